Source: an optimization exercise on an open RTL-to-GDS flow (aim: small area, a short achievable clock period and few clock cycles per item). Production flows keep margins and buffers that such runs may drop. Where RTL was checked, it was by simulation tests only, not by an equivalence proof against the original. The runs stand in the order in which they began. Some may have run side by side, so a run need not build on the results above it, and the first need not be the original design. The series may have gaps, and a smaller design here may also do less where the tests do not look. Only the layout flow was run in runs 2, 7, 10, 15 to 17 and 21; the RTL was not checked for function there. Power is estimated from default activity; no workload was simulated.

<file path="flow/config.mk">
export PLATFORM = sky130hd
export DESIGN_NAME = modular_exponentiation_core
export DESIGN_NICKNAME = modular_exponentiation_core
export VERILOG_FILES = /design/flow/design.v
export SDC_FILE = /design/flow/constraint.sdc
export NUM_CORES = 4
export LEC_CHECK = 0
export CAP_MARGIN = 20
export CORE_MARGIN = 2
export CORE_UTILIZATION = 40
export SLEW_MARGIN = 20
</file>
<file path="flow/constraint.sdc">
create_clock -name core_clock -period 8.0 [get_ports {clk}]
set_input_delay 1.6000 -clock core_clock [delete_from_list [all_inputs] [get_ports {clk}]]
set_output_delay 1.6000 -clock core_clock [all_outputs]
set_load 0.01 [all_outputs]
</file>
<file path="flow/design.v">
package mexp_pkg;
	localparam int OPERAND_WIDTH = 32;
	localparam int FIELD_W = 32;
	localparam int RES_W = OPERAND_WIDTH + 1;
	localparam int CS_W = OPERAND_WIDTH + 2;
	localparam int T_W = OPERAND_WIDTH + 3;
endpackage
module mexp_lane
(
	input logic [mexp_pkg::CS_W-1:0] s,
	input logic [mexp_pkg::CS_W-1:0] c,
	input logic b,
	input logic [mexp_pkg::RES_W-1:0] a,
	input logic [mexp_pkg::OPERAND_WIDTH-1:0] m,
	input logic q_force,
	input logic q_add,
	output logic [mexp_pkg::CS_W-1:0] s_next,
	output logic [mexp_pkg::CS_W-1:0] c_next
);
	localparam int TW = mexp_pkg::T_W;
	logic [TW-1:0] x, y, ba, s1, c1, qm, s2, c2;
	logic [4:0] te;
	logic pos, mag1, mag2;
	always_comb begin
		x = {s, 1'b0};
		y = {c, 1'b0};
		ba = b ? {{(TW-mexp_pkg::RES_W){a[mexp_pkg::RES_W-1]}}, a} : '0;
		s1 = x ^ y ^ ba;
		c1 = {((x[TW-2:0] & y[TW-2:0]) | (x[TW-2:0] & ba[TW-2:0]) | (y[TW-2:0] & ba[TW-2:0])), 1'b0};
		te = s1[TW-1:TW-5] + c1[TW-1:TW-5];
		pos = 1'b0;
		mag1 = 1'b0;
		mag2 = 1'b0;
		if (q_force) begin
			mag1 = q_add;
		end else begin
			unique case (te)
				5'd1, 5'd2: mag1 = 1'b1;
				5'd3: begin
					mag1 = m[30];
					mag2 = !m[30];
				end
				5'd4, 5'd5, 5'd6, 5'd7, 5'd8, 5'd9, 5'd10, 5'd11,
				5'd12, 5'd13, 5'd14, 5'd15: mag2 = 1'b1;
				5'd0, 5'd31, 5'd30: ;
				5'd29, 5'd28: mag1 = 1'b1;
				5'd27: begin
					mag1 = m[30];
					mag2 = !m[30];
				end
				default: mag2 = 1'b1;
			endcase
			pos = !te[4] && (te != 5'd0);
		end
		qm = mag2 ? {2'b00, m, 1'b0} : (mag1 ? {3'b000, m} : '0);
		qm = qm ^ {TW{pos}};
		s2 = s1 ^ c1 ^ qm;
		c2 = {((s1[TW-2:0] & c1[TW-2:0]) | (s1[TW-2:0] & qm[TW-2:0]) | (c1[TW-2:0] & qm[TW-2:0])), pos};
		s_next = s2[mexp_pkg::CS_W-1:0];
		c_next = c2[mexp_pkg::CS_W-1:0];
	end
endmodule
module modular_exponentiation_core
(
	input logic clk,
	input logic arst_n,
	input logic cfg_valid,
	output logic cfg_ready,
	input logic [mexp_pkg::FIELD_W-1:0] cfg_modulus,
	input logic req_valid,
	output logic req_ready,
	input logic [mexp_pkg::FIELD_W-1:0] req_message,
	input logic [mexp_pkg::FIELD_W-1:0] req_exponent,
	output logic rsp_valid,
	input logic rsp_ready,
	output logic [mexp_pkg::FIELD_W-1:0] rsp_power_mod
);
	localparam int N = mexp_pkg::OPERAND_WIDTH;
	localparam int RW = mexp_pkg::RES_W;
	localparam int CW = mexp_pkg::CS_W;
	typedef enum logic [3:0] {
		S_IDLE,    
		S_PREP,    
		S_RED,     
		S_CRED,    
		S_SCAN,    
		S_SQR,     
		S_MUL,     
		S_CMUL,    
		S_FIX,     
		S_DBL,     
		S_CFIX,    
		S_SHR,     
		S_ONE,     
		S_ZERO,    
		S_RSP      
	} state_t;
	state_t state_q, state_d, state_n;
	logic ready_q, ready_d;
	logic rsp_valid_q, rsp_valid_d;
	logic cfg_ready_q;
	logic m_def_q;     
	logic m_norm_q;    
	logic sq_q;        
	logic fixed_q;     
	logic [N-1:0] m_q;
	logic [4:0] k_q;
	logic [RW-1:0] ac_q;
	logic [RW-1:0] x_q;
	logic [N:0] e_q;      
	logic [CW-1:0] s_q, c_q;
	logic [4:0] cnt_q;
	logic b_q;
	logic step_b;
	logic q_force;
	logic [CW-1:0] s_step, c_step;
	logic [RW-1:0] v;
	logic cin;
	logic init;
	logic init_neg;
	mexp_lane u_lane (
		.s (s_q),
		.c (c_q),
		.b (step_b),
		.a (ac_q),
		.m (m_q),
		.q_force (q_force),
		.q_add (ac_q[RW-1]),
		.s_next (s_step),
		.c_next (c_step)
	);
	assign v = s_q[RW-1:0] + c_q[RW-1:0] + {{(RW-1){1'b0}}, cin};
	logic e_top, e_rest_zero, e_last;
	assign e_top = e_q[N];
	assign e_rest_zero = e_q[N-1:0] == '0;
	assign e_last = e_q[N-1] && (e_q[N-2:0] == '0);
	logic m_zero;
	assign m_zero = m_q == '0;
	logic [4:0] cnt_dec;
	assign cnt_dec = cnt_q - 5'd1;
	logic bit_next;
	logic [N-1:0] ac_lo, x_lo;
	assign ac_lo = ac_q[N-1:0];
	assign x_lo = x_q[N-1:0];
	assign bit_next = sq_q ? ac_lo[cnt_dec] : x_lo[cnt_dec];
	logic step_q, qf_q;
	assign init = !step_q;
	assign step_b = b_q;
	assign q_force = qf_q;
	assign cin = state_q == S_ONE;
	always_comb begin
		state_d = state_q;
		ready_d = 1'b0;
		rsp_valid_d = rsp_valid_q && !rsp_ready;
		case (state_q)
			S_IDLE: ;
			S_PREP: begin
				if (m_norm_q && !m_def_q) begin
					if (m_zero || k_q == 5'd31) begin
						state_d = S_ZERO;
					end else begin
						state_d = S_RED;
					end
				end
			end
			S_RED: state_d = S_CRED;
			S_CRED: begin
				if (!e_top) begin
					state_d = S_SCAN;
				end else if (e_rest_zero) begin
					state_d = S_ONE;
				end else if (e_last) begin
					state_d = S_FIX;
				end else begin
					state_d = S_SQR;
				end
			end
			S_SCAN: begin
				if (e_top) begin
					state_d = S_RED;
				end
			end
			S_SQR, S_MUL: begin
				if (cnt_q == 5'd0) begin
					state_d = S_CMUL;
				end
			end
			S_CMUL: begin
				if (sq_q && e_top) begin
					state_d = S_MUL;
				end else if (e_last) begin
					state_d = S_FIX;
				end else begin
					state_d = S_SQR;
				end
			end
			S_ONE: state_d = S_FIX;
			S_FIX: begin
				if (k_q != 5'd0 && !fixed_q) begin
					state_d = S_DBL;
				end else begin
					state_d = S_CFIX;
				end
			end
			S_DBL: begin
				if (cnt_q == 5'd1) begin
					state_d = S_CFIX;
				end
			end
			S_CFIX: begin
				if (k_q != 5'd0 && !fixed_q) begin
					state_d = S_FIX;
				end else if (k_q != 5'd0) begin
					state_d = S_SHR;
				end else begin
					state_d = S_RSP;
					rsp_valid_d = 1'b1;
				end
			end
			S_SHR: begin
				if (cnt_q == 5'd1) begin
					state_d = S_RSP;
					rsp_valid_d = 1'b1;
				end
			end
			S_ZERO: begin
				state_d = S_RSP;
				rsp_valid_d = 1'b1;
			end
			S_RSP: ;
			default: state_d = S_IDLE;
		endcase
		state_n = state_d;
		if (state_q == S_IDLE) begin
			if (req_valid && ready_q) begin
				state_d = S_PREP;
			end else begin
				ready_d = 1'b1;
			end
		end
		if (state_q == S_RSP && rsp_ready) begin
			state_d = S_IDLE;
			ready_d = 1'b1;
		end
	end
	always_comb begin
		init_neg = 1'b0;
		if (state_q == S_CMUL || state_q == S_CRED) begin
			if (state_n == S_SQR) begin
				init_neg = v[RW-1];
			end else if (state_n == S_MUL) begin
				init_neg = x_q[RW-1];
			end
		end
	end
	always_ff @(posedge clk or negedge arst_n) begin
		if (!arst_n) begin
			state_q <= S_IDLE;
			ready_q <= 1'b0;
			rsp_valid_q <= 1'b0;
			cfg_ready_q <= 1'b0;
			m_def_q <= 1'b1;
			m_norm_q <= 1'b0;
		end else begin
			state_q <= state_d;
			ready_q <= ready_d;
			rsp_valid_q <= rsp_valid_d;
			cfg_ready_q <= cfg_valid && !cfg_ready_q && state_q == S_IDLE;
			if (cfg_ready_q) begin
				m_def_q <= 1'b0;
				m_norm_q <= 1'b0;
			end else if (state_q == S_PREP) begin
				if (m_def_q) begin
					m_def_q <= 1'b0;
					m_norm_q <= 1'b1;
				end else if (m_q[N-1] || m_zero) begin
					m_norm_q <= 1'b1;
				end
			end
		end
	end
	always_ff @(posedge clk) begin
		if (cfg_ready_q) begin
			m_q <= cfg_modulus;
			k_q <= '0;
		end else if (state_q == S_PREP && m_def_q) begin
			m_q <= 32'h8000_0000;
			k_q <= 5'd30;
		end else if (state_q == S_PREP && !m_norm_q && !m_q[N-1] && !m_zero) begin
			m_q <= m_q << 1;
			k_q <= k_q + 5'd1;
		end
		if (state_q == S_IDLE) begin
			ac_q <= {1'b0, req_message};
		end else if (state_q == S_CRED || state_q == S_CMUL || state_q == S_CFIX || state_q == S_ONE) begin
			ac_q <= v;
		end
		if (state_q == S_CRED || state_q == S_ZERO || (state_q == S_CFIX && (fixed_q || k_q == 5'd0))) begin
			x_q <= v;
		end else if (state_q == S_SHR) begin
			x_q <= x_q >> 1;
		end
		if (state_q == S_IDLE) begin
			e_q <= {req_exponent, 1'b1};
		end else if ((state_q == S_SCAN || state_q == S_PREP || state_q == S_RED) && !e_top) begin
			e_q <= e_q << 1;
		end else if (state_q == S_CRED && e_top && !e_rest_zero) begin
			e_q <= e_q << 1;
		end else if (state_q == S_CMUL && !(sq_q && e_top)) begin
			e_q <= e_q << 1;
		end
		if (init) begin
			s_q <= init_neg ? ~{v[RW-1], v} : '0;
			c_q <= {{(CW-1){1'b0}}, init_neg};
		end else begin
			s_q <= s_step;
			c_q <= c_step;
		end
		if (state_q == S_SQR || state_q == S_MUL || state_q == S_DBL || state_q == S_SHR) begin
			cnt_q <= cnt_dec;
		end else if (state_q == S_FIX || state_q == S_CFIX) begin
			cnt_q <= k_q;
		end else begin
			cnt_q <= 5'd31;
		end
		step_q <= state_n == S_RED || state_n == S_SQR || state_n == S_MUL || state_n == S_FIX || state_n == S_DBL;
		qf_q <= state_n == S_FIX;
		if (state_n == S_RED || state_n == S_FIX) begin
			b_q <= 1'b1;
		end else if (state_q == S_SQR || state_q == S_MUL) begin
			b_q <= bit_next;
		end else if (state_n == S_SQR) begin
			b_q <= v[N-1];
		end else if (state_n == S_MUL) begin
			b_q <= x_q[N-1];
		end else begin
			b_q <= 1'b0;
		end
		if (state_q == S_CRED || state_q == S_CMUL) begin
			sq_q <= state_n == S_SQR;
		end
		if (state_q == S_IDLE) begin
			fixed_q <= 1'b0;
		end else if (state_q == S_CFIX) begin
			fixed_q <= 1'b1;
		end
	end
	assign cfg_ready = cfg_ready_q;
	assign req_ready = ready_q;
	assign rsp_valid = rsp_valid_q;
	assign rsp_power_mod = x_q[N-1:0];
endmodule
</file>
<file path="flow/run.sh">
#!/bin/bash
# synth_recipe.tcl (not shown) runs the flow's synth.tcl, then flattens the netlist and writes it again
# the make line also repeats each setting of config.mk as NAME=value (left out here)
make -C /OpenROAD-flow-scripts/flow DESIGN_CONFIG=/design/flow/config.mk WORK_HOME=/design/flow/orfs CLKGATE_MAP_FILE= SYNTH_SCRIPT=/design/flow/synth_recipe.tcl finish
</file>
==> flow_metrics.py, run 1 <==
metrics = {
    "run_status": {
        "outcome": "complete, no violations",
    },
    "critical_path": {
        "crit_type": "reg -> reg",
        "crit_family": "adder cells",
        "start_kind": "flip-flop",
        "startpoint": "b_q",
        "cpMostUsedCell": "fa_1",
        "crit_required_ns": 8.44,
        "r2r_slack_ns": 2.54,
        "crit_path_max_fanout": 33,
        "worstSetupEndpointType": "flip-flop",
        "reg2reg_from": "b_q",
        "arrival_ns": 5.90,
        "cp_cell_sequence": "buf_4 -> nand2_1 -> fa_1 -> inv_1 -> ha_1 -> inv_1 -> fa_1 -> nor2b_1 -> o21ai_0 -> and3_1 -> or2_1 -> xor2_1 -> or4_4 -> a21oi_4 -> a22oi_1 -> xor2_1 -> fa_1 -> a22o_1",
        "critical-path-max-stage-delay_ns": 0.79,
        "crit_slowest_cell": "a21oi_4",
        "critical_path_buf_inv_count": 3,
    },
    "timing": {
        "fin_tns_setup_ns": 0,
        "min_period_ns": 5.46,
        "min_period_over_period": 0.682,
        "rsz0062_at_grt": "no",
        "finalHoldViolCount": 0,
        "max_slew_margin": 0.346,
        "worst_pin_slew_ns": 0.979,
        "clock.fmax_mhz": 183,
        "clock_skew_ns": 0.0111,
        "drv_slew": 0,
        "report.final.setup_viol": 0,
    },
    "grt": {
        "grt_pass1_wl_um": 60100,
        "grt_max_degree": 74,
        "antenna_found_initial": 0,
        "grt_usage": 0.209,
        "grt_pass1_vias": 10700,
        "overflow": 0,
    },
    "finish": {
        "finalNetCount": 1775,
        "layout_common_cells": "329 x nand2_1, 138 x inv_1, 135 x clkdlybuf4s50_1",
        "area.growth.synth_to_final_pct": 17.7,
        "final_common_cell": "nand2_1",
        "fin_util": 0.481,
        "drive_gt1_frac": 0.0826,
        "n_antenna_cell": 0,
    },
    "place": {
        "io_buffers": 135,
        "gp_congestion": 0.901,
        "dpl.hpwl_um": 27400,
    },
    "cts": {
        "insertion_delay_ns": 0.55,
        "cts_buffers": 28,
        "postCtsHoldBufs": 0,
        "clk_pin_slew_ns": 0.06,
        "htree_num_levels": 1,
        "cts-root-buf": "clkbuf_16",
        "cts.sinks": 223,
        "postCtsResizedCells": 0,
        "cts_tree": "done",
        "clk_path_buf_depth": 3,
        "post_cts.repair.setup_buffers": 0,
    },
    "yosys": {
        "ys_ff_latch": 223,
        "syn_area_per_cell_um2": 9.59,
        "yosysSeqAreaShare": 0.410,
        "synth.distinct_cells": 74,
        "yosys_warnings": 2,
        "synth_edf_count": 130,
        "synth_async_sr_flop_share": 0.0404,
        "syn-instance-count": 1479,
        "syn-cell-area_um2": 14200,
        "syn-num-nets": 1690,
        "synth_ff_type": "edfxtp_1",
    },
    "die": {
        "num_io_pins": 136,
        "die_height_um": 192,
        "start_util": 0.409,
        "die_x_um": 192,
        "core-area_um2": 34700,
        "rows": 68,
        "die_area_um2": 37000,
    },
    "drt": {
        "drt-initial-drc-count": 723,
        "drt_wl_total_um": 38000,
        "viasPerCell": 5.25,
        "first_pass_iters": 5,
        "wl_per_cell_um": 18.6,
        "ant_nets": 0,
        "drcViolationCount": 0,
        "vias": 10700,
    },
    "min_path": {
        "holdCritStartpoint": "e_q[0]",
        "hp-class": "reg -> reg",
    },
    "flow_run": {
        "maxCapViolCount": 0,
    },
}
Yosys cell counts (all sizes together) (3+ instances only):
cell / number / area (um^2)
nand2: 331 / 1240
inv: 138 / 518
edfxtp: 130 / 3900
o21ai: 95 / 479
dfxtp: 84 / 1680
fa: 67 / 1340
a21oi: 59 / 307
clkbuf: 53 / 199
buf: 46 / 309
nor2: 46 / 173
xor2: 46 / 403
and2: 43 / 269
ha: 43 / 538
a22oi: 33 / 248
mux2: 29 / 327
xnor2: 29 / 254
mux4: 21 / 473
nor4: 19 / 119
a21o: 18 / 135
and3: 11 / 68.8
nand3: 10 / 50.1
nor3: 10 / 50.1
dfrtp: 8 / 200
nand4: 8 / 50.1
nor2b: 8 / 50.1
a211oi: 6 / 50.1
a21boi: 5 / 37.5
o21bai: 5 / 37.5
o31ai: 5 / 37.5
a22o: 4 / 35.0
a31oi: 4 / 25.0
nand2b: 4 / 25.0
nor3b: 4 / 30.0
o211ai: 4 / 30.0
o22ai: 4 / 25.0
or2: 4 / 25.0
a32oi: 3 / 26.3
mux2i: 3 / 30.0
nand3b: 3 / 22.5
nor4b: 3 / 32.5
o21a: 3 / 22.5
o221ai: 3 / 26.3
flip-flops by register name, indices dropped and copies added (netlist names), 4 cells and up:
name and cells:
ac_q 33, c_q 34, cnt_q 5, e_q 33, k_q 5, m_q 32
s_q 34, state_q 4, x_q 33
cells by family (layout without fill, tap and decap cells):
| group | Yosys count | in the layout | share of synthesized area |
|---|---|---|---|
| and+or+nand+nor | 510 | 510 | 0.159 |
| AOI/OAI and AO/OA | 269 | 269 | 0.119 |
| buffers and inverters | 238 | 345 | 0.0726 |
| DFF | 223 | 223 | 0.410 |
| adders and majority gates | 110 | 110 | 0.133 |
| xor gates and xnor gates | 76 | 76 | 0.0479 |
| muxes | 53 | 53 | 0.0585 |
cell type report:
type | instances | area, um^2
Sequential cell | 223 | 5810
Timing Repair Buffer | 154 | 1490
Clock buffer | 43 | 860
Multi-Input combinational cell | 1018 | 7380
Tap cell | 455 | 569
Fill cell | 3286 | 18000
Clock inverter | 9 | 48.8
Inverter | 139 | 522
stage by stage:
step	setup WS (ns)	std cells	cell area, um^2	hold WS (ns)
2_1_floorplan	3.39	1479	14200	0.457
3_3_place_gp	2.69	1989	15800	0.478
3_5_place_dp	2.55	1989	15800	0.501
4_1_cts	2.56	2041	16700	0.505
5_1_grt	2.21	2041	16700	0.524
6_report	2.54	2041	16700	0.500
tightest hold or removal path, stage by stage, from the launching register on:
cell     delay [ns]
dfxtp_1        0.31
inv_1          0.06
o21ai_0        0.07
routing by layer:
metal  wire length (um)  vias up  share of wire  track usage
li1                   -     5188              -            -
met1              18200     5156           0.48        0.305
met2              16400      323           0.43        0.318
met3               2640       56          0.069       0.0433
met4                743        0          0.020       0.0464
met5                  0        -              0            0
path summary, 6_finish.rpt:
kind                            cells past startpoint          end
min in group asynchronous                           1   state_q[3]
worst min-delay path                                2       e_q[0]
worst max-delay path                               18      s_q[21]
max in group asynchronous                           1  cfg_ready_q
worst min register to register                      2       e_q[0]
worst max register to register                     18      s_q[21]
Testbench counts, summed over its fixed seeds: cycles 288,092, items 192.
Power of run 1 is not shown: the default activity estimate is doubtful for this run.
==> run 2: changes to the inputs <==
--- a/flow/design.v
+++ b/flow/design.v
@@ -2,62 +2,93 @@
 	localparam int OPERAND_WIDTH = 32;
 	localparam int FIELD_W = 32;
 	localparam int RES_W = OPERAND_WIDTH + 1;
-	localparam int CS_W = OPERAND_WIDTH + 2;
-	localparam int T_W = OPERAND_WIDTH + 3;
+	localparam int LOW_W = 28;
+	localparam int TOP_W = 7;
 endpackage
 module mexp_lane
 (
-	input logic [mexp_pkg::CS_W-1:0] s,
-	input logic [mexp_pkg::CS_W-1:0] c,
+	input logic [mexp_pkg::TOP_W-1:0] h,
+	input logic [mexp_pkg::LOW_W-1:0] ls,
+	input logic [mexp_pkg::LOW_W-1:0] lc,
 	input logic b,
 	input logic [mexp_pkg::RES_W-1:0] a,
 	input logic [mexp_pkg::OPERAND_WIDTH-1:0] m,
 	input logic q_force,
 	input logic q_add,
-	output logic [mexp_pkg::CS_W-1:0] s_next,
-	output logic [mexp_pkg::CS_W-1:0] c_next
+	output logic [mexp_pkg::TOP_W-1:0] h_next,
+	output logic [mexp_pkg::LOW_W-1:0] ls_next,
+	output logic [mexp_pkg::LOW_W-1:0] lc_next
 );
-	localparam int TW = mexp_pkg::T_W;
-	logic [TW-1:0] x, y, ba, s1, c1, qm, s2, c2;
-	logic [4:0] te;
+	localparam int L = mexp_pkg::LOW_W;
+	localparam int HW = mexp_pkg::TOP_W;
+	localparam int RW = mexp_pkg::RES_W;
+	logic [HW-1:0] bah, te;
+	logic [L-1:0] bal;
 	logic pos, mag1, mag2;
 	always_comb begin
-		x = {s, 1'b0};
-		y = {c, 1'b0};
-		ba = b ? {{(TW-mexp_pkg::RES_W){a[mexp_pkg::RES_W-1]}}, a} : '0;
-		s1 = x ^ y ^ ba;
-		c1 = {((x[TW-2:0] & y[TW-2:0]) | (x[TW-2:0] & ba[TW-2:0]) | (y[TW-2:0] & ba[TW-2:0])), 1'b0};
-		te = s1[TW-1:TW-5] + c1[TW-1:TW-5];
+		bah = b ? {{(HW-(RW-L)){a[RW-1]}}, a[RW-1:L]} : '0;
+		bal = b ? a[L-1:0] : '0;
+		te = {h[HW-2:0], 1'b0} + bah;
+	end
+	always_comb begin
 		pos = 1'b0;
 		mag1 = 1'b0;
 		mag2 = 1'b0;
 		if (q_force) begin
 			mag1 = q_add;
+		end else if ($signed(te) >= 4) begin
+			pos = 1'b1;
+			if ($signed(te) >= (m[30] ? 16 : 12)) begin
+				mag2 = 1'b1;
+			end else begin
+				mag1 = 1'b1;
+			end
+		end else if ($signed(te) <= -5) begin
+			if ($signed(te) <= (m[30] ? -21 : -17)) begin
+				mag2 = 1'b1;
+			end else begin
+				mag1 = 1'b1;
+			end
+		end
+	end
+	logic [L-1:0] x, y, s1, c1f, c1, qml, s2, c2f;
+	logic c1_out;
+	always_comb begin
+		x = {ls[L-2:0], 1'b0};
+		y = {lc[L-2:0], 1'b0};
+		s1 = x ^ y ^ bal;
+		c1f = (x & y) | (x & bal) | (y & bal);
+		c1 = {c1f[L-2:0], 1'b0};
+		c1_out = c1f[L-1];
+		qml = mag2 ? {m[L-2:0], 1'b0} : (mag1 ? m[L-1:0] : '0);
+		qml = qml ^ {L{pos}};
+		s2 = s1 ^ c1 ^ qml;
+		c2f = (s1 & c1) | (s1 & qml) | (c1 & qml);
+		ls_next = s2;
+		lc_next = {c2f[L-2:0], pos};
+	end
+	logic [HW-1:0] base, k1, k2, h0, hm1, hm2, hp1, hp2;
+	logic s1t, c1t;
+	always_comb begin
+		s1t = s1[L-1];
+		c1t = c1[L-1];
+		base = te + {{(HW-1){1'b0}}, ls[L-1]} + {{(HW-1){1'b0}}, lc[L-1]} + {{(HW-1){1'b0}}, c1_out};
+		k1 = {{(HW-(mexp_pkg::OPERAND_WIDTH-L)){1'b0}}, m[mexp_pkg::OPERAND_WIDTH-1:L]};
+		k2 = {{(HW-(mexp_pkg::OPERAND_WIDTH-L+1)){1'b0}}, m[mexp_pkg::OPERAND_WIDTH-1:L-1]};
+		h0 = base + {{(HW-1){1'b0}}, s1t & c1t};
+		hm1 = base + k1 + {{(HW-1){1'b0}}, (s1t & c1t) | (s1t & m[L-1]) | (c1t & m[L-1])};
+		hm2 = base + k2 + {{(HW-1){1'b0}}, (s1t & c1t) | (s1t & m[L-2]) | (c1t & m[L-2])};
+		hp1 = base + ~k1 + {{(HW-1){1'b0}}, (s1t & c1t) | (s1t & !m[L-1]) | (c1t & !m[L-1])};
+		hp2 = base + ~k2 + {{(HW-1){1'b0}}, (s1t & c1t) | (s1t & !m[L-2]) | (c1t & !m[L-2])};
+		if (pos) begin
+			h_next = mag2 ? hp2 : hp1;
+		end else if (mag2) begin
+			h_next = hm2;
+		end else if (mag1) begin
+			h_next = hm1;
 		end else begin
-			unique case (te)
-				5'd1, 5'd2: mag1 = 1'b1;
-				5'd3: begin
-					mag1 = m[30];
-					mag2 = !m[30];
-				end
-				5'd4, 5'd5, 5'd6, 5'd7, 5'd8, 5'd9, 5'd10, 5'd11,
-				5'd12, 5'd13, 5'd14, 5'd15: mag2 = 1'b1;
-				5'd0, 5'd31, 5'd30: ;
-				5'd29, 5'd28: mag1 = 1'b1;
-				5'd27: begin
-					mag1 = m[30];
-					mag2 = !m[30];
-				end
-				default: mag2 = 1'b1;
-			endcase
-			pos = !te[4] && (te != 5'd0);
-		end
-		qm = mag2 ? {2'b00, m, 1'b0} : (mag1 ? {3'b000, m} : '0);
-		qm = qm ^ {TW{pos}};
-		s2 = s1 ^ c1 ^ qm;
-		c2 = {((s1[TW-2:0] & c1[TW-2:0]) | (s1[TW-2:0] & qm[TW-2:0]) | (c1[TW-2:0] & qm[TW-2:0])), pos};
-		s_next = s2[mexp_pkg::CS_W-1:0];
-		c_next = c2[mexp_pkg::CS_W-1:0];
+			h_next = h0;
+		end
 	end
 endmodule
 module modular_exponentiation_core
@@ -77,7 +108,8 @@
 );
 	localparam int N = mexp_pkg::OPERAND_WIDTH;
 	localparam int RW = mexp_pkg::RES_W;
-	localparam int CW = mexp_pkg::CS_W;
+	localparam int L = mexp_pkg::LOW_W;
+	localparam int HW = mexp_pkg::TOP_W;
 	typedef enum logic [3:0] {
 		S_IDLE,    
 		S_PREP,    
@@ -108,28 +140,32 @@
 	logic [RW-1:0] ac_q;
 	logic [RW-1:0] x_q;
 	logic [N:0] e_q;      
-	logic [CW-1:0] s_q, c_q;
+	logic [HW-1:0] h_q;
+	logic [L-1:0] ls_q, lc_q;
 	logic [4:0] cnt_q;
 	logic b_q;
 	logic step_b;
 	logic q_force;
-	logic [CW-1:0] s_step, c_step;
+	logic [HW-1:0] h_step;
+	logic [L-1:0] ls_step, lc_step;
 	logic [RW-1:0] v;
 	logic cin;
 	logic init;
 	logic init_neg;
 	mexp_lane u_lane (
-		.s (s_q),
-		.c (c_q),
+		.h (h_q),
+		.ls (ls_q),
+		.lc (lc_q),
 		.b (step_b),
 		.a (ac_q),
 		.m (m_q),
 		.q_force (q_force),
 		.q_add (ac_q[RW-1]),
-		.s_next (s_step),
-		.c_next (c_step)
+		.h_next (h_step),
+		.ls_next (ls_step),
+		.lc_next (lc_step)
 	);
-	assign v = s_q[RW-1:0] + c_q[RW-1:0] + {{(RW-1){1'b0}}, cin};
+	assign v = {h_q[RW-L-1:0], ls_q} + {{(RW-L){1'b0}}, lc_q} + {{(RW-1){1'b0}}, cin};
 	logic e_top, e_rest_zero, e_last;
 	assign e_top = e_q[N];
 	assign e_rest_zero = e_q[N-1:0] == '0;
@@ -310,11 +346,13 @@
 			e_q <= e_q << 1;
 		end
 		if (init) begin
-			s_q <= init_neg ? ~{v[RW-1], v} : '0;
-			c_q <= {{(CW-1){1'b0}}, init_neg};
+			h_q <= init_neg ? ~{{(HW-(RW-L)){v[RW-1]}}, v[RW-1:L]} : '0;
+			ls_q <= init_neg ? ~v[L-1:0] : '0;
+			lc_q <= {{(L-1){1'b0}}, init_neg};
 		end else begin
-			s_q <= s_step;
-			c_q <= c_step;
+			h_q <= h_step;
+			ls_q <= ls_step;
+			lc_q <= lc_step;
 		end
 		if (state_q == S_SQR || state_q == S_MUL || state_q == S_DBL || state_q == S_SHR) begin
 			cnt_q <= cnt_dec;
--- a/flow/config.mk
+++ b/flow/config.mk
@@ -8,4 +8,5 @@
 export CAP_MARGIN = 20
 export CORE_MARGIN = 2
 export CORE_UTILIZATION = 40
+export SETUP_SLACK_MARGIN = 5
 export SLEW_MARGIN = 20
==> flow_metrics.py, run 2 <==
metrics = {
    "run_status": {
        "outcome": "complete, no violations",
    },
    "cts": {
        "cts-root-buf": "clkbuf_16",
        "cts.sinks": 217,
        "htree_num_levels": 1,
        "cts_buffers": 27,
        "postCtsHoldBufs": 0,
        "cts_tree": "done",
        "clk_path_buf_depth": 3,
        "clk_pin_slew_ns": 0.06,
        "insertion_delay_ns": 0.55,
    },
    "finish": {
        "n_antenna_cell": 0,
        "reg.largest.list": "ac_q x33, e_q x33, x_q x33",
        "final_common_cell": "nand2_1",
        "finalNetCount": 2042,
        "drive_gt1_frac": 0.202,
        "layout_common_cells": "402 x nand2_1, 140 x inv_1, 130 x edfxtp_1",
        "fin_util": 0.529,
        "area.growth.synth_to_final_pct": 30.2,
    },
    "timing": {
        "finalHoldViolCount": 0,
        "min_period_over_period": 0.521,
        "report.final.setup_viol": 0,
        "drv_slew": 0,
        "fin_tns_setup_ns": 0,
        "rsz0062_at_grt": "yes",
        "max_slew_margin": 0.423,
        "worst_pin_slew_ns": 0.857,
        "min_period_ns": 4.17,
        "clock.fmax_mhz": 240,
        "clock_skew_ns": 0.0277,
    },
    "yosys": {
        "syn-num-nets": 1872,
        "yosys_warnings": 2,
        "synth.area.top_cells": "edfxtp_1 26%, dfxtp_1 10%, nand2_1 10%, fa_1 8.7%, ha_1 5.0%",
        "synth.distinct_cells": 75,
        "synth_edf_count": 130,
        "yosys.area.top_type": "edfxtp_1",
        "syn-cell-area_um2": 14900,
        "syn-instance-count": 1646,
        "synth_most_common_cell": "nand2_1",
        "syn_area_per_cell_um2": 9.06,
        "yosysSeqAreaShare": 0.382,
        "synthTopCellsByCount": "408 x nand2_1, 144 x inv_1, 130 x edfxtp_1",
        "synth_ff_type": "edfxtp_1",
        "netlist.area_leader.share": 0.262,
        "synth_async_sr_flop_share": 0.0415,
        "ys_ff_latch": 217,
    },
    "critical_path": {
        "crit_type": "reg -> reg",
        "crit_slowest_cell": "fa_2",
        "crit_path_max_fanout": 7,
        "cp_cell_sequence": "buf_12 -> and2_4 -> ha_4 -> fa_2 -> inv_2 -> ha_4 -> nand4_1 -> and3_1 -> or3b_4 -> a2111o_1 -> o211ai_4 -> buf_12 -> buf_6 -> a22oi_1 -> xnor2_1 -> fa_1 -> a22o_1",
        "crit_required_ns": 8.42,
        "critical-path-max-stage-delay_ns": 0.57,
        "worstSetupEndpointType": "flip-flop",
        "start_kind": "flip-flop",
        "arrival_ns": 4.59,
    },
    "die": {
        "core-area_um2": 36700,
        "start_util": 0.406,
        "num_io_pins": 136,
        "die_height_um": 197,
        "rows": 70,
        "die_area_um2": 38800,
        "die_x_um": 197,
    },
    "drt": {
        "wl_per_cell_um": 20.0,
        "drt_wl_total_um": 46100,
        "viasPerCell": 5.47,
        "first_pass_iters": 5,
        "ant_nets": 0,
        "drcViolationCount": 0,
        "drt-initial-drc-count": 1023,
        "vias": 12600,
    },
    "grt": {
        "grt_max_degree": 66,
        "grt_pass1_wl_um": 70400,
        "grt_usage": 0.233,
        "antenna_found_initial": 0,
        "overflow": 0,
        "grt_pass1_vias": 12400,
    },
    "place": {
        "io_buffers": 135,
        "gp_congestion": 0.882,
        "dpl.hpwl_um": 31300,
    },
    "pwr": {
        "ir_worst_vdd_uv": 257,
        "p_leak_uw": 0.00812,
        "p_per_area_nw_per_um2": 522,
    },
    "min_path": {
        "hp-class": "reg -> reg",
    },
    "flow_run": {
        "maxCapViolCount": 0,
    },
}
==> run 2: cell count changes after synthesis, sizes merged, moves of 7 or more <==
cell / previous run / this run
xor2: 46 / 21
xnor2: 29 / 61
nand2: 331 / 408
o211ai: 4 / 11
nor2: 46 / 63
mux2: 29 / 8
o21ai: 95 / 105
a21oi: 59 / 67
ha: 43 / 60
clkbuf: 53 / 62
and3: 11 / 3
==> run 2: critical path, delay by kind of cell (launching register included) <==
kind            cells  cell delay [ns]
compound gates      4             0.85
xor+xnor            1             0.22
fa+ha+maj           4             1.39
buf+inv             4             0.49
flops               1             0.35
simple gates        4             0.78
==> run 2: cells by family after synthesis <==
| logic type | count (synthesis) | share of synthesized area |
|---|---|---|
| compound gates | 314 | 0.135 |
| buf+inv | 250 | 0.0715 |
| mux | 36 | 0.0425 |
| simple gates | 622 | 0.183 |
| xor+xnor | 82 | 0.0482 |
| flops | 217 | 0.382 |
| fa+ha+maj | 125 | 0.138 |
==> run 2: stage by stage <==
step	cells	cell area, um^2	hold WS (ns)	power (uW)	worst slack [ns]
floorplan	1646	15200	0.436	6360	3.86
global placement	2165	16700	0.463	7620	3.22
detailed placement	2165	16700	0.463	7760	3.04
CTS	2269	18600	0.473	9550	3.92
global route	2305	19400	0.513	10900	3.74
finish	2305	19400	0.469	10100	3.83
==> run 2: power breakdown <==
part	leakage [uW]	switching (uW)	internal [uW]
Clock	0.000418	486	707
Sequential	0.00198	404	1930
Combinational	0.00572	3700	2900
==> run 2: metal layers <==
metal  vias to the layer above  wire length [um]  global-route usage
li1                       5944                 -                   -
met1                      6183             20700               0.329
met2                       412             21400               0.374
met3                        77              2610              0.0289
met4                         0              1460              0.0760
met5                         -                 0                   0
==> run 2: layout make-up <==
type | instances | area, um^2
fill | 3310 | 17300
inverter | 145 | 554
timing repair buffer | 245 | 2450
clock buffer | 42 | 785
clock inverter | 8 | 75.1
sequential | 217 | 5710
multi-input combinational | 1180 | 9260
tap | 468 | 586
==> run 2: path summary, 6_finish.rpt <==
| path | start | endpoint | slack (ns) | cells past startpoint |
|---|---|---|---|---|
| worst max-delay path | b_q | ls_q[25] | 3.83 | 17 |
| worst min-delay path | e_q[0] | e_q[0] | 0.47 | 2 |
| worst max register to register | b_q | ls_q[25] | 3.83 | 17 |
| worst min register to register | e_q[0] | e_q[0] | 0.47 | 2 |
| max in group asynchronous | arst_n | state_q[2] | 6.27 | 1 |
| min in group asynchronous | arst_n | rsp_valid_q | 1.37 | 1 |
==> run 2: timing repair <==
action | in CTS | in global routing
cloned | 6 | 1
endpoints found under the setup margin | 158 | 147
resized for setup | 152 | 113
setup buffers | 48 | 35
pin swaps | 39 | 53
==> run 3: changes to the inputs <==
==> flow/design.v: back to that of run 1 <==
--- a/flow/config.mk
+++ b/flow/config.mk
@@ -5,8 +5,9 @@
 export SDC_FILE = /design/flow/constraint.sdc
 export NUM_CORES = 4
 export LEC_CHECK = 0
+export ABC_CLOCK_PERIOD_IN_PS = 2500
 export CAP_MARGIN = 20
 export CORE_MARGIN = 2
 export CORE_UTILIZATION = 40
-export SETUP_SLACK_MARGIN = 5
+export SETUP_SLACK_MARGIN = 4.5
 export SLEW_MARGIN = 20
==> flow_metrics.py, run 3 <==
metrics = {
    "timing": {
        "min_period_over_period": 0.553,
        "drv_slew": 0,
        "fin_tns_setup_ns": 0,
        "max_slew_margin": 0.377,
        "finalHoldViolCount": 0,
        "clock.fmax_mhz": 226,
        "min_period_ns": 4.42,
        "worst_pin_slew_ns": 0.933,
        "rsz0062_at_grt": "yes",
        "report.final.setup_viol": 0,
        "clock_skew_ns": 0.0271,
    },
    "yosys": {
        "synth.distinct_cells": 74,
        "yosys_warnings": 2,
        "synthTopCellsByCount": "331 x nand2_1, 138 x inv_1, 130 x edfxtp_1",
        "synth.area.top_cells": "edfxtp_1 28%, dfxtp_1 12%, fa_1 9.5%, nand2_1 8.8%, ha_1 3.8%",
        "synth_most_common_cell": "nand2_1",
        "synth_ff_type": "edfxtp_1",
        "ys_ff_latch": 223,
        "synthSimpleGateAreaFrac": 0.159,
        "synth-xor-area-share": 0.0479,
        "synth_compound_area_frac": 0.119,
        "netlist.area_leader.share": 0.275,
        "synth_edf_count": 130,
        "syn-instance-count": 1479,
        "synth_comb_area_leader": "simple AND/OR/NAND/NOR gates",
        "yosys.area.top_type": "edfxtp_1",
        "synthMuxAreaShare": 0.0585,
        "synth_async_sr_flop_share": 0.0404,
        "yosysSeqAreaShare": 0.410,
        "synthAdderAreaFrac": 0.133,
        "syn-cell-area_um2": 14200,
        "syn-num-nets": 1690,
        "syn_area_per_cell_um2": 9.59,
    },
    "finish": {
        "regArea_um2": 5830,
        "final_common_cell": "nand2_1",
        "fill_cells": 3259,
        "n_antenna_cell": 0,
        "drive_gt1_frac": 0.175,
        "reg.largest.list": "c_q x34, s_q x34",
        "multi_input_area_um2": 7910,
        "finalNetCount": 1819,
        "layout_common_cells": "327 x nand2_1, 135 x inv_1, 135 x clkdlybuf4s50_1",
        "area.growth.synth_to_final_pct": 24.8,
    },
    "critical_path": {
        "start_kind": "flip-flop",
        "worstSetupEndpointType": "flip-flop",
        "crit_path_max_fanout": 9,
        "arrival_ns": 4.85,
        "crit_type": "reg -> reg",
        "crit_required_ns": 8.43,
    },
    "drt": {
        "ant_nets": 0,
        "drt-initial-drc-count": 719,
        "vias": 11200,
        "drcViolationCount": 0,
        "wl_per_cell_um": 19.6,
        "drt_wl_total_um": 40800,
        "viasPerCell": 5.36,
        "first_pass_iters": 5,
    },
    "grt": {
        "grt_pass1_vias": 11100,
        "antenna_found_initial": 0,
        "grt_max_degree": 73,
        "overflow": 0,
        "grt_usage": 0.221,
        "grt_pass1_wl_um": 63200,
    },
    "die": {
        "num_io_pins": 136,
        "core-area_um2": 34700,
        "die_area_um2": 37000,
        "die_x_um": 192,
        "die_height_um": 192,
        "rows": 68,
        "start_util": 0.409,
    },
    "cts": {
        "cts_buffers": 28,
        "cts-root-buf": "clkbuf_16",
        "clk_pin_slew_ns": 0.06,
        "htree_num_levels": 1,
        "clk_path_buf_depth": 3,
        "postCtsHoldBufs": 0,
        "cts.sinks": 223,
        "insertion_delay_ns": 0.55,
        "cts_tree": "done",
    },
    "place": {
        "io_buffers": 135,
        "dpl.hpwl_um": 28100,
        "gp_congestion": 0.927,
    },
    "run_status": {
        "outcome": "complete, no violations",
    },
    "min_path": {
        "hp-class": "reg -> reg",
    },
    "flow_run": {
        "maxCapViolCount": 0,
    },
}
run 3: changes by cell type in the layout (fill, tap and decap cells not counted), sizes merged, moves of 21 or more:
cell | previous run | this run
buf | 105 | 56
clkdlybuf4s50 | 100 | 135
dlygate4sd2 | 33 | 0
mux2 | 8 | 29
nand2 | 408 | 331
xnor2 | 61 | 29
xor2 | 21 | 46
run 3: routing by layer:
metal  GRT usage  share of wire
met4      0.0464          0.020
met1       0.321           0.45
met5           0              0
met3      0.0311          0.069
met2       0.353           0.46
run 3: critical path, stage by stage, from the launching register on:
cell,delay [ns]
edfxtp_1,0.40
and2_4,0.16
fa_2,0.57
inv_2,0.05
fa_2,0.39
nor2b_2,0.13
o21ai_2,0.07
and3_4,0.16
or2_4,0.26
xor2_2,0.16
or4_4,0.51
a21oi_4,0.22
buf_12,0.15
clkbuf_16,0.17
a22oi_2,0.06
xor2_1,0.19
fa_2,0.45
a22o_1,0.21
run 3: kinds of logic after synthesis:
group	after synthesis
compound gates	269
simple gates	510
mux	53
xor+xnor	76
fa+ha+maj	110
buf+inv	238
flops	223
run 3: timing repair:
item | in CTS | in global routing
setup endpoints to repair | 102 | 86
gates cloned | 4 | 3
resized for setup | 43 | 61
setup buffers | 31 | 8
pin swaps | 22 | 37
run 3: path summary, 6_finish.rpt:
check	endpoint	slack [ns]	depth (start not counted)	from
setup / recovery	s_q[21]	3.58	17	ac_q[31]
hold / removal	e_q[0]	0.50	2	e_q[0]
setup reg to reg	s_q[21]	3.58	17	ac_q[31]
hold reg to reg	e_q[0]	0.50	2	e_q[0]
max in group asynchronous	state_q[1]	6.25	1	arst_n
min in group asynchronous	cfg_ready_q	1.39	1	arst_n
run 3: cell type report:
class | instances | share of cell area
multi-input combinational | 1021 | 0.447
clock inverter | 9 | 0.00226
inverter | 139 | 0.0295
clock buffer | 43 | 0.0468
sequential | 223 | 0.330
tap | 455 | 0.0322
timing repair buffer | 195 | 0.113
run 3: stage by stage:
step                instance area, um^2  hold slack, ns  setup slack, ns   util  std cells
floorplan                         14400           0.457             3.73      -       1479
global placement                  15900           0.479             2.58  0.459       1985
detailed placement                16000           0.485             2.55  0.460       1987
CTS                               17400           0.497             3.67  0.500       2074
global route                      17700           0.541             3.42  0.510       2085
finish                            17700           0.498             3.58  0.510       2085
Testbench counts for the RTL of run 3, summed over its fixed seeds: cycles 288,092, items 192.
Power of run 3 is not shown: the default activity estimate is doubtful for this run.
==> run 4: changes to the inputs <==
--- a/flow/design.v
+++ b/flow/design.v
@@ -2,62 +2,87 @@
 	localparam int OPERAND_WIDTH = 32;
 	localparam int FIELD_W = 32;
 	localparam int RES_W = OPERAND_WIDTH + 1;
-	localparam int CS_W = OPERAND_WIDTH + 2;
-	localparam int T_W = OPERAND_WIDTH + 3;
+	localparam int LOW_W = 28;
+	localparam int TOP_W = 7;
 endpackage
 module mexp_lane
 (
-	input logic [mexp_pkg::CS_W-1:0] s,
-	input logic [mexp_pkg::CS_W-1:0] c,
+	input logic [mexp_pkg::TOP_W-1:0] h,
+	input logic e,
+	input logic [mexp_pkg::LOW_W-1:0] ls,
+	input logic [mexp_pkg::LOW_W-1:0] lc,
 	input logic b,
 	input logic [mexp_pkg::RES_W-1:0] a,
 	input logic [mexp_pkg::OPERAND_WIDTH-1:0] m,
 	input logic q_force,
 	input logic q_add,
-	output logic [mexp_pkg::CS_W-1:0] s_next,
-	output logic [mexp_pkg::CS_W-1:0] c_next
+	output logic [mexp_pkg::TOP_W-1:0] h_next,
+	output logic e_next,
+	output logic [mexp_pkg::LOW_W-1:0] ls_next,
+	output logic [mexp_pkg::LOW_W-1:0] lc_next
 );
-	localparam int TW = mexp_pkg::T_W;
-	logic [TW-1:0] x, y, ba, s1, c1, qm, s2, c2;
-	logic [4:0] te;
-	logic pos, mag1, mag2;
+	localparam int L = mexp_pkg::LOW_W;
+	localparam int HW = mexp_pkg::TOP_W;
+	localparam int RW = mexp_pkg::RES_W;
+	localparam int N = mexp_pkg::OPERAND_WIDTH;
+	logic [HW-1:0] bah, te;
+	logic [HW-2:0] te_hi;
+	logic [L-1:0] bal;
+	logic pos, neg, p2, n2, mag1, mag2;
 	always_comb begin
-		x = {s, 1'b0};
-		y = {c, 1'b0};
-		ba = b ? {{(TW-mexp_pkg::RES_W){a[mexp_pkg::RES_W-1]}}, a} : '0;
-		s1 = x ^ y ^ ba;
-		c1 = {((x[TW-2:0] & y[TW-2:0]) | (x[TW-2:0] & ba[TW-2:0]) | (y[TW-2:0] & ba[TW-2:0])), 1'b0};
-		te = s1[TW-1:TW-5] + c1[TW-1:TW-5];
-		pos = 1'b0;
-		mag1 = 1'b0;
-		mag2 = 1'b0;
+		bah = b ? {{(HW-(RW-L)){a[RW-1]}}, a[RW-1:L]} : '0;
+		bal = b ? a[L-1:0] : '0;
+		te_hi = h[HW-2:0] + bah[HW-1:1] + {{(HW-2){1'b0}}, e};
+		te = {te_hi, bah[0]};
+	end
+	always_comb begin
+		pos = !te[6] && (te[5] || te[4] || te[3] || te[2]);
+		p2 = !te[6] && (te[5] || te[4] || (!m[30] && te[3] && te[2]));
+		neg = te[6] && !(te[5] && te[4] && te[3] && te[2]);
+		n2 = te[6] && !(te[5] && (te[4] || (m[30] && te[3])));
 		if (q_force) begin
+			pos = 1'b0;
 			mag1 = q_add;
+			mag2 = 1'b0;
 		end else begin
-			unique case (te)
-				5'd1, 5'd2: mag1 = 1'b1;
-				5'd3: begin
-					mag1 = m[30];
-					mag2 = !m[30];
-				end
-				5'd4, 5'd5, 5'd6, 5'd7, 5'd8, 5'd9, 5'd10, 5'd11,
-				5'd12, 5'd13, 5'd14, 5'd15: mag2 = 1'b1;
-				5'd0, 5'd31, 5'd30: ;
-				5'd29, 5'd28: mag1 = 1'b1;
-				5'd27: begin
-					mag1 = m[30];
-					mag2 = !m[30];
-				end
-				default: mag2 = 1'b1;
-			endcase
-			pos = !te[4] && (te != 5'd0);
+			mag1 = (pos && !p2) || (neg && !n2);
+			mag2 = p2 || n2;
 		end
-		qm = mag2 ? {2'b00, m, 1'b0} : (mag1 ? {3'b000, m} : '0);
-		qm = qm ^ {TW{pos}};
-		s2 = s1 ^ c1 ^ qm;
-		c2 = {((s1[TW-2:0] & c1[TW-2:0]) | (s1[TW-2:0] & qm[TW-2:0]) | (c1[TW-2:0] & qm[TW-2:0])), pos};
-		s_next = s2[mexp_pkg::CS_W-1:0];
-		c_next = c2[mexp_pkg::CS_W-1:0];
+	end
+	logic [L-1:0] x, y, s1, c1f, c1, qml, s2, c2f;
+	logic c1_out;
+	always_comb begin
+		x = {ls[L-2:0], 1'b0};
+		y = {lc[L-2:0], 1'b0};
+		s1 = x ^ y ^ bal;
+		c1f = (x & y) | (x & bal) | (y & bal);
+		c1 = {c1f[L-2:0], 1'b0};
+		c1_out = c1f[L-1];
+		qml = mag2 ? {m[L-2:0], 1'b0} : (mag1 ? m[L-1:0] : '0);
+		qml = qml ^ {L{pos}};
+		s2 = s1 ^ c1 ^ qml;
+		c2f = (s1 & c1) | (s1 & qml) | (c1 & qml);
+		ls_next = s2;
+		lc_next = {c2f[L-2:0], pos};
+		e_next = c2f[L-1];
+	end
+	logic [1:0] sl;
+	logic [HW-1:0] base, k1, k2;
+	logic [HW-1:0] h0, hm1, hm2, hp1, hp2;
+	always_comb begin
+		sl[0] = ls[L-1] ^ lc[L-1] ^ c1_out;
+		sl[1] = (ls[L-1] & lc[L-1]) | (ls[L-1] & c1_out) | (lc[L-1] & c1_out);
+		base = te + {{(HW-2){1'b0}}, sl};
+		k1 = {{(HW-(N-L)){1'b0}}, m[N-1:L]};
+		k2 = {{(HW-(N-L+1)){1'b0}}, m[N-1:L-1]};
+		h0 = base;
+		hm1 = base + k1;
+		hm2 = base + k2;
+		hp1 = base + ~k1;
+		hp2 = base + ~k2;
+		h_next = (hp2 & {HW{pos && mag2}}) | (hp1 & {HW{pos && !mag2}})
+			| (hm2 & {HW{!pos && mag2}}) | (hm1 & {HW{!pos && mag1}})
+			| (h0 & {HW{!mag1 && !mag2}});
 	end
 endmodule
 module modular_exponentiation_core
@@ -77,7 +102,8 @@
 );
 	localparam int N = mexp_pkg::OPERAND_WIDTH;
 	localparam int RW = mexp_pkg::RES_W;
-	localparam int CW = mexp_pkg::CS_W;
+	localparam int L = mexp_pkg::LOW_W;
+	localparam int HW = mexp_pkg::TOP_W;
 	typedef enum logic [3:0] {
 		S_IDLE,    
 		S_PREP,    
@@ -108,28 +134,36 @@
 	logic [RW-1:0] ac_q;
 	logic [RW-1:0] x_q;
 	logic [N:0] e_q;      
-	logic [CW-1:0] s_q, c_q;
+	logic [HW-1:0] h_q;
+	logic hc_q;    
+	logic [L-1:0] ls_q, lc_q;
 	logic [4:0] cnt_q;
 	logic b_q;
 	logic step_b;
 	logic q_force;
-	logic [CW-1:0] s_step, c_step;
+	logic [HW-1:0] h_step;
+	logic e_step;
+	logic [L-1:0] ls_step, lc_step;
 	logic [RW-1:0] v;
 	logic cin;
 	logic init;
 	logic init_neg;
 	mexp_lane u_lane (
-		.s (s_q),
-		.c (c_q),
+		.h (h_q),
+		.e (hc_q),
+		.ls (ls_q),
+		.lc (lc_q),
 		.b (step_b),
 		.a (ac_q),
 		.m (m_q),
 		.q_force (q_force),
 		.q_add (ac_q[RW-1]),
-		.s_next (s_step),
-		.c_next (c_step)
+		.h_next (h_step),
+		.e_next (e_step),
+		.ls_next (ls_step),
+		.lc_next (lc_step)
 	);
-	assign v = s_q[RW-1:0] + c_q[RW-1:0] + {{(RW-1){1'b0}}, cin};
+	assign v = {h_q[RW-L-1:0], ls_q} + {{(RW-L-1){1'b0}}, hc_q, lc_q} + {{(RW-1){1'b0}}, cin};
 	logic e_top, e_rest_zero, e_last;
 	assign e_top = e_q[N];
 	assign e_rest_zero = e_q[N-1:0] == '0;
@@ -310,11 +344,15 @@
 			e_q <= e_q << 1;
 		end
 		if (init) begin
-			s_q <= init_neg ? ~{v[RW-1], v} : '0;
-			c_q <= {{(CW-1){1'b0}}, init_neg};
+			h_q <= init_neg ? ~{{(HW-(RW-L)){v[RW-1]}}, v[RW-1:L]} : '0;
+			hc_q <= 1'b0;
+			ls_q <= init_neg ? ~v[L-1:0] : '0;
+			lc_q <= {{(L-1){1'b0}}, init_neg};
 		end else begin
-			s_q <= s_step;
-			c_q <= c_step;
+			h_q <= h_step;
+			hc_q <= e_step;
+			ls_q <= ls_step;
+			lc_q <= lc_step;
 		end
 		if (state_q == S_SQR || state_q == S_MUL || state_q == S_DBL || state_q == S_SHR) begin
 			cnt_q <= cnt_dec;
--- a/flow/config.mk
+++ b/flow/config.mk
@@ -5,7 +5,6 @@
 export SDC_FILE = /design/flow/constraint.sdc
 export NUM_CORES = 4
 export LEC_CHECK = 0
-export ABC_CLOCK_PERIOD_IN_PS = 2500
 export CAP_MARGIN = 20
 export CORE_MARGIN = 2
 export CORE_UTILIZATION = 40
==> flow_metrics.py, run 4 <==
metrics = {
    "drt": {
        "drt-initial-drc-count": 1067,
        "viasPerCell": 5.43,
        "first_pass_iters": 5,
        "vias": 12000,
        "wl_per_cell_um": 20.4,
        "drt_wl_total_um": 45100,
        "ant_nets": 0,
        "drcViolationCount": 0,
    },
    "grt": {
        "grt_max_degree": 74,
        "grt_pass1_vias": 12000,
        "grt_usage": 0.226,
        "grt_pass1_wl_um": 68300,
        "overflow": 0,
        "antenna_found_initial": 0,
    },
    "die": {
        "start_util": 0.407,
        "die_height_um": 197,
        "num_io_pins": 136,
        "die_area_um2": 38800,
        "rows": 70,
        "die_x_um": 197,
        "core-area_um2": 36600,
    },
    "yosys": {
        "syn-instance-count": 1575,
        "yosysSeqAreaShare": 0.384,
        "yosys_warnings": 2,
        "ys_ff_latch": 218,
        "synth_edf_count": 130,
        "syn-num-nets": 1801,
        "synth_ff_type": "edfxtp_1",
        "syn_area_per_cell_um2": 9.45,
        "synth_most_common_cell": "nand2_1",
        "synth.area.top_cells": "edfxtp_1 26%, dfxtp_1 11%, fa_1 8.5%, nand2_1 8.1%, ha_1 5.2%",
        "netlist.area_leader.share": 0.262,
        "syn-cell-area_um2": 14900,
        "synth.distinct_cells": 82,
        "yosys.area.top_type": "edfxtp_1",
        "synthTopCellsByCount": "320 x nand2_1, 148 x inv_1, 130 x edfxtp_1",
        "synth_async_sr_flop_share": 0.0413,
    },
    "pwr": {
        "p_per_area_nw_per_um2": 514,
        "ir_worst_vdd_uv": 281,
        "p_leak_uw": 0.00780,
        "total_power_uw": 9800,
    },
    "finish": {
        "area.growth.synth_to_final_pct": 28.1,
        "drive_gt1_frac": 0.197,
        "final_area_um2": 19100,
        "finalNonFillerCells": 2210,
        "reg.largest.list": "ac_q x33, e_q x33, x_q x33",
        "final_common_cell": "nand2_1",
        "finalNetCount": 1948,
        "n_antenna_cell": 0,
        "layout_common_cells": "317 x nand2_1, 142 x inv_1, 135 x clkdlybuf4s50_1",
    },
    "cts": {
        "postCtsHoldBufs": 0,
        "cts-root-buf": "clkbuf_16",
        "clk_path_buf_depth": 3,
        "cts_buffers": 27,
        "clk_pin_slew_ns": 0.06,
        "cts.sinks": 218,
        "insertion_delay_ns": 0.55,
        "cts_tree": "done",
        "htree_num_levels": 1,
    },
    "timing": {
        "max_slew_margin": 0.202,
        "report.final.setup_viol": 0,
        "fin_ws_ns": 4.30,
        "rsz0062_at_grt": "yes",
        "clock.fmax_mhz": 270,
        "finalHoldViolCount": 0,
        "drv_slew": 0,
        "min_period_ns": 3.70,
        "min_period_over_period": 0.463,
        "clock_skew_ns": 0.0206,
        "worst_pin_slew_ns": 1.20,
        "fin_tns_setup_ns": 0,
    },
    "critical_path": {
        "crit_type": "reg -> reg",
        "crit_path_max_fanout": 6,
        "worstSetupEndpointType": "flip-flop",
        "crit_required_ns": 8.43,
        "start_kind": "flip-flop",
        "arrival_ns": 4.13,
    },
    "place": {
        "place_inst": 2094,
        "placed_area_um2": 16500,
        "io_buffers": 135,
        "dpl.hpwl_um": 30300,
        "dp_slack_ns": 3.55,
        "gp_congestion": 0.940,
    },
    "min_path": {
        "hp-class": "reg -> reg",
    },
    "run_status": {
        "outcome": "complete, no violations",
    },
    "flow_run": {
        "maxCapViolCount": 0,
    },
}
## run 4: cells by family after synthesis
kind of cell    count (synthesis)  share of synthesized area
simple gates                  524                      0.160
compound gates                327                      0.147
buf+inv                       251                     0.0740
flops                         218                      0.384
fa+ha+maj                     125                      0.137
xor+xnor                       86                     0.0506
mux                            44                     0.0487
## run 4: repair_timing
action	4_1_cts	5_1_grt
setup buffers	29	27
cloned	8	2
pin swaps	54	60
resized for setup	109	85
endpoints found under the setup margin	110	91
## run 4: per-layer routing
layer,wire [um],GRT usage
met5,0,0
met4,1560,0.0732
met3,3280,0.0327
met2,20400,0.355
met1,19800,0.322
## run 4: area by class of cell
type,count,area [um^2]
fill,3228,17500
inverter,148,556
multi-input combinational,1108,9010
clock buffer,33,728
sequential,218,5720
clock inverter,16,143
timing repair buffer,219,2330
tap,468,586
## run 4: power breakdown
part           leakage [uW]  switching (uW)  internal [uW]
clock network      0.000429             515            710
registers           0.00199             345           1830
logic               0.00538            3450           2950
## run 4: final timing paths
kind	startpoint	to	slack, ns	cells past startpoint
hold / removal	e_q[0]	e_q[0]	0.47	2
setup / recovery	b_q	ls_q[15]	4.30	15
setup reg to reg	b_q	ls_q[15]	4.30	15
hold reg to reg	e_q[0]	e_q[0]	0.47	2
max in group asynchronous	arst_n	state_q[3]	6.30	1
min in group asynchronous	arst_n	rsp_valid_q	1.36	1
## run 4: stage by stage
stage	hold WS, ns	utilization
after floorplan	0.436	-
after global placement	0.457	0.451
final	0.471	0.521
after detailed placement	0.463	0.452
after CTS	0.474	0.502
after global routing	0.494	0.521
## run 4: critical path: stages, from the launching register on
cell and delay (ns):
dfxtp_4 0.39, and2_4 0.15, fa_2 0.24, inv_2 0.05, fa_2 0.38, nand2b_4 0.17, a21oi_4 0.16, xor2_2 0.21
o2bb2ai_2 0.12, o32ai_4 0.31, buf_6 0.16, buf_12 0.14, a22oi_2 0.08, xnor2_2 0.29, fa_2 0.48, a22o_1 0.23
Testbench counts for the RTL of run 4, summed over its fixed seeds: cycles 288,092, items 192.
==> run 5: changes to the inputs <==
--- a/flow/config.mk
+++ b/flow/config.mk
@@ -7,6 +7,7 @@
 export LEC_CHECK = 0
 export CAP_MARGIN = 20
 export CORE_MARGIN = 2
-export CORE_UTILIZATION = 40
+export CORE_UTILIZATION = 60
+export PLACE_DENSITY = 0.75
 export SETUP_SLACK_MARGIN = 4.5
 export SLEW_MARGIN = 20
==> flow_metrics.py, run 5 <==
metrics = {
    "finish": {
        "final_common_cell": "nand2_1",
        "final_area_um2": 18800,
        "finalNetCount": 1939,
        "reg.largest.list": "ac_q x33, e_q x33, x_q x33",
        "finalNonFillerCells": 2056,
        "layout_common_cells": "318 x nand2_1, 143 x inv_1, 135 x clkdlybuf4s50_1",
        "fill_cells": 1578,
        "n_antenna_cell": 0,
        "drive_gt1_frac": 0.197,
        "area.growth.synth_to_final_pct": 26.5,
    },
    "place": {
        "place_inst": 1948,
        "io_buffers": 135,
        "gp_congestion": 0.893,
        "dpl.hpwl_um": 28400,
        "placed_area_um2": 16400,
    },
    "critical_path": {
        "crit_path_max_fanout": 5,
        "crit_required_ns": 8.41,
        "start_kind": "flip-flop",
        "r2r_slack_ns": 4.19,
        "startpoint": "ac_q[29]",
        "reg2reg_from": "ac_q[29]",
        "reg2reg_depth": 17,
        "worstSetupEndpointType": "flip-flop",
        "crit_type": "reg -> reg",
        "arrival_ns": 4.22,
    },
    "grt": {
        "overflow": 0,
        "grt_max_degree": 74,
        "grt_pass1_vias": 12100,
        "grt_pass1_wl_um": 66700,
        "grt_usage": 0.326,
        "antenna_found_initial": 0,
    },
    "yosys": {
        "ys_ff_latch": 218,
        "syn-instance-count": 1575,
        "synth_most_common_cell": "nand2_1",
        "synth_async_sr_flop_share": 0.0413,
        "synthSimpleGateAreaFrac": 0.160,
        "synth_compound_area_frac": 0.147,
        "synthMuxAreaShare": 0.0487,
        "yosys_warnings": 2,
        "netlist.area_leader.share": 0.262,
        "syn_area_per_cell_um2": 9.45,
        "yosys.area.top_type": "edfxtp_1",
        "synth_comb_area_leader": "simple AND/OR/NAND/NOR gates",
        "synth_ff_type": "edfxtp_1",
        "yosysSeqAreaShare": 0.384,
        "synth.area.top_cells": "edfxtp_1 26%, dfxtp_1 11%, fa_1 8.5%, nand2_1 8.1%, ha_1 5.2%",
        "syn-num-nets": 1801,
        "synth_edf_count": 130,
        "synthAdderAreaFrac": 0.137,
        "synth.distinct_cells": 82,
        "synth-xor-area-share": 0.0506,
        "synthTopCellsByCount": "320 x nand2_1, 148 x inv_1, 130 x edfxtp_1",
        "syn-cell-area_um2": 14900,
    },
    "timing": {
        "clock_skew_ns": 0.0156,
        "min_period_ns": 3.81,
        "clock.fmax_mhz": 262,
        "max_slew_margin": 0.190,
        "finalHoldViolCount": 0,
        "worst_pin_slew_ns": 1.21,
        "rsz0062_at_grt": "yes",
        "drv_slew": 0,
        "report.final.setup_viol": 0,
        "fin_tns_setup_ns": 0,
        "min_period_over_period": 0.476,
    },
    "min_path": {
        "holdCritStartpoint": "e_q[0]",
        "holdPathStages": 2,
        "hp-class": "reg -> reg",
    },
    "drt": {
        "drt-initial-drc-count": 1257,
        "top_layer": "met4",
        "drt_wl_total_um": 44200,
        "wl_per_cell_um": 21.5,
        "wl_met1_um": 17800,
        "viasPerCell": 6.10,
        "first_pass_iters": 6,
        "wl_met2_um": 20700,
        "vias": 12500,
        "drcViolationCount": 0,
        "ant_nets": 0,
        "met3_length_um": 3830,
    },
    "die": {
        "rows": 57,
        "die_area_um2": 26100,
        "die_height_um": 162,
        "core-area_um2": 24300,
        "die_x_um": 162,
        "num_io_pins": 136,
        "start_util": 0.612,
    },
    "cts": {
        "htree_num_levels": 1,
        "cts_tree": "done",
        "clk_pin_slew_ns": 0.06,
        "cts-root-buf": "clkbuf_16",
        "cts_buffers": 25,
        "clk_path_buf_depth": 3,
        "cts.sinks": 218,
        "insertion_delay_ns": 0.54,
    },
    "pwr": {
        "p_per_area_nw_per_um2": 534,
        "ir_worst_vdd_uv": 423,
        "p_leak_uw": 0.00775,
    },
    "flow_run": {
        "maxCapViolCount": 0,
    },
    "run_status": {
        "outcome": "complete, no violations",
    },
}
-- run 5: cell types whose count changed in the layout (fill, tap and decap cells not counted), sizes merged --
cell,delta
clkinvlp,+1
buf,-7
clkinv,-3
bufinv,+3
o21a,+2
bufbuf,-1
clkbuf,-3
a21o,-2
-- run 5: power by group --
group	total (uW)	internal [uW]	switching [uW]
Clock	1230	750	476
Sequential	2190	1840	356
Combinational	6640	3020	3620
Total	10100	5600	4450
-- run 5: final timing paths --
path | end
min in group asynchronous | state_q[0]
setup / recovery | ls_q[22]
setup reg to reg | ls_q[22]
max in group asynchronous | state_q[1]
hold reg to reg | e_q[0]
hold / removal | e_q[0]
-- run 5: area by class of cell --
cell class              count  area, um^2  share of cell area
well taps                 324         405              0.0215
repair buffers            212        2270               0.120
multi-input cells        1108        9000               0.478
clock inverters            17         213              0.0113
clock buffers              29         661              0.0351
inverters                 148         556              0.0295
flip-flops and latches    218        5730               0.304
-- run 5: what timing repair did --
item,in CTS,in global routing
cloned,4,3
endpoints found under the setup margin,109,90
setup buffers,32,22
hold buffers,0,0
pin swaps,47,64
gates resized for setup,104,97
-- run 5: critical path: stages (launching register included) --
cell and delay [ns]:
edfxtp_1 0.42, and2_4 0.16, fa_2 0.36, a211oi_2 0.34, nor2_2 0.12, xnor2_2 0.15
buf_4 0.17, o41ai_4 0.30, o32ai_4 0.14, buf_4 0.17, buf_8 0.13, buf_16 0.14
buf_12 0.12, a22oi_2 0.17, xnor2_2 0.14, fa_1 0.44, nand2_1 0.13, o21ai_2 0.07
-- run 5: per-stage QoR --
step	utilization	hold slack (ns)	total power (uW)	setup slack (ns)
3_5_place_dp	0.673	0.468	7020	3.33
5_1_grt	0.774	0.517	10600	4.10
4_1_cts	0.746	0.476	9140	4.32
3_3_place_gp	0.671	0.457	6830	3.50
6_report	0.774	0.471	10100	4.19
2_1_floorplan	-	0.436	5760	4.48
-- run 5: logic make-up (layout without fill, tap and decap cells) --
family / after synthesis / count (layout)
xor+xnor: 86 / 86
simple gates: 524 / 524
mux: 44 / 44
fa+ha+maj: 125 / 125
buf+inv: 251 / 406
compound gates: 327 / 329
flops: 218 / 218
-- run 5: layer usage --
metal,track usage,up-vias
li1,-,5670
met1,0.456,6017
met2,0.520,717
met3,0.0467,143
met4,0.121,0
met5,0,-
==> run 6: changes to the inputs <==
--- a/flow/config.mk
+++ b/flow/config.mk
@@ -7,7 +7,6 @@
 export LEC_CHECK = 0
 export CAP_MARGIN = 20
 export CORE_MARGIN = 2
-export CORE_UTILIZATION = 60
-export PLACE_DENSITY = 0.75
-export SETUP_SLACK_MARGIN = 4.5
+export CORE_UTILIZATION = 40
+export SETUP_SLACK_MARGIN = 3.5
 export SLEW_MARGIN = 20
==> flow_metrics.py, run 6 <==
metrics = {
    "run_status": {
        "outcome": "complete, no violations",
    },
    "critical_path": {
        "crit_type": "reg -> reg",
        "start_kind": "flip-flop",
        "worstSetupEndpointType": "flip-flop",
        "critical-path-max-stage-delay_ns": 0.48,
        "crit_path_max_fanout": 23,
        "r2r-end": "ls_q[10]",
        "cp_cell_sequence": "buf_6 -> and2_1 -> fa_1 -> inv_1 -> fa_1 -> nand2b_1 -> a21oi_2 -> xor2_1 -> o2bb2ai_2 -> o32ai_4 -> buf_8 -> a22oi_1 -> xnor2_1 -> fa_1 -> a22o_1",
        "r2r_slack_ns": 3.75,
        "cpMostUsedCell": "fa_1",
        "reg2reg_depth": 15,
        "crit_slowest_cell": "dfxtp_4",
        "reg2reg_from": "b_q",
        "arrival_ns": 4.69,
        "crit_required_ns": 8.45,
    },
    "finish": {
        "drive_gt1_frac": 0.0847,
        "reg.largest.list": "ac_q x33, e_q x33, x_q x33",
        "multi_input_area_um2": 8180,
        "finalNonFillerCells": 2145,
        "layout_common_cells": "320 x nand2_1, 148 x inv_1, 135 x clkdlybuf4s50_1",
        "area.growth.synth_to_final_pct": 16.6,
        "n_antenna_cell": 0,
        "final_area_um2": 17400,
        "regArea_um2": 5720,
        "fin_util": 0.474,
        "final_common_cell": "nand2_1",
        "finalNetCount": 1883,
        "fill_cells": 3543,
    },
    "timing": {
        "drv_slew": 0,
        "report.final.setup_viol": 0,
        "max_slew_margin": 0.350,
        "min_period_over_period": 0.531,
        "clock.fmax_mhz": 235,
        "finalHoldViolCount": 0,
        "min_period_ns": 4.25,
        "fin_tns_setup_ns": 0,
        "worst_pin_slew_ns": 0.964,
        "rsz0062_at_grt": "no",
        "clock_skew_ns": 0.0328,
    },
    "cts": {
        "cts-root-buf": "clkbuf_16",
        "clk_path_buf_depth": 3,
        "insertion_delay_ns": 0.55,
        "cts_buffers": 26,
        "cts.sinks": 218,
        "clk_pin_slew_ns": 0.06,
        "postCtsHoldBufs": 0,
        "htree_num_levels": 1,
        "cts_tree": "done",
    },
    "die": {
        "start_util": 0.407,
        "core-area_um2": 36600,
        "die_height_um": 197,
        "die_area_um2": 38800,
        "die_x_um": 197,
        "rows": 70,
        "num_io_pins": 136,
    },
    "drt": {
        "first_pass_iters": 5,
        "drcViolationCount": 0,
        "ant_nets": 0,
        "wl_per_cell_um": 19.3,
        "drt_wl_total_um": 41300,
        "drt-initial-drc-count": 892,
        "viasPerCell": 5.36,
        "vias": 11500,
    },
    "yosys": {
        "syn-instance-count": 1575,
        "synth_edf_count": 130,
        "synth_most_common_cell": "nand2_1",
        "ys_ff_latch": 218,
        "syn-num-nets": 1801,
        "synth_async_sr_flop_share": 0.0413,
        "syn_area_per_cell_um2": 9.45,
        "synth_ff_type": "edfxtp_1",
        "yosys_warnings": 2,
        "synthTopCellsByCount": "320 x nand2_1, 148 x inv_1, 130 x edfxtp_1",
        "syn-cell-area_um2": 14900,
        "synth.area.top_cells": "edfxtp_1 26%, dfxtp_1 11%, fa_1 8.5%, nand2_1 8.1%, ha_1 5.2%",
        "synth.distinct_cells": 82,
        "netlist.area_leader.share": 0.262,
        "yosys.area.top_type": "edfxtp_1",
        "yosysSeqAreaShare": 0.384,
    },
    "min_path": {
        "holdCritStartpoint": "e_q[0]",
        "hold_end": "e_q[0]",
        "holdPathStages": 2,
        "hp-class": "reg -> reg",
    },
    "place": {
        "placed_area_um2": 16500,
        "gp_congestion": 0.924,
        "place_inst": 2094,
        "io_buffers": 135,
        "dpl.hpwl_um": 30200,
    },
    "grt": {
        "grt_pass1_wl_um": 64800,
        "grt_max_degree": 74,
        "grt_usage": 0.213,
        "overflow": 0,
        "grt_pass1_vias": 11400,
        "antenna_found_initial": 0,
    },
    "pwr": {
        "p_per_area_nw_per_um2": 471,
        "ir_worst_vdd_uv": 204,
        "total_power_uw": 8180,
        "p_leak_uw": 0.00709,
    },
    "flow_run": {
        "maxCapViolCount": 0,
    },
}
-- run 6: changes by cell type in the layout (fill, tap and decap cells not counted), moves of 27 or more --
cell | before | now
buf_4 | 48 | 18
a22oi_1 | 3 | 30
xnor2_1 | 36 | 65
xnor2_2 | 28 | 0
a22oi_2 | 27 | 0
-- run 6: power breakdown --
| part | leakage [uW] | switching [uW] | internal [uW] |
|---|---|---|---|
| combinational | 0.00470 | 2870 | 2040 |
| clock | 0.000391 | 483 | 633 |
| sequential | 0.00199 | 319 | 1840 |
| total | 0.00709 | 3670 | 4510 |
-- run 6: per-layer routing --
metal	track usage	up-vias	share of wire
met3	0.0205	54	0.052
met5	0	-	0
li1	-	5551	-
met4	0.0551	0	0.026
met2	0.328	345	0.44
met1	0.321	5542	0.48
-- run 6: critical path: cells and delay by family, from the launching register on --
kind,cells,cell delay (ns)
AO/OA/AOI/OAI,5,1.11
adder cells (fa/ha/maj),3,1.10
XOR/XNOR,2,0.56
buffers and inverters,3,0.54
flip-flops,1,0.48
AND/OR/NAND/NOR,2,0.34
-- run 6: final cells by class --
cell class                      count  share of cell area
Timing Repair Buffer              156              0.0880
Inverter                          148              0.0320
Multi-Input combinational cell   1107               0.471
Clock inverter                     14             0.00613
Tap cell                          468              0.0337
Clock buffer                       34              0.0392
Sequential cell                   218               0.330
-- run 6: per-stage QoR --
stage | setup WS (ns) | hold slack, ns
6_report | 3.75 | 0.474
5_1_grt | 3.55 | 0.491
4_1_cts | 3.58 | 0.476
3_5_place_dp | 2.87 | 0.464
3_3_place_gp | 3.10 | 0.458
2_1_floorplan | 3.93 | 0.436
-- run 6: repair_timing --
action                                  in CTS  in global routing
gates cloned                                 0                  1
hold endpoints to repair                     0                  0
gates resized for setup                      4                  9
pin swaps                                    1                  1
endpoints found under the setup margin      63                 32
setup buffers                                1                  0
-- run 6: worst max path at each step --
stage / slack [ns] / startpoint / end
after floorplan: 3.93 / state_q[1] / ac_q[0]
after global placement: 3.10 / b_q / ls_q[10]
after detailed placement: 2.87 / b_q / ls_q[10]
after CTS: 3.58 / b_q / ls_q[17]
after global routing: 3.55 / b_q / h_q[5]
final: 3.75 / b_q / ls_q[10]
-- run 6: cells by family after synthesis --
logic type	count (synthesis)	synth area share
AOI/OAI and AO/OA	327	0.147
muxes	44	0.0487
adders and majority gates	125	0.137
DFF	218	0.384
buffers and inverters	251	0.0740
and+or+nand+nor	524	0.160
xor gates and xnor gates	86	0.0506
==> run 7: changes to the inputs <==
--- a/flow/design.v
+++ b/flow/design.v
@@ -109,15 +109,12 @@
 		S_PREP,    
 		S_RED,     
 		S_CRED,    
-		S_SCAN,    
-		S_SQR,     
 		S_MUL,     
 		S_CMUL,    
 		S_FIX,     
 		S_DBL,     
 		S_CFIX,    
 		S_SHR,     
-		S_ONE,     
 		S_ZERO,    
 		S_RSP      
 	} state_t;
@@ -127,61 +124,61 @@
 	logic cfg_ready_q;
 	logic m_def_q;     
 	logic m_norm_q;    
-	logic sq_q;        
 	logic fixed_q;     
 	logic [N-1:0] m_q;
 	logic [4:0] k_q;
-	logic [RW-1:0] ac_q;
-	logic [RW-1:0] x_q;
-	logic [N:0] e_q;      
-	logic [HW-1:0] h_q;
-	logic hc_q;    
-	logic [L-1:0] ls_q, lc_q;
+	logic [RW-1:0] ac_q;    
+	logic [RW-1:0] x_q;     
+	logic [N-1:0] e_q;      
 	logic [4:0] cnt_q;
-	logic b_q;
-	logic step_b;
-	logic q_force;
-	logic [HW-1:0] h_step;
-	logic e_step;
-	logic [L-1:0] ls_step, lc_step;
-	logic [RW-1:0] v;
-	logic cin;
-	logic init;
-	logic init_neg;
-	mexp_lane u_lane (
-		.h (h_q),
-		.e (hc_q),
-		.ls (ls_q),
-		.lc (lc_q),
-		.b (step_b),
+	logic b_q;              
+	logic [HW-1:0] ha_q, hb_q, ha_step, hb_step;
+	logic ea_q, eb_q, ea_step, eb_step;
+	logic [L-1:0] lsa_q, lca_q, lsb_q, lcb_q, lsa_step, lca_step, lsb_step, lcb_step;
+	logic step_q, qf_q;
+	mexp_lane u_lane_a (
+		.h (ha_q),
+		.e (ea_q),
+		.ls (lsa_q),
+		.lc (lca_q),
+		.b (b_q),
 		.a (ac_q),
 		.m (m_q),
-		.q_force (q_force),
+		.q_force (qf_q),
 		.q_add (ac_q[RW-1]),
-		.h_next (h_step),
-		.e_next (e_step),
-		.ls_next (ls_step),
-		.lc_next (lc_step)
+		.h_next (ha_step),
+		.e_next (ea_step),
+		.ls_next (lsa_step),
+		.lc_next (lca_step)
+	);
+	mexp_lane u_lane_b (
+		.h (hb_q),
+		.e (eb_q),
+		.ls (lsb_q),
+		.lc (lcb_q),
+		.b (b_q),
+		.a (x_q),
+		.m (m_q),
+		.q_force (1'b0),
+		.q_add (1'b0),
+		.h_next (hb_step),
+		.e_next (eb_step),
+		.ls_next (lsb_step),
+		.lc_next (lcb_step)
 	);
-	assign v = {h_q[RW-L-1:0], ls_q} + {{(RW-L-1){1'b0}}, hc_q, lc_q} + {{(RW-1){1'b0}}, cin};
-	logic e_top, e_rest_zero, e_last;
-	assign e_top = e_q[N];
-	assign e_rest_zero = e_q[N-1:0] == '0;
-	assign e_last = e_q[N-1] && (e_q[N-2:0] == '0);
+	logic [RW-1:0] va, vb;
+	assign va = {ha_q[RW-L-1:0], lsa_q} + {{(RW-L-1){1'b0}}, ea_q, lca_q};
+	assign vb = {hb_q[RW-L-1:0], lsb_q} + {{(RW-L-1){1'b0}}, eb_q, lcb_q};
+	logic e_rest_zero;
+	assign e_rest_zero = e_q[N-1:1] == '0;
 	logic m_zero;
 	assign m_zero = m_q == '0;
 	logic [4:0] cnt_dec;
 	assign cnt_dec = cnt_q - 5'd1;
+	logic [N-1:0] x_lo;
 	logic bit_next;
-	logic [N-1:0] ac_lo, x_lo;
-	assign ac_lo = ac_q[N-1:0];
 	assign x_lo = x_q[N-1:0];
-	assign bit_next = sq_q ? ac_lo[cnt_dec] : x_lo[cnt_dec];
-	logic step_q, qf_q;
-	assign init = !step_q;
-	assign step_b = b_q;
-	assign q_force = qf_q;
-	assign cin = state_q == S_ONE;
+	assign bit_next = x_lo[cnt_dec];
 	always_comb begin
 		state_d = state_q;
 		ready_d = 1'b0;
@@ -199,36 +196,24 @@
 			end
 			S_RED: state_d = S_CRED;
 			S_CRED: begin
-				if (!e_top) begin
-					state_d = S_SCAN;
-				end else if (e_rest_zero) begin
-					state_d = S_ONE;
-				end else if (e_last) begin
+				if (e_q == '0) begin
 					state_d = S_FIX;
 				end else begin
-					state_d = S_SQR;
-				end
-			end
-			S_SCAN: begin
-				if (e_top) begin
-					state_d = S_RED;
+					state_d = S_MUL;
 				end
 			end
-			S_SQR, S_MUL: begin
+			S_MUL: begin
 				if (cnt_q == 5'd0) begin
 					state_d = S_CMUL;
 				end
 			end
 			S_CMUL: begin
-				if (sq_q && e_top) begin
-					state_d = S_MUL;
-				end else if (e_last) begin
+				if (e_rest_zero) begin
 					state_d = S_FIX;
 				end else begin
-					state_d = S_SQR;
+					state_d = S_MUL;
 				end
 			end
-			S_ONE: state_d = S_FIX;
 			S_FIX: begin
 				if (k_q != 5'd0 && !fixed_q) begin
 					state_d = S_DBL;
@@ -277,15 +262,13 @@
 			ready_d = 1'b1;
 		end
 	end
+	logic to_mul, init_neg, acc_take;
+	logic [RW-1:0] a_next;
 	always_comb begin
-		init_neg = 1'b0;
-		if (state_q == S_CMUL || state_q == S_CRED) begin
-			if (state_n == S_SQR) begin
-				init_neg = v[RW-1];
-			end else if (state_n == S_MUL) begin
-				init_neg = x_q[RW-1];
-			end
-		end
+		to_mul = (state_q == S_CRED || state_q == S_CMUL) && state_n == S_MUL;
+		init_neg = to_mul && vb[RW-1];
+		acc_take = state_q == S_CMUL && e_q[0];
+		a_next = acc_take ? va : ac_q;
 	end
 	always_ff @(posedge clk or negedge arst_n) begin
 		if (!arst_n) begin
@@ -325,58 +308,59 @@
 			k_q <= k_q + 5'd1;
 		end
 		if (state_q == S_IDLE) begin
-			ac_q <= {1'b0, req_message};
-		end else if (state_q == S_CRED || state_q == S_CMUL || state_q == S_CFIX || state_q == S_ONE) begin
-			ac_q <= v;
-		end
-		if (state_q == S_CRED || state_q == S_ZERO || (state_q == S_CFIX && (fixed_q || k_q == 5'd0))) begin
-			x_q <= v;
+			ac_q <= {{(RW-1){1'b0}}, 1'b1};
+		end else if (acc_take || state_q == S_CFIX || state_q == S_ZERO) begin
+			ac_q <= va;
 		end else if (state_q == S_SHR) begin
-			x_q <= x_q >> 1;
+			ac_q <= ac_q >> 1;
 		end
 		if (state_q == S_IDLE) begin
-			e_q <= {req_exponent, 1'b1};
-		end else if ((state_q == S_SCAN || state_q == S_PREP || state_q == S_RED) && !e_top) begin
-			e_q <= e_q << 1;
-		end else if (state_q == S_CRED && e_top && !e_rest_zero) begin
-			e_q <= e_q << 1;
-		end else if (state_q == S_CMUL && !(sq_q && e_top)) begin
-			e_q <= e_q << 1;
-		end
-		if (init) begin
-			h_q <= init_neg ? ~{{(HW-(RW-L)){v[RW-1]}}, v[RW-1:L]} : '0;
-			hc_q <= 1'b0;
-			ls_q <= init_neg ? ~v[L-1:0] : '0;
-			lc_q <= {{(L-1){1'b0}}, init_neg};
+			x_q <= {1'b0, req_message};
+		end else if (state_q == S_CRED || state_q == S_CMUL) begin
+			x_q <= vb;
+		end
+		if (state_q == S_IDLE) begin
+			e_q <= req_exponent;
+		end else if (state_q == S_CMUL) begin
+			e_q <= e_q >> 1;
+		end
+		if (!step_q) begin
+			ha_q <= init_neg ? ~{{(HW-(RW-L)){a_next[RW-1]}}, a_next[RW-1:L]} : '0;
+			lsa_q <= init_neg ? ~a_next[L-1:0] : '0;
+			lca_q <= {{(L-1){1'b0}}, init_neg};
+			ea_q <= 1'b0;
+			hb_q <= init_neg ? ~{{(HW-(RW-L)){vb[RW-1]}}, vb[RW-1:L]} : '0;
+			lsb_q <= init_neg ? ~vb[L-1:0] : '0;
+			lcb_q <= {{(L-1){1'b0}}, init_neg};
+			eb_q <= 1'b0;
 		end else begin
-			h_q <= h_step;
-			hc_q <= e_step;
-			ls_q <= ls_step;
-			lc_q <= lc_step;
+			ha_q <= ha_step;
+			lsa_q <= lsa_step;
+			lca_q <= lca_step;
+			ea_q <= ea_step;
+			hb_q <= hb_step;
+			lsb_q <= lsb_step;
+			lcb_q <= lcb_step;
+			eb_q <= eb_step;
 		end
-		if (state_q == S_SQR || state_q == S_MUL || state_q == S_DBL || state_q == S_SHR) begin
+		if (state_q == S_MUL || state_q == S_DBL || state_q == S_SHR) begin
 			cnt_q <= cnt_dec;
 		end else if (state_q == S_FIX || state_q == S_CFIX) begin
 			cnt_q <= k_q;
 		end else begin
 			cnt_q <= 5'd31;
 		end
-		step_q <= state_n == S_RED || state_n == S_SQR || state_n == S_MUL || state_n == S_FIX || state_n == S_DBL;
+		step_q <= state_n == S_RED || state_n == S_MUL || state_n == S_FIX || state_n == S_DBL;
 		qf_q <= state_n == S_FIX;
 		if (state_n == S_RED || state_n == S_FIX) begin
 			b_q <= 1'b1;
-		end else if (state_q == S_SQR || state_q == S_MUL) begin
+		end else if (state_q == S_MUL) begin
 			b_q <= bit_next;
-		end else if (state_n == S_SQR) begin
-			b_q <= v[N-1];
 		end else if (state_n == S_MUL) begin
-			b_q <= x_q[N-1];
+			b_q <= vb[N-1];
 		end else begin
 			b_q <= 1'b0;
 		end
-		if (state_q == S_CRED || state_q == S_CMUL) begin
-			sq_q <= state_n == S_SQR;
-		end
 		if (state_q == S_IDLE) begin
 			fixed_q <= 1'b0;
 		end else if (state_q == S_CFIX) begin
@@ -386,5 +370,5 @@
 	assign cfg_ready = cfg_ready_q;
 	assign req_ready = ready_q;
 	assign rsp_valid = rsp_valid_q;
-	assign rsp_power_mod = x_q[N-1:0];
+	assign rsp_power_mod = ac_q[N-1:0];
 endmodule
--- a/flow/config.mk
+++ b/flow/config.mk
@@ -8,5 +8,5 @@
 export CAP_MARGIN = 20
 export CORE_MARGIN = 2
 export CORE_UTILIZATION = 40
-export SETUP_SLACK_MARGIN = 3.5
+export SETUP_SLACK_MARGIN = 4.0
 export SLEW_MARGIN = 20
==> flow_metrics.py, run 7 <==
metrics = {
    "run_status": {
        "outcome": "complete, no violations",
    },
    "min_path": {
        "hp-class": "reg -> reg",
    },
    "finish": {
        "multi_input_area_um2": 14400,
        "area.growth.synth_to_final_pct": 24.3,
        "finalNonFillerCells": 3321,
        "regArea_um2": 6600,
        "layout_common_cells": "378 x nand2_1, 264 x inv_1, 172 x dfxtp_1",
        "drive_gt1_frac": 0.149,
        "fill_cells": 4866,
        "finalNetCount": 2952,
        "n_antenna_cell": 0,
        "final_common_cell": "nand2_1",
        "reg.largest.list": "ac_q x33, x_q x33",
    },
    "yosys": {
        "synthAdderAreaFrac": 0.188,
        "synth_comb_area_leader": "adder cells",
        "synthTopCellsByCount": "379 x nand2_1, 271 x inv_1, 174 x dfxtp_1",
        "synth.distinct_cells": 88,
        "syn-num-nets": 2797,
        "yosys_warnings": 2,
        "yosysSeqAreaShare": 0.309,
        "synth_ff_type": "dfxtp_1",
        "synth_edf_count": 96,
        "synth_compound_area_frac": 0.169,
        "syn-cell-area_um2": 21300,
        "synth-xor-area-share": 0.0608,
        "netlist.area_leader.share": 0.163,
        "synth.area.top_cells": "dfxtp_1 16%, edfxtp_1 14%, fa_1 12%, ha_1 7.1%, nand2_1 6.7%",
        "syn-instance-count": 2451,
        "synthMuxAreaShare": 0.0319,
        "synth_most_common_cell": "nand2_1",
        "yosys.area.top_type": "dfxtp_1",
        "synthSimpleGateAreaFrac": 0.168,
        "synth_async_sr_flop_share": 0.0323,
        "syn_area_per_cell_um2": 8.70,
        "ys_ff_latch": 279,
    },
    "drt": {
        "drt_wl_total_um": 66000,
        "viasPerCell": 5.50,
        "vias": 18300,
        "wl_per_cell_um": 19.9,
        "ant_nets": 0,
        "drt-initial-drc-count": 1347,
        "drcViolationCount": 0,
        "first_pass_iters": 5,
    },
    "cts": {
        "insertion_delay_ns": 0.57,
        "cts-root-buf": "clkbuf_16",
        "cts_buffers": 36,
        "cts_tree": "done",
        "htree_num_levels": 2,
        "clk_pin_slew_ns": 0.06,
        "cts.sinks": 279,
        "clk_path_buf_depth": 3,
    },
    "grt": {
        "grt_pass1_wl_um": 104000,
        "grt_pass1_vias": 18600,
        "antenna_found_initial": 0,
        "grt_usage": 0.236,
        "overflow": 0,
        "grt_max_degree": 78,
    },
    "place": {
        "gp_congestion": 0.864,
        "place_inst": 3178,
        "io_buffers": 135,
        "dpl.hpwl_um": 44600,
    },
    "die": {
        "rows": 84,
        "start_util": 0.405,
        "die_area_um2": 55100,
        "num_io_pins": 136,
        "die_height_um": 235,
        "core-area_um2": 52700,
        "die_x_um": 235,
    },
    "critical_path": {
        "cp_cell_sequence": "buf_16 -> and2_4 -> fa_2 -> a21o_1 -> a21o_1 -> a2111oi_4 -> nor3_2 -> buf_4 -> or4_1 -> nand4_1 -> buf_6 -> buf_12 -> buf_16 -> mux2i_2 -> nor2_2 -> xor2_1 -> fa_1 -> a22o_1",
        "critical_path_buf_inv_count": 5,
        "start_kind": "flip-flop",
        "arrival_ns": 4.68,
        "crit_slowest_cell": "or4_1",
        "crit_family": "compound AO/OA/AOI/OAI gates",
        "crit_type": "reg -> reg",
        "worstSetupEndpointType": "flip-flop",
        "crit_path_max_fanout": 8,
        "crit_required_ns": 8.44,
        "critical-path-max-stage-delay_ns": 0.46,
    },
    "timing": {
        "rsz0062_at_grt": "yes",
        "clock.fmax_mhz": 236,
        "min_period_ns": 4.24,
        "fin_tns_setup_ns": 0,
        "report.final.setup_viol": 0,
        "worst_pin_slew_ns": 1.08,
        "min_period_over_period": 0.530,
        "max_slew_margin": 0.277,
        "drv_slew": 0,
        "clock_skew_ns": 0.0329,
        "finalHoldViolCount": 0,
    },
    "flow_run": {
        "maxCapViolCount": 0,
    },
    "pwr": {
        "p_per_area_nw_per_um2": 427,
        "p_leak_uw": 0.0111,
        "ir_worst_vdd_uv": 192,
    },
}
## run 7: cell count changes after synthesis, moves of 43 or more
cell     previous run  this run
a21oi_1            65       128
and2_1             39        82
dfxtp_1            79       174
fa_1               63       124
ha_1               62       121
inv_1             148       271
nand2_1           320       379
nor2_1             57       147
o21ai_0            95       146
xor2_1             21        99
## run 7: area by class of cell
type,count,area share
Multi-Input combinational cell,1787,0.543
Inverter,271,0.0384
Tap cell,688,0.0325
Sequential cell,279,0.249
Timing Repair Buffer,231,0.0931
Clock inverter,15,0.00628
Clock buffer,50,0.0371
## run 7: final timing paths
| check | startpoint | end | slack (ns) | cells after the start |
|---|---|---|---|---|
| setup reg to reg | b_q | lsb_q[25] | 3.76 | 18 |
| hold reg to reg | m_def_q | m_def_q | 0.52 | 1 |
| min in group asynchronous | arst_n | cfg_ready_q | 1.34 | 1 |
| hold / removal | m_def_q | m_def_q | 0.52 | 1 |
| setup / recovery | b_q | lsb_q[25] | 3.76 | 18 |
| max in group asynchronous | arst_n | m_def_q | 6.33 | 1 |
## run 7: report_power, final
group,internal (uW),total (uW),switching [uW],leakage (uW)
Sequential,2160,2800,633,0.00246
Combinational,3000,6890,3880,0.00807
Clock,959,1640,678,0.000558
Total,6130,11300,5190,0.0111
## run 7: cells by family after synthesis
kind of cell    after synthesis
mux                          55
xor+xnor                    148
buf+inv                     389
compound gates              549
flops                       279
fa+ha+maj                   245
simple gates                786
## run 7: timing repair
item,CTS,global route
setup endpoints to repair,125,122
resized for setup,130,116
pin swaps,42,66
gates cloned,8,1
hold buffers,0,0
setup buffers,42,26
hold endpoints to repair,0,0
## run 7: stage by stage
stage	power (uW)	hold slack [ns]	cell area (um^2)	setup slack, ns	util
2_1_floorplan	6720	0.465	21500	3.97	-
3_3_place_gp	8180	0.489	23300	2.52	0.443
3_5_place_dp	8320	0.499	23300	2.39	0.443
4_1_cts	10800	0.512	25700	3.77	0.488
5_1_grt	12100	0.535	26500	3.65	0.503
6_report	11300	0.517	26500	3.76	0.503
## run 7: metal layers
metal / vias up / wire length [um] / track usage
met3: 133 / 3840 / 0.0290
li1: 8619 / - / -
met4: 0 / 2290 / 0.0871
met1: 8926 / 29300 / 0.325
met2: 604 / 30600 / 0.381
met5: - / 0 / 0
==> run 8: changes to the inputs <==
==> flow/design.v: back to that of run 4 <==
--- a/flow/config.mk
+++ b/flow/config.mk
@@ -5,6 +5,7 @@
 export SDC_FILE = /design/flow/constraint.sdc
 export NUM_CORES = 4
 export LEC_CHECK = 0
+export ABC_AREA = 1
 export CAP_MARGIN = 20
 export CORE_MARGIN = 2
 export CORE_UTILIZATION = 40
==> flow_metrics.py, run 8 <==
metrics = {
    "run_status": {
        "outcome": "complete, no violations",
    },
    "finish": {
        "drive_gt1_frac": 0.0720,
        "finalNetCount": 2358,
        "n_antenna_cell": 0,
        "area.growth.synth_to_final_pct": 18.6,
        "layout_common_cells": "585 x nand2_1, 294 x inv_1, 162 x nor2_1",
        "regArea_um2": 5720,
        "fill_cells": 3844,
        "finalNonFillerCells": 2670,
        "multi_input_area_um2": 8350,
        "reg.largest.list": "ac_q x33, e_q x33, x_q x33",
        "final_common_cell": "nand2_1",
    },
    "critical_path": {
        "critical-path-max-stage-delay_ns": 0.45,
        "crit_end": "ls_q[3]",
        "r2r-end": "ls_q[3]",
        "cpMostUsedCell": "nand2_1",
        "reg2reg_depth": 19,
        "arrival_ns": 4.24,
        "reg2reg_from": "ac_q[29]",
        "cp_cell_sequence": "nand2_1 -> inv_1 -> fa_1 -> inv_1 -> fa_2 -> nand3b_1 -> nand2_1 -> xor2_2 -> nand2_1 -> nand2_1 -> nand2_1 -> nand2_2 -> clkbuf_16 -> o21ai_1 -> nand2_1 -> xor2_1 -> fa_1 -> nand2_1 -> nand2_1",
        "worstSetupEndpointType": "flip-flop",
        "r2r_slack_ns": 4.21,
        "crit_type": "reg -> reg",
        "start_kind": "flip-flop",
        "crit_path_max_fanout": 34,
        "startpoint": "ac_q[29]",
        "crit_slowest_cell": "edfxtp_1",
        "crit_required_ns": 8.45,
    },
    "place": {
        "gp_congestion": 0.900,
        "dpl.hpwl_um": 34900,
        "io_buffers": 135,
        "place_inst": 2606,
    },
    "yosys": {
        "synth_async_sr_flop_share": 0.0413,
        "synth_edf_count": 130,
        "syn-instance-count": 2039,
        "synthTopCellsByCount": "585 x nand2_1, 294 x inv_1, 181 x o21ai_0",
        "synth_most_common_cell": "nand2_1",
        "yosys_warnings": 2,
        "ys_ff_latch": 218,
        "synth_ff_type": "edfxtp_1",
        "syn-cell-area_um2": 15500,
        "netlist.area_leader.share": 0.252,
        "yosys.area.top_type": "edfxtp_1",
        "synth.distinct_cells": 46,
        "yosysSeqAreaShare": 0.368,
        "syn-num-nets": 2265,
        "syn_area_per_cell_um2": 7.61,
        "synth.area.top_cells": "edfxtp_1 25%, nand2_1 14%, dfxtp_1 10%, fa_1 8.1%, inv_1 7.1%",
    },
    "die": {
        "rows": 72,
        "start_util": 0.403,
        "core-area_um2": 38500,
        "die_x_um": 201,
        "die_area_um2": 40400,
        "die_height_um": 201,
        "num_io_pins": 136,
    },
    "timing": {
        "rsz0062_at_grt": "yes",
        "worst_pin_slew_ns": 0.993,
        "clock_skew_ns": 0.0114,
        "drv_slew": 0,
        "finalHoldViolCount": 0,
        "min_period_over_period": 0.474,
        "fin_tns_setup_ns": 0,
        "max_slew_margin": 0.338,
        "min_period_ns": 3.79,
        "report.final.setup_viol": 0,
        "clock.fmax_mhz": 264,
    },
    "drt": {
        "drt-initial-drc-count": 946,
        "first_pass_iters": 6,
        "drt_wl_total_um": 45900,
        "ant_nets": 0,
        "vias": 13300,
        "wl_per_cell_um": 17.2,
        "viasPerCell": 4.98,
        "drcViolationCount": 0,
    },
    "cts": {
        "clk_pin_slew_ns": 0.07,
        "htree_num_levels": 1,
        "cts_buffers": 27,
        "postCtsHoldBufs": 0,
        "cts_tree": "done",
        "insertion_delay_ns": 0.55,
        "cts-root-buf": "clkbuf_16",
        "clk_path_buf_depth": 3,
        "cts.sinks": 218,
    },
    "pwr": {
        "ir_worst_vdd_uv": 243,
        "p_leak_uw": 0.00845,
        "p_per_area_nw_per_um2": 486,
    },
    "grt": {
        "grt_pass1_wl_um": 71600,
        "grt_pass1_vias": 13200,
        "antenna_found_initial": 0,
        "grt_max_degree": 101,
        "overflow": 0,
        "grt_usage": 0.224,
    },
    "min_path": {
        "hp-class": "reg -> reg",
    },
    "flow_run": {
        "maxCapViolCount": 0,
    },
}
==> run 8: changes by cell type in the layout (fill, tap and decap cells not counted), moves of 30 or more <==
| cell | change |
|---|---|
| inv_1 | +30 |
| fa_1 | -31 |
| nand3_1 | +72 |
| a21oi_1 | -58 |
| fa_2 | -30 |
| ha_1 | -50 |
| dfxtp_1 | -95 |
| nand2_1 | +207 |
| edfxtp_1 | +34 |
| a22o_1 | -31 |
| buf_4 | -36 |
| nor2_1 | +37 |
| and2_1 | -78 |
==> run 8: critical path: cells and delay by family, from the launching register on <==
kind	cells	cell delay [ns]
buffers and inverters	3	0.40
adder cells (fa/ha/maj)	3	1.12
flip-flops	1	0.45
XOR/XNOR	2	0.38
AND/OR/NAND/NOR	10	1.00
AO/OA/AOI/OAI	1	0.34
==> run 8: stage by stage <==
step	instance area (um^2)	hold slack (ns)	utilization	setup slack, ns	power, uW
finish	18400	0.469	0.479	4.21	8950
global placement	17100	0.458	0.444	3.66	7180
floorplan	15500	0.439	-	4.03	5840
CTS	18100	0.472	0.469	4.01	8640
detailed placement	17100	0.461	0.444	3.48	7290
global route	18400	0.508	0.479	3.98	9800
==> run 8: report_power, final <==
group          switching (uW)  internal [uW]
clock                     508            739
combinational            3560           1890
sequential                328           1930
==> run 8: final cells by class <==
class	instances	share of cell area
Clock buffer	34	0.0394
Inverter	307	0.0626
Sequential cell	218	0.311
Timing Repair Buffer	163	0.0893
Clock inverter	15	0.00904
Multi-Input combinational cell	1415	0.454
Tap cell	518	0.0352
==> run 8: what timing repair did <==
action                     in CTS  in global routing
setup endpoints to repair      66                 65
setup buffers                   3                  8
gates cloned                    0                  4
gates resized for setup        13                 56
pin swaps                       1                  6
==> run 8: how the worst min path moves through the flow <==
stage	slack (ns)	endpoint	startpoint	cells past startpoint
4_1_cts	0.47	e_q[0]	e_q[0]	2
6_report	0.47	e_q[0]	e_q[0]	2
2_1_floorplan	0.44	e_q[0]	e_q[0]	2
3_5_place_dp	0.46	e_q[0]	e_q[0]	2
5_1_grt	0.51	e_q[0]	e_q[0]	2
3_3_place_gp	0.46	e_q[0]	e_q[0]	2
==> run 8: cells by family (layout without fill, tap and decap cells) <==
kind of cell / Yosys count / count (layout) / synth area share
buffers and inverters: 407 / 519 / 0.110
and+or+nand+nor: 916 / 917 / 0.241
adders and majority gates: 125 / 125 / 0.131
xor gates and xnor gates: 75 / 75 / 0.0438
DFF: 218 / 218 / 0.368
AOI/OAI and AO/OA: 298 / 298 / 0.106
==> run 8: layer usage <==
metal	global-route usage	wire [um]	vias to the layer above
met5	0	0	-
met4	0.115	2530	0
met3	0.0304	2040	99
met2	0.365	21100	340
met1	0.292	20200	6222
li1	-	-	6639
Testbench counts for the RTL of run 8, summed over its fixed seeds: cycles 288,092, items 192.
==> run 9: changes to the inputs <==
--- a/flow/config.mk
+++ b/flow/config.mk
@@ -5,7 +5,6 @@
 export SDC_FILE = /design/flow/constraint.sdc
 export NUM_CORES = 4
 export LEC_CHECK = 0
-export ABC_AREA = 1
 export CAP_MARGIN = 20
 export CORE_MARGIN = 2
 export CORE_UTILIZATION = 40
==> flow_metrics.py, run 9 <==
metrics = {
    "run_status": {
        "outcome": "complete, no violations",
    },
    "timing": {
        "clock_skew_ns": 0.0277,
        "min_period_ns": 3.83,
        "clock.fmax_mhz": 261,
        "rsz0062_at_grt": "no",
        "min_period_over_period": 0.479,
        "drv_slew": 0,
        "worst_pin_slew_ns": 0.972,
        "fin_ws_ns": 4.17,
        "fin_tns_setup_ns": 0,
        "max_slew_margin": 0.344,
        "report.final.setup_viol": 0,
        "finalHoldViolCount": 0,
    },
    "yosys": {
        "synth.area.top_cells": "edfxtp_1 26%, dfxtp_1 11%, fa_1 8.5%, nand2_1 8.1%, ha_1 5.2%",
        "yosys.area.top_type": "edfxtp_1",
        "netlist.area_leader.share": 0.262,
        "synth_async_sr_flop_share": 0.0413,
        "synth_edf_count": 130,
        "yosys_warnings": 2,
        "syn_area_per_cell_um2": 9.45,
        "syn-instance-count": 1575,
        "syn-cell-area_um2": 14900,
        "synth_ff_type": "edfxtp_1",
        "ys_ff_latch": 218,
        "synth_most_common_cell": "nand2_1",
        "syn-num-nets": 1801,
        "synth.distinct_cells": 82,
        "synthTopCellsByCount": "320 x nand2_1, 148 x inv_1, 130 x edfxtp_1",
        "yosysSeqAreaShare": 0.384,
    },
    "cts": {
        "cts.sinks": 218,
        "clk_pin_slew_ns": 0.06,
        "htree_num_levels": 1,
        "cts_buffers": 26,
        "postCtsHoldBufs": 0,
        "clk_path_buf_depth": 3,
        "insertion_delay_ns": 0.55,
        "cts-root-buf": "clkbuf_16",
        "cts_tree": "done",
    },
    "min_path": {
        "hp-class": "reg -> reg",
    },
    "critical_path": {
        "crit_required_ns": 8.41,
        "crit_type": "reg -> reg",
        "arrival_ns": 4.25,
        "worstSetupEndpointType": "flip-flop",
        "crit_path_max_fanout": 11,
        "start_kind": "flip-flop",
    },
    "die": {
        "die_x_um": 197,
        "rows": 70,
        "num_io_pins": 136,
        "die_area_um2": 38800,
        "die_height_um": 197,
        "start_util": 0.407,
        "core-area_um2": 36600,
    },
    "finish": {
        "multi_input_area_um2": 8370,
        "fill_cells": 3450,
        "layout_common_cells": "319 x nand2_1, 147 x inv_1, 135 x clkdlybuf4s50_1",
        "n_antenna_cell": 0,
        "reg.largest.list": "ac_q x33, e_q x33, x_q x33",
        "drive_gt1_frac": 0.114,
        "regArea_um2": 5720,
        "final_common_cell": "nand2_1",
        "area.growth.synth_to_final_pct": 19.8,
        "finalNetCount": 1896,
    },
    "drt": {
        "drt_wl_total_um": 41600,
        "top_layer": "met4",
        "first_pass_iters": 5,
        "met3_length_um": 2790,
        "drcViolationCount": 0,
        "ant_nets": 0,
        "drt-initial-drc-count": 874,
        "viasPerCell": 5.35,
        "vias": 11600,
        "wl_met1_um": 19300,
        "wl_met2_um": 18300,
        "wl_per_cell_um": 19.3,
    },
    "pwr": {
        "p_leak_uw": 0.00729,
        "total_power_uw": 8590,
        "p_per_area_nw_per_um2": 482,
        "ir_worst_vdd_uv": 226,
    },
    "place": {
        "dp_slack_ns": 3.18,
        "io_buffers": 135,
        "dpl.hpwl_um": 29900,
        "gp_congestion": 0.945,
    },
    "grt": {
        "grt_usage": 0.212,
        "grt_pass1_vias": 11400,
        "grt_max_degree": 74,
        "overflow": 0,
        "grt_pass1_wl_um": 64700,
        "antenna_found_initial": 0,
    },
    "flow_run": {
        "maxCapViolCount": 0,
    },
}
## run 9: metrics by stage
stage / hold slack [ns] / util / std cells / area (um^2)
2_1_floorplan: 0.436 / - / 1575 / 14900
3_3_place_gp: 0.456 / 0.450 / 2094 / 16500
3_5_place_dp: 0.457 / 0.450 / 2094 / 16500
4_1_cts: 0.470 / 0.477 / 2145 / 17400
5_1_grt: 0.517 / 0.487 / 2158 / 17800
6_report: 0.469 / 0.487 / 2158 / 17800
## run 9: metal layers
metal,up-vias,global-route usage
met4,0,0.0599
met5,-,0
met1,5543,0.314
met2,377,0.324
li1,5570,-
met3,62,0.0294
## run 9: kinds of logic (layout without fill, tap and decap cells)
group	Yosys count	in the layout	synth area share
compound gates	327	327	0.147
xor+xnor	86	86	0.0506
fa+ha+maj	125	125	0.137
buf+inv	251	366	0.0740
flops	218	218	0.384
mux	44	44	0.0487
simple gates	524	524	0.160
## run 9: report_power, final
part	total [uW]	internal, uW	switching (uW)
registers	2160	1840	326
clock network	1180	694	483
logic	5250	2260	2990
total	8590	4790	3800
## run 9: path summary, 6_finish.rpt
| path | from | endpoint | slack, ns | depth (start not counted) |
|---|---|---|---|---|
| setup / recovery | b_q | h_q[5] | 4.17 | 17 |
| hold / removal | e_q[0] | e_q[0] | 0.47 | 2 |
| setup reg to reg | b_q | h_q[5] | 4.17 | 17 |
| hold reg to reg | e_q[0] | e_q[0] | 0.47 | 2 |
| max in group asynchronous | arst_n | state_q[3] | 6.29 | 1 |
| min in group asynchronous | arst_n | rsp_valid_q | 1.35 | 1 |
## run 9: cell type report
| class | instances | area share |
|---|---|---|
| clock buffers | 42 | 0.0455 |
| flip-flops and latches | 218 | 0.321 |
| inverters | 148 | 0.0311 |
| repair buffers | 170 | 0.0979 |
| multi-input cells | 1106 | 0.469 |
| clock inverters | 6 | 0.00267 |
| well taps | 468 | 0.0328 |
## run 9: what timing repair did
action	in CTS	in global routing
pin swaps	2	15
gates resized for setup	15	49
endpoints found under the setup margin	82	58
gates cloned	0	2
setup buffers	3	10
## run 9: worst max-delay path, stage by stage, from the launching register on
cell,delay [ns]
dfxtp_4,0.36
buf_12,0.14
and2_1,0.15
fa_1,0.36
inv_1,0.08
fa_1,0.42
inv_2,0.08
ha_4,0.13
fa_2,0.51
buf_6,0.16
ha_1,0.28
a21oi_1,0.15
nor2_1,0.06
nor2_1,0.17
nor2_1,0.06
o41ai_1,0.31
xor2_1,0.18
o211ai_1,0.09
==> run 10: changes to the inputs <==
--- a/flow/design.v
+++ b/flow/design.v
@@ -12,6 +12,7 @@
 	input logic [mexp_pkg::LOW_W-1:0] ls,
 	input logic [mexp_pkg::LOW_W-1:0] lc,
 	input logic b,
+	input logic [mexp_pkg::TOP_W-1:0] bah,
 	input logic [mexp_pkg::RES_W-1:0] a,
 	input logic [mexp_pkg::OPERAND_WIDTH-1:0] m,
 	input logic q_force,
@@ -23,14 +24,13 @@
 );
 	localparam int L = mexp_pkg::LOW_W;
 	localparam int HW = mexp_pkg::TOP_W;
-	localparam int RW = mexp_pkg::RES_W;
 	localparam int N = mexp_pkg::OPERAND_WIDTH;
-	logic [HW-1:0] bah, te;
+	logic [HW-1:0] te;
 	logic [HW-2:0] te_hi;
 	logic [L-1:0] bal;
-	logic pos, neg, p2, n2, mag1, mag2;
+	logic pos, neg, p2, n2;
+	logic sp1, sp2, sm1, sm2;
 	always_comb begin
-		bah = b ? {{(HW-(RW-L)){a[RW-1]}}, a[RW-1:L]} : '0;
 		bal = b ? a[L-1:0] : '0;
 		te_hi = h[HW-2:0] + bah[HW-1:1] + {{(HW-2){1'b0}}, e};
 		te = {te_hi, bah[0]};
@@ -40,14 +40,10 @@
 		p2 = !te[6] && (te[5] || te[4] || (!m[30] && te[3] && te[2]));
 		neg = te[6] && !(te[5] && te[4] && te[3] && te[2]);
 		n2 = te[6] && !(te[5] && (te[4] || (m[30] && te[3])));
-		if (q_force) begin
-			pos = 1'b0;
-			mag1 = q_add;
-			mag2 = 1'b0;
-		end else begin
-			mag1 = (pos && !p2) || (neg && !n2);
-			mag2 = p2 || n2;
-		end
+		sp2 = !q_force && p2;
+		sp1 = !q_force && pos && !p2;
+		sm2 = !q_force && n2;
+		sm1 = q_force ? q_add : (neg && !n2);
 	end
 	logic [L-1:0] x, y, s1, c1f, c1, qml, s2, c2f;
 	logic c1_out;
@@ -58,12 +54,12 @@
 		c1f = (x & y) | (x & bal) | (y & bal);
 		c1 = {c1f[L-2:0], 1'b0};
 		c1_out = c1f[L-1];
-		qml = mag2 ? {m[L-2:0], 1'b0} : (mag1 ? m[L-1:0] : '0);
-		qml = qml ^ {L{pos}};
+		qml = (~m[L-1:0] & {L{sp1}}) | (~{m[L-2:0], 1'b0} & {L{sp2}})
+			| (m[L-1:0] & {L{sm1}}) | ({m[L-2:0], 1'b0} & {L{sm2}});
 		s2 = s1 ^ c1 ^ qml;
 		c2f = (s1 & c1) | (s1 & qml) | (c1 & qml);
 		ls_next = s2;
-		lc_next = {c2f[L-2:0], pos};
+		lc_next = {c2f[L-2:0], sp1 || sp2};
 		e_next = c2f[L-1];
 	end
 	logic [1:0] sl;
@@ -80,9 +76,8 @@
 		hm2 = base + k2;
 		hp1 = base + ~k1;
 		hp2 = base + ~k2;
-		h_next = (hp2 & {HW{pos && mag2}}) | (hp1 & {HW{pos && !mag2}})
-			| (hm2 & {HW{!pos && mag2}}) | (hm1 & {HW{!pos && mag1}})
-			| (h0 & {HW{!mag1 && !mag2}});
+		h_next = (hp2 & {HW{sp2}}) | (hp1 & {HW{sp1}}) | (hm2 & {HW{sm2}}) | (hm1 & {HW{sm1}})
+			| (h0 & {HW{!sp1 && !sp2 && !sm1 && !sm2}});
 	end
 endmodule
 module modular_exponentiation_core
@@ -139,6 +134,7 @@
 	logic [L-1:0] ls_q, lc_q;
 	logic [4:0] cnt_q;
 	logic b_q;
+	logic [HW-1:0] bah_q;   
 	logic step_b;
 	logic q_force;
 	logic [HW-1:0] h_step;
@@ -154,6 +150,7 @@
 		.ls (ls_q),
 		.lc (lc_q),
 		.b (step_b),
+		.bah (bah_q),
 		.a (ac_q),
 		.m (m_q),
 		.q_force (q_force),
@@ -287,6 +284,26 @@
 			end
 		end
 	end
+	logic b_d;
+	logic [HW-1:0] ah_next;
+	always_comb begin
+		if (state_n == S_RED || state_n == S_FIX) begin
+			b_d = 1'b1;
+		end else if (state_q == S_SQR || state_q == S_MUL) begin
+			b_d = bit_next;
+		end else if (state_n == S_SQR) begin
+			b_d = v[N-1];
+		end else if (state_n == S_MUL) begin
+			b_d = x_q[N-1];
+		end else begin
+			b_d = 1'b0;
+		end
+		if (state_q == S_CRED || state_q == S_CMUL || state_q == S_CFIX || state_q == S_ONE) begin
+			ah_next = {{(HW-(RW-L)){v[RW-1]}}, v[RW-1:L]};
+		end else begin
+			ah_next = {{(HW-(RW-L)){ac_q[RW-1]}}, ac_q[RW-1:L]};
+		end
+	end
 	always_ff @(posedge clk or negedge arst_n) begin
 		if (!arst_n) begin
 			state_q <= S_IDLE;
@@ -363,17 +380,8 @@
 		end
 		step_q <= state_n == S_RED || state_n == S_SQR || state_n == S_MUL || state_n == S_FIX || state_n == S_DBL;
 		qf_q <= state_n == S_FIX;
-		if (state_n == S_RED || state_n == S_FIX) begin
-			b_q <= 1'b1;
-		end else if (state_q == S_SQR || state_q == S_MUL) begin
-			b_q <= bit_next;
-		end else if (state_n == S_SQR) begin
-			b_q <= v[N-1];
-		end else if (state_n == S_MUL) begin
-			b_q <= x_q[N-1];
-		end else begin
-			b_q <= 1'b0;
-		end
+		b_q <= b_d;
+		bah_q <= b_d ? ah_next : '0;
 		if (state_q == S_CRED || state_q == S_CMUL) begin
 			sq_q <= state_n == S_SQR;
 		end
==> flow_metrics.py, run 10 <==
metrics = {
    "cts": {
        "postCtsHoldBufs": 0,
        "cts.sinks": 223,
        "insertion_delay_ns": 0.54,
        "htree_num_levels": 1,
        "clk_path_buf_depth": 3,
        "cts_buffers": 27,
        "cts-root-buf": "clkbuf_16",
        "cts_tree": "done",
        "clk_pin_slew_ns": 0.06,
    },
    "timing": {
        "drv_slew": 0,
        "min_period_over_period": 0.491,
        "rsz0062_at_grt": "yes",
        "fin_ws_ns": 4.07,
        "report.final.setup_viol": 0,
        "min_period_ns": 3.93,
        "clock_skew_ns": 0.0106,
        "worst_pin_slew_ns": 0.839,
        "clock.fmax_mhz": 254,
        "max_slew_margin": 0.437,
        "fin_tns_setup_ns": 0,
        "finalHoldViolCount": 0,
    },
    "yosys": {
        "ys_ff_latch": 223,
        "synth_async_sr_flop_share": 0.0404,
        "yosys.area.top_type": "edfxtp_1",
        "synth_ff_type": "edfxtp_1",
        "yosysSeqAreaShare": 0.389,
        "synth_edf_count": 130,
        "yosys_warnings": 2,
        "netlist.area_leader.share": 0.261,
        "syn_area_per_cell_um2": 9.42,
        "syn-num-nets": 1813,
        "synth_most_common_cell": "nand2_1",
        "synthTopCellsByCount": "313 x nand2_1, 149 x inv_1, 130 x edfxtp_1",
        "syn-cell-area_um2": 14900,
        "syn-instance-count": 1587,
        "synth.area.top_cells": "edfxtp_1 26%, dfxtp_1 11%, fa_1 8.4%, nand2_1 7.9%, ha_1 5.2%",
        "synth.distinct_cells": 85,
    },
    "min_path": {
        "hp-class": "reg -> reg",
    },
    "drt": {
        "first_pass_iters": 6,
        "drt_wl_total_um": 42900,
        "wl_per_cell_um": 19.8,
        "vias": 11900,
        "viasPerCell": 5.49,
        "drcViolationCount": 0,
        "drt-initial-drc-count": 919,
        "ant_nets": 0,
    },
    "die": {
        "start_util": 0.407,
        "die_x_um": 197,
        "die_area_um2": 38900,
        "rows": 70,
        "die_height_um": 197,
        "core-area_um2": 36700,
        "num_io_pins": 136,
    },
    "grt": {
        "grt_max_degree": 73,
        "antenna_found_initial": 0,
        "grt_pass1_wl_um": 66100,
        "grt_usage": 0.218,
        "grt_pass1_vias": 11500,
        "overflow": 0,
    },
    "finish": {
        "final_common_cell": "nand2_1",
        "layout_common_cells": "313 x nand2_1, 146 x inv_1, 135 x clkdlybuf4s50_1",
        "fin_util": 0.483,
        "area.growth.synth_to_final_pct": 18.6,
        "final_area_um2": 17700,
        "n_antenna_cell": 0,
        "drive_gt1_frac": 0.0998,
        "finalNetCount": 1909,
        "reg.largest.list": "ac_q x33, e_q x33, x_q x33",
        "fill_cells": 3462,
    },
    "place": {
        "io_buffers": 135,
        "dpl.hpwl_um": 30400,
        "gp_congestion": 0.908,
        "placed_area_um2": 16500,
        "dp_slack_ns": 2.90,
    },
    "run_status": {
        "outcome": "complete, no violations",
    },
    "pwr": {
        "total_power_uw": 8310,
        "ir_worst_vdd_uv": 268,
        "p_leak_uw": 0.00734,
        "p_per_area_nw_per_um2": 469,
    },
    "flow_run": {
        "maxCapViolCount": 0,
    },
    "critical_path": {
        "crit_required_ns": 8.43,
        "crit_type": "reg -> reg",
        "arrival_ns": 4.36,
        "crit_path_max_fanout": 5,
        "start_kind": "flip-flop",
        "r2r_slack_ns": 4.07,
        "worstSetupEndpointType": "flip-flop",
    },
}
run 10: changes by cell type after synthesis, moves of 17 or more:
cell / previous run / this run
a221oi_1: 4 / 28
o21ai_1: 2 / 21
xnor2_1: 65 / 32
a22oi_1: 30 / 5
nor2_1: 57 / 83
a21oi_1: 65 / 48
run 10: area by class of cell:
cell class	count	area, um^2	share of cell area
sequential	223	5830	0.329
inverter	150	563	0.0318
clock buffer	34	712	0.0402
multi-input combinational	1116	8320	0.470
clock inverter	15	121	0.00685
tap	468	586	0.0330
timing repair buffer	165	1600	0.0900
run 10: logic make-up after synthesis:
| logic type | synth area share |
|---|---|
| flip-flops | 0.389 |
| multiplexers | 0.0567 |
| XOR/XNOR | 0.0286 |
| AND/OR/NAND/NOR | 0.164 |
| buffers and inverters | 0.0746 |
| adder cells (fa/ha/maj) | 0.136 |
| AO/OA/AOI/OAI | 0.151 |
run 10: worst max-delay path, stage by stage, from the launching register on:
cell and delay (ns):
edfxtp_1 0.44, and2_4 0.19, fa_2 0.34, inv_2 0.07, fa_1 0.42, inv_2 0.08, ha_4 0.14, fa_2 0.48
buf_4 0.17, fa_2 0.37, a311oi_2 0.25, xnor2_1 0.16, o32ai_1 0.11, a221o_1 0.28, a211oi_2 0.22, o2bb2ai_1 0.11
run 10: where the power goes:
| group | switching, uW | internal [uW] |
|---|---|---|
| logic | 3010 | 1810 |
| clock network | 488 | 689 |
| registers | 381 | 1930 |
| total | 3880 | 4430 |
run 10: repair_timing:
item	CTS	global route
endpoints found under the setup margin	56	74
resized for setup	21	54
setup buffers	7	8
pin swaps	6	9
cloned	1	2
run 10: path summary, 6_finish.rpt:
| path | start | to | depth (start not counted) |
|---|---|---|---|
| worst min-delay path | e_q[0] | e_q[0] | 2 |
| max in group asynchronous | arst_n | state_q[0] | 1 |
| worst min register to register | e_q[0] | e_q[0] | 2 |
| worst max-delay path | ac_q[27] | h_q[4] | 15 |
| worst max register to register | ac_q[27] | h_q[4] | 15 |
| min in group asynchronous | arst_n | state_q[2] | 1 |
run 10: per-layer routing:
layer  vias up  GRT usage  wire length (um)
met5         -          0                 0
met4         0     0.0529              1010
met3        54     0.0444              3240
met2       417      0.322             18400
met1      5750      0.326             20300
li1       5708          -                 -
run 10: metrics by stage:
stage / hold slack (ns) / cells
2_1_floorplan: 0.456 / 1587
3_3_place_gp: 0.487 / 2104
3_5_place_dp: 0.492 / 2104
4_1_cts: 0.505 / 2161
5_1_grt: 0.525 / 2171
6_report: 0.499 / 2171
==> run 11: changes to the inputs <==
--- a/flow/design.v
+++ b/flow/design.v
@@ -141,7 +141,6 @@
 	logic e_step;
 	logic [L-1:0] ls_step, lc_step;
 	logic [RW-1:0] v;
-	logic cin;
 	logic init;
 	logic init_neg;
 	mexp_lane u_lane (
@@ -160,7 +159,28 @@
 		.ls_next (ls_step),
 		.lc_next (lc_step)
 	);
-	assign v = {h_q[RW-L-1:0], ls_q} + {{(RW-L-1){1'b0}}, hc_q, lc_q} + {{(RW-1){1'b0}}, cin};
+	function automatic logic [RW-1:0] add_bk(input logic [RW-1:0] x1, input logic [RW-1:0] x2);
+		logic [RW-1:0] g, p, gg, pp, c;
+		g = x1 & x2;
+		p = x1 ^ x2;
+		gg = g;
+		pp = p;
+		for (int d = 1; d < RW; d = d * 2) begin
+			for (int i = 2 * d - 1; i < RW; i = i + 2 * d) begin
+				gg[i] = gg[i] | (pp[i] & gg[i-d]);
+				pp[i] = pp[i] & pp[i-d];
+			end
+		end
+		for (int d = 16; d >= 1; d = d / 2) begin
+			for (int i = 3 * d - 1; i < RW; i = i + 2 * d) begin
+				gg[i] = gg[i] | (pp[i] & gg[i-d]);
+				pp[i] = pp[i] & pp[i-d];
+			end
+		end
+		c = {gg[RW-2:0], 1'b0};
+		add_bk = p ^ c;
+	endfunction
+	assign v = add_bk({h_q[RW-L-1:0], ls_q}, {{(RW-L-1){1'b0}}, hc_q, lc_q});
 	logic e_top, e_rest_zero, e_last;
 	assign e_top = e_q[N];
 	assign e_rest_zero = e_q[N-1:0] == '0;
@@ -178,7 +198,6 @@
 	assign init = !step_q;
 	assign step_b = b_q;
 	assign q_force = qf_q;
-	assign cin = state_q == S_ONE;
 	always_comb begin
 		state_d = state_q;
 		ready_d = 1'b0;
@@ -364,7 +383,7 @@
 			h_q <= init_neg ? ~{{(HW-(RW-L)){v[RW-1]}}, v[RW-1:L]} : '0;
 			hc_q <= 1'b0;
 			ls_q <= init_neg ? ~v[L-1:0] : '0;
-			lc_q <= {{(L-1){1'b0}}, init_neg};
+			lc_q <= {{(L-1){1'b0}}, init_neg || state_n == S_ONE};
 		end else begin
 			h_q <= h_step;
 			hc_q <= e_step;
==> flow_metrics.py, run 11 <==
metrics = {
    "yosys": {
        "syn-num-nets": 1804,
        "syn-cell-area_um2": 14700,
        "syn_area_per_cell_um2": 9.43,
        "synthTopCellsByCount": "353 x nand2_1, 140 x inv_1, 130 x edfxtp_1",
        "synth_edf_count": 130,
        "netlist.area_leader.share": 0.265,
        "ys_ff_latch": 223,
        "syn-instance-count": 1564,
        "synth.area.top_cells": "edfxtp_1 26%, dfxtp_1 11%, fa_1 10%, nand2_1 9.0%, ha_1 5.3%",
        "synth_ff_type": "edfxtp_1",
        "yosys.area.top_type": "edfxtp_1",
        "synth_async_sr_flop_share": 0.0404,
        "synth.distinct_cells": 73,
        "yosysSeqAreaShare": 0.394,
        "yosys_warnings": 2,
        "synth_most_common_cell": "nand2_1",
    },
    "die": {
        "die_x_um": 196,
        "die_height_um": 196,
        "core-area_um2": 36400,
        "start_util": 0.405,
        "rows": 70,
        "num_io_pins": 136,
        "die_area_um2": 38400,
    },
    "cts": {
        "cts.sinks": 223,
        "clk_pin_slew_ns": 0.06,
        "htree_num_levels": 1,
        "cts_tree": "done",
        "insertion_delay_ns": 0.56,
        "postCtsHoldBufs": 0,
        "cts-root-buf": "clkbuf_16",
        "clk_path_buf_depth": 3,
        "cts_buffers": 27,
    },
    "timing": {
        "min_period_over_period": 0.490,
        "fin_tns_setup_ns": 0,
        "clock.fmax_mhz": 255,
        "rsz0062_at_grt": "yes",
        "max_slew_margin": 0.300,
        "drv_slew": 0,
        "finalHoldViolCount": 0,
        "worst_pin_slew_ns": 1.05,
        "clock_skew_ns": 0.0181,
        "report.final.setup_viol": 0,
        "timing.hold.ws_ns": 0.499,
        "min_period_ns": 3.92,
    },
    "place": {
        "io_buffers": 135,
        "dpl.hpwl_um": 29100,
        "gp_congestion": 0.836,
    },
    "pwr": {
        "pwr-share-comb": 0.497,
        "pwr-share-clk": 0.182,
        "p_leak_uw": 0.00741,
        "p_per_area_nw_per_um2": 409,
        "p_sw_frac": 0.434,
        "p_int_uw": 4050,
        "p_sw_uw": 3100,
        "ir_worst_vdd_uv": 191,
        "seqPwrFrac": 0.321,
    },
    "drt": {
        "vias": 11300,
        "first_pass_iters": 5,
        "drcViolationCount": 0,
        "viasPerCell": 5.29,
        "ant_nets": 0,
        "wl_per_cell_um": 18.7,
        "drt-initial-drc-count": 1031,
        "drt_wl_total_um": 39900,
    },
    "min_path": {
        "hp-class": "reg -> reg",
    },
    "grt": {
        "grt_max_degree": 73,
        "grt_usage": 0.209,
        "overflow": 0,
        "grt_pass1_vias": 11100,
        "grt_pass1_wl_um": 63000,
        "antenna_found_initial": 0,
    },
    "run_status": {
        "outcome": "complete, no violations",
    },
    "critical_path": {
        "worstSetupEndpointType": "flip-flop",
        "start_kind": "flip-flop",
        "crit_required_ns": 8.39,
        "crit_type": "reg -> reg",
        "arrival_ns": 4.30,
        "crit_path_max_fanout": 6,
    },
    "finish": {
        "drive_gt1_frac": 0.0930,
        "reg.largest.list": "ac_q x33, e_q x33, x_q x33",
        "area.growth.synth_to_final_pct": 18.4,
        "n_antenna_cell": 0,
        "finalNetCount": 1886,
        "layout_common_cells": "353 x nand2_1, 140 x inv_1, 135 x clkdlybuf4s50_1",
        "final_common_cell": "nand2_1",
    },
    "flow_run": {
        "maxCapViolCount": 0,
    },
}
## run 11: power by group through the flow
stage | clock (uW) | sequential, uW | combinational, uW
2_1_floorplan | 0 | 2130 | 2530
3_3_place_gp | 0 | 2300 | 3410
3_5_place_dp | 0 | 2300 | 3460
4_1_cts | 1330 | 2290 | 3500
5_1_grt | 1370 | 2360 | 4000
6_report | 1300 | 2290 | 3550
## run 11: what timing repair did
item,CTS,global route
setup endpoints to repair,6,24
hold endpoints to repair,0,0
setup buffers,1,1
gates cloned,0,1
pin swaps,1,4
gates resized for setup,6,24
## run 11: kinds of logic (layout without fill, tap and decap cells)
| logic type | after synthesis | in the layout | share of synthesized area |
|---|---|---|---|
| simple gates | 584 | 584 | 0.172 |
| compound gates | 280 | 280 | 0.122 |
| buf+inv | 242 | 345 | 0.0717 |
| flops | 223 | 223 | 0.394 |
| fa+ha+maj | 139 | 139 | 0.157 |
| mux | 62 | 62 | 0.0630 |
| xor+xnor | 34 | 34 | 0.0202 |
## run 11: critical path: stages (launching register included)
cell and delay [ns]:
dfxtp_4 0.37, buf_12 0.13, and2_1 0.14, fa_1 0.37
inv_1 0.07, fa_1 0.41, inv_1 0.10, ha_4 0.15
fa_2 0.52, ha_4 0.26, a21o_1 0.17, a21o_1 0.20
a221o_1 0.36, a222oi_1 0.38, o22ai_1 0.13
## run 11: layout make-up
type,count,area (um^2)
Sequential cell,223,5820
Clock inverter,16,189
Tap cell,468,586
Timing Repair Buffer,154,1530
Inverter,141,529
Clock buffer,34,752
Multi-Input combinational cell,1099,8060
Fill cell,3424,19000
## run 11: metrics by stage
step,utilization,setup slack [ns],power [uW],area (um^2),cells
2_1_floorplan,-,4.08,4660,14700,1564
3_3_place_gp,0.448,3.77,5710,16300,2082
3_5_place_dp,0.448,3.72,5770,16300,2082
4_1_cts,0.475,4.00,7120,17300,2133
5_1_grt,0.479,3.95,7730,17500,2135
6_report,0.479,4.08,7150,17500,2135
## run 11: worst paths after layout
| path | start | to | slack, ns | cells past startpoint |
|---|---|---|---|---|
| setup reg to reg | b_q | h_q[3] | 4.08 | 14 |
| hold / removal | e_q[0] | e_q[0] | 0.50 | 2 |
| min in group asynchronous | arst_n | state_q[2] | 1.35 | 1 |
| max in group asynchronous | arst_n | m_def_q | 6.31 | 1 |
| hold reg to reg | e_q[0] | e_q[0] | 0.50 | 2 |
| setup / recovery | b_q | h_q[3] | 4.08 | 14 |
## run 11: layer usage
metal,routed length [um],global-route usage,share of wire
met5,0,0,0
met4,902,0.0539,0.023
met1,19200,0.310,0.48
met2,17800,0.324,0.45
met3,2080,0.0253,0.052
Testbench counts for the RTL of run 11, summed over its fixed seeds: cycles 288,092, items 192.
==> run 12: changes to the inputs <==
--- a/flow/config.mk
+++ b/flow/config.mk
@@ -8,5 +8,5 @@
 export CAP_MARGIN = 20
 export CORE_MARGIN = 2
 export CORE_UTILIZATION = 40
-export SETUP_SLACK_MARGIN = 4.0
+export SETUP_SLACK_MARGIN = 3.8
 export SLEW_MARGIN = 20
==> flow_metrics.py, run 12 <==
metrics = {
    "yosys": {
        "synth_edf_count": 130,
        "syn-instance-count": 1564,
        "yosysSeqAreaShare": 0.394,
        "syn_area_per_cell_um2": 9.43,
        "yosys_warnings": 2,
        "synth.distinct_cells": 73,
        "synth_ff_type": "edfxtp_1",
        "synth_async_sr_flop_share": 0.0404,
        "yosys.area.top_type": "edfxtp_1",
        "netlist.area_leader.share": 0.265,
        "synth_most_common_cell": "nand2_1",
        "synthTopCellsByCount": "353 x nand2_1, 140 x inv_1, 130 x edfxtp_1",
        "syn-cell-area_um2": 14700,
        "synth.area.top_cells": "edfxtp_1 26%, dfxtp_1 11%, fa_1 10%, nand2_1 9.0%, ha_1 5.3%",
        "syn-num-nets": 1804,
        "ys_ff_latch": 223,
    },
    "grt": {
        "grt_max_degree": 73,
        "grt_usage": 0.209,
        "antenna_found_initial": 0,
        "overflow": 0,
        "grt_pass1_vias": 11000,
        "grt_pass1_wl_um": 63000,
    },
    "critical_path": {
        "worstSetupEndpointType": "flip-flop",
        "start_kind": "flip-flop",
        "arrival_ns": 4.41,
        "crit_type": "reg -> reg",
        "crit_required_ns": 8.38,
        "crit_path_max_fanout": 28,
    },
    "die": {
        "die_height_um": 196,
        "die_x_um": 196,
        "core-area_um2": 36400,
        "num_io_pins": 136,
        "rows": 70,
        "start_util": 0.405,
        "die_area_um2": 38400,
    },
    "timing": {
        "min_period_ns": 4.03,
        "fin_tns_setup_ns": 0,
        "max_slew_margin": 0.306,
        "finalHoldViolCount": 0,
        "rsz0062_at_grt": "yes",
        "drv_slew": 0,
        "min_period_over_period": 0.504,
        "fin_ws_ns": 3.97,
        "clock_skew_ns": 0.0186,
        "report.final.setup_viol": 0,
        "worst_pin_slew_ns": 1.04,
        "clock.fmax_mhz": 248,
    },
    "drt": {
        "viasPerCell": 5.31,
        "drt-initial-drc-count": 900,
        "drt_wl_total_um": 39700,
        "ant_nets": 0,
        "first_pass_iters": 6,
        "vias": 11300,
        "wl_per_cell_um": 18.6,
        "drcViolationCount": 0,
    },
    "pwr": {
        "ir_worst_vdd_uv": 190,
        "p_per_area_nw_per_um2": 409,
        "total_power_uw": 7090,
        "p_leak_uw": 0.00737,
    },
    "cts": {
        "clk_path_buf_depth": 3,
        "insertion_delay_ns": 0.56,
        "htree_num_levels": 1,
        "clk_pin_slew_ns": 0.06,
        "cts_buffers": 27,
        "cts_tree": "done",
        "cts.sinks": 223,
        "cts-root-buf": "clkbuf_16",
    },
    "place": {
        "dp_slack_ns": 3.72,
        "placed_area_um2": 16300,
        "dpl.hpwl_um": 29100,
        "io_buffers": 135,
        "gp_congestion": 0.836,
    },
    "finish": {
        "final_area_um2": 17300,
        "layout_common_cells": "353 x nand2_1, 140 x inv_1, 135 x clkdlybuf4s50_1",
        "finalNetCount": 1884,
        "reg.largest.list": "ac_q x33, e_q x33, x_q x33",
        "area.growth.synth_to_final_pct": 17.6,
        "n_antenna_cell": 0,
        "final_common_cell": "nand2_1",
        "drive_gt1_frac": 0.0847,
    },
    "flow_run": {
        "maxCapViolCount": 0,
    },
    "min_path": {
        "hp-class": "reg -> reg",
    },
    "run_status": {
        "outcome": "complete, no violations",
    },
}
[run 12: cell count changes in the layout (fill, tap and decap cells not counted), moves of 2 or more]
cell / delta
ha_4: -2
a21oi_1: +3
xor2_2: -2
buf_6: -2
a21oi_2: -3
ha_1: +2
xor2_1: +2
[run 12: metal layers]
layer | vias up | share of wire | global-route usage
li1 | 5474 | - | -
met1 | 5473 | 0.47 | 0.310
met2 | 328 | 0.44 | 0.324
met3 | 58 | 0.058 | 0.0253
met4 | 0 | 0.023 | 0.0539
met5 | - | 0 | 0
[run 12: cell families after synthesis]
group                    Yosys count  synth area share
AND/OR/NAND/NOR                  584             0.172
AO/OA/AOI/OAI                    280             0.122
buffers and inverters            242            0.0717
flip-flops                       223             0.394
adder cells (fa/ha/maj)          139             0.157
multiplexers                      62            0.0630
XOR/XNOR                          34            0.0202
[run 12: metrics by stage]
step / utilization / hold WS [ns] / instances
after CTS: 0.474 / 0.503 / 2132
after global routing: 0.476 / 0.540 / 2133
after detailed placement: 0.448 / 0.490 / 2082
after global placement: 0.448 / 0.489 / 2082
after floorplan: - / 0.460 / 1564
final: 0.476 / 0.499 / 2133
[run 12: what timing repair did]
action / in CTS / in global routing
gates resized for setup: 2 / 9
setup buffers: 0 / 1
hold buffers: 0 / 0
setup endpoints to repair: 2 / 5
pin swaps: 0 / 2
endpoints found under the hold margin: 0 / 0
[run 12: report_power, final]
group,total [uW],internal (uW),switching [uW]
Sequential,2290,1880,408
Combinational,3500,1340,2160
Clock,1300,792,510
[run 12: final timing paths]
| path | start | end | slack [ns] | depth (start not counted) |
|---|---|---|---|---|
| worst min register to register | e_q[0] | e_q[0] | 0.50 | 2 |
| worst min-delay path | e_q[0] | e_q[0] | 0.50 | 2 |
| max in group asynchronous | arst_n | m_def_q | 6.31 | 1 |
| worst max register to register | b_q | h_q[3] | 3.97 | 14 |
| min in group asynchronous | arst_n | state_q[2] | 1.35 | 1 |
| worst max-delay path | b_q | h_q[3] | 3.97 | 14 |
[run 12: final cells by class]
type	instances	area, um^2
Sequential cell	223	5810
Fill cell	3441	19100
Timing Repair Buffer	152	1490
Inverter	141	529
Multi-Input combinational cell	1099	7980
Clock inverter	16	189
Clock buffer	34	752
Tap cell	468	586
[run 12: critical path, cell delays in order (launching register included)]
cell	delay, ns
dfxtp_1	0.33
buf_12	0.17
and2_1	0.16
fa_1	0.37
inv_1	0.07
fa_1	0.41
inv_1	0.07
ha_1	0.17
fa_2	0.54
ha_1	0.33
o21bai_1	0.19
a21oi_1	0.14
a221o_1	0.36
a222oi_1	0.40
o22ai_1	0.13
==> run 13: changes to the inputs <==
--- a/flow/config.mk
+++ b/flow/config.mk
@@ -8,5 +8,5 @@
 export CAP_MARGIN = 20
 export CORE_MARGIN = 2
 export CORE_UTILIZATION = 40
-export SETUP_SLACK_MARGIN = 3.8
+export SETUP_SLACK_MARGIN = 4.4
 export SLEW_MARGIN = 20
==> flow_metrics.py, run 13 <==
metrics = {
    "run_status": {
        "outcome": "complete, no violations",
    },
    "pwr": {
        "ir_worst_vdd_uv": 225,
        "p_leak_uw": 0.00758,
        "p_per_area_nw_per_um2": 411,
    },
    "timing": {
        "worst_pin_slew_ns": 1.04,
        "finalHoldViolCount": 0,
        "min_period_over_period": 0.477,
        "clock.fmax_mhz": 262,
        "max_slew_margin": 0.306,
        "rsz0062_at_grt": "yes",
        "min_period_ns": 3.82,
        "report.final.setup_viol": 0,
        "fin_tns_setup_ns": 0,
        "clock_skew_ns": 0.0159,
        "drv_slew": 0,
    },
    "finish": {
        "area.growth.synth_to_final_pct": 22.0,
        "n_antenna_cell": 0,
        "fill_cells": 3375,
        "final_common_cell": "nand2_1",
        "finalNetCount": 1911,
        "drive_gt1_frac": 0.134,
        "multi_input_area_um2": 8380,
        "fin_util": 0.494,
        "reg.largest.list": "ac_q x33, e_q x33, x_q x33",
        "regArea_um2": 5820,
        "layout_common_cells": "352 x nand2_1, 136 x inv_1, 135 x clkdlybuf4s50_1",
    },
    "cts": {
        "postCtsHoldBufs": 0,
        "cts-root-buf": "clkbuf_16",
        "cts_buffers": 26,
        "insertion_delay_ns": 0.55,
        "cts_tree": "done",
        "htree_num_levels": 1,
        "cts.sinks": 223,
        "clk_path_buf_depth": 3,
        "clk_pin_slew_ns": 0.06,
    },
    "yosys": {
        "synthTopCellsByCount": "353 x nand2_1, 140 x inv_1, 130 x edfxtp_1",
        "ys_ff_latch": 223,
        "yosys_warnings": 2,
        "synth_most_common_cell": "nand2_1",
        "yosys.area.top_type": "edfxtp_1",
        "synth.area.top_cells": "edfxtp_1 26%, dfxtp_1 11%, fa_1 10%, nand2_1 9.0%, ha_1 5.3%",
        "syn-cell-area_um2": 14700,
        "yosysSeqAreaShare": 0.394,
        "synth_async_sr_flop_share": 0.0404,
        "synth_edf_count": 130,
        "syn-instance-count": 1564,
        "netlist.area_leader.share": 0.265,
        "syn_area_per_cell_um2": 9.43,
        "synth.distinct_cells": 73,
        "synth_ff_type": "edfxtp_1",
        "syn-num-nets": 1804,
    },
    "grt": {
        "grt_max_degree": 74,
        "antenna_found_initial": 0,
        "overflow": 0,
        "grt_pass1_wl_um": 65000,
        "grt_pass1_vias": 11300,
        "grt_usage": 0.215,
    },
    "die": {
        "die_x_um": 196,
        "num_io_pins": 136,
        "rows": 70,
        "start_util": 0.405,
        "die_area_um2": 38400,
        "die_height_um": 196,
        "core-area_um2": 36400,
    },
    "critical_path": {
        "reg2reg_depth": 14,
        "r2r_slack_ns": 4.18,
        "r2r-end": "h_q[3]",
        "reg2reg_from": "b_q",
        "crit_path_max_fanout": 6,
        "worstSetupEndpointType": "flip-flop",
        "crit_required_ns": 8.40,
        "start_kind": "flip-flop",
        "crit_end": "h_q[3]",
        "startpoint": "b_q",
        "crit_type": "reg -> reg",
        "arrival_ns": 4.22,
    },
    "drt": {
        "first_pass_iters": 5,
        "drt-initial-drc-count": 983,
        "vias": 11600,
        "drcViolationCount": 0,
        "wl_per_cell_um": 19.8,
        "viasPerCell": 5.35,
        "drt_wl_total_um": 42800,
        "ant_nets": 0,
    },
    "place": {
        "io_buffers": 135,
        "dpl.hpwl_um": 30000,
        "gp_congestion": 0.869,
    },
    "min_path": {
        "hp-class": "reg -> reg",
    },
    "flow_run": {
        "maxCapViolCount": 0,
    },
}
[run 13: cell types whose count changed in the layout (fill, tap and decap cells not counted), moves of 5 or more]
| cell | previous run | this run |
|---|---|---|
| clkinv_1 | 7 | 1 |
| clkbuf_1 | 2 | 9 |
| a21oi_1 | 44 | 36 |
| xor2_1 | 21 | 16 |
| buf_4 | 16 | 33 |
| fa_1 | 75 | 65 |
| fa_2 | 1 | 11 |
[run 13: cell type report]
class | count | area share
Clock inverter | 6 | 0.00466
Timing Repair Buffer | 178 | 0.0989
Multi-Input combinational cell | 1101 | 0.466
Sequential cell | 223 | 0.324
Tap cell | 468 | 0.0325
Inverter | 141 | 0.0294
Clock buffer | 42 | 0.0447
[run 13: report_power, final]
group	switching [uW]	internal, uW
clock	493	749
sequential	431	1880
combinational	2300	1550
[run 13: cells by family (layout without fill, tap and decap cells)]
logic type,count (synthesis),count (layout),synth area share
DFF,223,223,0.394
muxes,62,62,0.0630
buffers and inverters,242,367,0.0717
and+or+nand+nor,584,585,0.172
AOI/OAI and AO/OA,280,281,0.122
adders and majority gates,139,139,0.157
xor gates and xnor gates,34,34,0.0202
[run 13: critical path, cell delays in order (launching register included)]
cell	delay, ns
dfxtp_4	0.36
buf_12	0.10
and2_4	0.13
fa_2	0.18
inv_2	0.03
fa_1	0.49
inv_2	0.05
ha_4	0.15
fa_2	0.68
ha_4	0.25
a21o_1	0.16
a21o_1	0.18
a221o_1	0.33
a222oi_1	0.45
o22ai_1	0.15
[run 13: what timing repair did]
item	4_1_cts	5_1_grt
hold endpoints to repair	0	0
endpoints found under the setup margin	61	69
setup buffers	5	19
gates cloned	1	4
pin swaps	17	48
gates resized for setup	27	82
[run 13: worst min path at each step]
stage                  end  slack, ns         from  cells past startpoint
6_report       rsp_valid_q       0.51  rsp_valid_q                      2
3_3_place_gp   rsp_valid_q       0.50  rsp_valid_q                      2
4_1_cts             e_q[0]       0.51       e_q[0]                      2
2_1_floorplan       e_q[0]       0.46       e_q[0]                      2
3_5_place_dp        e_q[0]       0.50       e_q[0]                      2
5_1_grt            m_def_q       0.54      m_def_q                      1
[run 13: stage by stage]
step / cells / power, uW / worst slack, ns / hold WS [ns] / cell area, um^2
detailed placement: 2082 / 5750 / 3.81 / 0.503 / 16400
global placement: 2082 / 5700 / 3.75 / 0.501 / 16300
floorplan: 1564 / 4670 / 4.42 / 0.460 / 14800
global route: 2159 / 7970 / 4.09 / 0.536 / 18000
finish: 2159 / 7400 / 4.18 / 0.510 / 18000
CTS: 2136 / 7100 / 4.14 / 0.514 / 17400
[run 13: per-layer routing]
layer / up-vias / routed length (um) / global-route usage
met5: - / 0 / 0
met4: 0 / 1280 / 0.0561
met3: 73 / 2780 / 0.0354
met2: 377 / 19300 / 0.338
met1: 5559 / 19500 / 0.310
li1: 5541 / - / -
==> run 14: changes to the inputs <==
--- a/flow/config.mk
+++ b/flow/config.mk
@@ -8,5 +8,5 @@
 export CAP_MARGIN = 20
 export CORE_MARGIN = 2
 export CORE_UTILIZATION = 40
-export SETUP_SLACK_MARGIN = 4.4
+export SETUP_SLACK_MARGIN = 4.6
 export SLEW_MARGIN = 20
==> flow_metrics.py, run 14 <==
metrics = {
    "cts": {
        "htree_num_levels": 1,
        "cts_tree": "done",
        "postCtsHoldBufs": 0,
        "clk_path_buf_depth": 3,
        "clk_pin_slew_ns": 0.07,
        "cts.sinks": 223,
        "insertion_delay_ns": 0.54,
        "cts_buffers": 27,
        "cts-root-buf": "clkbuf_16",
    },
    "flow_run": {
        "maxCapViolCount": 0,
    },
    "finish": {
        "reg.largest.list": "ac_q x33, e_q x33, x_q x33",
        "final_common_cell": "nand2_1",
        "drive_gt1_frac": 0.156,
        "layout_common_cells": "352 x nand2_1, 138 x inv_1, 135 x clkdlybuf4s50_1",
        "area.growth.synth_to_final_pct": 25.2,
        "fin_util": 0.507,
        "n_antenna_cell": 0,
        "final_area_um2": 18500,
        "finalNetCount": 1930,
    },
    "die": {
        "core-area_um2": 36400,
        "num_io_pins": 136,
        "start_util": 0.405,
        "die_x_um": 196,
        "die_height_um": 196,
        "die_area_um2": 38400,
        "rows": 70,
    },
    "timing": {
        "fin_tns_setup_ns": 0,
        "worst_pin_slew_ns": 0.790,
        "fin_ws_ns": 4.32,
        "clock_skew_ns": 0.0185,
        "min_period_ns": 3.68,
        "clock.fmax_mhz": 272,
        "rsz0062_at_grt": "yes",
        "min_period_over_period": 0.460,
        "report.final.setup_viol": 0,
        "finalHoldViolCount": 0,
        "max_slew_margin": 0.473,
        "drv_slew": 0,
    },
    "drt": {
        "drt-initial-drc-count": 1027,
        "wl_per_cell_um": 19.6,
        "vias": 11800,
        "ant_nets": 0,
        "viasPerCell": 5.40,
        "drcViolationCount": 0,
        "drt_wl_total_um": 42700,
        "first_pass_iters": 5,
    },
    "grt": {
        "grt_pass1_wl_um": 65400,
        "overflow": 0,
        "use_met3": 0.0227,
        "grt_usage": 0.217,
        "met2_usage": 0.355,
        "antenna_found_initial": 0,
        "grt_pass1_vias": 11700,
        "gr-max-usage-layer": "met2",
        "grt_use_met1": 0.304,
        "grt_max_degree": 73,
    },
    "pwr": {
        "p_per_area_nw_per_um2": 410,
        "p_leak_uw": 0.00775,
        "ir_worst_vdd_uv": 178,
        "total_power_uw": 7570,
    },
    "yosys": {
        "synth_ff_type": "edfxtp_1",
        "syn-instance-count": 1564,
        "synth_comb_area_leader": "simple AND/OR/NAND/NOR gates",
        "synth-xor-area-share": 0.0202,
        "syn-num-nets": 1804,
        "synth.area.top_cells": "edfxtp_1 26%, dfxtp_1 11%, fa_1 10%, nand2_1 9.0%, ha_1 5.3%",
        "yosys.area.top_type": "edfxtp_1",
        "synthAdderAreaFrac": 0.157,
        "synthTopCellsByCount": "353 x nand2_1, 140 x inv_1, 130 x edfxtp_1",
        "synth.distinct_cells": 73,
        "syn_area_per_cell_um2": 9.43,
        "netlist.area_leader.share": 0.265,
        "yosys_warnings": 2,
        "ys_ff_latch": 223,
        "yosysSeqAreaShare": 0.394,
        "synth_compound_area_frac": 0.122,
        "synth_edf_count": 130,
        "syn-cell-area_um2": 14700,
        "synth_async_sr_flop_share": 0.0404,
        "synthMuxAreaShare": 0.0630,
        "synthSimpleGateAreaFrac": 0.172,
        "synth_most_common_cell": "nand2_1",
    },
    "place": {
        "gp_congestion": 0.855,
        "placed_area_um2": 16400,
        "io_buffers": 135,
        "dpl.hpwl_um": 29400,
        "dp_slack_ns": 3.28,
    },
    "critical_path": {
        "crit_required_ns": 8.43,
        "worstSetupEndpointType": "flip-flop",
        "arrival_ns": 4.11,
        "crit_path_max_fanout": 6,
        "start_kind": "flip-flop",
        "r2r_slack_ns": 4.32,
        "crit_type": "reg -> reg",
    },
    "run_status": {
        "outcome": "complete, no violations",
    },
    "min_path": {
        "hp-class": "reg -> reg",
    },
}
==> run 14: cell counts after synthesis <==
No cell type changed its count.
==> run 14: layout make-up <==
class,count,area [um^2]
fillers,3347,18000
multi-input cells,1104,8630
flip-flops and latches,223,5840
repair buffers,193,1930
clock buffers,36,751
well taps,468,586
inverters,141,532
clock inverters,13,199
==> run 14: where the power goes <==
part           leakage [uW]  switching, uW  internal, uW
combinational       0.00525           2360          1580
sequential          0.00204            433          1890
clock              0.000461            496           819
total               0.00775           3290          4280
==> run 14: critical path, cell delays in order (launching register included) <==
cell and delay [ns]:
edfxtp_1 0.43, and2_4 0.17, fa_2 0.33, inv_2 0.06, fa_1 0.40, inv_1 0.07
ha_2 0.18, fa_2 0.52, buf_4 0.19, fa_2 0.34, a21o_1 0.17, a21o_1 0.20
a221o_1 0.35, nand3_1 0.09, nand3_1 0.08
==> run 14: final timing paths <==
check,endpoint,start,depth (start not counted)
max in group asynchronous,state_q[3],arst_n,1
worst min-delay path,e_q[0],e_q[0],2
min in group asynchronous,cfg_ready_q,arst_n,1
worst min register to register,e_q[0],e_q[0],2
worst max register to register,h_q[4],ac_q[27],14
worst max-delay path,h_q[4],ac_q[27],14
==> run 14: cells by family after synthesis <==
kind of cell / after synthesis
DFF: 223
xor gates and xnor gates: 34
AOI/OAI and AO/OA: 280
and+or+nand+nor: 584
adders and majority gates: 139
buffers and inverters: 242
muxes: 62
==> run 14: metal layers <==
metal | wire, um | up-vias | share of wire
met1 | 19600 | 5699 | 0.46
met5 | 0 | - | 0
met4 | 1450 | 0 | 0.034
met3 | 2040 | 99 | 0.048
met2 | 19600 | 383 | 0.46
li1 | - | 5583 | -
==> run 14: repair_timing <==
item	4_1_cts	5_1_grt
setup buffers	23	15
pin swaps	46	51
setup endpoints to repair	89	88
resized for setup	72	67
cloned	8	3
==> run 14: through the flow <==
stage,instances,hold WS (ns)
after detailed placement,2080,0.488
after global routing,2178,0.530
after floorplan,1564,0.460
after CTS,2160,0.500
final,2178,0.496
after global placement,2080,0.488
==> run 15: changes to the inputs <==
==> flow/design.v (replaced) <==
package mexp_pkg;
	localparam int OPERAND_WIDTH = 32;
	localparam int FIELD_W = 32;
	localparam int RES_W = OPERAND_WIDTH + 1;
	localparam int LOW_W = 27;
	localparam int TOP_W = 8;
endpackage
module mexp_lane
(
	input logic [mexp_pkg::TOP_W-1:0] te,
	input logic [1:0] p,
	input logic [mexp_pkg::LOW_W-1:0] ls,
	input logic [mexp_pkg::LOW_W-1:0] lc,
	input logic b,
	input logic [mexp_pkg::TOP_W-1:0] c0,
	input logic [mexp_pkg::TOP_W-1:0] cm1,
	input logic [mexp_pkg::TOP_W-1:0] cm2,
	input logic [mexp_pkg::TOP_W-1:0] cp1,
	input logic [mexp_pkg::TOP_W-1:0] cp2,
	input logic [mexp_pkg::LOW_W-1:0] a_low,
	input logic [mexp_pkg::OPERAND_WIDTH-1:0] m,
	input logic q_force,
	input logic q_add,
	output logic [mexp_pkg::TOP_W-1:0] te_next,
	output logic [1:0] p_next,
	output logic [mexp_pkg::LOW_W-1:0] ls_next,
	output logic [mexp_pkg::LOW_W-1:0] lc_next
);
	localparam int L = mexp_pkg::LOW_W;
	localparam int TW = mexp_pkg::TOP_W;
	logic pos, p2, neg, n2;
	logic sp1, sp2, sm1, sm2, sz;
	always_comb begin
		pos = !te[7];
		if (m[30] || m[29]) begin
			p2 = !te[7] && (te[6] || te[5]);
		end else begin
			p2 = !te[7] && (te[6] || te[5] || (te[4] && te[3]));
		end
		neg = te[7] && !(te[6] && te[5] && te[4]);
		if (m[30]) begin
			n2 = te[7] && !(te[6] && (te[5] || te[4]));
		end else begin
			n2 = te[7] && !(te[6] && te[5]);
		end
		sp2 = !q_force && p2;
		sp1 = !q_force && pos && !p2;
		sm2 = !q_force && n2;
		sm1 = q_force ? q_add : (neg && !n2);
		sz = !sp1 && !sp2 && !sm1 && !sm2;
	end
	logic [L-1:0] bal, x, y, s1, c1f, c1, qml, s2, c2f;
	always_comb begin
		bal = b ? a_low : '0;
		x = {ls[L-2:0], 1'b0};
		y = {lc[L-2:0], 1'b0};
		s1 = x ^ y ^ bal;
		c1f = (x & y) | (x & bal) | (y & bal);
		c1 = {c1f[L-2:0], 1'b0};
		qml = (~m[L-1:0] & {L{sp1}}) | (~{m[L-2:0], 1'b0} & {L{sp2}})
			| (m[L-1:0] & {L{sm1}}) | ({m[L-2:0], 1'b0} & {L{sm2}});
		s2 = s1 ^ c1 ^ qml;
		c2f = (s1 & c1) | (s1 & qml) | (c1 & qml);
		ls_next = s2;
		lc_next = {c2f[L-2:0], sp1 || sp2};
		p_next = {c1f[L-1] & c2f[L-1], c1f[L-1] ^ c2f[L-1]};
	end
	logic [2:0] u;
	logic [TW-1:0] tu, t0, tm1, tm2, tp1, tp2;
	always_comb begin
		u = {p, 1'b0} + {2'b00, ls[L-1]} + {2'b00, lc[L-1]};
		tu = {te[TW-2:0], 1'b0} + {{(TW-4){1'b0}}, u, 1'b0};
		t0 = tu + c0;
		tm1 = tu + cm1;
		tm2 = tu + cm2;
		tp1 = tu + cp1;
		tp2 = tu + cp2;
		te_next = (tp2 & {TW{sp2}}) | (tp1 & {TW{sp1}}) | (tm2 & {TW{sm2}}) | (tm1 & {TW{sm1}})
			| (t0 & {TW{sz}});
	end
endmodule
module modular_exponentiation_core
(
	input logic clk,
	input logic arst_n,
	input logic cfg_valid,
	output logic cfg_ready,
	input logic [mexp_pkg::FIELD_W-1:0] cfg_modulus,
	input logic req_valid,
	output logic req_ready,
	input logic [mexp_pkg::FIELD_W-1:0] req_message,
	input logic [mexp_pkg::FIELD_W-1:0] req_exponent,
	output logic rsp_valid,
	input logic rsp_ready,
	output logic [mexp_pkg::FIELD_W-1:0] rsp_power_mod
);
	localparam int N = mexp_pkg::OPERAND_WIDTH;
	localparam int RW = mexp_pkg::RES_W;
	localparam int L = mexp_pkg::LOW_W;
	localparam int TW = mexp_pkg::TOP_W;
	localparam int AW = RW - L;     
	typedef enum logic [3:0] {
		S_IDLE,    
		S_PREP,    
		S_INIT,    
		S_RED,     
		S_CRED,    
		S_SCAN,    
		S_SQR,     
		S_MUL,     
		S_CMUL,    
		S_FIX,     
		S_DBL,     
		S_CFIX,    
		S_SHR,     
		S_ONE,     
		S_ZERO,    
		S_RSP      
	} state_t;
	state_t state_q, state_d, state_n, nxt_q, nxt_d;
	logic ready_q, ready_d;
	logic rsp_valid_q, rsp_valid_d;
	logic cfg_ready_q;
	logic m_def_q;     
	logic m_norm_q;    
	logic sq_q;        
	logic fixed_q;     
	logic [N-1:0] m_q;
	logic [4:0] k_q;
	logic [RW-1:0] ac_q;    
	logic [RW-1:0] x_q;     
	logic [N:0] e_q;        
	logic [4:0] cnt_q;
	logic b_q;              
	logic bn_q;             
	logic [TW-1:0] te_q, te_step;
	logic [1:0] p_q, p_step;
	logic [L-1:0] ls_q, lc_q, ls_step, lc_step;
	logic [TW-1:0] cm1_q, cm2_q, cp1_q, cp2_q, c0;
	logic init_q, qf_q;
	logic [TW-1:0] ah;
	assign ah = {{(TW-AW){ac_q[RW-1]}}, ac_q[RW-1:L]};
	assign c0 = bn_q ? ah : '0;
	mexp_lane u_lane (
		.te (te_q),
		.p (p_q),
		.ls (ls_q),
		.lc (lc_q),
		.b (b_q),
		.c0 (c0),
		.cm1 (cm1_q),
		.cm2 (cm2_q),
		.cp1 (cp1_q),
		.cp2 (cp2_q),
		.a_low (ac_q[L-1:0]),
		.m (m_q),
		.q_force (qf_q),
		.q_add (ac_q[RW-1]),
		.te_next (te_step),
		.p_next (p_step),
		.ls_next (ls_step),
		.lc_next (lc_step)
	);
	function automatic logic [RW-1:0] add_bk(input logic [RW-1:0] x1, input logic [RW-1:0] x2);
		logic [RW-1:0] g, pr, gg, pp, c;
		g = x1 & x2;
		pr = x1 ^ x2;
		gg = g;
		pp = pr;
		for (int d = 1; d < RW; d = d * 2) begin
			for (int i = 2 * d - 1; i < RW; i = i + 2 * d) begin
				gg[i] = gg[i] | (pp[i] & gg[i-d]);
				pp[i] = pp[i] & pp[i-d];
			end
		end
		for (int d = 16; d >= 1; d = d / 2) begin
			for (int i = 3 * d - 1; i < RW; i = i + 2 * d) begin
				gg[i] = gg[i] | (pp[i] & gg[i-d]);
				pp[i] = pp[i] & pp[i-d];
			end
		end
		c = {gg[RW-2:0], 1'b0};
		add_bk = pr ^ c;
	endfunction
	logic [RW-1:0] v;
	assign v = add_bk({te_q[AW:1], ls_q}, {{(AW-2){1'b0}}, p_q, lc_q});
	logic e_top, e_rest_zero, e_last;
	assign e_top = e_q[N];
	assign e_rest_zero = e_q[N-1:0] == '0;
	assign e_last = e_q[N-1] && (e_q[N-2:0] == '0);
	logic m_zero;
	assign m_zero = m_q == '0;
	logic [4:0] cnt_dec, cnt_dec2;
	assign cnt_dec = cnt_q - 5'd1;
	assign cnt_dec2 = cnt_q - 5'd2;
	logic [N-1:0] ac_lo, x_lo;
	logic bit_nn;
	assign ac_lo = ac_q[N-1:0];
	assign x_lo = x_q[N-1:0];
	assign bit_nn = cnt_q > 5'd1 && (sq_q ? ac_lo[cnt_dec2] : x_lo[cnt_dec2]);
	always_comb begin
		state_d = state_q;
		nxt_d = nxt_q;
		ready_d = 1'b0;
		rsp_valid_d = rsp_valid_q && !rsp_ready;
		case (state_q)
			S_IDLE: ;
			S_PREP: begin
				if (m_norm_q && !m_def_q) begin
					state_d = S_INIT;
					if (m_zero || k_q == 5'd31) begin
						nxt_d = S_ZERO;
					end else begin
						nxt_d = S_RED;
					end
				end
			end
			S_INIT: state_d = nxt_q;
			S_RED: state_d = S_CRED;
			S_CRED: begin
				if (!e_top) begin
					state_d = S_SCAN;
				end else begin
					state_d = S_INIT;
					if (e_rest_zero) begin
						nxt_d = S_ONE;
					end else if (e_last) begin
						nxt_d = S_FIX;
					end else begin
						nxt_d = S_SQR;
					end
				end
			end
			S_SCAN: begin
				if (e_top) begin
					state_d = S_INIT;
					nxt_d = S_RED;
				end
			end
			S_SQR, S_MUL: begin
				if (cnt_q == 5'd0) begin
					state_d = S_CMUL;
				end
			end
			S_CMUL: begin
				state_d = S_INIT;
				if (sq_q && e_top) begin
					nxt_d = S_MUL;
				end else if (e_last) begin
					nxt_d = S_FIX;
				end else begin
					nxt_d = S_SQR;
				end
			end
			S_ONE: begin
				state_d = S_INIT;
				nxt_d = S_FIX;
			end
			S_FIX: begin
				if (k_q != 5'd0 && !fixed_q) begin
					state_d = S_DBL;
				end else begin
					state_d = S_CFIX;
				end
			end
			S_DBL: begin
				if (cnt_q == 5'd1) begin
					state_d = S_CFIX;
				end
			end
			S_CFIX: begin
				if (k_q != 5'd0 && !fixed_q) begin
					state_d = S_INIT;
					nxt_d = S_FIX;
				end else if (k_q != 5'd0) begin
					state_d = S_SHR;
				end else begin
					state_d = S_RSP;
					rsp_valid_d = 1'b1;
				end
			end
			S_SHR: begin
				if (cnt_q == 5'd1) begin
					state_d = S_RSP;
					rsp_valid_d = 1'b1;
				end
			end
			S_ZERO: begin
				state_d = S_RSP;
				rsp_valid_d = 1'b1;
			end
			S_RSP: ;
			default: state_d = S_IDLE;
		endcase
		state_n = state_d;
		if (state_q == S_IDLE) begin
			if (req_valid && ready_q) begin
				state_d = S_PREP;
			end else begin
				ready_d = 1'b1;
			end
		end
		if (state_q == S_RSP && rsp_ready) begin
			state_d = S_IDLE;
			ready_d = 1'b1;
		end
	end
	logic i_neg, i_b1, i_b2, i_one;
	logic [TW-1:0] i_h, i_te;
	always_comb begin
		i_neg = 1'b0;
		i_b1 = 1'b0;
		i_b2 = 1'b0;
		case (nxt_q)
			S_SQR: begin
				i_neg = ac_q[RW-1];
				i_b1 = ac_q[N-1];
				i_b2 = ac_q[N-2];
			end
			S_MUL: begin
				i_neg = x_q[RW-1];
				i_b1 = x_q[N-1];
				i_b2 = x_q[N-2];
			end
			S_RED, S_FIX: i_b1 = 1'b1;
			default: ;
		endcase
		i_one = nxt_q == S_ONE;
		i_h = i_neg ? ~ah : '0;
		i_te = {i_h[TW-2:0], 1'b0} + (i_b1 ? ah : '0);
	end
	logic [TW-1:0] k1, k2, cs_m1, cs_m2, cs_p1, cs_p2;
	logic cbit;
	always_comb begin
		k1 = {{(TW-(N-L)){1'b0}}, m_q[N-1:L]};
		k2 = {{(TW-(N-L+1)){1'b0}}, m_q[N-1:L-1]};
		cs_m1 = {k1[TW-2:0], 1'b0} + ah;
		cs_m2 = {k2[TW-2:0], 1'b0} + ah;
		cs_p1 = {~k1[TW-2:0], 1'b0} + ah;
		cs_p2 = {~k2[TW-2:0], 1'b0} + ah;
		if (state_q == S_INIT) begin
			cbit = i_b2;
		end else if (state_q == S_SQR || state_q == S_MUL) begin
			cbit = bit_nn;
		end else begin
			cbit = 1'b0;
		end
	end
	always_ff @(posedge clk or negedge arst_n) begin
		if (!arst_n) begin
			state_q <= S_IDLE;
			ready_q <= 1'b0;
			rsp_valid_q <= 1'b0;
			cfg_ready_q <= 1'b0;
			m_def_q <= 1'b1;
			m_norm_q <= 1'b0;
		end else begin
			state_q <= state_d;
			ready_q <= ready_d;
			rsp_valid_q <= rsp_valid_d;
			cfg_ready_q <= cfg_valid && !cfg_ready_q && state_q == S_IDLE;
			if (cfg_ready_q) begin
				m_def_q <= 1'b0;
				m_norm_q <= 1'b0;
			end else if (state_q == S_PREP) begin
				if (m_def_q) begin
					m_def_q <= 1'b0;
					m_norm_q <= 1'b1;
				end else if (m_q[N-1] || m_zero) begin
					m_norm_q <= 1'b1;
				end
			end
		end
	end
	always_ff @(posedge clk) begin
		nxt_q <= nxt_d;
		if (cfg_ready_q) begin
			m_q <= cfg_modulus;
			k_q <= '0;
		end else if (state_q == S_PREP && m_def_q) begin
			m_q <= 32'h8000_0000;
			k_q <= 5'd30;
		end else if (state_q == S_PREP && !m_norm_q && !m_q[N-1] && !m_zero) begin
			m_q <= m_q << 1;
			k_q <= k_q + 5'd1;
		end
		if (state_q == S_IDLE) begin
			ac_q <= {1'b0, req_message};
		end else if (state_q == S_CRED || state_q == S_CMUL || state_q == S_CFIX || state_q == S_ONE) begin
			ac_q <= v;
		end
		if (state_q == S_CRED || state_q == S_ZERO || (state_q == S_CFIX && (fixed_q || k_q == 5'd0))) begin
			x_q <= v;
		end else if (state_q == S_SHR) begin
			x_q <= x_q >> 1;
		end
		if (state_q == S_IDLE) begin
			e_q <= {req_exponent, 1'b1};
		end else if ((state_q == S_SCAN || state_q == S_PREP || state_q == S_RED
				|| (state_q == S_INIT && nxt_q == S_RED)) && !e_top) begin
			e_q <= e_q << 1;
		end else if (state_q == S_CRED && e_top && !e_rest_zero) begin
			e_q <= e_q << 1;
		end else if (state_q == S_CMUL && !(sq_q && e_top)) begin
			e_q <= e_q << 1;
		end
		if (init_q) begin
			te_q <= i_te;
			p_q <= '0;
			ls_q <= i_neg ? ~ac_q[L-1:0] : '0;
			lc_q <= {{(L-1){1'b0}}, i_neg || i_one};
		end else begin
			te_q <= te_step;
			p_q <= p_step;
			ls_q <= ls_step;
			lc_q <= lc_step;
		end
		cm1_q <= (cs_m1 & {TW{cbit}}) | ({k1[TW-2:0], 1'b0} & {TW{!cbit}});
		cm2_q <= (cs_m2 & {TW{cbit}}) | ({k2[TW-2:0], 1'b0} & {TW{!cbit}});
		cp1_q <= (cs_p1 & {TW{cbit}}) | ({~k1[TW-2:0], 1'b0} & {TW{!cbit}});
		cp2_q <= (cs_p2 & {TW{cbit}}) | ({~k2[TW-2:0], 1'b0} & {TW{!cbit}});
		if (state_q == S_SQR || state_q == S_MUL || state_q == S_DBL || state_q == S_SHR) begin
			cnt_q <= cnt_dec;
		end else if (state_q == S_FIX || state_q == S_CFIX) begin
			cnt_q <= k_q;
		end else begin
			cnt_q <= 5'd31;
		end
		init_q <= state_n == S_INIT;
		qf_q <= state_n == S_FIX;
		if (state_q == S_INIT) begin
			b_q <= i_b1;
			bn_q <= i_b2;
		end else if (state_q == S_SQR || state_q == S_MUL) begin
			b_q <= bn_q;
			bn_q <= bit_nn;
		end else begin
			b_q <= 1'b0;
			bn_q <= 1'b0;
		end
		if (state_q == S_CRED || state_q == S_CMUL) begin
			sq_q <= nxt_d == S_SQR;
		end
		if (state_q == S_IDLE) begin
			fixed_q <= 1'b0;
		end else if (state_q == S_CFIX) begin
			fixed_q <= 1'b1;
		end
	end
	assign cfg_ready = cfg_ready_q;
	assign req_ready = ready_q;
	assign rsp_valid = rsp_valid_q;
	assign rsp_power_mod = x_q[N-1:0];
endmodule
--- a/flow/config.mk
+++ b/flow/config.mk
@@ -8,5 +8,5 @@
 export CAP_MARGIN = 20
 export CORE_MARGIN = 2
 export CORE_UTILIZATION = 40
-export SETUP_SLACK_MARGIN = 4.6
+export SETUP_SLACK_MARGIN = 4.5
 export SLEW_MARGIN = 20
==> flow_metrics.py, run 15 <==
metrics = {
    "critical_path": {
        "crit_end": "cfg_ready",
        "crit_path_max_fanout": 73,
        "start_kind": "flip-flop",
        "arrival_ns": 1.83,
        "crit_type": "reg -> out",
        "crit_required_ns": 6.40,
        "r2r-end": "ac_q[31]",
        "critical-path-max-stage-delay_ns": 0.60,
        "crit_family": "buffers and inverters",
        "worstSetupEndpointType": "primary output",
        "cp_cell_sequence": "buf_12 -> clkdlybuf4s50_1",
        "startpoint": "cfg_ready_q",
        "reg2reg_depth": 14,
        "r2r_slack_ns": 4.62,
        "critical_path_buf_inv_count": 2,
        "cp_num_cells": 2,
        "crit_slowest_cell": "clkdlybuf4s50_1",
        "reg2reg_from": "ls_q[0]",
    },
    "min_path": {
        "hp-class": "reg -> reg",
    },
    "timing": {
        "drv_slew": 0,
        "min_period_ns": 3.43,
        "max_slew_margin": 0.368,
        "worst_pin_slew_ns": 0.941,
        "fin_tns_setup_ns": 0,
        "clock_skew_ns": 0.00881,
        "clock.fmax_mhz": 291,
        "finalHoldViolCount": 0,
        "report.final.setup_viol": 0,
        "fin_ws_ns": 4.57,
        "min_period_over_period": 0.429,
        "rsz0062_at_grt": "yes",
    },
    "pwr": {
        "p_int_uw": 5580,
        "p_leak_uw": 0.00881,
        "pwr-share-clk": 0.142,
        "seqPwrFrac": 0.279,
        "p_sw_uw": 4580,
        "total_power_uw": 10200,
        "pwr-share-comb": 0.579,
        "ir_worst_vdd_uv": 203,
        "p_per_area_nw_per_um2": 505,
        "p_sw_frac": 0.451,
    },
    "yosys": {
        "synth.distinct_cells": 72,
        "syn_area_per_cell_um2": 9.22,
        "netlist.area_leader.share": 0.228,
        "synth.area.top_cells": "edfxtp_1 23%, dfxtp_1 13%, fa_1 9.1%, nand2_1 8.3%, ha_1 7.3%",
        "yosys.area.top_type": "edfxtp_1",
        "yosysSeqAreaShare": 0.375,
        "syn-num-nets": 2135,
        "syn-cell-area_um2": 17100,
        "synth_edf_count": 130,
        "yosys_warnings": 2,
        "synthTopCellsByCount": "377 x nand2_1, 177 x inv_1, 130 x edfxtp_1",
        "ys_ff_latch": 253,
        "synth_most_common_cell": "nand2_1",
        "syn-instance-count": 1856,
        "synth_async_sr_flop_share": 0.0356,
        "synth_ff_type": "edfxtp_1",
    },
    "cts": {
        "postCtsHoldBufs": 0,
        "cts_buffers": 30,
        "clk_pin_slew_ns": 0.06,
        "cts.sinks": 253,
        "cts-root-buf": "clkbuf_16",
        "htree_num_levels": 1,
        "insertion_delay_ns": 0.57,
        "clk_path_buf_depth": 3,
        "cts_tree": "done",
    },
    "finish": {
        "fin_util": 0.479,
        "layout_common_cells": "376 x nand2_1, 176 x inv_1, 135 x clkdlybuf4s50_1",
        "final_common_cell": "nand2_1",
        "regArea_um2": 6420,
        "reg.largest.list": "ac_q x33, e_q x33, x_q x33",
        "fill_cells": 4041,
        "multi_input_area_um2": 9650,
        "drive_gt1_frac": 0.0818,
        "final_area_um2": 20100,
        "finalNetCount": 2212,
        "area.growth.synth_to_final_pct": 17.7,
    },
    "place": {
        "io_buffers": 135,
        "placed_area_um2": 18800,
        "dp_slack_ns": 4.25,
        "dpl.hpwl_um": 35800,
        "gp_congestion": 0.884,
    },
    "die": {
        "die_area_um2": 44400,
        "rows": 75,
        "num_io_pins": 136,
        "start_util": 0.407,
        "core-area_um2": 42000,
        "die_x_um": 211,
        "die_height_um": 211,
    },
    "drt": {
        "vias": 13600,
        "viasPerCell": 5.44,
        "wl_per_cell_um": 19.7,
        "drcViolationCount": 0,
        "first_pass_iters": 6,
        "drt-initial-drc-count": 1029,
        "ant_nets": 0,
        "drt_wl_total_um": 49100,
    },
    "grt": {
        "antenna_found_initial": 1,
        "grt_pass1_vias": 13900,
        "grt_pass1_wl_um": 77300,
        "grt_usage": 0.223,
        "overflow": 0,
        "grt_max_degree": 79,
    },
    "run_status": {
        "outcome": "complete, no violations",
    },
    "flow_run": {
        "maxCapViolCount": 0,
    },
}
==> run 15: cell types whose count changed in the layout (fill, tap and decap cells not counted), sizes merged, moves of 28 or more <==
| cell | previous run | this run |
|---|---|---|
| a21oi | 47 | 101 |
| dfxtp | 84 | 114 |
| ha | 63 | 100 |
| inv | 141 | 181 |
| mux2 | 33 | 4 |
| nor2b | 11 | 43 |
| o31ai | 3 | 31 |
| xnor2 | 13 | 60 |
==> run 15: power groups by stage <==
stage               Clock [uW]  Combinational (uW)  Sequential [uW]
floorplan                    0                4280             2550
global placement             0                5530             2850
detailed placement           0                5660             2840
CTS                       1470                5760             2830
global route              1510                6650             2910
finish                    1440                5880             2840
==> run 15: per-layer routing <==
metal | routed length, um | vias up | GRT usage
met3 | 2660 | 61 | 0.0337
met5 | 0 | - | 0
met1 | 21300 | 6643 | 0.295
met4 | 1430 | 0 | 0.0612
li1 | - | 6488 | -
met2 | 23700 | 385 | 0.382
==> run 15: worst reg2reg max path: stages (launching register included) <==
cell,delay [ns]
dfxtp_1,0.33
ha_2,0.20
fa_2,0.37
a211oi_2,0.27
o21ai_2,0.13
o211ai_1,0.18
buf_4,0.16
a21oi_1,0.07
a311o_1,0.32
a211o_1,0.35
a21oi_2,0.13
nor2b_1,0.06
ha_1,0.21
xnor2_2,0.21
a21oi_1,0.10
==> run 15: cell families (layout without fill, tap and decap cells) <==
family,Yosys count,after routing,synth area share
simple gates,611,611,0.154
fa+ha+maj,178,178,0.164
mux,59,59,0.0494
compound gates,365,365,0.139
buf+inv,306,407,0.0751
other cells,0,1,0
xor+xnor,84,84,0.0430
flops,253,253,0.375
==> run 15: through the flow <==
step	hold slack [ns]	cells
floorplan	0.447	1856
global placement	0.465	2428
detailed placement	0.472	2430
CTS	0.498	2489
global route	0.505	2496
finish	0.497	2497
==> run 15: worst min-delay path by stage <==
| stage | to | depth (start not counted) | start | slack (ns) |
|---|---|---|---|---|
| 2_1_floorplan | e_q[0] | 2 | e_q[0] | 0.45 |
| 3_3_place_gp | te_q[0] | 1 | cp2_q[0] | 0.46 |
| 3_5_place_dp | te_q[0] | 1 | cp2_q[0] | 0.47 |
| 4_1_cts | te_q[0] | 1 | cp2_q[0] | 0.50 |
| 5_1_grt | te_q[0] | 1 | cp2_q[0] | 0.50 |
| 6_report | ls_q[19] | 1 | ac_q[19] | 0.50 |
==> run 15: what timing repair did <==
action	4_1_cts	5_1_grt
gates resized for setup	12	33
cloned	0	0
setup buffers	3	7
endpoints found under the hold margin	0	0
pin swaps	3	16
endpoints found under the setup margin	15	31
==> run 15: final cells by class <==
class | instances | share of cell area
diodes | 1 | 0.000124
clock buffers | 47 | 0.0503
clock inverters | 9 | 0.00255
inverters | 181 | 0.0337
multi-input cells | 1297 | 0.479
flip-flops and latches | 253 | 0.319
well taps | 539 | 0.0335
repair buffers | 170 | 0.0821
==> run 16: changes to the inputs <==
--- a/flow/config.mk
+++ b/flow/config.mk
@@ -8,5 +8,5 @@
 export CAP_MARGIN = 20
 export CORE_MARGIN = 2
 export CORE_UTILIZATION = 40
-export SETUP_SLACK_MARGIN = 4.5
+export SETUP_SLACK_MARGIN = 4.9
 export SLEW_MARGIN = 20
==> flow_metrics.py, run 16 <==
metrics = {
    "run_status": {
        "outcome": "complete, no violations",
    },
    "critical_path": {
        "cpMostUsedCell": "a21oi_2",
        "critical-path-max-stage-delay_ns": 0.38,
        "r2r_slack_ns": 4.74,
        "cp_cell_sequence": "ha_4 -> fa_2 -> a211oi_2 -> o21ai_2 -> o211ai_1 -> buf_4 -> a21oi_2 -> a311o_1 -> a211o_1 -> a21oi_2 -> nor2b_1 -> ha_2 -> xnor2_2 -> a21oi_1",
        "crit_required_ns": 8.30,
        "start_kind": "flip-flop",
        "worstSetupEndpointType": "flip-flop",
        "crit_type": "reg -> reg",
        "arrival_ns": 3.55,
        "crit_path_max_fanout": 3,
        "crit_slowest_cell": "a311o_1",
    },
    "cts": {
        "cts.sinks": 253,
        "postCtsHoldBufs": 0,
        "cts-root-buf": "clkbuf_16",
        "insertion_delay_ns": 0.58,
        "cts_buffers": 29,
        "clk_path_buf_depth": 3,
        "cts_tree": "done",
        "htree_num_levels": 1,
        "clk_pin_slew_ns": 0.06,
    },
    "die": {
        "num_io_pins": 136,
        "rows": 75,
        "core-area_um2": 42000,
        "die_x_um": 211,
        "die_height_um": 211,
        "die_area_um2": 44400,
        "start_util": 0.407,
    },
    "min_path": {
        "hp-class": "reg -> reg",
    },
    "place": {
        "io_buffers": 135,
        "place_inst": 2429,
        "dp_slack_ns": 4.34,
        "dpl.hpwl_um": 35400,
        "gp_congestion": 0.908,
        "placed_area_um2": 18900,
    },
    "yosys": {
        "synth.distinct_cells": 72,
        "synthTopCellsByCount": "377 x nand2_1, 177 x inv_1, 130 x edfxtp_1",
        "ys_ff_latch": 253,
        "synth.area.top_cells": "edfxtp_1 23%, dfxtp_1 13%, fa_1 9.1%, nand2_1 8.3%, ha_1 7.3%",
        "synth_edf_count": 130,
        "syn-instance-count": 1856,
        "yosys.area.top_type": "edfxtp_1",
        "netlist.area_leader.share": 0.228,
        "yosysSeqAreaShare": 0.375,
        "syn-cell-area_um2": 17100,
        "synth_most_common_cell": "nand2_1",
        "syn_area_per_cell_um2": 9.22,
        "yosys_warnings": 2,
        "synth_ff_type": "edfxtp_1",
        "synth_async_sr_flop_share": 0.0356,
        "syn-num-nets": 2135,
    },
    "grt": {
        "antenna_found_initial": 0,
        "grt_usage": 0.222,
        "overflow": 0,
        "grt_max_degree": 79,
        "grt_pass1_wl_um": 77300,
        "grt_pass1_vias": 14000,
    },
    "timing": {
        "fin_ws_ns": 4.74,
        "report.final.setup_viol": 0,
        "min_period_ns": 3.26,
        "clock.fmax_mhz": 307,
        "min_period_over_period": 0.407,
        "clock_skew_ns": 0.0164,
        "drv_slew": 0,
        "max_slew_margin": 0.379,
        "finalHoldViolCount": 0,
        "rsz0062_at_grt": "yes",
        "worst_pin_slew_ns": 0.932,
        "timing.hold.ws_ns": 0.488,
        "fin_tns_setup_ns": 0,
    },
    "finish": {
        "drive_gt1_frac": 0.128,
        "reg.largest.list": "ac_q x33, e_q x33, x_q x33",
        "final_area_um2": 20800,
        "final_common_cell": "nand2_1",
        "area.growth.synth_to_final_pct": 21.4,
        "n_antenna_cell": 0,
        "fill_cells": 3951,
        "finalNetCount": 2250,
        "layout_common_cells": "376 x nand2_1, 173 x inv_1, 130 x edfxtp_1",
        "finalNonFillerCells": 2533,
    },
    "drt": {
        "drt-initial-drc-count": 987,
        "wl_per_cell_um": 19.6,
        "ant_nets": 0,
        "first_pass_iters": 9,
        "vias": 13800,
        "drcViolationCount": 0,
        "viasPerCell": 5.45,
        "drt_wl_total_um": 49800,
    },
    "pwr": {
        "ir_worst_vdd_uv": 229,
        "p_per_area_nw_per_um2": 515,
        "p_leak_uw": 0.00907,
    },
    "flow_run": {
        "maxCapViolCount": 0,
    },
}
[run 16: what timing repair did]
action                                  in CTS  in global routing
resized for setup                          106                 49
setup buffers                               39                 10
pin swaps                                   61                 35
cloned                                       0                  1
endpoints found under the setup margin      91                149
[run 16: final cells by class]
class	instances	area, um^2	area share
timing repair buffer	209	1950	0.0941
tap	539	674	0.0325
multi-input combinational	1297	10100	0.488
inverter	181	684	0.0330
clock buffer	39	783	0.0377
sequential	253	6430	0.310
clock inverter	15	108	0.00518
[run 16: cells by family (layout without fill, tap and decap cells)]
family                     Yosys count  after routing  share of synthesized area
adders and majority gates          178            178                      0.164
DFF                                253            253                      0.375
muxes                               59             59                     0.0494
and+or+nand+nor                    611            611                      0.154
buffers and inverters              306            444                     0.0751
xor gates and xnor gates            84             84                     0.0430
AOI/OAI and AO/OA                  365            365                      0.139
[run 16: metrics by stage]
step	utilization	total power (uW)
2_1_floorplan	-	6900
3_3_place_gp	0.448	8410
3_5_place_dp	0.449	8560
4_1_cts	0.486	10400
5_1_grt	0.494	11600
6_report	0.494	10700
[run 16: per-layer routing]
layer  global-route usage  wire, um  vias to the layer above
met2                0.371     23600                      423
met1                0.293     21200                     6727
met5                    0         0                        -
li1                     -         -                     6561
met4               0.0767      1940                        0
met3               0.0363      3060                       94
[run 16: path summary, 6_finish.rpt]
path	cells after the start	to	start
hold reg to reg	1	ls_q[2]	ac_q[2]
min in group asynchronous	1	ready_q	arst_n
hold / removal	1	ls_q[2]	ac_q[2]
setup reg to reg	14	ac_q[31]	lc_q[0]
max in group asynchronous	1	m_def_q	arst_n
setup / recovery	14	ac_q[31]	lc_q[0]
[run 16: critical path, delay by kind of cell (launching register included)]
family                   cells  cell delay [ns]
AO/OA/AOI/OAI                8             1.56
XOR/XNOR                     1             0.15
adder cells (fa/ha/maj)      3             0.68
buffers and inverters        1             0.16
flip-flops                   1             0.35
AND/OR/NAND/NOR              1             0.07
[run 16: power by group]
group | leakage, uW | internal (uW) | total, uW | switching, uW
registers | 0.00230 | 2220 | 2860 | 632
logic | 0.00633 | 2900 | 6550 | 3650
clock network | 0.000442 | 718 | 1280 | 565
==> run 17: changes to the inputs <==
--- a/flow/design.v
+++ b/flow/design.v
@@ -136,7 +136,7 @@
 	logic [TW-1:0] te_q, te_step;
 	logic [1:0] p_q, p_step;
 	logic [L-1:0] ls_q, lc_q, ls_step, lc_step;
-	logic [TW-1:0] cm1_q, cm2_q, cp1_q, cp2_q, c0;
+	logic [TW-1:0] cm1, cm2, cp1, cp2, c0;
 	logic init_q, qf_q;
 	logic [TW-1:0] ah;
 	assign ah = {{(TW-AW){ac_q[RW-1]}}, ac_q[RW-1:L]};
@@ -148,10 +148,10 @@
 		.lc (lc_q),
 		.b (b_q),
 		.c0 (c0),
-		.cm1 (cm1_q),
-		.cm2 (cm2_q),
-		.cp1 (cp1_q),
-		.cp2 (cp2_q),
+		.cm1 (cm1),
+		.cm2 (cm2),
+		.cp1 (cp1),
+		.cp2 (cp2),
 		.a_low (ac_q[L-1:0]),
 		.m (m_q),
 		.q_force (qf_q),
@@ -330,7 +330,6 @@
 		i_te = {i_h[TW-2:0], 1'b0} + (i_b1 ? ah : '0);
 	end
 	logic [TW-1:0] k1, k2, cs_m1, cs_m2, cs_p1, cs_p2;
-	logic cbit;
 	always_comb begin
 		k1 = {{(TW-(N-L)){1'b0}}, m_q[N-1:L]};
 		k2 = {{(TW-(N-L+1)){1'b0}}, m_q[N-1:L-1]};
@@ -338,13 +337,10 @@
 		cs_m2 = {k2[TW-2:0], 1'b0} + ah;
 		cs_p1 = {~k1[TW-2:0], 1'b0} + ah;
 		cs_p2 = {~k2[TW-2:0], 1'b0} + ah;
-		if (state_q == S_INIT) begin
-			cbit = i_b2;
-		end else if (state_q == S_SQR || state_q == S_MUL) begin
-			cbit = bit_nn;
-		end else begin
-			cbit = 1'b0;
-		end
+		cm1 = (cs_m1 & {TW{bn_q}}) | ({k1[TW-2:0], 1'b0} & {TW{!bn_q}});
+		cm2 = (cs_m2 & {TW{bn_q}}) | ({k2[TW-2:0], 1'b0} & {TW{!bn_q}});
+		cp1 = (cs_p1 & {TW{bn_q}}) | ({~k1[TW-2:0], 1'b0} & {TW{!bn_q}});
+		cp2 = (cs_p2 & {TW{bn_q}}) | ({~k2[TW-2:0], 1'b0} & {TW{!bn_q}});
 	end
 	always_ff @(posedge clk or negedge arst_n) begin
 		if (!arst_n) begin
@@ -415,10 +411,6 @@
 			ls_q <= ls_step;
 			lc_q <= lc_step;
 		end
-		cm1_q <= (cs_m1 & {TW{cbit}}) | ({k1[TW-2:0], 1'b0} & {TW{!cbit}});
-		cm2_q <= (cs_m2 & {TW{cbit}}) | ({k2[TW-2:0], 1'b0} & {TW{!cbit}});
-		cp1_q <= (cs_p1 & {TW{cbit}}) | ({~k1[TW-2:0], 1'b0} & {TW{!cbit}});
-		cp2_q <= (cs_p2 & {TW{cbit}}) | ({~k2[TW-2:0], 1'b0} & {TW{!cbit}});
 		if (state_q == S_SQR || state_q == S_MUL || state_q == S_DBL || state_q == S_SHR) begin
 			cnt_q <= cnt_dec;
 		end else if (state_q == S_FIX || state_q == S_CFIX) begin
--- a/flow/config.mk
+++ b/flow/config.mk
@@ -8,5 +8,5 @@
 export CAP_MARGIN = 20
 export CORE_MARGIN = 2
 export CORE_UTILIZATION = 40
-export SETUP_SLACK_MARGIN = 4.9
+export SETUP_SLACK_MARGIN = 4.3
 export SLEW_MARGIN = 20
==> flow_metrics.py, run 17 <==
metrics = {
    "critical_path": {
        "worstSetupEndpointType": "flip-flop",
        "crit_type": "reg -> reg",
        "crit_slowest_cell": "xor2_1",
        "reg2reg_from": "ls_q[26]",
        "crit_family": "compound AO/OA/AOI/OAI gates",
        "cp_cell_sequence": "ha_1 -> fa_1 -> a21o_1 -> a21oi_1 -> nor2_1 -> xor2_1 -> ha_1 -> a21oi_1 -> o31ai_2 -> xnor2_1 -> a221o_1 -> a211oi_2 -> o22ai_1",
        "crit_required_ns": 8.43,
        "start_kind": "flip-flop",
        "arrival_ns": 4.03,
        "critical-path-max-stage-delay_ns": 0.53,
        "reg2reg_depth": 13,
        "r2r_slack_ns": 4.40,
        "r2r-end": "te_q[7]",
        "critical_path_buf_inv_count": 0,
        "crit_path_max_fanout": 5,
    },
    "yosys": {
        "syn-num-nets": 2163,
        "yosysSeqAreaShare": 0.343,
        "synth.area.top_cells": "edfxtp_1 23%, dfxtp_1 10%, fa_1 9.2%, nand2_1 7.5%, ha_1 7.2%",
        "synthTopCellsByCount": "341 x nand2_1, 175 x inv_1, 131 x nor2_1",
        "netlist.area_leader.share": 0.229,
        "synth_most_common_cell": "nand2_1",
        "yosys_warnings": 2,
        "synth_ff_type": "edfxtp_1",
        "syn-instance-count": 1886,
        "synth_edf_count": 130,
        "yosys.area.top_type": "edfxtp_1",
        "synth.distinct_cells": 86,
        "synth_async_sr_flop_share": 0.0402,
        "ys_ff_latch": 224,
        "syn-cell-area_um2": 17000,
        "syn_area_per_cell_um2": 9.03,
    },
    "die": {
        "rows": 75,
        "core-area_um2": 41900,
        "num_io_pins": 136,
        "die_height_um": 210,
        "die_area_um2": 44200,
        "die_x_um": 210,
        "start_util": 0.406,
    },
    "grt": {
        "grt_usage": 0.227,
        "overflow": 0,
        "antenna_found_initial": 2,
        "grt_max_degree": 74,
        "grt_pass1_vias": 14100,
        "grt_pass1_wl_um": 78600,
    },
    "pwr": {
        "p_sw_uw": 4660,
        "p_per_area_nw_per_um2": 512,
        "p_sw_frac": 0.460,
        "p_int_uw": 5470,
        "ir_worst_vdd_uv": 225,
        "seqPwrFrac": 0.262,
        "pwr-share-comb": 0.611,
        "pwr-share-clk": 0.127,
        "p_leak_uw": 0.00853,
    },
    "cts": {
        "insertion_delay_ns": 0.58,
        "htree_num_levels": 1,
        "clk_pin_slew_ns": 0.06,
        "cts.sinks": 224,
        "cts_tree": "done",
        "cts-root-buf": "clkbuf_16",
        "cts_buffers": 27,
        "postCtsHoldBufs": 0,
        "clk_path_buf_depth": 3,
    },
    "drt": {
        "top_layer": "met5",
        "first_pass_iters": 8,
        "ant_nets": 0,
        "wl_met1_um": 22700,
        "viasPerCell": 5.51,
        "wl_per_cell_um": 19.7,
        "wl_met2_um": 22100,
        "drt-initial-drc-count": 1404,
        "met3_length_um": 3480,
        "drcViolationCount": 0,
        "vias": 13900,
        "drt_wl_total_um": 49700,
    },
    "timing": {
        "rsz0062_at_grt": "yes",
        "min_period_over_period": 0.450,
        "finalHoldViolCount": 0,
        "max_slew_margin": 0.358,
        "clock_skew_ns": 0.0217,
        "fin_tns_setup_ns": 0,
        "report.final.setup_viol": 0,
        "clock.fmax_mhz": 278,
        "min_period_ns": 3.60,
        "drv_slew": 0,
        "timing.hold.ws_ns": 0.502,
        "worst_pin_slew_ns": 0.964,
    },
    "finish": {
        "finalNetCount": 2239,
        "layout_common_cells": "341 x nand2_1, 174 x inv_1, 135 x clkdlybuf4s50_1",
        "drive_gt1_frac": 0.0888,
        "finalNonFillerCells": 2523,
        "fill_cells": 3922,
        "final_area_um2": 19800,
        "final_common_cell": "nand2_1",
        "area.growth.synth_to_final_pct": 16.1,
        "reg.largest.list": "ac_q x33, e_q x33, x_q x33",
    },
    "min_path": {
        "hp-class": "reg -> reg",
        "holdCritStartpoint": "e_q[0]",
        "hold_end": "e_q[0]",
        "holdPathStages": 2,
    },
    "flow_run": {
        "maxCapViolCount": 0,
    },
    "place": {
        "io_buffers": 135,
        "dpl.hpwl_um": 36900,
        "gp_congestion": 0.907,
        "place_inst": 2460,
        "placed_area_um2": 18700,
    },
    "run_status": {
        "outcome": "complete, no violations",
    },
}
==> run 17: worst reg2reg max path, cell delays in order (launching register included) <==
cell and delay, ns:
dfxtp_1 0.34, ha_1 0.24, fa_1 0.48, a21o_1 0.22, a21oi_1 0.10, nor2_1 0.14
xor2_1 0.54, ha_1 0.39, a21oi_1 0.17, o31ai_2 0.10, xnor2_1 0.15, a221o_1 0.36
a211oi_2 0.15, o22ai_1 0.09
==> run 17: area by class of cell <==
type,count,area [um^2],area share
Antenna cell,1,2.50,0.000127
Clock buffer,36,791,0.0400
Clock inverter,14,141,0.00715
Inverter,178,671,0.0339
Multi-Input combinational cell,1363,10000,0.508
Sequential cell,224,5840,0.295
Tap cell,539,674,0.0341
Timing Repair Buffer,168,1620,0.0821
==> run 17: cells by family after synthesis <==
| logic type | share of synthesized area |
|---|---|
| AO/OA/AOI/OAI | 0.140 |
| XOR/XNOR | 0.0349 |
| adder cells (fa/ha/maj) | 0.166 |
| buffers and inverters | 0.0752 |
| flip-flops | 0.343 |
| multiplexers | 0.0686 |
| AND/OR/NAND/NOR | 0.173 |
==> run 17: routing by layer <==
layer | global-route usage | up-vias
met1 | 0.325 | 6710
met2 | 0.353 | 491
met5 | 0 | -
met4 | 0.0712 | 2
li1 | - | 6615
met3 | 0.0356 | 82
==> run 17: worst max path at each step <==
stage	start	to	slack, ns	cells past startpoint
2_1_floorplan	ls_q[26]	te_q[7]	4.69	16
3_3_place_gp	ls_q[26]	te_q[7]	4.30	14
3_5_place_dp	ls_q[26]	te_q[7]	4.20	16
4_1_cts	ls_q[26]	te_q[7]	4.29	16
5_1_grt	ls_q[26]	te_q[7]	4.23	16
6_report	ls_q[26]	te_q[7]	4.40	13
==> run 17: stage by stage <==
step	power, uW	setup slack [ns]	utilization
6_report	10100	4.40	0.471
5_1_grt	11000	4.23	0.471
4_1_cts	10100	4.29	0.468
3_5_place_dp	8700	4.20	0.445
3_3_place_gp	8570	4.30	0.445
2_1_floorplan	6910	4.69	-
==> run 17: what timing repair did <==
action,in CTS,in global routing
setup buffers,0,12
setup endpoints to repair,2,9
pin swaps,0,2
gates resized for setup,3,10
==> run 17: power by group through the flow <==
stage / sequential [uW] / combinational [uW] / clock [uW]
4_1_cts: 2670 / 6080 / 1300
3_5_place_dp: 2680 / 6010 / 0
3_3_place_gp: 2680 / 5890 / 0
5_1_grt: 2740 / 6940 / 1350
6_report: 2660 / 6190 / 1280
2_1_floorplan: 2380 / 4520 / 0
==> run 18: changes to the inputs <==
==> flow/design.v: back to that of run 11 <==
--- a/flow/config.mk
+++ b/flow/config.mk
@@ -8,5 +8,5 @@
 export CAP_MARGIN = 20
 export CORE_MARGIN = 2
 export CORE_UTILIZATION = 40
-export SETUP_SLACK_MARGIN = 4.3
+export SETUP_SLACK_MARGIN = 4.2
 export SLEW_MARGIN = 20
==> flow_metrics.py, run 18 <==
metrics = {
    "yosys": {
        "syn-num-nets": 1804,
        "syn_area_per_cell_um2": 9.43,
        "synthTopCellsByCount": "353 x nand2_1, 140 x inv_1, 130 x edfxtp_1",
        "synth.distinct_cells": 73,
        "synth_edf_count": 130,
        "synth_ff_type": "edfxtp_1",
        "synth.area.top_cells": "edfxtp_1 26%, dfxtp_1 11%, fa_1 10%, nand2_1 9.0%, ha_1 5.3%",
        "yosys_warnings": 2,
        "syn-instance-count": 1564,
        "synth_async_sr_flop_share": 0.0404,
        "ys_ff_latch": 223,
        "yosysSeqAreaShare": 0.394,
        "syn-cell-area_um2": 14700,
        "yosys.area.top_type": "edfxtp_1",
        "synth_most_common_cell": "nand2_1",
        "netlist.area_leader.share": 0.265,
    },
    "die": {
        "die_x_um": 196,
        "die_area_um2": 38400,
        "core-area_um2": 36400,
        "rows": 70,
        "num_io_pins": 136,
        "die_height_um": 196,
        "start_util": 0.405,
    },
    "critical_path": {
        "crit_path_max_fanout": 5,
        "arrival_ns": 4.12,
        "start_kind": "flip-flop",
        "startpoint": "ac_q[27]",
        "reg2reg_from": "ac_q[27]",
        "worstSetupEndpointType": "flip-flop",
        "crit_type": "reg -> reg",
        "crit_required_ns": 8.40,
    },
    "place": {
        "io_buffers": 135,
        "place_inst": 2081,
        "gp_congestion": 0.850,
        "dpl.hpwl_um": 28800,
    },
    "finish": {
        "reg.largest.list": "ac_q x33, e_q x33, x_q x33",
        "fin_util": 0.484,
        "finalNetCount": 1899,
        "n_antenna_cell": 0,
        "drive_gt1_frac": 0.114,
        "area.growth.synth_to_final_pct": 19.5,
        "layout_common_cells": "352 x nand2_1, 138 x inv_1, 135 x clkdlybuf4s50_1",
        "final_common_cell": "nand2_1",
        "finalNonFillerCells": 2148,
    },
    "timing": {
        "rsz0062_at_grt": "yes",
        "finalHoldViolCount": 0,
        "max_slew_margin": 0.349,
        "drv_slew": 0,
        "fin_tns_setup_ns": 0,
        "worst_pin_slew_ns": 0.974,
        "min_period_ns": 3.71,
        "clock.fmax_mhz": 269,
        "timing.hold.ws_ns": 0.496,
        "report.final.setup_viol": 0,
        "min_period_over_period": 0.464,
        "clock_skew_ns": 0.0142,
    },
    "drt": {
        "first_pass_iters": 5,
        "wl_per_cell_um": 19.0,
        "drcViolationCount": 0,
        "drt_wl_total_um": 40900,
        "drt-initial-drc-count": 851,
        "viasPerCell": 5.31,
        "vias": 11400,
        "ant_nets": 0,
    },
    "min_path": {
        "hp-class": "reg -> reg",
        "holdCritStartpoint": "e_q[0]",
    },
    "pwr": {
        "ir_worst_vdd_uv": 212,
        "p_leak_uw": 0.00742,
        "total_power_uw": 7170,
        "p_per_area_nw_per_um2": 406,
    },
    "cts": {
        "htree_num_levels": 1,
        "cts-root-buf": "clkbuf_16",
        "clk_pin_slew_ns": 0.06,
        "clk_path_buf_depth": 3,
        "cts.sinks": 223,
        "cts_buffers": 27,
        "cts_tree": "done",
        "insertion_delay_ns": 0.55,
        "postCtsHoldBufs": 0,
    },
    "grt": {
        "overflow": 0,
        "grt_usage": 0.210,
        "grt_pass1_vias": 11100,
        "grt_max_degree": 73,
        "antenna_found_initial": 0,
        "grt_pass1_wl_um": 63100,
    },
    "flow_run": {
        "maxCapViolCount": 0,
    },
    "run_status": {
        "outcome": "complete, no violations",
    },
}
[run 18: worst max-delay path, stage by stage, from the launching register on]
cell	delay, ns
edfxtp_1	0.37
and2_4	0.16
fa_2	0.19
inv_2	0.04
fa_1	0.50
inv_2	0.05
ha_4	0.16
fa_2	0.69
buf_4	0.16
inv_1	0.07
fa_2	0.35
a221o_1	0.33
a222oi_1	0.36
o22ai_1	0.15
[run 18: final cells by class]
type / instances / area [um^2]
well taps: 468 / 586
clock inverters: 19 / 184
clock buffers: 31 / 691
repair buffers: 164 / 1580
inverters: 141 / 529
multi-input cells: 1102 / 8230
flip-flops and latches: 223 / 5820
fillers: 3464 / 18800
[run 18: power by group]
group          internal (uW)  switching, uW
Sequential              1880            399
Combinational           1420           2240
Clock                    717            512
Total                   4020           3150
[run 18: worst paths after layout]
path,end,slack (ns),cells after the start
min in group asynchronous,state_q[1],1.36,1
worst min-delay path,e_q[0],0.50,2
worst max-delay path,h_q[2],4.29,13
worst min register to register,e_q[0],0.50,2
worst max register to register,h_q[2],4.29,13
max in group asynchronous,m_def_q,6.29,1
[run 18: cell families after synthesis]
family	Yosys count	synth area share
fa+ha+maj	139	0.157
xor+xnor	34	0.0202
simple gates	584	0.172
compound gates	280	0.122
buf+inv	242	0.0717
mux	62	0.0630
flops	223	0.394
[run 18: what timing repair did]
action,CTS,global route
resized for setup,18,44
gates cloned,1,2
setup buffers,10,4
pin swaps,14,30
hold endpoints to repair,0,0
setup endpoints to repair,76,44
[run 18: stage by stage]
stage | worst slack (ns) | area [um^2]
after global placement | 3.30 | 16300
after floorplan | 4.24 | 14700
after CTS | 4.14 | 17400
final | 4.29 | 17600
after global routing | 4.17 | 17600
after detailed placement | 3.20 | 16300
[run 18: layer usage]
| layer | GRT usage | share of wire |
|---|---|---|
| met5 | 0 | 0 |
| met1 | 0.304 | 0.47 |
| met4 | 0.0511 | 0.024 |
| met2 | 0.336 | 0.46 |
| met3 | 0.0241 | 0.050 |
Testbench counts for the RTL of run 18, summed over its fixed seeds: cycles 288,092, items 192.
==> run 19: changes to the inputs <==
--- a/flow/config.mk
+++ b/flow/config.mk
@@ -7,6 +7,6 @@
 export LEC_CHECK = 0
 export CAP_MARGIN = 20
 export CORE_MARGIN = 2
-export CORE_UTILIZATION = 40
+export CORE_UTILIZATION = 55
 export SETUP_SLACK_MARGIN = 4.2
 export SLEW_MARGIN = 20
==> flow_metrics.py, run 19 <==
metrics = {
    "yosys": {
        "netlist.area_leader.share": 0.265,
        "yosysSeqAreaShare": 0.394,
        "synth_most_common_cell": "nand2_1",
        "synth_edf_count": 130,
        "synth_ff_type": "edfxtp_1",
        "synth_async_sr_flop_share": 0.0404,
        "synth.distinct_cells": 73,
        "syn-instance-count": 1564,
        "ys_ff_latch": 223,
        "yosys.area.top_type": "edfxtp_1",
        "syn_area_per_cell_um2": 9.43,
        "synthTopCellsByCount": "353 x nand2_1, 140 x inv_1, 130 x edfxtp_1",
        "yosys_warnings": 2,
        "syn-cell-area_um2": 14700,
        "synth.area.top_cells": "edfxtp_1 26%, dfxtp_1 11%, fa_1 10%, nand2_1 9.0%, ha_1 5.3%",
        "syn-num-nets": 1804,
    },
    "pwr": {
        "total_power_uw": 7130,
        "p_per_area_nw_per_um2": 410,
        "p_leak_uw": 0.00742,
        "ir_worst_vdd_uv": 228,
    },
    "drt": {
        "drcViolationCount": 0,
        "drt_wl_total_um": 39100,
        "vias": 11500,
        "top_layer": "met4",
        "drt-initial-drc-count": 902,
        "wl_met1_um": 17200,
        "viasPerCell": 5.70,
        "met3_length_um": 3360,
        "wl_met2_um": 17500,
        "first_pass_iters": 6,
        "wl_per_cell_um": 19.4,
        "ant_nets": 0,
    },
    "die": {
        "core-area_um2": 26200,
        "die_height_um": 168,
        "start_util": 0.563,
        "die_area_um2": 28100,
        "num_io_pins": 136,
        "die_x_um": 168,
        "rows": 59,
    },
    "place": {
        "dpl.hpwl_um": 27500,
        "io_buffers": 135,
        "gp_congestion": 0.900,
    },
    "finish": {
        "finalNetCount": 1898,
        "final_common_cell": "nand2_1",
        "layout_common_cells": "353 x nand2_1, 137 x inv_1, 135 x clkdlybuf4s50_1",
        "area.growth.synth_to_final_pct": 18.1,
        "n_antenna_cell": 0,
        "drive_gt1_frac": 0.111,
        "fill_cells": 2154,
        "reg.largest.list": "ac_q x33, e_q x33, x_q x33",
    },
    "timing": {
        "clock.fmax_mhz": 268,
        "report.final.setup_viol": 0,
        "rsz0062_at_grt": "yes",
        "drv_slew": 0,
        "worst_pin_slew_ns": 1.08,
        "min_period_over_period": 0.466,
        "min_period_ns": 3.73,
        "finalHoldViolCount": 0,
        "fin_tns_setup_ns": 0,
        "max_slew_margin": 0.280,
        "clock_skew_ns": 0.0137,
    },
    "critical_path": {
        "crit_family": "adder cells",
        "crit_type": "reg -> reg",
        "arrival_ns": 4.15,
        "worstSetupEndpointType": "flip-flop",
        "crit_slowest_cell": "fa_1",
        "start_kind": "flip-flop",
        "crit_path_max_fanout": 5,
        "cp_cell_sequence": "and2_4 -> fa_2 -> inv_2 -> fa_1 -> inv_2 -> ha_4 -> fa_2 -> xnor2_4 -> ha_2 -> inv_1 -> a21oi_2 -> a221o_1 -> a222oi_1 -> o22ai_1",
        "critical_path_buf_inv_count": 3,
        "crit_required_ns": 8.41,
        "critical-path-max-stage-delay_ns": 0.51,
    },
    "grt": {
        "grt_max_degree": 74,
        "overflow": 0,
        "grt_pass1_vias": 11000,
        "antenna_found_initial": 0,
        "grt_pass1_wl_um": 60500,
        "grt_usage": 0.273,
    },
    "cts": {
        "cts.sinks": 223,
        "postCtsHoldBufs": 0,
        "clk_path_buf_depth": 3,
        "cts-root-buf": "clkbuf_16",
        "cts_tree": "done",
        "clk_pin_slew_ns": 0.06,
        "insertion_delay_ns": 0.54,
        "htree_num_levels": 1,
        "cts_buffers": 26,
    },
    "run_status": {
        "outcome": "complete, no violations",
    },
    "min_path": {
        "hp-class": "reg -> reg",
    },
    "flow_run": {
        "maxCapViolCount": 0,
    },
}
==> run 19: cell count changes in the layout (fill, tap and decap cells not counted), moves of 2 or more <==
cell	change
clkinvlp_4	-3
nand2_4	-3
a211oi_1	+2
a211oi_2	-2
buf_4	-2
==> run 19: layer usage <==
metal	vias up	GRT usage
met3	55	0.0596
met1	5465	0.393
li1	5492	-
met4	0	0.0628
met2	454	0.425
met5	-	0
==> run 19: metrics by stage <==
stage	cell area [um^2]	util	worst slack, ns	cells	hold slack, ns
finish	17400	0.664	4.27	2013	0.506
global route	17400	0.664	4.13	2013	0.526
CTS	17100	0.654	4.18	2002	0.508
detailed placement	16200	0.617	3.23	1948	0.493
global placement	16200	0.617	3.38	1948	0.485
floorplan	14700	-	4.24	1564	0.460
==> run 19: worst min-delay path: cells and delay by family, from the launching register on <==
kind | cells | cell delay [ns]
flops | 1 | 0.32
buf+inv | 1 | 0.06
compound gates | 1 | 0.07
==> run 19: power by group <==
group	switching, uW	total, uW	internal [uW]
Sequential	394	2280	1880
Combinational	2220	3630	1410
Clock	487	1230	742
==> run 19: final timing paths <==
check,cells past startpoint,start,slack [ns],endpoint
max in group asynchronous,1,arst_n,6.26,cfg_ready_q
min in group asynchronous,1,arst_n,1.39,m_norm_q
max,14,ac_q[27],4.27,h_q[3]
min,2,e_q[0],0.51,e_q[0]
max reg2reg,14,ac_q[27],4.27,h_q[3]
min reg2reg,2,e_q[0],0.51,e_q[0]
==> run 19: final cells by class <==
type / instances / area (um^2) / area share
inverters: 141 / 529 / 0.0304
multi-input cells: 1100 / 8150 / 0.468
clock inverters: 18 / 191 / 0.0110
well taps: 335 / 419 / 0.0241
flip-flops and latches: 223 / 5820 / 0.334
clock buffers: 30 / 687 / 0.0394
repair buffers: 166 / 1610 / 0.0926
==> run 19: logic make-up (layout without fill, tap and decap cells) <==
logic type               count (synthesis)  count (layout)  share of synthesized area
AND/OR/NAND/NOR                        584             584                      0.172
AO/OA/AOI/OAI                          280             281                      0.122
buffers and inverters                  242             355                     0.0717
flip-flops                             223             223                      0.394
adder cells (fa/ha/maj)                139             139                      0.157
multiplexers                            62              62                     0.0630
XOR/XNOR                                34              34                     0.0202
==> run 19: what timing repair did <==
action,in CTS,in global routing
pin swaps,6,30
gates resized for setup,10,43
endpoints found under the setup margin,21,55
setup buffers,6,8
gates cloned,0,3
==> run 20: changes to the inputs <==
--- a/flow/config.mk
+++ b/flow/config.mk
@@ -7,6 +7,7 @@
 export LEC_CHECK = 0
 export CAP_MARGIN = 20
 export CORE_MARGIN = 2
-export CORE_UTILIZATION = 55
+export CORE_UTILIZATION = 40
+export PLACE_DENSITY = 0.75
 export SETUP_SLACK_MARGIN = 4.2
 export SLEW_MARGIN = 20
==> flow_metrics.py, run 20 <==
metrics = {
    "timing": {
        "min_period_over_period": 0.468,
        "clock.fmax_mhz": 267,
        "min_period_ns": 3.75,
        "rsz0062_at_grt": "yes",
        "clock_skew_ns": 0.0146,
        "drv_slew": 0,
        "max_slew_margin": 0.289,
        "fin_ws_ns": 4.25,
        "finalHoldViolCount": 0,
        "worst_pin_slew_ns": 1.06,
        "fin_tns_setup_ns": 0,
        "report.final.setup_viol": 0,
    },
    "yosys": {
        "syn_area_per_cell_um2": 9.43,
        "yosysSeqAreaShare": 0.394,
        "syn-instance-count": 1564,
        "synth_async_sr_flop_share": 0.0404,
        "ys_ff_latch": 223,
        "syn-cell-area_um2": 14700,
        "netlist.area_leader.share": 0.265,
        "synth_ff_type": "edfxtp_1",
        "synth_edf_count": 130,
        "synth.area.top_cells": "edfxtp_1 26%, dfxtp_1 11%, fa_1 10%, nand2_1 9.0%, ha_1 5.3%",
        "yosys.area.top_type": "edfxtp_1",
        "synth.distinct_cells": 73,
        "synth_most_common_cell": "nand2_1",
        "yosys_warnings": 2,
        "synthTopCellsByCount": "353 x nand2_1, 140 x inv_1, 130 x edfxtp_1",
        "syn-num-nets": 1804,
    },
    "drt": {
        "drcViolationCount": 0,
        "ant_nets": 0,
        "vias": 11600,
        "drt_wl_total_um": 39600,
        "viasPerCell": 5.42,
        "wl_per_cell_um": 18.6,
        "first_pass_iters": 5,
        "drt-initial-drc-count": 1133,
    },
    "finish": {
        "area.growth.synth_to_final_pct": 17.4,
        "n_antenna_cell": 0,
        "final_common_cell": "nand2_1",
        "drive_gt1_frac": 0.0996,
        "final_area_um2": 17300,
        "layout_common_cells": "353 x nand2_1, 138 x inv_1, 135 x clkdlybuf4s50_1",
        "reg.largest.list": "ac_q x33, e_q x33, x_q x33",
        "finalNetCount": 1888,
    },
    "critical_path": {
        "worstSetupEndpointType": "flip-flop",
        "reg2reg_from": "ac_q[27]",
        "reg2reg_depth": 14,
        "crit_required_ns": 8.36,
        "start_kind": "flip-flop",
        "crit_type": "reg -> reg",
        "r2r-end": "h_q[3]",
        "startpoint": "ac_q[27]",
        "r2r_slack_ns": 4.25,
        "arrival_ns": 4.11,
        "crit_path_max_fanout": 5,
        "crit_end": "h_q[3]",
    },
    "grt": {
        "grt_pass1_vias": 11500,
        "antenna_found_initial": 0,
        "overflow": 0,
        "grt_usage": 0.204,
        "grt_max_degree": 73,
        "grt_pass1_wl_um": 62200,
    },
    "min_path": {
        "hp-class": "reg -> reg",
        "holdCritStartpoint": "e_q[0]",
    },
    "cts": {
        "cts-root-buf": "clkbuf_16",
        "htree_num_levels": 1,
        "cts.sinks": 223,
        "clk_path_buf_depth": 3,
        "cts_buffers": 25,
        "cts_tree": "done",
        "insertion_delay_ns": 0.53,
        "clk_pin_slew_ns": 0.06,
    },
    "die": {
        "die_height_um": 196,
        "num_io_pins": 136,
        "die_x_um": 196,
        "rows": 70,
        "core-area_um2": 36400,
        "die_area_um2": 38400,
        "start_util": 0.405,
    },
    "pwr": {
        "ir_worst_vdd_uv": 164,
        "p_per_area_nw_per_um2": 401,
        "total_power_uw": 6950,
        "p_leak_uw": 0.00731,
    },
    "run_status": {
        "outcome": "complete, no violations",
    },
    "flow_run": {
        "maxCapViolCount": 0,
    },
    "place": {
        "gp_congestion": 0.879,
        "dpl.hpwl_um": 28700,
        "placed_area_um2": 16300,
        "dp_slack_ns": 3.32,
        "io_buffers": 135,
    },
}
==> run 20: cell counts after synthesis <==
Identical to the previous run, type by type.
==> run 20: worst min-delay path by stage <==
stage | to | slack (ns) | cells past startpoint
after detailed placement | bah_q[3] | 0.50 | 2
after global placement | e_q[0] | 0.49 | 2
after CTS | e_q[0] | 0.51 | 2
after floorplan | e_q[0] | 0.46 | 2
final | e_q[0] | 0.51 | 2
after global routing | m_def_q | 0.54 | 1
==> run 20: logic make-up after synthesis <==
logic type	after synthesis	synth area share
AO/OA/AOI/OAI	280	0.122
XOR/XNOR	34	0.0202
adder cells (fa/ha/maj)	139	0.157
buffers and inverters	242	0.0717
flip-flops	223	0.394
multiplexers	62	0.0630
AND/OR/NAND/NOR	584	0.172
==> run 20: critical path, stage by stage (launching register included) <==
cell and delay, ns:
edfxtp_1 0.37, and2_4 0.15, fa_2 0.18, inv_1 0.05, fa_1 0.52, inv_2 0.05
ha_4 0.16, fa_2 0.43, xnor2_4 0.23, ha_2 0.36, inv_1 0.10, o21bai_1 0.12
a221o_1 0.31, a222oi_1 0.42, o22ai_1 0.15
==> run 20: per-layer routing <==
metal | GRT usage | up-vias | share of wire
met5 | 0 | - | 0
met4 | 0.0685 | 0 | 0.033
met3 | 0.0335 | 74 | 0.068
met2 | 0.329 | 432 | 0.46
met1 | 0.280 | 5603 | 0.44
li1 | - | 5467 | -
==> run 20: power by group <==
part | switching, uW | internal [uW]
combinational | 2210 | 1400
clock | 468 | 593
sequential | 398 | 1880
==> run 20: stage by stage <==
stage	instances	hold WS, ns	utilization
after CTS	2130	0.510	0.470
final	2134	0.509	0.475
after global placement	2082	0.491	0.448
after global routing	2134	0.536	0.475
after detailed placement	2082	0.499	0.448
after floorplan	1564	0.460	-
==> run 20: layout make-up <==
class | instances | area (um^2)
fill | 3346 | 19100
multi-input combinational | 1099 | 8110
sequential | 223 | 5820
timing repair buffer | 158 | 1540
clock buffer | 34 | 679
tap | 468 | 586
inverter | 141 | 529
clock inverter | 11 | 56.3
==> run 20: what timing repair did <==
item                                   in CTS  in global routing
hold buffers                                0                  0
cloned                                      0                  1
pin swaps                                   1                 19
setup endpoints to repair                   9                 41
resized for setup                           9                 35
setup buffers                               3                  3
endpoints found under the hold margin       0                  0
==> run 21: changes to the inputs <==
--- a/flow/design.v
+++ b/flow/design.v
@@ -12,7 +12,6 @@
 	input logic [mexp_pkg::LOW_W-1:0] ls,
 	input logic [mexp_pkg::LOW_W-1:0] lc,
 	input logic b,
-	input logic [mexp_pkg::TOP_W-1:0] bah,
 	input logic [mexp_pkg::RES_W-1:0] a,
 	input logic [mexp_pkg::OPERAND_WIDTH-1:0] m,
 	input logic q_force,
@@ -24,13 +23,14 @@
 );
 	localparam int L = mexp_pkg::LOW_W;
 	localparam int HW = mexp_pkg::TOP_W;
+	localparam int RW = mexp_pkg::RES_W;
 	localparam int N = mexp_pkg::OPERAND_WIDTH;
-	logic [HW-1:0] te;
+	logic [HW-1:0] bah, te;
 	logic [HW-2:0] te_hi;
 	logic [L-1:0] bal;
-	logic pos, neg, p2, n2;
-	logic sp1, sp2, sm1, sm2;
+	logic pos, neg, p2, n2, mag1, mag2;
 	always_comb begin
+		bah = b ? {{(HW-(RW-L)){a[RW-1]}}, a[RW-1:L]} : '0;
 		bal = b ? a[L-1:0] : '0;
 		te_hi = h[HW-2:0] + bah[HW-1:1] + {{(HW-2){1'b0}}, e};
 		te = {te_hi, bah[0]};
@@ -40,10 +40,14 @@
 		p2 = !te[6] && (te[5] || te[4] || (!m[30] && te[3] && te[2]));
 		neg = te[6] && !(te[5] && te[4] && te[3] && te[2]);
 		n2 = te[6] && !(te[5] && (te[4] || (m[30] && te[3])));
-		sp2 = !q_force && p2;
-		sp1 = !q_force && pos && !p2;
-		sm2 = !q_force && n2;
-		sm1 = q_force ? q_add : (neg && !n2);
+		if (q_force) begin
+			pos = 1'b0;
+			mag1 = q_add;
+			mag2 = 1'b0;
+		end else begin
+			mag1 = (pos && !p2) || (neg && !n2);
+			mag2 = p2 || n2;
+		end
 	end
 	logic [L-1:0] x, y, s1, c1f, c1, qml, s2, c2f;
 	logic c1_out;
@@ -54,12 +58,12 @@
 		c1f = (x & y) | (x & bal) | (y & bal);
 		c1 = {c1f[L-2:0], 1'b0};
 		c1_out = c1f[L-1];
-		qml = (~m[L-1:0] & {L{sp1}}) | (~{m[L-2:0], 1'b0} & {L{sp2}})
-			| (m[L-1:0] & {L{sm1}}) | ({m[L-2:0], 1'b0} & {L{sm2}});
+		qml = mag2 ? {m[L-2:0], 1'b0} : (mag1 ? m[L-1:0] : '0);
+		qml = qml ^ {L{pos}};
 		s2 = s1 ^ c1 ^ qml;
 		c2f = (s1 & c1) | (s1 & qml) | (c1 & qml);
 		ls_next = s2;
-		lc_next = {c2f[L-2:0], sp1 || sp2};
+		lc_next = {c2f[L-2:0], pos};
 		e_next = c2f[L-1];
 	end
 	logic [1:0] sl;
@@ -76,8 +80,9 @@
 		hm2 = base + k2;
 		hp1 = base + ~k1;
 		hp2 = base + ~k2;
-		h_next = (hp2 & {HW{sp2}}) | (hp1 & {HW{sp1}}) | (hm2 & {HW{sm2}}) | (hm1 & {HW{sm1}})
-			| (h0 & {HW{!sp1 && !sp2 && !sm1 && !sm2}});
+		h_next = (hp2 & {HW{pos && mag2}}) | (hp1 & {HW{pos && !mag2}})
+			| (hm2 & {HW{!pos && mag2}}) | (hm1 & {HW{!pos && mag1}})
+			| (h0 & {HW{!mag1 && !mag2}});
 	end
 endmodule
 module modular_exponentiation_core
@@ -134,7 +139,6 @@
 	logic [L-1:0] ls_q, lc_q;
 	logic [4:0] cnt_q;
 	logic b_q;
-	logic [HW-1:0] bah_q;   
 	logic step_b;
 	logic q_force;
 	logic [HW-1:0] h_step;
@@ -149,7 +153,6 @@
 		.ls (ls_q),
 		.lc (lc_q),
 		.b (step_b),
-		.bah (bah_q),
 		.a (ac_q),
 		.m (m_q),
 		.q_force (q_force),
@@ -303,26 +306,6 @@
 			end
 		end
 	end
-	logic b_d;
-	logic [HW-1:0] ah_next;
-	always_comb begin
-		if (state_n == S_RED || state_n == S_FIX) begin
-			b_d = 1'b1;
-		end else if (state_q == S_SQR || state_q == S_MUL) begin
-			b_d = bit_next;
-		end else if (state_n == S_SQR) begin
-			b_d = v[N-1];
-		end else if (state_n == S_MUL) begin
-			b_d = x_q[N-1];
-		end else begin
-			b_d = 1'b0;
-		end
-		if (state_q == S_CRED || state_q == S_CMUL || state_q == S_CFIX || state_q == S_ONE) begin
-			ah_next = {{(HW-(RW-L)){v[RW-1]}}, v[RW-1:L]};
-		end else begin
-			ah_next = {{(HW-(RW-L)){ac_q[RW-1]}}, ac_q[RW-1:L]};
-		end
-	end
 	always_ff @(posedge clk or negedge arst_n) begin
 		if (!arst_n) begin
 			state_q <= S_IDLE;
@@ -399,8 +382,17 @@
 		end
 		step_q <= state_n == S_RED || state_n == S_SQR || state_n == S_MUL || state_n == S_FIX || state_n == S_DBL;
 		qf_q <= state_n == S_FIX;
-		b_q <= b_d;
-		bah_q <= b_d ? ah_next : '0;
+		if (state_n == S_RED || state_n == S_FIX) begin
+			b_q <= 1'b1;
+		end else if (state_q == S_SQR || state_q == S_MUL) begin
+			b_q <= bit_next;
+		end else if (state_n == S_SQR) begin
+			b_q <= v[N-1];
+		end else if (state_n == S_MUL) begin
+			b_q <= x_q[N-1];
+		end else begin
+			b_q <= 1'b0;
+		end
 		if (state_q == S_CRED || state_q == S_CMUL) begin
 			sq_q <= state_n == S_SQR;
 		end
==> flow_metrics.py, run 21 <==
metrics = {
    "timing": {
        "drv_slew": 0,
        "min_period_over_period": 0.504,
        "max_slew_margin": 0.482,
        "clock.fmax_mhz": 248,
        "fin_tns_setup_ns": 0,
        "worst_pin_slew_ns": 0.777,
        "min_period_ns": 4.03,
        "report.final.setup_viol": 0,
        "rsz0062_at_grt": "yes",
        "clock_skew_ns": 0.0396,
        "finalHoldViolCount": 0,
    },
    "yosys": {
        "synth.distinct_cells": 84,
        "synth_most_common_cell": "nand2_1",
        "yosys.area.top_type": "edfxtp_1",
        "syn-cell-area_um2": 14900,
        "synth_edf_count": 130,
        "synthTopCellsByCount": "293 x nand2_1, 141 x inv_1, 130 x edfxtp_1",
        "synth_comb_area_leader": "simple AND/OR/NAND/NOR gates",
        "syn-instance-count": 1544,
        "syn_area_per_cell_um2": 9.67,
        "synth_async_sr_flop_share": 0.0413,
        "synthAdderAreaFrac": 0.155,
        "ys_ff_latch": 218,
        "synth_ff_type": "edfxtp_1",
        "synthSimpleGateAreaFrac": 0.160,
        "netlist.area_leader.share": 0.261,
        "yosys_warnings": 2,
        "synth.area.top_cells": "edfxtp_1 26%, dfxtp_1 11%, fa_1 10%, nand2_1 7.4%, ha_1 5.3%",
        "synth_compound_area_frac": 0.121,
        "syn-num-nets": 1784,
        "synth-xor-area-share": 0.0432,
        "synthMuxAreaShare": 0.0642,
        "yosysSeqAreaShare": 0.382,
    },
    "drt": {
        "drcViolationCount": 0,
        "wl_per_cell_um": 20.2,
        "viasPerCell": 5.64,
        "top_layer": "met4",
        "wl_met2_um": 20600,
        "met3_length_um": 3570,
        "vias": 12100,
        "wl_met1_um": 16600,
        "ant_nets": 0,
        "drt_wl_total_um": 43200,
        "drt-initial-drc-count": 1084,
        "first_pass_iters": 6,
    },
    "cts": {
        "clk_path_buf_depth": 3,
        "cts.sinks": 218,
        "insertion_delay_ns": 0.55,
        "htree_num_levels": 1,
        "clk_pin_slew_ns": 0.06,
        "cts_buffers": 25,
        "cts_tree": "done",
        "cts-root-buf": "clkbuf_16",
    },
    "pwr": {
        "p_per_area_nw_per_um2": 498,
        "ir_worst_vdd_uv": 225,
        "p_leak_uw": 0.00768,
    },
    "finish": {
        "final_common_cell": "nand2_1",
        "drive_gt1_frac": 0.168,
        "layout_common_cells": "292 x nand2_1, 137 x inv_1, 135 x clkdlybuf4s50_1",
        "final_area_um2": 18300,
        "finalNetCount": 1898,
        "reg.largest.list": "ac_q x33, e_q x33, x_q x33",
        "n_antenna_cell": 0,
        "area.growth.synth_to_final_pct": 22.6,
        "finalNonFillerCells": 2145,
        "fin_util": 0.499,
    },
    "grt": {
        "grt_max_degree": 73,
        "grt_pass1_vias": 12100,
        "grt_usage": 0.214,
        "antenna_found_initial": 0,
        "overflow": 0,
        "grt_pass1_wl_um": 65800,
    },
    "min_path": {
        "hp-class": "reg -> reg",
        "holdPathStages": 2,
    },
    "die": {
        "num_io_pins": 136,
        "die_area_um2": 38900,
        "start_util": 0.407,
        "rows": 70,
        "die_height_um": 197,
        "core-area_um2": 36700,
        "die_x_um": 197,
    },
    "place": {
        "placed_area_um2": 16500,
        "io_buffers": 135,
        "dpl.hpwl_um": 29100,
        "gp_congestion": 0.944,
        "place_inst": 2055,
    },
    "flow_run": {
        "maxCapViolCount": 0,
    },
    "critical_path": {
        "crit_type": "reg -> reg",
        "cp_cell_sequence": "buf_12 -> and2_4 -> fa_2 -> inv_2 -> fa_2 -> nand2b_4 -> a21o_1 -> a32oi_2 -> a21oi_2 -> buf_4 -> buf_4 -> o21ai_4 -> nor2b_4 -> buf_12 -> a22oi_1 -> xnor2_1 -> fa_1 -> nand2_1 -> o21ai_2",
        "reg2reg_depth": 19,
        "start_kind": "flip-flop",
        "critical-path-max-stage-delay_ns": 0.58,
        "crit_slowest_cell": "fa_1",
        "cp_num_cells": 19,
        "crit_family": "adder cells",
        "critical_path_buf_inv_count": 5,
        "crit_required_ns": 8.45,
        "worstSetupEndpointType": "flip-flop",
        "arrival_ns": 4.48,
        "crit_path_max_fanout": 18,
    },
    "run_status": {
        "outcome": "complete, no violations",
    },
}
-- run 21: cell types whose count changed in the layout (fill, tap and decap cells not counted), moves of 6 or more --
| cell | change |
|---|---|
| nand2_1 | -61 |
| o21ai_0 | -42 |
| o211ai_1 | -29 |
| xnor2_1 | +27 |
| buf_4 | +20 |
| o21ai_2 | +19 |
| a22oi_2 | +17 |
| a22oi_1 | +14 |
| nor2_1 | +10 |
| a211oi_1 | -9 |
| a221o_1 | -8 |
| xnor2_2 | +6 |
-- run 21: repair_timing --
action | 4_1_cts | 5_1_grt
setup buffers | 25 | 12
hold buffers | 0 | 0
gates resized for setup | 72 | 46
cloned | 4 | 2
pin swaps | 32 | 34
endpoints found under the setup margin | 68 | 70
-- run 21: area by class of cell --
class | instances | area (um^2)
clock inverter | 7 | 52.6
sequential | 218 | 5720
multi-input combinational | 1078 | 8700
clock buffer | 39 | 712
inverter | 143 | 537
tap | 468 | 586
fill | 3165 | 18400
timing repair buffer | 192 | 2000
-- run 21: worst reg2reg max path, delay by kind of cell, from the launching register on --
family	cells	cell delay (ns)
AOI/OAI and AO/OA	6	1.08
and+or+nand+nor	4	0.57
adders and majority gates	3	1.17
buffers and inverters	5	0.60
xor gates and xnor gates	1	0.18
DFF	1	0.35
-- run 21: through the flow --
| step | power [uW] | hold WS, ns | setup slack (ns) |
|---|---|---|---|
| 2_1_floorplan | 5790 | 0.460 | 4.18 |
| 3_3_place_gp | 6820 | 0.483 | 3.42 |
| 3_5_place_dp | 7030 | 0.485 | 3.14 |
| 4_1_cts | 8700 | 0.495 | 4.14 |
| 5_1_grt | 9770 | 0.538 | 3.87 |
| 6_report | 9120 | 0.493 | 3.97 |
-- run 21: logic make-up (layout without fill, tap and decap cells) --
kind of cell | after synthesis | after routing
flops | 218 | 218
xor+xnor | 72 | 72
compound gates | 261 | 262
mux | 65 | 65
buf+inv | 250 | 381
fa+ha+maj | 139 | 139
simple gates | 539 | 540
-- run 21: path summary, 6_finish.rpt --
check                       start          end  slack [ns]
hold reg to reg            e_q[0]       e_q[0]        0.49
hold / removal             e_q[0]       e_q[0]        0.49
max in group asynchronous  arst_n  cfg_ready_q        6.27
setup / recovery              b_q     ls_q[10]        3.97
min in group asynchronous  arst_n  rsp_valid_q        1.39
setup reg to reg              b_q     ls_q[10]        3.97
-- run 21: per-layer routing --
layer  global-route usage  up-vias
met5                    0        -
li1                     -     5465
met3               0.0374      120
met2                0.359      596
met4                0.108        0
met1                0.267     5917
-- run 21: power breakdown --
group	internal (uW)	leakage (uW)	switching, uW	total, uW
Clock	616	0.000377	478	1090
Combinational	2480	0.00530	3160	5640
Sequential	1890	0.00200	487	2380
==> run 22: changes to the inputs <==
==> flow/design.v: back to that of run 11 <==
--- a/flow/config.mk
+++ b/flow/config.mk
@@ -5,9 +5,9 @@
 export SDC_FILE = /design/flow/constraint.sdc
 export NUM_CORES = 4
 export LEC_CHECK = 0
-export CAP_MARGIN = 20
+export CAP_MARGIN = 10
 export CORE_MARGIN = 2
 export CORE_UTILIZATION = 40
 export PLACE_DENSITY = 0.75
 export SETUP_SLACK_MARGIN = 4.2
-export SLEW_MARGIN = 20
+export SLEW_MARGIN = 10
==> flow_metrics.py, run 22 <==
metrics = {
    "cts": {
        "cts.sinks": 223,
        "htree_num_levels": 1,
        "cts-root-buf": "clkbuf_16",
        "clk_pin_slew_ns": 0.06,
        "cts_buffers": 25,
        "cts_tree": "done",
        "insertion_delay_ns": 0.53,
        "clk_path_buf_depth": 3,
    },
    "grt": {
        "grt_usage": 0.204,
        "grt_pass1_wl_um": 62200,
        "antenna_found_initial": 0,
        "overflow": 0,
        "grt_max_degree": 73,
        "grt_pass1_vias": 11500,
    },
    "timing": {
        "fin_tns_setup_ns": 0,
        "worst_pin_slew_ns": 1.06,
        "clock.fmax_mhz": 267,
        "drv_slew": 0,
        "clock_skew_ns": 0.0146,
        "min_period_over_period": 0.468,
        "report.final.setup_viol": 0,
        "min_period_ns": 3.75,
        "finalHoldViolCount": 0,
        "max_slew_margin": 0.289,
        "rsz0062_at_grt": "yes",
    },
    "finish": {
        "n_antenna_cell": 0,
        "drive_gt1_frac": 0.0996,
        "reg.largest.list": "ac_q x33, e_q x33, x_q x33",
        "finalNetCount": 1888,
        "fin_util": 0.475,
        "final_common_cell": "nand2_1",
        "layout_common_cells": "353 x nand2_1, 138 x inv_1, 135 x clkdlybuf4s50_1",
        "final_area_um2": 17300,
        "area.growth.synth_to_final_pct": 17.4,
    },
    "pwr": {
        "p_int_uw": 3880,
        "total_power_uw": 6950,
        "ir_worst_vdd_uv": 164,
        "p_leak_uw": 0.00731,
        "pwr-share-clk": 0.153,
        "pwr-share-comb": 0.519,
        "seqPwrFrac": 0.328,
        "p_per_area_nw_per_um2": 401,
        "p_sw_uw": 3070,
        "p_sw_frac": 0.442,
    },
    "yosys": {
        "synth.area.top_cells": "edfxtp_1 26%, dfxtp_1 11%, fa_1 10%, nand2_1 9.0%, ha_1 5.3%",
        "synth.distinct_cells": 73,
        "ys_ff_latch": 223,
        "synthTopCellsByCount": "353 x nand2_1, 140 x inv_1, 130 x edfxtp_1",
        "netlist.area_leader.share": 0.265,
        "yosysSeqAreaShare": 0.394,
        "synth_ff_type": "edfxtp_1",
        "syn-num-nets": 1804,
        "synth_edf_count": 130,
        "yosys_warnings": 2,
        "synth_most_common_cell": "nand2_1",
        "syn-cell-area_um2": 14700,
        "yosys.area.top_type": "edfxtp_1",
        "synth_async_sr_flop_share": 0.0404,
        "syn-instance-count": 1564,
        "syn_area_per_cell_um2": 9.43,
    },
    "die": {
        "die_height_um": 196,
        "num_io_pins": 136,
        "die_area_um2": 38400,
        "rows": 70,
        "start_util": 0.405,
        "die_x_um": 196,
        "core-area_um2": 36400,
    },
    "drt": {
        "first_pass_iters": 5,
        "drt_wl_total_um": 39600,
        "wl_per_cell_um": 18.6,
        "drt-initial-drc-count": 1133,
        "viasPerCell": 5.42,
        "ant_nets": 0,
        "drcViolationCount": 0,
        "vias": 11600,
    },
    "place": {
        "dpl.hpwl_um": 28700,
        "io_buffers": 135,
        "gp_congestion": 0.879,
        "placed_area_um2": 16300,
    },
    "min_path": {
        "holdCritStartpoint": "e_q[0]",
        "hp-class": "reg -> reg",
        "hold_end": "e_q[0]",
        "holdPathStages": 2,
    },
    "critical_path": {
        "r2r-end": "h_q[3]",
        "r2r_slack_ns": 4.25,
        "crit_path_max_fanout": 5,
        "crit_required_ns": 8.36,
        "worstSetupEndpointType": "flip-flop",
        "arrival_ns": 4.11,
        "start_kind": "flip-flop",
        "reg2reg_depth": 14,
        "reg2reg_from": "ac_q[27]",
        "crit_type": "reg -> reg",
    },
    "run_status": {
        "outcome": "complete, no violations",
    },
    "flow_run": {
        "maxCapViolCount": 0,
    },
}
-- run 22: cell count changes in the layout (fill, tap and decap cells not counted), moves of 17 or more --
cell      before  now
a22oi_2       17    0
o21ai_0       50   92
o211ai_1       4   33
buf_4         38   18
o21ai_2       20    1
nand2_1      292  353
xnor2_1       38   11
-- run 22: metal layers --
layer,vias up,global-route usage,wire length (um)
met3,74,0.0335,2710
met2,432,0.329,18200
li1,5467,-,-
met1,5603,0.280,17500
met4,0,0.0685,1290
met5,-,0,0
-- run 22: how the worst max path moves through the flow --
stage             start      to  slack, ns  cells past startpoint
6_report       ac_q[27]  h_q[3]       4.25                     14
2_1_floorplan       b_q  h_q[5]       4.24                     17
5_1_grt        ac_q[27]  h_q[3]       4.13                     14
3_5_place_dp        b_q  h_q[3]       3.32                     14
3_3_place_gp        b_q  h_q[5]       3.43                     16
4_1_cts        ac_q[27]  h_q[5]       4.21                     16
-- run 22: stage by stage --
| stage | hold WS [ns] | setup slack, ns | std cells |
|---|---|---|---|
| 3_5_place_dp | 0.499 | 3.32 | 2082 |
| 5_1_grt | 0.536 | 4.13 | 2134 |
| 3_3_place_gp | 0.491 | 3.43 | 2082 |
| 6_report | 0.509 | 4.25 | 2134 |
| 4_1_cts | 0.510 | 4.21 | 2130 |
| 2_1_floorplan | 0.460 | 4.24 | 1564 |
-- run 22: final cells by class --
type	count	area (um^2)
fillers	3346	19100
well taps	468	586
clock buffers	34	679
repair buffers	158	1540
flip-flops and latches	223	5820
clock inverters	11	56.3
inverters	141	529
multi-input cells	1099	8110
-- run 22: power by group through the flow --
stage / Clock [uW] / Combinational [uW] / Sequential [uW]
after global placement: 0 / 3310 / 2290
after CTS: 1080 / 3490 / 2270
after detailed placement: 0 / 3410 / 2310
after floorplan: 0 / 2530 / 2130
after global routing: 1130 / 4040 / 2340
final: 1060 / 3610 / 2280
-- run 22: timing repair --
| item | 4_1_cts | 5_1_grt |
|---|---|---|
| setup buffers | 3 | 3 |
| hold buffers | 0 | 0 |
| resized for setup | 9 | 35 |
| endpoints found under the setup margin | 9 | 41 |
| hold endpoints to repair | 0 | 0 |
| cloned | 0 | 1 |
| pin swaps | 1 | 19 |
-- run 22: cell families after synthesis --
| group | count (synthesis) | synth area share |
|---|---|---|
| and+or+nand+nor | 584 | 0.172 |
| AOI/OAI and AO/OA | 280 | 0.122 |
| buffers and inverters | 242 | 0.0717 |
| DFF | 223 | 0.394 |
| adders and majority gates | 139 | 0.157 |
| muxes | 62 | 0.0630 |
| xor gates and xnor gates | 34 | 0.0202 |
-- run 22: critical path, stage by stage (launching register included) --
cell and delay (ns):
edfxtp_1 0.37, and2_4 0.15, fa_2 0.18, inv_1 0.05, fa_1 0.52, inv_2 0.05, ha_4 0.16, fa_2 0.43
xnor2_4 0.23, ha_2 0.36, inv_1 0.10, o21bai_1 0.12, a221o_1 0.31, a222oi_1 0.42, o22ai_1 0.15
Testbench counts for the RTL of run 22, summed over its fixed seeds: cycles 288,092, items 192.
==> run 23: changes to the inputs <==
==> flow/config.mk (replaced) <==
export PLATFORM = sky130hd
export DESIGN_NAME = modular_exponentiation_core
export DESIGN_NICKNAME = modular_exponentiation_core
export VERILOG_FILES = /design/flow/design.v
export SDC_FILE = /design/flow/constraint.sdc
export NUM_CORES = 4
export LEC_CHECK = 0
export CAP_MARGIN = 20
export CORE_MARGIN = 2
export CORE_UTILIZATION = 40
export PLACE_DENSITY = 0.85
export SETUP_SLACK_MARGIN = 4.3
export SLEW_MARGIN = 20
==> flow_metrics.py, run 23 <==
metrics = {
    "yosys": {
        "syn-instance-count": 1564,
        "synthTopCellsByCount": "353 x nand2_1, 140 x inv_1, 130 x edfxtp_1",
        "synth.area.top_cells": "edfxtp_1 26%, dfxtp_1 11%, fa_1 10%, nand2_1 9.0%, ha_1 5.3%",
        "syn-cell-area_um2": 14700,
        "netlist.area_leader.share": 0.265,
        "yosysSeqAreaShare": 0.394,
        "synth_ff_type": "edfxtp_1",
        "ys_ff_latch": 223,
        "syn-num-nets": 1804,
        "synth_async_sr_flop_share": 0.0404,
        "synth.distinct_cells": 73,
        "yosys_warnings": 2,
        "synth_most_common_cell": "nand2_1",
        "yosys.area.top_type": "edfxtp_1",
        "syn_area_per_cell_um2": 9.43,
        "synth_edf_count": 130,
    },
    "cts": {
        "insertion_delay_ns": 0.54,
        "postCtsHoldBufs": 0,
        "cts_tree": "done",
        "cts-root-buf": "clkbuf_16",
        "cts.sinks": 223,
        "clk_pin_slew_ns": 0.06,
        "cts_buffers": 24,
        "clk_path_buf_depth": 3,
        "htree_num_levels": 1,
    },
    "flow_run": {
        "maxCapViolCount": 0,
    },
    "timing": {
        "drv_slew": 0,
        "min_period_ns": 3.73,
        "finalHoldViolCount": 0,
        "timing.hold.ws_ns": 0.504,
        "fin_ws_ns": 4.27,
        "worst_pin_slew_ns": 0.826,
        "clock.fmax_mhz": 268,
        "clock_skew_ns": 0.0202,
        "max_slew_margin": 0.449,
        "rsz0062_at_grt": "yes",
        "fin_tns_setup_ns": 0,
        "report.final.setup_viol": 0,
        "min_period_over_period": 0.467,
    },
    "drt": {
        "wl_per_cell_um": 20.3,
        "viasPerCell": 5.66,
        "drcViolationCount": 0,
        "first_pass_iters": 6,
        "drt_wl_total_um": 43800,
        "ant_nets": 0,
        "drt-initial-drc-count": 1329,
        "vias": 12200,
    },
    "min_path": {
        "hold_end": "e_q[0]",
        "holdCritStartpoint": "e_q[0]",
        "hp-class": "reg -> reg",
        "holdPathStages": 2,
    },
    "critical_path": {
        "worstSetupEndpointType": "flip-flop",
        "crit_required_ns": 8.40,
        "r2r-end": "h_q[2]",
        "reg2reg_from": "ac_q[27]",
        "start_kind": "flip-flop",
        "reg2reg_depth": 12,
        "arrival_ns": 4.13,
        "r2r_slack_ns": 4.27,
        "crit_type": "reg -> reg",
        "crit_path_max_fanout": 7,
    },
    "pwr": {
        "ir_worst_vdd_uv": 179,
        "p_sw_frac": 0.445,
        "p_int_uw": 4100,
        "pwr-share-clk": 0.162,
        "pwr-share-comb": 0.527,
        "p_per_area_nw_per_um2": 414,
        "p_leak_uw": 0.00753,
        "seqPwrFrac": 0.311,
        "p_sw_uw": 3290,
    },
    "finish": {
        "reg.largest.list": "ac_q x33, e_q x33, x_q x33",
        "layout_common_cells": "352 x nand2_1, 139 x inv_1, 135 x clkdlybuf4s50_1",
        "drive_gt1_frac": 0.128,
        "fill_cells": 3168,
        "multi_input_area_um2": 8370,
        "final_common_cell": "nand2_1",
        "area.growth.synth_to_final_pct": 21.1,
        "finalNetCount": 1907,
        "n_antenna_cell": 0,
        "regArea_um2": 5830,
    },
    "grt": {
        "overflow": 0,
        "antenna_found_initial": 0,
        "grt_usage": 0.217,
        "grt_pass1_vias": 12400,
        "grt_max_degree": 73,
        "grt_pass1_wl_um": 66300,
    },
    "place": {
        "dp_slack_ns": 3.33,
        "dpl.hpwl_um": 29100,
        "gp_congestion": 0.924,
        "io_buffers": 135,
    },
    "die": {
        "core-area_um2": 36400,
        "die_area_um2": 38400,
        "start_util": 0.405,
        "rows": 70,
        "die_height_um": 196,
        "num_io_pins": 136,
        "die_x_um": 196,
    },
    "run_status": {
        "outcome": "complete, no violations",
    },
}
-- run 23: cell counts after synthesis --
No cell type changed its count.
-- run 23: how the worst max path moves through the flow --
stage               startpoint  endpoint  slack [ns]  cells after the start
global route          ac_q[27]    h_q[5]        4.12                     16
finish                ac_q[27]    h_q[2]        4.27                     12
detailed placement         b_q    h_q[5]        3.33                     16
CTS                   ac_q[27]    h_q[3]        4.25                     13
global placement           b_q    h_q[5]        3.38                     16
floorplan                  b_q    h_q[5]        4.31                     17
-- run 23: critical path, cell delays in order, from the launching register on --
cell,delay [ns]
edfxtp_1,0.45
and2_4,0.18
fa_2,0.33
inv_1,0.07
fa_1,0.42
inv_2,0.08
ha_4,0.13
fa_2,0.52
buf_6,0.18
fa_2,0.36
a221o_1,0.33
a222oi_1,0.44
o22ai_1,0.11
-- run 23: area by class of cell --
cell class,instances,share of cell area
Tap cell,468,0.0328
Clock inverter,19,0.0115
Clock buffer,25,0.0350
Sequential cell,223,0.326
Timing Repair Buffer,174,0.0955
Multi-Input combinational cell,1103,0.469
Inverter,141,0.0296
-- run 23: per-layer routing --
layer	track usage	vias up	share of wire	wire [um]
li1	-	5519	-	-
met1	0.278	5864	0.40	17600
met2	0.359	647	0.47	20600
met3	0.0383	158	0.077	3370
met4	0.105	0	0.052	2270
met5	0	-	0	0
-- run 23: what timing repair did --
action,CTS,global route
resized for setup,32,55
gates cloned,3,1
setup buffers,10,16
pin swaps,17,39
setup endpoints to repair,80,50
-- run 23: cell families (layout without fill, tap and decap cells) --
kind of cell / after synthesis / in the layout / synth area share
xor gates and xnor gates: 34 / 34 / 0.0202
buffers and inverters: 242 / 359 / 0.0717
adders and majority gates: 139 / 139 / 0.157
muxes: 62 / 62 / 0.0630
and+or+nand+nor: 584 / 587 / 0.172
DFF: 223 / 223 / 0.394
AOI/OAI and AO/OA: 280 / 281 / 0.122
-- run 23: metrics by stage --
stage               power [uW]  instance area, um^2  utilization  std cells
detailed placement        5720                16300        0.448       2079
global placement          5550                16300        0.448       2079
CTS                       7120                17400        0.478       2136
global route              7850                17900        0.490       2153
finish                    7390                17900        0.490       2153
floorplan                 4660                14800            -       1564
-- run 23: power by group through the flow --
stage               Clock, uW  Sequential (uW)  Combinational [uW]
finish                   1200             2300                3890
global route             1250             2350                4250
CTS                      1200             2270                3650
detailed placement          0             2300                3420
global placement            0             2280                3270
floorplan                   0             2130                2530
==> run 24: changes to the inputs <==
==> flow/flow/run.sh (new file) <==
#!/bin/bash
# The standard layout, with the port buffers taken as the smallest buffer
# (sky130_fd_sc_hd__buf_1) instead of the delay buffer buffer_ports picks
# by itself. Every input and output port still gets its buffer.
set -e
export BUFFER_PORTS_ARGS="-buffer_cell sky130_fd_sc_hd__buf_1"
bash standard.sh > standard.log 2>&1
==> flow/standard.sh (new file) <==
#!/bin/bash
# synth_recipe.tcl (not shown) runs the flow's synth.tcl, then flattens the netlist and writes it again
# the make line also repeats each setting of config.mk as NAME=value (left out here)
make -C /OpenROAD-flow-scripts/flow DESIGN_CONFIG=/design/flow/config.mk WORK_HOME=/design/flow/orfs CLKGATE_MAP_FILE= SYNTH_SCRIPT=/design/flow/synth_recipe.tcl "${@:-finish}"
--- a/flow/config.mk
+++ b/flow/config.mk
@@ -8,6 +8,6 @@
 export CAP_MARGIN = 20
 export CORE_MARGIN = 2
 export CORE_UTILIZATION = 40
-export PLACE_DENSITY = 0.85
-export SETUP_SLACK_MARGIN = 4.3
+export PLACE_DENSITY = 0.75
+export SETUP_SLACK_MARGIN = 4.2
 export SLEW_MARGIN = 20
removed: flow/run.sh
==> flow_metrics.py, run 24 <==
metrics = {
    "run_status": {
        "outcome": "complete, no violations",
    },
    "drt": {
        "first_pass_iters": 7,
        "drcViolationCount": 0,
        "viasPerCell": 5.50,
        "ant_nets": 0,
        "drt-initial-drc-count": 1023,
        "vias": 11800,
        "drt_wl_total_um": 41300,
        "wl_per_cell_um": 19.2,
    },
    "pwr": {
        "p_sw_uw": 3170,
        "pwr-share-comb": 0.516,
        "p_sw_frac": 0.447,
        "total_power_uw": 7080,
        "ir_worst_vdd_uv": 185,
        "pwr-share-clk": 0.160,
        "p_leak_uw": 0.00709,
        "p_per_area_nw_per_um2": 420,
        "seqPwrFrac": 0.323,
        "p_int_uw": 3920,
    },
    "yosys": {
        "synth_edf_count": 130,
        "synth.distinct_cells": 73,
        "synthAdderAreaFrac": 0.157,
        "yosys_warnings": 2,
        "yosysSeqAreaShare": 0.394,
        "synth_most_common_cell": "nand2_1",
        "yosys.area.top_type": "edfxtp_1",
        "ys_ff_latch": 223,
        "synth_ff_type": "edfxtp_1",
        "netlist.area_leader.share": 0.265,
        "syn-num-nets": 1804,
        "synthSimpleGateAreaFrac": 0.172,
        "synthTopCellsByCount": "353 x nand2_1, 140 x inv_1, 130 x edfxtp_1",
        "synthMuxAreaShare": 0.0630,
        "syn_area_per_cell_um2": 9.43,
        "syn-instance-count": 1564,
        "synth_compound_area_frac": 0.122,
        "synth_comb_area_leader": "simple AND/OR/NAND/NOR gates",
        "synth_async_sr_flop_share": 0.0404,
        "synth.area.top_cells": "edfxtp_1 26%, dfxtp_1 11%, fa_1 10%, nand2_1 9.0%, ha_1 5.3%",
        "syn-cell-area_um2": 14700,
        "synth-xor-area-share": 0.0202,
    },
    "grt": {
        "grt_pass1_vias": 11900,
        "grt_max_degree": 74,
        "antenna_found_initial": 1,
        "grt_usage": 0.210,
        "grt_pass1_wl_um": 64200,
        "overflow": 0,
    },
    "timing": {
        "timing.hold.ws_ns": 0.497,
        "drv_slew": 0,
        "clock_skew_ns": 0.0145,
        "clock.fmax_mhz": 261,
        "fin_tns_setup_ns": 0,
        "finalHoldViolCount": 0,
        "min_period_ns": 3.83,
        "max_slew_margin": 0.322,
        "min_period_over_period": 0.479,
        "rsz0062_at_grt": "yes",
        "worst_pin_slew_ns": 1.01,
        "report.final.setup_viol": 0,
    },
    "place": {
        "dpl.hpwl_um": 29100,
        "placed_area_um2": 15500,
        "io_buffers": 135,
        "gp_congestion": 0.913,
    },
    "cts": {
        "cts.sinks": 223,
        "htree_num_levels": 1,
        "insertion_delay_ns": 0.54,
        "cts_buffers": 26,
        "cts_tree": "done",
        "clk_pin_slew_ns": 0.06,
        "clk_path_buf_depth": 3,
        "cts-root-buf": "clkbuf_16",
    },
    "critical_path": {
        "arrival_ns": 4.12,
        "worstSetupEndpointType": "flip-flop",
        "crit_required_ns": 8.29,
        "startpoint": "ls_q[0]",
        "crit_type": "reg -> reg",
        "crit_end": "x_q[27]",
        "reg2reg_from": "ls_q[0]",
        "start_kind": "flip-flop",
        "r2r-end": "x_q[27]",
        "crit_path_max_fanout": 3,
        "r2r_slack_ns": 4.17,
        "reg2reg_depth": 13,
    },
    "die": {
        "rows": 70,
        "core-area_um2": 36400,
        "die_height_um": 196,
        "die_area_um2": 38400,
        "num_io_pins": 136,
        "die_x_um": 196,
        "start_util": 0.405,
    },
    "finish": {
        "n_antenna_cell": 0,
        "finalNetCount": 1904,
        "final_area_um2": 16900,
        "final_common_cell": "nand2_1",
        "area.growth.synth_to_final_pct": 14.3,
        "reg.largest.list": "ac_q x33, e_q x33, x_q x33",
        "fin_util": 0.463,
        "drive_gt1_frac": 0.121,
        "layout_common_cells": "352 x nand2_1, 138 x inv_1, 135 x buf_1",
    },
    "flow_run": {
        "maxCapViolCount": 0,
    },
    "min_path": {
        "hp-class": "reg -> reg",
    },
}
[run 24: cell counts after synthesis]
No cell type changed its count.
[run 24: worst min-delay path by stage]
stage,from,endpoint,slack [ns],depth (start not counted)
after floorplan,e_q[0],e_q[0],0.46,2
after global placement,e_q[0],e_q[0],0.49,2
after detailed placement,e_q[0],e_q[0],0.49,2
after CTS,e_q[0],e_q[0],0.50,2
after global routing,m_def_q,m_def_q,0.54,1
final,e_q[0],e_q[0],0.50,2
[run 24: area by class of cell]
class / count / area, um^2
repair buffers: 170 / 795
fillers: 3416 / 19600
well taps: 468 / 586
multi-input cells: 1102 / 8320
clock buffers: 36 / 749
clock inverters: 12 / 67.6
flip-flops and latches: 223 / 5820
inverters: 141 / 529
[run 24: worst max-delay path, stage by stage (launching register included)]
cell and delay, ns:
dfxtp_1 0.34, ha_1 0.23, fa_2 0.42, a211oi_4 0.28, o211ai_1 0.18, a21oi_2 0.26, o22ai_2 0.14, a41oi_2 0.31
o21bai_2 0.13, a21o_1 0.20, a21o_1 0.18, fa_1 0.41, xor2_2 0.23, mux2_2 0.27
[run 24: stage by stage]
step	setup WS [ns]	cells
floorplan	4.24	1564
finish	4.17	2152
global route	4.08	2152
detailed placement	3.24	2080
CTS	4.13	2137
global placement	3.41	2080
[run 24: power groups by stage]
stage	clock network (uW)	registers (uW)	logic, uW
finish	1140	2290	3660
global route	1200	2340	4080
CTS	1150	2280	3480
detailed placement	0	2310	3330
global placement	0	2290	3210
floorplan	0	2130	2530
[run 24: logic make-up (layout without fill, tap and decap cells)]
logic type | Yosys count | after routing
buffers and inverters | 242 | 359
adders and majority gates | 139 | 139
DFF | 223 | 223
muxes | 62 | 62
AOI/OAI and AO/OA | 280 | 281
and+or+nand+nor | 584 | 586
xor gates and xnor gates | 34 | 34
[run 24: what timing repair did]
action / 4_1_cts / 5_1_grt
hold buffers: 0 / 0
setup buffers: 7 / 13
resized for setup: 21 / 52
cloned: 2 / 2
setup endpoints to repair: 71 / 63
pin swaps: 12 / 38
[run 24: metal layers]
| layer | routed length (um) | GRT usage | part of all wire |
|---|---|---|---|
| met1 | 17900 | 0.285 | 0.43 |
| met4 | 1330 | 0.0707 | 0.032 |
| met5 | 0 | 0 | 0 |
| met3 | 2530 | 0.0340 | 0.061 |
| met2 | 19500 | 0.344 | 0.47 |
==> run 25: changes to the inputs <==
==> flow/flow/run.sh (replaced) <==
#!/bin/bash
# The standard layout, with the port buffers taken as the smallest buffer
# (sky130_fd_sc_hd__buf_1) instead of the delay buffer buffer_ports picks
# by itself (every input and output port still gets its buffer), and with
# gate sizing free to change a cell's footprint.
set -e
export BUFFER_PORTS_ARGS="-buffer_cell sky130_fd_sc_hd__buf_1"
bash standard.sh MATCH_CELL_FOOTPRINT=0 finish > standard.log 2>&1
==> flow_metrics.py, run 25 <==
metrics = {
    "yosys": {
        "yosysSeqAreaShare": 0.394,
        "synth.area.top_cells": "edfxtp_1 26%, dfxtp_1 11%, fa_1 10%, nand2_1 9.0%, ha_1 5.3%",
        "netlist.area_leader.share": 0.265,
        "synth_ff_type": "edfxtp_1",
        "ys_ff_latch": 223,
        "syn-cell-area_um2": 14700,
        "syn-num-nets": 1804,
        "synth_async_sr_flop_share": 0.0404,
        "yosys.area.top_type": "edfxtp_1",
        "synth.distinct_cells": 73,
        "syn_area_per_cell_um2": 9.43,
        "yosys_warnings": 2,
        "synthTopCellsByCount": "353 x nand2_1, 140 x inv_1, 130 x edfxtp_1",
        "synth_most_common_cell": "nand2_1",
        "syn-instance-count": 1564,
        "synth_edf_count": 130,
    },
    "finish": {
        "layout_common_cells": "352 x nand2_1, 138 x inv_1, 135 x buf_1",
        "fin_util": 0.463,
        "area.growth.synth_to_final_pct": 14.3,
        "reg.largest.list": "ac_q x33, e_q x33, x_q x33",
        "drive_gt1_frac": 0.121,
        "final_area_um2": 16900,
        "n_antenna_cell": 0,
        "finalNetCount": 1904,
        "final_common_cell": "nand2_1",
    },
    "cts": {
        "insertion_delay_ns": 0.54,
        "clk_path_buf_depth": 3,
        "cts_tree": "done",
        "htree_num_levels": 1,
        "cts-root-buf": "clkbuf_16",
        "cts_buffers": 26,
        "cts.sinks": 223,
        "clk_pin_slew_ns": 0.06,
    },
    "drt": {
        "vias": 11800,
        "drt_wl_total_um": 41300,
        "drt-initial-drc-count": 1023,
        "drcViolationCount": 0,
        "ant_nets": 0,
        "viasPerCell": 5.50,
        "first_pass_iters": 7,
        "wl_per_cell_um": 19.2,
    },
    "critical_path": {
        "reg2reg_depth": 13,
        "r2r_slack_ns": 4.17,
        "crit_slowest_cell": "fa_2",
        "cpMostUsedCell": "a21o_1",
        "reg2reg_from": "ls_q[0]",
        "arrival_ns": 4.12,
        "cp_cell_sequence": "ha_1 -> fa_2 -> a211oi_4 -> o211ai_1 -> a21oi_2 -> o22ai_2 -> a41oi_2 -> o21bai_2 -> a21o_1 -> a21o_1 -> fa_1 -> xor2_2 -> mux2_2",
        "critical-path-max-stage-delay_ns": 0.42,
        "crit_required_ns": 8.29,
        "worstSetupEndpointType": "flip-flop",
        "r2r-end": "x_q[27]",
        "start_kind": "flip-flop",
        "crit_type": "reg -> reg",
        "crit_path_max_fanout": 3,
    },
    "flow_run": {
        "maxCapViolCount": 0,
    },
    "pwr": {
        "p_leak_uw": 0.00709,
        "p_per_area_nw_per_um2": 420,
        "total_power_uw": 7080,
        "ir_worst_vdd_uv": 185,
    },
    "timing": {
        "max_slew_margin": 0.322,
        "drv_slew": 0,
        "clock_skew_ns": 0.0145,
        "min_period_over_period": 0.479,
        "finalHoldViolCount": 0,
        "report.final.setup_viol": 0,
        "worst_pin_slew_ns": 1.01,
        "clock.fmax_mhz": 261,
        "rsz0062_at_grt": "yes",
        "min_period_ns": 3.83,
        "fin_tns_setup_ns": 0,
    },
    "die": {
        "num_io_pins": 136,
        "core-area_um2": 36400,
        "die_x_um": 196,
        "die_height_um": 196,
        "die_area_um2": 38400,
        "start_util": 0.405,
        "rows": 70,
    },
    "grt": {
        "antenna_found_initial": 1,
        "grt_usage": 0.210,
        "overflow": 0,
        "gr-max-usage-layer": "met2",
        "grt_use_met1": 0.285,
        "met2_usage": 0.344,
        "grt_max_degree": 74,
        "grt_pass1_vias": 11900,
        "grt_pass1_wl_um": 64200,
        "use_met3": 0.0340,
    },
    "min_path": {
        "hp-class": "reg -> reg",
        "holdCritStartpoint": "e_q[0]",
        "hold_end": "e_q[0]",
        "holdPathStages": 2,
    },
    "place": {
        "gp_congestion": 0.913,
        "io_buffers": 135,
        "placed_area_um2": 15500,
        "dpl.hpwl_um": 29100,
    },
    "run_status": {
        "outcome": "complete, no violations",
    },
}
==> run 25: routing by layer <==
layer,wire [um],up-vias
li1,-,5524
met1,17900,5771
met2,19500,437
met3,2530,102
met4,1330,0
met5,0,-
==> run 25: worst max-delay path: cells and delay by family (launching register included) <==
family | cells | cell delay (ns)
AO/OA/AOI/OAI | 8 | 1.68
XOR/XNOR | 1 | 0.23
adder cells (fa/ha/maj) | 3 | 1.06
flip-flops | 1 | 0.34
multiplexers | 1 | 0.27
==> run 25: area by class of cell <==
cell class	count	area, um^2
fill	3416	19600
multi-input combinational	1102	8320
sequential	223	5820
timing repair buffer	170	795
clock buffer	36	749
tap	468	586
inverter	141	529
clock inverter	12	67.6
==> run 25: worst max path at each step <==
stage | endpoint | cells past startpoint | from | slack [ns]
2_1_floorplan | h_q[5] | 17 | b_q | 4.24
3_3_place_gp | h_q[5] | 16 | b_q | 3.41
3_5_place_dp | h_q[5] | 16 | b_q | 3.24
4_1_cts | h_q[5] | 16 | ac_q[27] | 4.13
5_1_grt | x_q[27] | 13 | ls_q[0] | 4.08
6_report | x_q[27] | 13 | ls_q[0] | 4.17
==> run 25: metrics by stage <==
stage	worst slack [ns]	hold WS [ns]	std cells
floorplan	4.24	0.460	1564
global placement	3.41	0.492	2080
detailed placement	3.24	0.493	2080
CTS	4.13	0.504	2137
global route	4.08	0.536	2152
finish	4.17	0.497	2152
==> run 25: timing repair <==
action,4_1_cts,5_1_grt
setup endpoints to repair,71,63
gates resized for setup,21,52
setup buffers,7,13
pin swaps,12,38
hold buffers,0,0
cloned,2,2
==> run 25: kinds of logic after synthesis <==
logic type      Yosys count  share of synthesized area
simple gates            584                      0.172
compound gates          280                      0.122
buf+inv                 242                     0.0717
flops                   223                      0.394
fa+ha+maj               139                      0.157
mux                      62                     0.0630
xor+xnor                 34                     0.0202
==> run 25: power breakdown <==
group | internal (uW) | switching, uW
Sequential | 1880 | 407
Clock | 653 | 483
Combinational | 1380 | 2280
Total | 3920 | 3170
==> run 26: changes to the inputs <==
==> flow/run.sh (new file) <==
#!/bin/bash
# synth_recipe.tcl (not shown) runs the flow's synth.tcl, then flattens the netlist and writes it again
# the make line also repeats each setting of config.mk as NAME=value (left out here)
make -C /OpenROAD-flow-scripts/flow DESIGN_CONFIG=/design/flow/config.mk WORK_HOME=/design/flow/orfs CLKGATE_MAP_FILE= SYNTH_SCRIPT=/design/flow/synth_recipe.tcl finish
--- a/flow/config.mk
+++ b/flow/config.mk
@@ -9,5 +9,5 @@
 export CORE_MARGIN = 2
 export CORE_UTILIZATION = 40
 export PLACE_DENSITY = 0.75
-export SETUP_SLACK_MARGIN = 4.2
+export SETUP_SLACK_MARGIN = 4.1
 export SLEW_MARGIN = 20
removed: flow/flow/run.sh
removed: flow/standard.sh
==> flow_metrics.py, run 26 <==
metrics = {
    "place": {
        "placed_area_um2": 16300,
        "gp_congestion": 0.909,
        "io_buffers": 135,
        "dpl.hpwl_um": 28700,
        "dp_slack_ns": 3.25,
    },
    "finish": {
        "fill_cells": 3354,
        "final_area_um2": 17200,
        "layout_common_cells": "352 x nand2_1, 139 x inv_1, 135 x clkdlybuf4s50_1",
        "finalNetCount": 1887,
        "drive_gt1_frac": 0.0901,
        "area.growth.synth_to_final_pct": 16.9,
        "n_antenna_cell": 0,
        "reg.largest.list": "ac_q x33, e_q x33, x_q x33",
        "final_common_cell": "nand2_1",
    },
    "drt": {
        "drcViolationCount": 0,
        "ant_nets": 0,
        "first_pass_iters": 5,
        "viasPerCell": 5.43,
        "wl_per_cell_um": 18.6,
        "vias": 11600,
        "drt_wl_total_um": 39700,
        "drt-initial-drc-count": 923,
    },
    "grt": {
        "antenna_found_initial": 0,
        "overflow": 0,
        "grt_pass1_vias": 11400,
        "grt_pass1_wl_um": 62400,
        "grt_max_degree": 73,
        "met2_usage": 0.334,
        "use_met3": 0.0265,
        "gr-max-usage-layer": "met2",
        "grt_usage": 0.204,
        "grt_use_met1": 0.282,
    },
    "yosys": {
        "synth-xor-area-share": 0.0202,
        "yosysSeqAreaShare": 0.394,
        "synthAdderAreaFrac": 0.157,
        "synthSimpleGateAreaFrac": 0.172,
        "yosys_warnings": 2,
        "ys_ff_latch": 223,
        "netlist.area_leader.share": 0.265,
        "synth.area.top_cells": "edfxtp_1 26%, dfxtp_1 11%, fa_1 10%, nand2_1 9.0%, ha_1 5.3%",
        "synth_async_sr_flop_share": 0.0404,
        "synthTopCellsByCount": "353 x nand2_1, 140 x inv_1, 130 x edfxtp_1",
        "synth_most_common_cell": "nand2_1",
        "syn-cell-area_um2": 14700,
        "syn-instance-count": 1564,
        "syn-num-nets": 1804,
        "synthMuxAreaShare": 0.0630,
        "synth_compound_area_frac": 0.122,
        "syn_area_per_cell_um2": 9.43,
        "synth_comb_area_leader": "simple AND/OR/NAND/NOR gates",
        "synth.distinct_cells": 73,
        "yosys.area.top_type": "edfxtp_1",
        "synth_ff_type": "edfxtp_1",
        "synth_edf_count": 130,
    },
    "pwr": {
        "p_leak_uw": 0.00730,
        "p_per_area_nw_per_um2": 401,
        "ir_worst_vdd_uv": 189,
        "total_power_uw": 6920,
    },
    "cts": {
        "cts-root-buf": "clkbuf_16",
        "cts_tree": "done",
        "cts_buffers": 25,
        "clk_path_buf_depth": 3,
        "postCtsHoldBufs": 0,
        "insertion_delay_ns": 0.53,
        "clk_pin_slew_ns": 0.06,
        "htree_num_levels": 1,
        "cts.sinks": 223,
    },
    "timing": {
        "clock.fmax_mhz": 264,
        "min_period_over_period": 0.474,
        "report.final.setup_viol": 0,
        "drv_slew": 0,
        "min_period_ns": 3.79,
        "fin_ws_ns": 4.21,
        "worst_pin_slew_ns": 0.943,
        "max_slew_margin": 0.371,
        "clock_skew_ns": 0.0257,
        "fin_tns_setup_ns": 0,
        "finalHoldViolCount": 0,
        "rsz0062_at_grt": "yes",
    },
    "die": {
        "die_x_um": 196,
        "core-area_um2": 36400,
        "die_height_um": 196,
        "rows": 70,
        "start_util": 0.405,
        "num_io_pins": 136,
        "die_area_um2": 38400,
    },
    "critical_path": {
        "r2r-end": "h_q[5]",
        "crit_path_max_fanout": 6,
        "worstSetupEndpointType": "flip-flop",
        "reg2reg_from": "ac_q[27]",
        "crit_type": "reg -> reg",
        "arrival_ns": 4.21,
        "start_kind": "flip-flop",
        "reg2reg_depth": 16,
        "crit_required_ns": 8.42,
        "r2r_slack_ns": 4.21,
    },
    "min_path": {
        "holdPathStages": 2,
        "hp-class": "reg -> reg",
        "holdCritStartpoint": "e_q[0]",
        "hold_end": "e_q[0]",
    },
    "flow_run": {
        "maxCapViolCount": 0,
    },
    "run_status": {
        "outcome": "complete, no violations",
    },
}
## run 26: cell types whose count changed in the layout (fill, tap and decap cells not counted), moves of 3 or more
cell / change
a211oi_1: +3
a21oi_1: +5
a21oi_2: -4
buf_1: -135
buf_4: -12
clkbuf_8: -4
clkdlybuf4s50_1: +135
fa_1: +6
fa_2: -6
ha_1: +4
ha_4: -3
xor2_1: +4
## run 26: layout make-up
cell class                      instances  area, um^2  share of cell area
Inverter                              141         529              0.0307
Tap cell                              468         586              0.0340
Clock buffer                           30         644              0.0374
Clock inverter                         15         101             0.00588
Multi-Input combinational cell       1101        8050               0.467
Sequential cell                       223        5820               0.337
Timing Repair Buffer                  155        1510              0.0877
## run 26: kinds of logic after synthesis
kind of cell | count (synthesis)
AOI/OAI and AO/OA | 280
xor gates and xnor gates | 34
and+or+nand+nor | 584
muxes | 62
adders and majority gates | 139
DFF | 223
buffers and inverters | 242
## run 26: per-stage QoR
| stage | hold slack [ns] | instances | util |
|---|---|---|---|
| final | 0.512 | 2133 | 0.473 |
| after global routing | 0.536 | 2133 | 0.473 |
| after CTS | 0.515 | 2129 | 0.470 |
| after detailed placement | 0.502 | 2080 | 0.448 |
| after global placement | 0.489 | 2080 | 0.448 |
| after floorplan | 0.460 | 1564 | - |
## run 26: timing repair
action	4_1_cts	5_1_grt
resized for setup	8	18
pin swaps	4	6
gates cloned	2	0
setup endpoints to repair	35	43
setup buffers	2	4
## run 26: report_power, final
group | leakage [uW] | internal, uW | switching [uW]
Clock | 0.000360 | 604 | 479
Sequential | 0.00204 | 1880 | 398
Combinational | 0.00490 | 1370 | 2190
## run 26: metal layers
metal  up-vias  part of all wire  wire length, um
li1       5480                 -                -
met1      5603              0.45            17700
met2       417              0.46            18200
met3        72             0.063             2510
met4         0             0.032             1280
met5         -                 0                0
## run 26: how the worst max path moves through the flow
| stage | depth (start not counted) | slack [ns] | end | from |
|---|---|---|---|---|
| 2_1_floorplan | 17 | 4.18 | h_q[5] | b_q |
| 6_report | 16 | 4.21 | h_q[5] | ac_q[27] |
| 4_1_cts | 16 | 4.03 | h_q[5] | ac_q[27] |
| 3_3_place_gp | 16 | 3.35 | h_q[5] | b_q |
| 3_5_place_dp | 14 | 3.25 | h_q[3] | b_q |
| 5_1_grt | 16 | 4.07 | h_q[5] | ac_q[27] |
## run 26: worst max-delay path, cell delays in order (launching register included)
cell and delay [ns]:
edfxtp_1 0.43, and2_4 0.19, fa_1 0.35, inv_1 0.07, fa_1 0.42, inv_2 0.08
ha_4 0.13, fa_2 0.50, ha_4 0.25, a21o_1 0.18, a21o_1 0.20, a21o_1 0.20
a21oi_2 0.14, xnor2_1 0.13, nand2_1 0.07, a41o_1 0.24, o311ai_0 0.09
==> run 27: changes to the inputs <==
--- a/flow/config.mk
+++ b/flow/config.mk
@@ -9,5 +9,5 @@
 export CORE_MARGIN = 2
 export CORE_UTILIZATION = 40
 export PLACE_DENSITY = 0.75
-export SETUP_SLACK_MARGIN = 4.1
+export SETUP_SLACK_MARGIN = 4.3
 export SLEW_MARGIN = 20
==> flow_metrics.py, run 27 <==
metrics = {
    "run_status": {
        "outcome": "complete, no violations",
    },
    "finish": {
        "final_common_cell": "nand2_1",
        "reg.largest.list": "ac_q x33, e_q x33, x_q x33",
        "finalNonFillerCells": 2145,
        "layout_common_cells": "352 x nand2_1, 137 x inv_1, 135 x clkdlybuf4s50_1",
        "fill_cells": 3280,
        "n_antenna_cell": 0,
        "finalNetCount": 1899,
        "area.growth.synth_to_final_pct": 20.3,
        "final_area_um2": 17700,
        "drive_gt1_frac": 0.124,
    },
    "die": {
        "rows": 70,
        "die_area_um2": 38400,
        "core-area_um2": 36400,
        "start_util": 0.405,
        "num_io_pins": 136,
        "die_height_um": 196,
        "die_x_um": 196,
    },
    "yosys": {
        "synthMuxAreaShare": 0.0630,
        "synth_comb_area_leader": "simple AND/OR/NAND/NOR gates",
        "yosysSeqAreaShare": 0.394,
        "synth-xor-area-share": 0.0202,
        "synthTopCellsByCount": "353 x nand2_1, 140 x inv_1, 130 x edfxtp_1",
        "syn-instance-count": 1564,
        "syn_area_per_cell_um2": 9.43,
        "syn-cell-area_um2": 14700,
        "synth_most_common_cell": "nand2_1",
        "yosys.area.top_type": "edfxtp_1",
        "synth_edf_count": 130,
        "synth.area.top_cells": "edfxtp_1 26%, dfxtp_1 11%, fa_1 10%, nand2_1 9.0%, ha_1 5.3%",
        "ys_ff_latch": 223,
        "netlist.area_leader.share": 0.265,
        "syn-num-nets": 1804,
        "yosys_warnings": 2,
        "synthSimpleGateAreaFrac": 0.172,
        "synth_ff_type": "edfxtp_1",
        "synthAdderAreaFrac": 0.157,
        "synth_async_sr_flop_share": 0.0404,
        "synth_compound_area_frac": 0.122,
        "synth.distinct_cells": 73,
    },
    "timing": {
        "min_period_over_period": 0.477,
        "max_slew_margin": 0.375,
        "worst_pin_slew_ns": 0.934,
        "drv_slew": 0,
        "min_period_ns": 3.81,
        "fin_tns_setup_ns": 0,
        "clock_skew_ns": 0.0102,
        "rsz0062_at_grt": "yes",
        "report.final.setup_viol": 0,
        "finalHoldViolCount": 0,
        "clock.fmax_mhz": 262,
    },
    "place": {
        "place_inst": 2081,
        "io_buffers": 135,
        "gp_congestion": 0.907,
        "placed_area_um2": 16300,
        "dpl.hpwl_um": 28800,
    },
    "grt": {
        "grt_pass1_vias": 11700,
        "grt_usage": 0.208,
        "grt_pass1_wl_um": 63500,
        "overflow": 0,
        "antenna_found_initial": 0,
        "grt_max_degree": 73,
    },
    "critical_path": {
        "crit_family": "adder cells",
        "cp_cell_sequence": "and2_4 -> fa_2 -> inv_2 -> fa_1 -> inv_2 -> ha_4 -> fa_2 -> buf_6 -> inv_2 -> fa_2 -> nor2_1 -> nor2_1 -> o21bai_1 -> nor2_1 -> o311ai_2 -> nand3_2",
        "crit_type": "reg -> reg",
        "critical-path-max-stage-delay_ns": 0.68,
        "crit_path_max_fanout": 5,
        "r2r-end": "h_q[4]",
        "crit_slowest_cell": "fa_2",
        "critical_path_buf_inv_count": 4,
        "arrival_ns": 4.22,
        "crit_required_ns": 8.41,
        "reg2reg_depth": 16,
        "reg2reg_from": "ac_q[27]",
        "r2r_slack_ns": 4.19,
        "start_kind": "flip-flop",
        "worstSetupEndpointType": "flip-flop",
    },
    "min_path": {
        "holdPathStages": 2,
        "holdCritStartpoint": "e_q[0]",
        "hp-class": "reg -> reg",
        "hold_end": "e_q[0]",
    },
    "pwr": {
        "p_per_area_nw_per_um2": 408,
        "ir_worst_vdd_uv": 204,
        "p_leak_uw": 0.00747,
        "total_power_uw": 7240,
    },
    "cts": {
        "cts_buffers": 24,
        "cts_tree": "done",
        "insertion_delay_ns": 0.52,
        "htree_num_levels": 1,
        "clk_pin_slew_ns": 0.06,
        "cts-root-buf": "clkbuf_16",
        "cts.sinks": 223,
        "clk_path_buf_depth": 3,
        "postCtsHoldBufs": 0,
    },
    "drt": {
        "vias": 11600,
        "wl_per_cell_um": 19.0,
        "viasPerCell": 5.43,
        "drt-initial-drc-count": 979,
        "drcViolationCount": 0,
        "ant_nets": 0,
        "first_pass_iters": 5,
        "drt_wl_total_um": 40700,
    },
    "flow_run": {
        "maxCapViolCount": 0,
    },
}
run 27: cell counts after synthesis:
Identical to the previous run, type by type.
run 27: area by class of cell:
class,count,area (um^2),area share
Inverter,141,529,0.0298
Timing Repair Buffer,167,1620,0.0914
Tap cell,468,586,0.0330
Clock buffer,32,682,0.0385
Sequential cell,223,5820,0.328
Multi-Input combinational cell,1102,8330,0.470
Clock inverter,12,160,0.00903
run 27: how the worst max path moves through the flow:
| stage | startpoint | depth (start not counted) | end | slack, ns |
|---|---|---|---|---|
| 2_1_floorplan | b_q | 17 | h_q[5] | 4.31 |
| 3_3_place_gp | b_q | 16 | h_q[5] | 3.42 |
| 3_5_place_dp | b_q | 16 | h_q[5] | 3.33 |
| 4_1_cts | ac_q[27] | 16 | h_q[5] | 4.22 |
| 5_1_grt | ac_q[27] | 16 | h_q[4] | 4.10 |
| 6_report | ac_q[27] | 16 | h_q[4] | 4.19 |
run 27: routing by layer:
metal | GRT usage | share of wire | routed length (um) | vias to the layer above
li1 | - | - | - | 5508
met4 | 0.0744 | 0.032 | 1310 | 0
met5 | 0 | 0 | 0 | -
met2 | 0.340 | 0.47 | 19100 | 435
met1 | 0.283 | 0.44 | 17700 | 5628
met3 | 0.0303 | 0.063 | 2580 | 76
run 27: cell families (layout without fill, tap and decap cells):
kind of cell,count (synthesis),after routing
buffers and inverters,242,352
AO/OA/AOI/OAI,280,281
XOR/XNOR,34,34
multiplexers,62,62
adder cells (fa/ha/maj),139,139
flip-flops,223,223
AND/OR/NAND/NOR,584,586
run 27: worst reg2reg max path: stages (launching register included):
cell      delay (ns)
edfxtp_1        0.41
and2_4          0.17
fa_2            0.18
inv_2           0.03
fa_1            0.49
inv_2           0.05
ha_4            0.16
fa_2            0.68
buf_6           0.15
inv_2           0.05
fa_2            0.36
nor2_1          0.17
nor2_1          0.09
o21bai_1        0.20
nor2_1          0.07
o311ai_2        0.33
nand3_2         0.10
run 27: where the power goes:
group	internal, uW	switching (uW)
logic	1470	2290
clock network	726	471
registers	1880	395
run 27: stage by stage:
| step | utilization | setup slack, ns | hold WS [ns] |
|---|---|---|---|
| floorplan | - | 4.31 | 0.460 |
| global placement | 0.448 | 3.42 | 0.484 |
| detailed placement | 0.448 | 3.33 | 0.502 |
| CTS | 0.477 | 4.22 | 0.510 |
| global route | 0.487 | 4.10 | 0.534 |
| finish | 0.487 | 4.19 | 0.515 |
run 27: repair_timing:
item,CTS,global route
resized for setup,31,56
setup endpoints to repair,74,60
pin swaps,23,43
setup buffers,7,9
cloned,2,2

==> static timing again, ports no longer ideal <==
Ports are ideal in the flow. The routed layouts listed here were re-timed in OpenROAD.
Step 1: set_driving_cell puts a clkbuf_16 on clk and a buf_2 on each other input, an assumption about the parent block.
Step 2 moves the port delays by t, midway between the first and last clock arrival at a register: inputs arrive t later, outputs are due t later. That takes back most of the time a late clock gives input paths.
Three values: ideal, step 1, step 2; two values: the first two.
| run | t, ns | setup WS [ns] | clock arrival spread, ns | worst register clock-pin slew, ns |
|---|---|---|---|---|
| run 1 | 0.591 | 2.542 / 2.542 / 2.542 | 0.011 / 0.011 | 0.06 / 0.06 |
| run 2 | 0.592 | 3.831 / 3.831 / 3.831 | 0.028 / 0.028 | 0.06 / 0.06 |
| run 3 | 0.592 | 3.577 / 3.577 / 3.577 | 0.028 / 0.028 | 0.06 / 0.06 |
| run 4 | 0.595 | 4.298 / 4.298 / 4.298 | 0.021 / 0.021 | 0.07 / 0.07 |
| run 5 | 0.581 | 4.188 / 4.188 / 4.188 | 0.015 / 0.015 | 0.07 / 0.07 |
| run 6 | 0.589 | 3.753 / 3.753 / 3.753 | 0.033 / 0.033 | 0.06 / 0.06 |
| run 7 | 0.606 | 3.760 / 3.760 / 3.760 | 0.034 / 0.034 | 0.07 / 0.07 |
| run 8 | 0.603 | 4.211 / 4.211 / 4.211 | 0.012 / 0.012 | 0.07 / 0.07 |
| run 9 | 0.593 | 4.165 / 4.165 / 4.165 | 0.027 / 0.027 | 0.06 / 0.06 |
| run 10 | 0.591 | 4.070 / 4.070 / 4.070 | 0.010 / 0.011 | 0.06 / 0.06 |
| run 11 | 0.605 | 4.084 / 4.084 / 4.084 | 0.018 / 0.018 | 0.06 / 0.06 |
| run 12 | 0.605 | 3.972 / 3.972 / 3.972 | 0.019 / 0.018 | 0.06 / 0.06 |
| run 13 | 0.588 | 4.182 / 4.182 / 4.182 | 0.016 / 0.016 | 0.06 / 0.06 |
| run 14 | 0.584 | 4.319 / 4.319 / 4.319 | 0.018 / 0.018 | 0.07 / 0.07 |
| run 15 | 0.627 | 4.568 / 4.512 / 4.620 | 0.010 / 0.009 | 0.06 / 0.06 |
| run 16 | 0.629 | 4.745 / 4.745 / 4.745 | 0.018 / 0.017 | 0.06 / 0.06 |
| run 17 | 0.621 | 4.400 / 4.400 / 4.400 | 0.022 / 0.023 | 0.06 / 0.06 |
| run 18 | 0.598 | 4.287 / 4.287 / 4.287 | 0.014 / 0.014 | 0.06 / 0.06 |
| run 19 | 0.585 | 4.268 / 4.268 / 4.268 | 0.014 / 0.014 | 0.06 / 0.06 |
| run 20 | 0.571 | 4.253 / 4.253 / 4.253 | 0.015 / 0.015 | 0.06 / 0.06 |
| run 21 | 0.580 | 3.968 / 3.968 / 3.968 | 0.039 / 0.039 | 0.06 / 0.06 |
| run 22 | 0.571 | 4.253 / 4.253 / 4.253 | 0.015 / 0.015 | 0.06 / 0.06 |
| run 23 | 0.582 | 4.266 / 4.266 / 4.266 | 0.022 / 0.022 | 0.07 / 0.07 |
| run 24 | 0.584 | 4.170 / 4.170 / 4.170 | 0.015 / 0.014 | 0.07 / 0.07 |
| run 25 | 0.584 | 4.170 / 4.170 / 4.170 | 0.015 / 0.014 | 0.07 / 0.07 |
| run 26 | 0.568 | 4.212 / 4.212 / 4.212 | 0.025 / 0.026 | 0.06 / 0.06 |
| run 27 | 0.565 | 4.185 / 4.185 / 4.185 | 0.010 / 0.011 | 0.06 / 0.06 |
After both steps setup and hold are still met in every run listed.
